What follows belongs to an exercise in optimizing a design on an open flow for small area and a short achievable clock period; a production flow would make more cautious choices.
RTL that was checked went through simulation tests only; none was proved equivalent to the original.
The runs stand in the order in which they began. Some may have run side by side, so a run need not build on the results above it, and the first need not be the original design.
The series may have gaps, and a smaller design here may also do less where the tests do not look.
Only the layout flow was run in runs 4 to 7, 16, 17 and 20; the RTL was not checked for function there.
Power figures rest on the tool's default switching activity, not on a simulated workload.

### run.sh
#!/bin/bash
# synth_recipe.tcl (not shown) runs the flow's synth.tcl, then flattens the netlist and writes it again
# the make line also repeats each setting of config.mk as NAME=value (left out here)
make -C /OpenROAD-flow-scripts/flow DESIGN_CONFIG=/design/flow/config.mk WORK_HOME=/design/flow/orfs CLKGATE_MAP_FILE= SYNTH_SCRIPT=/design/flow/synth_recipe.tcl finish
### config.mk
export PLATFORM = sky130hd
export DESIGN_NAME = peripheral_packet_slave
export DESIGN_NICKNAME = peripheral_packet_slave
export VERILOG_FILES = /design/flow/design.v
export SDC_FILE = /design/flow/constraint.sdc
export NUM_CORES = 4
export LEC_CHECK = 0
export CAP_MARGIN = 20
export CORE_MARGIN = 2
export CORE_UTILIZATION = 40
export SLEW_MARGIN = 20
### design.v
module peripheral_packet_slave #(
  parameter int DEPTH        = 32,
  parameter int READ_LATENCY = 2
) (
  input  logic        clk,
  input  logic        reset,
  input  logic [3:0]  av_nativeaddress,
  input  logic [3:0]  av_byteenable,
  input  logic        av_read,
  input  logic        av_write,
  input  logic [31:0] av_writedata,
  output logic        av_waitrequest,
  output logic [31:0] av_readdata,
  output logic        av_readdatavalid,
  output logic        av_endofpacket,
  input  logic [31:0] st_data,
  input  logic        st_valid,
  input  logic        st_endofpacket,
  output logic        st_ready
);
  localparam int AW = $clog2(DEPTH);
  logic [32:0]   mem [DEPTH];
  logic [AW-1:0] wr_ptr, rd_ptr;
  logic [AW:0]   level, level_nxt;
  logic [7:0]    pkt_cnt, pkt_nxt;
  logic [31:0]   scratch [16];
  logic          empty, full, wr_acc, rd_acc, flush, push, pop;
  logic [32:0]   head;
  logic [31:0]   rsp_dat;
  logic          rsp_eop;
  logic          pipe_vld [READ_LATENCY];
  logic [31:0]   pipe_dat [READ_LATENCY];
  logic          pipe_eop [READ_LATENCY];
  assign empty          = (level == '0);
  assign full           = (level == (AW+1)'(DEPTH));
  assign av_waitrequest = av_read & (av_nativeaddress == 4'd0) & empty;
  assign wr_acc         = av_write & ~av_waitrequest;
  assign rd_acc         = av_read & ~av_write & ~av_waitrequest;
  assign flush          = wr_acc & (av_nativeaddress == 4'd2) & av_byteenable[0] & av_writedata[0];
  assign st_ready       = ~full & ~reset & ~flush;
  assign push           = st_valid & st_ready;
  assign pop            = rd_acc & (av_nativeaddress == 4'd0);
  assign head           = mem[rd_ptr];
  assign level_nxt      = level + (AW+1)'(push) - (AW+1)'(pop);
  always_comb begin
    pkt_nxt = pkt_cnt;
    if (push & st_endofpacket & ~(pop & head[32])) begin
      if (pkt_cnt != 8'hff) pkt_nxt = pkt_cnt + 8'd1;
    end else if (~(push & st_endofpacket) & pop & head[32]) begin
      if (pkt_cnt != 8'h00) pkt_nxt = pkt_cnt - 8'd1;
    end
    if (level_nxt == '0) pkt_nxt = 8'h00;
  end
  always_comb begin
    rsp_dat = '0;
    rsp_eop = 1'b0;
    case (av_nativeaddress)
      4'd0: begin
        rsp_dat = head[31:0];
        rsp_eop = head[32];
      end
      4'd1:    rsp_dat = {8'h00, pkt_cnt, 7'h00, 9'(level)};
      4'd2:    rsp_dat = '0;
      default: rsp_dat = scratch[av_nativeaddress];
    endcase
  end
  always_ff @(posedge clk) begin
    if (push) mem[wr_ptr] <= {st_endofpacket, st_data};
  end
  always_ff @(posedge clk) begin
    if (reset) begin
      wr_ptr  <= '0;
      rd_ptr  <= '0;
      level   <= '0;
      pkt_cnt <= '0;
      for (int i = 0; i < 16; i++) scratch[i] <= '0;
      for (int i = 0; i < READ_LATENCY; i++) begin
        pipe_vld[i] <= 1'b0;
        pipe_dat[i] <= '0;
        pipe_eop[i] <= 1'b0;
      end
    end else begin
      if (flush) begin
        wr_ptr  <= '0;
        rd_ptr  <= '0;
        level   <= '0;
        pkt_cnt <= '0;
      end else begin
        if (push) wr_ptr <= wr_ptr + 1'b1;
        if (pop)  rd_ptr <= rd_ptr + 1'b1;
        level   <= level_nxt;
        pkt_cnt <= pkt_nxt;
      end
      if (wr_acc && av_nativeaddress >= 4'd3) begin
        for (int b = 0; b < 4; b++)
          if (av_byteenable[b]) scratch[av_nativeaddress][8*b +: 8] <= av_writedata[8*b +: 8];
      end
      pipe_vld[0] <= rd_acc;
      pipe_dat[0] <= rsp_dat;
      pipe_eop[0] <= rsp_eop & rd_acc;
      for (int i = 1; i < READ_LATENCY; i++) begin
        pipe_vld[i] <= pipe_vld[i-1];
        pipe_dat[i] <= pipe_dat[i-1];
        pipe_eop[i] <= pipe_eop[i-1];
      end
    end
  end
  assign av_readdatavalid = pipe_vld[READ_LATENCY-1];
  assign av_readdata      = pipe_dat[READ_LATENCY-1];
  assign av_endofpacket   = pipe_eop[READ_LATENCY-1] & pipe_vld[READ_LATENCY-1];
endmodule
### constraint.sdc
create_clock -name core_clock -period 4.5 [get_ports {clk}]
set_input_delay 0.9000 -clock core_clock [delete_from_list [all_inputs] [get_ports {clk}]]
set_output_delay 0.9000 -clock core_clock [all_outputs]
set_load 0.01 [all_outputs]
==> impl_metrics.prom, run 1 <==
# TYPE chip_impl_metric gauge
chip_impl_info{name="status",value="no timing/DRC/antenna violations"} 1
chip_impl_metric{name="cts_made_buffers",unit=""} 168
chip_impl_metric{name="largest_net_degree_at_the_start_of_global_routing",unit=""} 115
chip_impl_metric{name="fin_worst_hold_slack",unit="ps"} 437
chip_impl_metric{name="dieArea",unit="mm^2"} 0.165
chip_impl_metric{name="mappedNetlistArea",unit="mm^2"} 0.0649
chip_impl_metric{name="detail-route-antenna-nets",unit=""} 0
chip_impl_metric{name="share_of_final_layout_standard_cells_stronger_than_drive_strength_1",unit=""} 0.266
chip_impl_metric{name="synth.avg_cell_area",unit="um^2"} 19.9
chip_impl_metric{name="detailed_place.area",unit="mm^2"} 0.0699
chip_impl_metric{name="num-fill-cells",unit=""} 13400
chip_impl_metric{name="overflow",unit=""} 0
chip_impl_metric{name="peakVddDrop",unit="mV"} 0.381
chip_impl_metric{name="wire_length_of_the_first_global_routing_pass",unit="mm"} 236
chip_impl_metric{name="remaining_drc_errors",unit=""} 0
chip_impl_metric{name="stdcell_area",unit="mm^2"} 0.0753
chip_impl_metric{name="finalHoldViolations",unit=""} 0
chip_impl_metric{name="min_period_over_period",unit=""} 0.919
chip_impl_metric{name="worst-endpoint-arrival",unit="ps"} 3230
chip_impl_metric{name="cellLeakagePower",unit="nW"} 23.9
chip_impl_metric{name="core_region_area",unit="mm^2"} 0.161
chip_impl_metric{name="report.final.slew_viol_count",unit=""} 0
chip_impl_metric{name="worstMarginPinSlew",unit="ps"} 1080
chip_impl_info{name="synth_comb_area_leader",value="multiplexers"} 1
chip_impl_metric{name="finalClockSkew",unit="ps"} 45.9
chip_impl_info{name="root_buffer_cell",value="clkbuf_16"} 1
chip_impl_metric{name="port_buffers",unit=""} 113
chip_impl_metric{name="cts_num_sinks",unit=""} 1623
chip_impl_metric{name="period_minus_slack",unit="ps"} 4130
chip_impl_info{name="worst-setup-path-type",value="in2out"} 1
chip_impl_metric{name="cts_h_tree_depth",unit=""} 4
chip_impl_metric{name="fin_cells",unit=""} 5861
chip_impl_info{name="cts_tree",value="done"} 1
chip_impl_metric{name="initial_core_util",unit=""} 0.404
chip_impl_metric{name="row_count",unit=""} 147
chip_impl_metric{name="post_drt_via_cell_ratio",unit=""} 5.46
chip_impl_metric{name="num_io_pins",unit=""} 114
chip_impl_metric{name="async_reset_ff_frac",unit=""} 0
chip_impl_metric{name="clock.fmax",unit="MHz"} 242
chip_impl_metric{name="p_per_area",unit="mW/mm^2"} 433
chip_impl_info{name="setup_repair_after_global_routing_missed_its_margin",value="false"} 1
chip_impl_metric{name="max_transition_margin",unit=""} 0.275
chip_impl_metric{name="critical_path_required",unit="ps"} 3600
chip_impl_metric{name="final-setup-viol-count",unit=""} 0
chip_impl_metric{name="synth-adder-area-share",unit=""} 0.00447
chip_impl_metric{name="cts.clk_slew.worst_paths",unit="ps"} 50
chip_impl_metric{name="detail_route.wl_per_cell",unit="um"} 27.8
chip_impl_metric{name="critical-path-max-stage-delay",unit="ps"} 550
chip_impl_info{name="path_class_of_the_lowest_slack_min_delay_path",value="reg2reg"} 1
chip_impl_metric{name="flops_latches_synth",unit=""} 1623
chip_impl_metric{name="first_pass_iters",unit=""} 5
chip_impl_metric{name="place.detailed.instances",unit=""} 5543
chip_impl_metric{name="num_vias",unit=""} 32000
chip_impl_metric{name="regArea",unit="mm^2"} 0.0478
chip_impl_metric{name="number_of_global_route_vias_before_repair",unit=""} 32100
chip_impl_metric{name="multiInputGateArea",unit="mm^2"} 0.0167
chip_impl_info{name="synth-main-ff-cell",value="edfxtp_1"} 1
chip_impl_metric{name="number_of_antenna_violations_at_the_first_check_in_global_routing",unit=""} 12
chip_impl_metric{name="layout-area-overhead-vs-synth",unit="%"} 16.1
chip_impl_metric{name="clock_latency_late_sink",unit="ps"} 820
chip_impl_metric{name="nets",unit=""} 3653
chip_impl_metric{name="yosysSeqAreaShare",unit=""} 0.736
chip_impl_metric{name="ys.warnings.count",unit=""} 4
chip_impl_metric{name="timing.max_cap.violations",unit=""} 0
chip_impl_info{name="critical_path_startpoint_category",value="primary input"} 1
chip_impl_metric{name="hpwlAfterDp",unit="mm"} 96.9
chip_impl_metric{name="cts.hold.buffers_added",unit=""} 0
chip_impl_metric{name="yosysUniqueCellTypes",unit=""} 53
chip_impl_metric{name="detail_route.wirelength",unit="mm"} 163
chip_impl_metric{name="clock_tree.buffer_depth",unit=""} 3
chip_impl_metric{name="fin_tns_setup",unit="ps"} 0
chip_impl_metric{name="synth_compound_gate_area_share",unit=""} 0.00897
chip_impl_metric{name="dieWidth",unit="um"} 407
chip_impl_metric{name="post-cts-setup-buffer-count",unit=""} 0
chip_impl_metric{name="floorplan.die.height",unit="um"} 407
chip_impl_metric{name="gr-usage-all-layers",unit=""} 0.200
chip_impl_metric{name="netlist_instances",unit=""} 3253
chip_impl_info{name="cell_with_the_largest_stage_delay_on_the_worst_path",value="clkdlybuf4s50_1"} 1
chip_impl_metric{name="number_of_synthesized_flops_with_an_enable_pin",unit=""} 1526
chip_impl_metric{name="synthSimpleGateAreaFrac",unit=""} 0.0671
chip_impl_metric{name="ctsResizeCount",unit=""} 0
chip_impl_metric{name="post_synth_mux_area_share",unit=""} 0.167
chip_impl_metric{name="first_iter_violations",unit=""} 3236
chip_impl_info{name="path_cells",value="clkdlybuf4s50_1 -> nor2_1 -> buf_4 -> a41o_1 -> nor2_1 -> buf_4 -> clkdlybuf4s50_1"} 1
chip_impl_metric{name="post_synth_xor_area_fraction",unit=""} 0.00243
chip_impl_metric{name="place.gp.congestion",unit=""} 0.853
chip_impl_info{name="crit_path_end_kind",value="output pin"} 1
chip_impl_metric{name="critical_path.max_fanout",unit=""} 13
worst max-delay path: cells and delay by family:
family	cells	cell delay (ps)
buffers and inverters	4	1540
AND/OR/NAND/NOR	2	470
AO/OA/AOI/OAI	1	310
state kept, by name (all words and copies together), names as in the netlist, named ones only:
register / flops
mem: 1056
scratch: 470
pipe_dat: 64
pkt_cnt: 8
level: 6
rd_ptr: 5
wr_ptr: 5
pipe_eop: 2
pipe_vld: 2
routing by layer:
layer	wire, um	global-route usage
met2	75700	0.307
met3	11600	0.0389
met4	3830	0.0546
met1	72000	0.292
met5	80	0
path summary, 6_finish.rpt:
path	from	end	slack (ps)	depth (start not counted)
min	pipe_dat[0][10]	pipe_dat[1][10]	440	1
min reg2reg	pipe_dat[0][10]	pipe_dat[1][10]	440	1
max	av_nativeaddress[3]	st_ready	370	7
max reg2reg	register	pkt_cnt[6]	730	14
metrics by stage:
stage,total power [W],util,worst slack [ps]
detailed placement,0.0192,0.435,276
floorplan,0.0184,-,421
global placement,0.0192,0.435,259
global route,0.0337,0.469,381
CTS,0.0329,0.469,457
finish,0.0327,0.469,365
cells by family (layout without fill, tap and decap cells):
| group | count (synthesis) | count (layout) |
|---|---|---|
| compound gates | 94 | 94 |
| xor+xnor | 18 | 18 |
| fa+ha+maj | 22 | 22 |
| buf+inv | 205 | 593 |
| flops | 1623 | 1623 |
| mux | 507 | 507 |
| other cells | 1 | 61 |
| simple gates | 783 | 783 |
layout make-up:
| type | count | share of cell area |
|---|---|---|
| Timing Repair Buffer | 270 | 0.0353 |
| Antenna cell | 7 | 0.000232 |
| Clock inverter | 110 | 0.0137 |
| Clock buffer | 201 | 0.0586 |
| Multi-Input combinational cell | 1478 | 0.221 |
| Sequential cell | 1623 | 0.634 |
| Inverter | 12 | 0.000598 |
| Tap cell | 2160 | 0.0359 |
placed cells by master, fill, tap and decap left out, types with 16 or more instances in the layout:
cell             count
nor2_4              32
clkinv_2            27
and2_1             423
o21ai_0             27
edfxtp_1          1526
buf_12              34
conb_1              54
nand2_1             80
ha_1                20
mux4_2             458
clkdlybuf4s50_1     94
buf_2               16
clkbuf_16          171
nor2b_1             40
nor2_1             111
a21oi_1             24
clkinv_1            46
dfxtp_1             92
clkbuf_1            28
buf_4              123
mux2i_1             35
or2_2               54
where the power goes:
part	internal (W)	total, W	leakage (nW)	switching (W)
clock	0.00784	0.0137	2.64	0.00590
combinational	0.000754	0.00186	6.53	0.00110
sequential	0.0169	0.0170	14.8	0.000154
total	0.0255	0.0327	23.9	0.00716
synthesized netlist by cell type, types with 7 or more instances:
library cell | instances | share of area
nor2b_1 | 40 | 0.0039
buf_2 | 45 | 0.0035
buf_4 | 7 | 0.00081
mux2i_1 | 35 | 0.0054
nand2_1 | 80 | 0.0046
xnor2_1 | 11 | 0.0015
buf_1 | 16 | 0.00093
o21ai_0 | 27 | 0.0021
o22ai_1 | 13 | 0.0013
nor2_1 | 143 | 0.0083
dfxtp_1 | 97 | 0.030
edfxtp_1 | 1526 | 0.71
nand3_1 | 12 | 0.00093
inv_1 | 12 | 0.00069
and2_1 | 423 | 0.041
xor2_1 | 7 | 0.00094
ha_1 | 20 | 0.0039
clkbuf_1 | 122 | 0.0071
or2_2 | 54 | 0.0052
mux4_2 | 458 | 0.16
mux2_2 | 11 | 0.0019
a21oi_1 | 25 | 0.0019
==> inputs of run 2 (changes only) <==
==> design.v (replaced) <==
module peripheral_packet_slave #(
  parameter int DEPTH        = 32,
  parameter int READ_LATENCY = 2
) (
  input  logic        clk,
  input  logic        reset,
  input  logic [3:0]  av_nativeaddress,
  input  logic [3:0]  av_byteenable,
  input  logic        av_read,
  input  logic        av_write,
  input  logic [31:0] av_writedata,
  output logic        av_waitrequest,
  output logic [31:0] av_readdata,
  output logic        av_readdatavalid,
  output logic        av_endofpacket,
  input  logic [31:0] st_data,
  input  logic        st_valid,
  input  logic        st_endofpacket,
  output logic        st_ready
);
  logic [32:0]   mem [32];
  logic [4:0]    wr_ptr, rd_ptr;
  logic [5:0]    pkt_cnt;
  logic          empty, full;
  logic [31:0]   scratch [3:15];
  logic          flush, push, pop, clr, head_eop;
  logic [5:0]    level;
  logic [31:0]   wd_r;
  logic          s0_vld, s0_eop;
  logic [3:0]    s0_addr;
  logic [11:0]   s0_f;
  logic          s1_vld, s1_eop;
  logic [31:0]   s1_dat;
  assign av_waitrequest = av_read & (av_nativeaddress == 4'd0) & empty;
  assign flush    = av_write & (av_nativeaddress == 4'd2) & av_byteenable[0] & av_writedata[0];
  assign st_ready = ~full & ~reset & ~flush;
  assign push     = st_valid & st_ready;
  assign pop      = av_read & ~av_write & (av_nativeaddress == 4'd0) & ~empty;
  assign clr      = reset | flush;
  assign level    = {full, wr_ptr - rd_ptr};
  assign head_eop = mem[rd_ptr][32];
  always_ff @(posedge clk) begin
    if (~full) mem[wr_ptr] <= {st_endofpacket, st_data};
  end
  always_ff @(posedge clk) begin
    if (clr) begin
      wr_ptr  <= '0;
      rd_ptr  <= '0;
      pkt_cnt <= '0;
      empty   <= 1'b1;
      full    <= 1'b0;
    end else begin
      if (push) wr_ptr <= wr_ptr + 5'd1;
      if (pop)  rd_ptr <= rd_ptr + 5'd1;
      pkt_cnt <= pkt_cnt + 6'(push & st_endofpacket) - 6'(pop & head_eop);
      empty   <= (empty & ~push) | (level == 6'd1 & pop & ~push);
      full    <= (full & ~pop) | (level == 6'd31 & push & ~pop);
    end
  end
  assign wd_r = av_writedata & {32{~reset}};
  always_ff @(posedge clk) begin
    for (int a = 3; a < 16; a++)
      for (int b = 0; b < 4; b++)
        if (reset | (av_write & (av_nativeaddress == 4'(a)) & av_byteenable[b]))
          scratch[a][8*b +: 8] <= wd_r[8*b +: 8];
  end
  always_ff @(posedge clk) begin
    s0_vld  <= ~reset & av_read & ~av_write & ~av_waitrequest;
    s0_eop  <= head_eop;
    s0_addr <= av_nativeaddress;
    s0_f    <= (av_nativeaddress == 4'd1) ? {pkt_cnt, level} : {7'd0, rd_ptr};
  end
  logic [31:0] rsp_dat;
  always_comb begin
    case (s0_addr)
      4'd0:    rsp_dat = mem[s0_f[4:0]][31:0];
      4'd1:    rsp_dat = {10'h000, s0_f[11:6], 10'h000, s0_f[5:0]};
      4'd2:    rsp_dat = '0;
      default: rsp_dat = scratch[s0_addr];
    endcase
  end
  always_ff @(posedge clk) begin
    s1_vld <= ~reset & s0_vld;
    s1_eop <= ~reset & s0_vld & (s0_addr == 4'd0) & s0_eop;
    s1_dat <= rsp_dat;
  end
  assign av_readdatavalid = s1_vld;
  assign av_readdata      = s1_dat;
  assign av_endofpacket   = s1_eop;
endmodule
==> run 2 against run 1 <==
Net effect: cell area shrank 9.8%; utilization is 0.30 points lower; cell count decreased by 10%; critical endpoint unchanged; worst hold slack improved by 39 ps; global-route usage rose by 0.68 points; clock-buffer cell count up 9; fmax up 8.7%; die area is 9.2% lower; flip-flop and latch count down 76; critical path type unchanged; clock skew is 11 ps lower; synthesized cell count down 8.0%; first-iteration DRC count increased by 28%; largest cell class unchanged.
==> impl_metrics.prom, run 2 <==
# TYPE chip_impl_metric gauge
chip_impl_metric{name="fin_cells",unit=""} 5267
chip_impl_metric{name="place.detailed.instances",unit=""} 4975
chip_impl_metric{name="gr-usage-all-layers",unit=""} 0.207
chip_impl_metric{name="stdcell_area",unit="mm^2"} 0.0680
chip_impl_metric{name="number_of_antenna_violations_at_the_first_check_in_global_routing",unit=""} 12
chip_impl_metric{name="first_pass_iters",unit=""} 5
chip_impl_metric{name="remaining_drc_errors",unit=""} 0
chip_impl_metric{name="clock_tree.buffer_depth",unit=""} 3
chip_impl_metric{name="synth.avg_cell_area",unit="um^2"} 19.7
chip_impl_metric{name="initial_core_util",unit=""} 0.404
chip_impl_metric{name="share_comb_of_total_power",unit=""} 0.042
chip_impl_metric{name="min_period_over_period",unit=""} 0.845
chip_impl_metric{name="port_buffers",unit=""} 113
chip_impl_metric{name="yosysTopAreaCellShare",unit=""} 0.751
chip_impl_metric{name="finalHoldViolations",unit=""} 0
chip_impl_info{name="path_class_of_the_lowest_slack_min_delay_path",value="reg2reg"} 1
chip_impl_metric{name="fin_tns_setup",unit="ps"} 0
chip_impl_info{name="synthTopCellsByCount",value="1,472 x edfxtp_1, 268 x mux4_2, 183 x nand2_1, 129 x nor2_1, 94 x a22oi_1"} 1
chip_impl_info{name="layout_commonest_cell",value="edfxtp_1"} 1
chip_impl_metric{name="switching_power",unit="W"} 0.00653
chip_impl_metric{name="utilization",unit=""} 0.466
chip_impl_metric{name="floorplan.die.height",unit="um"} 388
chip_impl_metric{name="number_of_synthesized_flops_with_an_enable_pin",unit=""} 1472
chip_impl_metric{name="place.gp.congestion",unit=""} 0.852
chip_impl_metric{name="netlist_instances",unit=""} 2994
chip_impl_metric{name="number_of_global_route_vias_before_repair",unit=""} 30000
chip_impl_metric{name="worstMarginPinSlew",unit="ps"} 1150
chip_impl_metric{name="clock_latency_late_sink",unit="ps"} 800
chip_impl_metric{name="peakVddDrop",unit="mV"} 0.393
chip_impl_metric{name="largest_net_degree_at_the_start_of_global_routing",unit=""} 53
chip_impl_metric{name="reg_power_frac",unit=""} 0.540
chip_impl_metric{name="worst-endpoint-arrival",unit="ps"} 2900
chip_impl_metric{name="dieWidth",unit="um"} 388
chip_impl_metric{name="power.internal",unit="W"} 0.0239
chip_impl_metric{name="critical_path.max_fanout",unit=""} 6
chip_impl_metric{name="yosysUniqueCellTypes",unit=""} 65
chip_impl_metric{name="report.final.slew_viol_count",unit=""} 0
chip_impl_metric{name="wire_length_of_the_first_global_routing_pass",unit="mm"} 223
chip_impl_metric{name="swShare",unit=""} 0.215
chip_impl_info{name="reg_top3",value="mem x1056, scratch x416, s1_dat x32"} 1
chip_impl_metric{name="layout-area-overhead-vs-synth",unit="%"} 15.4
chip_impl_info{name="cts_tree",value="done"} 1
chip_impl_metric{name="cellLeakagePower",unit="nW"} 21.1
chip_impl_metric{name="hpwlAfterDp",unit="mm"} 93.2
chip_impl_metric{name="timing.max_cap.violations",unit=""} 0
chip_impl_metric{name="clock.fmax",unit="MHz"} 263
chip_impl_info{name="cell_with_the_largest_stage_delay_on_the_worst_path",value="o31ai_4"} 1
chip_impl_metric{name="overflow",unit=""} 0
chip_impl_metric{name="period_minus_slack",unit="ps"} 3800
chip_impl_metric{name="detail-route-antenna-nets",unit=""} 0
chip_impl_metric{name="num-fill-cells",unit=""} 12100
chip_impl_info{name="synth-main-ff-cell",value="edfxtp_1"} 1
chip_impl_info{name="critical_path_startpoint_category",value="primary input"} 1
chip_impl_info{name="crit_path_end_kind",value="output pin"} 1
chip_impl_metric{name="cts_h_tree_depth",unit=""} 4
chip_impl_metric{name="core_region_area",unit="mm^2"} 0.146
chip_impl_info{name="netlist.top_cell.by_area",value="edfxtp_1"} 1
chip_impl_metric{name="post-cts-setup-buffer-count",unit=""} 0
chip_impl_metric{name="nets",unit=""} 3312
chip_impl_metric{name="fin_worst_hold_slack",unit="ps"} 476
chip_impl_metric{name="finalClockSkew",unit="ps"} 34.7
chip_impl_info{name="status",value="no timing/DRC/antenna violations"} 1
chip_impl_info{name="worst-setup-path-type",value="in2out"} 1
chip_impl_metric{name="detailed_place.area",unit="mm^2"} 0.0630
chip_impl_metric{name="p_per_area",unit="mW/mm^2"} 447
chip_impl_metric{name="cts_made_buffers",unit=""} 157
chip_impl_metric{name="yosysSeqAreaShare",unit=""} 0.776
chip_impl_metric{name="cts_num_sinks",unit=""} 1547
chip_impl_info{name="synthTopCellsByArea",value="edfxtp_1 75%, mux4_2 10%, dfxtp_1 2.5%"} 1
chip_impl_metric{name="critical-path-max-stage-delay",unit="ps"} 540
chip_impl_info{name="setup_repair_after_global_routing_missed_its_margin",value="false"} 1
chip_impl_metric{name="largest_register_ff_count",unit=""} 1056
chip_impl_metric{name="ys.warnings.count",unit=""} 98
chip_impl_metric{name="flops_latches_synth",unit=""} 1547
chip_impl_metric{name="num_io_pins",unit=""} 114
chip_impl_metric{name="async_reset_ff_frac",unit=""} 0
chip_impl_metric{name="dieArea",unit="mm^2"} 0.150
chip_impl_metric{name="critical_path_required",unit="ps"} 3600
chip_impl_info{name="root_buffer_cell",value="clkbuf_16"} 1
chip_impl_info{name="critPathMostFrequentCell",value="clkdlybuf4s50_1"} 1
chip_impl_metric{name="num_vias",unit=""} 30500
chip_impl_info{name="final_cell_mix",value="1,472 x edfxtp_1, 268 x mux4_2, 182 x nand2_1"} 1
chip_impl_metric{name="first_iter_violations",unit=""} 4133
chip_impl_metric{name="clock_power_share",unit=""} 0.418
chip_impl_info{name="largest_register",value="mem"} 1
chip_impl_metric{name="cts.clk_slew.worst_paths",unit="ps"} 60
chip_impl_metric{name="row_count",unit=""} 140
chip_impl_metric{name="mappedNetlistArea",unit="mm^2"} 0.0589
chip_impl_metric{name="regArea",unit="mm^2"} 0.0457
chip_impl_metric{name="final-setup-viol-count",unit=""} 0
chip_impl_metric{name="share_of_final_layout_standard_cells_stronger_than_drive_strength_1",unit=""} 0.210
chip_impl_metric{name="detail_route.wl_per_cell",unit="um"} 29.6
chip_impl_metric{name="multiInputGateArea",unit="mm^2"} 0.0126
chip_impl_info{name="path_cells",value="clkdlybuf4s50_1 -> nand2b_1 -> o31ai_4 -> nor2_1 -> clkdlybuf4s50_1"} 1
chip_impl_metric{name="detail_route.wirelength",unit="mm"} 156
chip_impl_metric{name="cts.hold.buffers_added",unit=""} 0
chip_impl_metric{name="ctsResizeCount",unit=""} 0
chip_impl_metric{name="post_drt_via_cell_ratio",unit=""} 5.79
chip_impl_info{name="yosys.cell_count.top_type",value="edfxtp_1"} 1
chip_impl_metric{name="max_transition_margin",unit=""} 0.229
-- run 2: changes by cell type in the layout (fill, tap and decap cells not counted), sizes merged, moves of 36 or more --
cell	previous run	this run
nand3	12	48
a22oi	0	94
or2	54	2
buf	175	137
mux2i	35	75
mux4	460	268
conb	54	0
o22ai	13	63
edfxtp	1526	1472
and2	423	6
nand2	80	183
-- run 2: kinds of logic (layout without fill, tap and decap cells) --
| kind of cell | after synthesis | after routing | synth area share |
|---|---|---|---|
| flip-flops | 1547 | 1547 | 0.776 |
| AND/OR/NAND/NOR | 506 | 506 | 0.0399 |
| AO/OA/AOI/OAI | 370 | 370 | 0.0457 |
| multiplexers | 351 | 351 | 0.117 |
| buffers and inverters | 186 | 540 | 0.0151 |
| adder cells (fa/ha/maj) | 17 | 17 | 0.00387 |
| XOR/XNOR | 17 | 17 | 0.00253 |
| other | 0 | 2 | 0 |
-- run 2: power groups by stage --
stage	combinational, W	sequential [W]	clock [W]
2_1_floorplan	0.000575	0.0167	0
3_3_place_gp	0.00127	0.0167	0
3_5_place_dp	0.00128	0.0167	0
4_1_cts	0.00129	0.0164	0.0129
5_1_grt	0.00137	0.0164	0.0134
6_report	0.00128	0.0164	0.0127
-- run 2: critical path: cells and delay by family --
| family | cells | cell delay, ps |
|---|---|---|
| compound gates | 1 | 540 |
| simple gates | 2 | 450 |
| buf+inv | 2 | 1000 |
-- run 2: worst paths after layout --
path	slack, ps	to	from	depth (start not counted)
worst max register to register	800	pkt_cnt[4]	register	13
worst min register to register	480	s1_dat[6]	scratch[5][6]	2
worst min-delay path	480	s1_dat[6]	scratch[5][6]	2
worst max-delay path	700	st_ready	av_nativeaddress[0]	5
-- run 2: final cells by class --
class	instances	share of cell area
antenna	2	0.0000736
sequential	1547	0.673
clock buffer	210	0.0629
inverter	18	0.000994
clock inverter	80	0.0105
timing repair buffer	232	0.0320
tap	1917	0.0353
multi-input combinational	1261	0.185
-- run 2: metal layers --
| metal | share of wire | wire length, um | GRT usage |
|---|---|---|---|
| met3 | 0.077 | 12000 | 0.0381 |
| met5 | 0.00045 | 70 | 0 |
| met2 | 0.48 | 74700 | 0.329 |
| met4 | 0.022 | 3510 | 0.0542 |
| met1 | 0.42 | 65800 | 0.294 |
-- run 2: stage by stage --
step                      setup slack [ps]  power, W
after global placement                 487    0.0180
after CTS                              635    0.0306
after floorplan                       1080    0.0172
after detailed placement               489    0.0180
after global routing                   502    0.0312
final                                  697    0.0304
==> inputs of run 3 (changes only) <==
--- a/config.mk
+++ b/config.mk
@@ -8,4 +8,5 @@
 export CAP_MARGIN = 20
 export CORE_MARGIN = 2
 export CORE_UTILIZATION = 40
+export SETUP_SLACK_MARGIN = 1.8
 export SLEW_MARGIN = 20
==> run 3 against run 2 <==
Net effect: still clean on timing, DRC and antenna; area after synthesis unchanged; wire length up 3.4%; global-route usage up 0.74 points; cell area up 1.7%; first-iteration DRC count up 1.0%; utilization up 0.77 points; via count up 1.5%; worst hold slack worse by 160 ps; clock power about the same; register-to-register slack better by 360 ps; fmax up 14%; non-clock buffer count up 73; critical endpoint is now pkt_cnt[4]; largest cell class unchanged; highest routed layer unchanged.
==> impl_metrics.prom, run 3 <==
# TYPE chip_impl_metric gauge
chip_impl_info{name="status",value="no timing/DRC/antenna violations"} 1
chip_impl_info{name="synthTopCellsByArea",value="edfxtp_1 75%, mux4_2 10%, dfxtp_1 2.5%"} 1
chip_impl_metric{name="rr_worst_depth",unit=""} 13
chip_impl_metric{name="num_vias",unit=""} 31000
chip_impl_metric{name="num_io_pins",unit=""} 114
chip_impl_info{name="cts_tree",value="done"} 1
chip_impl_metric{name="min_period_over_period",unit=""} 0.742
chip_impl_metric{name="worstMarginPinSlew",unit="ps"} 1050
chip_impl_info{name="netlist.top_cell.by_area",value="edfxtp_1"} 1
chip_impl_info{name="route.top_layer_used",value="met5"} 1
chip_impl_metric{name="worst-endpoint-arrival",unit="ps"} 4010
chip_impl_metric{name="mappedNetlistArea",unit="mm^2"} 0.0589
chip_impl_metric{name="detail_route.wl_per_cell",unit="um"} 30.2
chip_impl_metric{name="p_per_area",unit="mW/mm^2"} 441
chip_impl_metric{name="yosysUniqueCellTypes",unit=""} 65
chip_impl_metric{name="ys.warnings.count",unit=""} 98
chip_impl_metric{name="fin_cells",unit=""} 5344
chip_impl_metric{name="detail_route.wirelength",unit="mm"} 161
chip_impl_metric{name="initial_core_util",unit=""} 0.404
chip_impl_metric{name="synth.avg_cell_area",unit="um^2"} 19.7
chip_impl_metric{name="place.gp.congestion",unit=""} 0.827
chip_impl_info{name="yosys.cell_count.top_type",value="edfxtp_1"} 1
chip_impl_metric{name="first_pass_iters",unit=""} 6
chip_impl_metric{name="row_count",unit=""} 140
chip_impl_metric{name="share_of_final_layout_standard_cells_stronger_than_drive_strength_1",unit=""} 0.241
chip_impl_info{name="largest_register",value="mem"} 1
chip_impl_metric{name="synth_compound_gate_area_share",unit=""} 0.0457
chip_impl_metric{name="report.power.total",unit="W"} 0.0305
chip_impl_metric{name="cellLeakagePower",unit="nW"} 21.7
chip_impl_metric{name="nets",unit=""} 3387
chip_impl_metric{name="layout-area-overhead-vs-synth",unit="%"} 17.3
chip_impl_info{name="setup_repair_after_global_routing_missed_its_margin",value="true"} 1
chip_impl_info{name="timing.rr.end",value="pkt_cnt[4]"} 1
chip_impl_metric{name="cts_made_buffers",unit=""} 159
chip_impl_info{name="path_class_of_the_lowest_slack_min_delay_path",value="in2reg"} 1
chip_impl_metric{name="post_drt_via_cell_ratio",unit=""} 5.79
chip_impl_metric{name="synthSimpleGateAreaFrac",unit=""} 0.0399
chip_impl_metric{name="rrSetupSlack",unit="ps"} 1160
chip_impl_info{name="layout_commonest_cell",value="edfxtp_1"} 1
chip_impl_metric{name="cts.hold.buffers_added",unit=""} 0
chip_impl_metric{name="report.final.slew_viol_count",unit=""} 0
chip_impl_info{name="root_buffer_cell",value="clkbuf_16"} 1
chip_impl_metric{name="flops_latches_synth",unit=""} 1547
chip_impl_metric{name="clock_tree.buffer_depth",unit=""} 3
chip_impl_metric{name="yosysSeqAreaShare",unit=""} 0.776
chip_impl_info{name="crit_path_end_kind",value="register"} 1
chip_impl_metric{name="cts.clk_slew.worst_paths",unit="ps"} 60
chip_impl_metric{name="final-setup-viol-count",unit=""} 0
chip_impl_metric{name="floorplan.die.height",unit="um"} 388
chip_impl_metric{name="detail-route-antenna-nets",unit=""} 0
chip_impl_info{name="critical_path_startpoint_category",value="register"} 1
chip_impl_metric{name="critical-path-max-stage-delay",unit="ps"} 600
chip_impl_info{name="cell_with_the_largest_stage_delay_on_the_worst_path",value="dfxtp_1"} 1
chip_impl_metric{name="cts_num_sinks",unit=""} 1547
chip_impl_metric{name="core_region_area",unit="mm^2"} 0.146
chip_impl_metric{name="largest_register_ff_count",unit=""} 1056
chip_impl_metric{name="yosysTopAreaCellShare",unit=""} 0.751
chip_impl_metric{name="dieWidth",unit="um"} 388
chip_impl_metric{name="number_of_antenna_violations_at_the_first_check_in_global_routing",unit=""} 8
chip_impl_metric{name="max_transition_margin",unit=""} 0.295
chip_impl_metric{name="route.met3.wl",unit="mm"} 12.9
chip_impl_metric{name="gr-usage-all-layers",unit=""} 0.214
chip_impl_metric{name="hpwlAfterDp",unit="mm"} 93.8
chip_impl_metric{name="async_reset_ff_frac",unit=""} 0
chip_impl_metric{name="remaining_drc_errors",unit=""} 0
chip_impl_metric{name="number_of_global_route_vias_before_repair",unit=""} 30800
chip_impl_metric{name="overflow",unit=""} 0
chip_impl_metric{name="clock.fmax",unit="MHz"} 300
chip_impl_metric{name="cts_h_tree_depth",unit=""} 4
chip_impl_info{name="reg_top3",value="mem x1056, scratch x416, s1_dat x32"} 1
chip_impl_info{name="critPathMostFrequentCell",value="nor2_1"} 1
chip_impl_metric{name="multiInputGateArea",unit="mm^2"} 0.0128
chip_impl_metric{name="dieArea",unit="mm^2"} 0.150
chip_impl_metric{name="peakVddDrop",unit="mV"} 0.356
chip_impl_info{name="synth_comb_area_leader",value="multiplexers"} 1
chip_impl_info{name="critPathCapture",value="pkt_cnt[4]"} 1
chip_impl_info{name="final_cell_mix",value="1,472 x edfxtp_1, 268 x mux4_2, 181 x nand2_1"} 1
chip_impl_info{name="worst-setup-path-type",value="reg2reg"} 1
chip_impl_metric{name="period_minus_slack",unit="ps"} 3340
chip_impl_metric{name="met2WireLength",unit="mm"} 78.1
chip_impl_info{name="synth-main-ff-cell",value="edfxtp_1"} 1
chip_impl_metric{name="synth-adder-area-share",unit=""} 0.00387
chip_impl_metric{name="largest_net_degree_at_the_start_of_global_routing",unit=""} 54
chip_impl_metric{name="critical_path_required",unit="ps"} 5170
chip_impl_metric{name="fin_tns_setup",unit="ps"} 0
chip_impl_metric{name="post_synth_xor_area_fraction",unit=""} 0.00253
chip_impl_metric{name="critical_path.max_fanout",unit=""} 8
chip_impl_metric{name="place.detailed.instances",unit=""} 4976
chip_impl_info{name="path_cells",value="mux4_2 -> mux4_2 -> mux2_4 -> and2_4 -> ha_4 -> inv_2 -> ha_4 -> fa_2 -> a21oi_2 -> nor2_1 -> nor2_1 -> xor2_1 -> nor2_1"} 1
chip_impl_metric{name="netlist_instances",unit=""} 2994
chip_impl_metric{name="timing.max_cap.violations",unit=""} 0
chip_impl_metric{name="regArea",unit="mm^2"} 0.0457
chip_impl_metric{name="finalClockSkew",unit="ps"} 29.2
chip_impl_metric{name="post_synth_mux_area_share",unit=""} 0.117
chip_impl_metric{name="first_iter_violations",unit=""} 4175
chip_impl_metric{name="num-fill-cells",unit=""} 12000
chip_impl_metric{name="finalHoldViolations",unit=""} 0
chip_impl_metric{name="number_of_synthesized_flops_with_an_enable_pin",unit=""} 1472
chip_impl_metric{name="wire_length_of_the_first_global_routing_pass",unit="mm"} 230
chip_impl_metric{name="met1Wirelength",unit="mm"} 67.4
chip_impl_metric{name="port_buffers",unit=""} 113
chip_impl_info{name="synthTopCellsByCount",value="1,472 x edfxtp_1, 268 x mux4_2, 183 x nand2_1, 129 x nor2_1, 94 x a22oi_1"} 1
chip_impl_metric{name="clock_latency_late_sink",unit="ps"} 800
run 3: critical path, delay by kind of cell (launching register included):
family	cells	cell delay, ps
xor+xnor	1	160
simple gates	4	360
compound gates	1	130
buf+inv	1	40
fa+ha+maj	3	760
flops	1	600
mux	3	1170
run 3: how the worst min path moves through the flow:
stage | end | slack, ps | startpoint | depth (start not counted)
after global routing | s0_addr[1] | 280 | av_nativeaddress[1] | 1
after floorplan | s1_eop | 400 | s0_eop | 2
after global placement | s1_dat[10] | 480 | scratch[9][10] | 2
after CTS | s0_addr[1] | 280 | av_nativeaddress[1] | 1
after detailed placement | s0_f[8] | 480 | pkt_cnt[2] | 2
final | s0_addr[1] | 320 | av_nativeaddress[1] | 1
run 3: cell families after synthesis:
family                   Yosys count
flip-flops                      1547
multiplexers                     351
adder cells (fa/ha/maj)           17
AO/OA/AOI/OAI                    370
buffers and inverters            186
AND/OR/NAND/NOR                  506
XOR/XNOR                          17
run 3: report_power, final:
part,internal [W],switching [W],leakage [nW],total (W)
logic,0.000451,0.000879,5.02,0.00133
clock network,0.00717,0.00556,2.44,0.0127
registers,0.0163,0.000153,14.2,0.0164
run 3: per-stage QoR:
stage / worst slack (ps) / instance area, um^2 / util / hold slack [ps]
floorplan: 1340 / 59000 / - / 395
global placement: 418 / 63100 / 0.432 / 476
detailed placement: 388 / 63100 / 0.432 / 476
CTS: 1140 / 68900 / 0.472 / 284
global route: 1030 / 69100 / 0.473 / 276
finish: 1160 / 69100 / 0.473 / 316
run 3: per-layer routing:
metal / GRT usage / up-vias
met5: 0 / -
met4: 0.0488 / 10
met3: 0.0448 / 215
met2: 0.343 / 1288
met1: 0.301 / 16500
li1: - / 12900
run 3: repair_timing:
action                                  4_1_cts  5_1_grt
endpoints found under the setup margin      333      114
pin swaps                                    26        9
gates cloned                                  1        0
resized for setup                            60       36
setup buffers                                46       23
run 3: cell type report:
cell class	count	share of cell area
sequential	1547	0.662
multi-input combinational	1261	0.186
clock buffer	220	0.0619
timing repair buffer	305	0.0439
tap	1917	0.0347
clock inverter	75	0.0108
inverter	18	0.000978
antenna	1	0.0000362
==> inputs of run 4 (changes only) <==
--- a/design.v
+++ b/design.v
@@ -23,7 +23,9 @@
   logic [5:0]    pkt_cnt;
   logic          empty, full;
   logic [31:0]   scratch [3:15];
-  logic          flush, push, pop, clr, head_eop;
+  logic          flush, push, pop, clr, inc, dec;
+  logic          head_eop;   
+  logic [4:0]    rd_inc;
   logic [5:0]    level;
   logic [31:0]   wd_r;
   logic          s0_vld, s0_eop;
@@ -38,7 +40,9 @@
   assign pop      = av_read & ~av_write & (av_nativeaddress == 4'd0) & ~empty;
   assign clr      = reset | flush;
   assign level    = {full, wr_ptr - rd_ptr};
-  assign head_eop = mem[rd_ptr][32];
+  assign rd_inc   = rd_ptr + 5'd1;
+  assign inc      = push & st_endofpacket;
+  assign dec      = pop & head_eop;
   always_ff @(posedge clk) begin
     if (~full) mem[wr_ptr] <= {st_endofpacket, st_data};
   end
@@ -51,11 +55,16 @@
       full    <= 1'b0;
     end else begin
       if (push) wr_ptr <= wr_ptr + 5'd1;
-      if (pop)  rd_ptr <= rd_ptr + 5'd1;
-      pkt_cnt <= pkt_cnt + 6'(push & st_endofpacket) - 6'(pop & head_eop);
+      if (pop)  rd_ptr <= rd_inc;
+      if (inc & ~dec)      pkt_cnt <= pkt_cnt + 6'd1;
+      else if (dec & ~inc) pkt_cnt <= pkt_cnt - 6'd1;
       empty   <= (empty & ~push) | (level == 6'd1 & pop & ~push);
       full    <= (full & ~pop) | (level == 6'd31 & push & ~pop);
     end
+  end
+  always_ff @(posedge clk) begin
+    if (pop)        head_eop <= (rd_inc == wr_ptr) ? st_endofpacket : mem[rd_inc][32];
+    else if (empty) head_eop <= st_endofpacket;
   end
   assign wd_r = av_writedata & {32{~reset}};
   always_ff @(posedge clk) begin
--- a/config.mk
+++ b/config.mk
@@ -8,5 +8,5 @@
 export CAP_MARGIN = 20
 export CORE_MARGIN = 2
 export CORE_UTILIZATION = 40
-export SETUP_SLACK_MARGIN = 1.8
+export SETUP_SLACK_MARGIN = 2.2
 export SLEW_MARGIN = 20
==> run 4 against run 3 <==
Net effect: combinational power up 45%; first-iteration DRC count up 5.6%; clock-buffer cell count down 7; fmax up 26%; critical path type unchanged; synthesized cell count down 1.8%; clock skew down 5.9 ps; register-to-register slack better by 690 ps; via count up 4.9%; utilization up 1.6 points; non-clock buffer count up 156; largest power group unchanged; worst hold slack worse by 61 ps.
==> impl_metrics.prom, run 4 <==
# TYPE chip_impl_metric gauge
chip_impl_info{name="status",value="no timing/DRC/antenna violations"} 1
chip_impl_metric{name="row_count",unit=""} 141
chip_impl_metric{name="post_drt_via_cell_ratio",unit=""} 5.96
chip_impl_metric{name="number_of_synthesized_flops_with_an_enable_pin",unit=""} 1473
chip_impl_info{name="synthTopCellsByArea",value="edfxtp_1 74%, mux4_2 12%, dfxtp_1 2.4%"} 1
chip_impl_metric{name="cts.clk_slew.worst_paths",unit="ps"} 60
chip_impl_metric{name="critical-path-max-stage-delay",unit="ps"} 500
chip_impl_metric{name="overflow",unit=""} 0
chip_impl_info{name="netlist.top_cell.by_area",value="edfxtp_1"} 1
chip_impl_metric{name="timing.max_cap.violations",unit=""} 0
chip_impl_metric{name="yosysUniqueCellTypes",unit=""} 64
chip_impl_metric{name="stdcell_area",unit="mm^2"} 0.0724
chip_impl_info{name="yosys.cell_count.top_type",value="edfxtp_1"} 1
chip_impl_metric{name="gr-usage-all-layers",unit=""} 0.233
chip_impl_info{name="final_cell_mix",value="1,473 x edfxtp_1, 317 x mux4_2, 214 x buf_4"} 1
chip_impl_metric{name="cellLeakagePower",unit="nW"} 23.4
chip_impl_metric{name="clock.fmax",unit="MHz"} 377
chip_impl_metric{name="number_of_global_route_vias_before_repair",unit=""} 31700
chip_impl_metric{name="max_transition_margin",unit=""} 0.251
chip_impl_metric{name="first_iter_violations",unit=""} 4408
chip_impl_metric{name="fin_ws",unit="ps"} 1850
chip_impl_metric{name="mappedNetlistArea",unit="mm^2"} 0.0595
chip_impl_metric{name="period_minus_slack",unit="ps"} 2650
chip_impl_metric{name="port_buffers",unit=""} 113
chip_impl_info{name="cts_tree",value="done"} 1
chip_impl_metric{name="netlist_instances",unit=""} 2939
chip_impl_metric{name="initial_core_util",unit=""} 0.403
chip_impl_metric{name="num_io_pins",unit=""} 114
chip_impl_metric{name="largest_register_ff_count",unit=""} 1056
chip_impl_metric{name="cts.hold.buffers_added",unit=""} 0
chip_impl_metric{name="flops_latches_synth",unit=""} 1543
chip_impl_metric{name="cts_made_buffers",unit=""} 156
chip_impl_info{name="root_buffer_cell",value="clkbuf_16"} 1
chip_impl_metric{name="preCtsSetupSlack",unit="ps"} 623
chip_impl_info{name="path_class_of_the_lowest_slack_min_delay_path",value="in2reg"} 1
chip_impl_metric{name="first_pass_iters",unit=""} 7
chip_impl_info{name="reg_top3",value="mem x1056, scratch x416, s1_dat x32"} 1
chip_impl_info{name="critPathMostFrequentCell",value="buf_12"} 1
chip_impl_info{name="largest_register",value="mem"} 1
chip_impl_metric{name="place.gp.congestion",unit=""} 0.882
chip_impl_metric{name="wire_length_of_the_first_global_routing_pass",unit="mm"} 248
chip_impl_metric{name="report.power.total",unit="W"} 0.0307
chip_impl_metric{name="remaining_drc_errors",unit=""} 0
chip_impl_metric{name="clock_tree.buffer_depth",unit=""} 3
chip_impl_metric{name="peakVddDrop",unit="mV"} 0.412
chip_impl_metric{name="dieWidth",unit="um"} 390
chip_impl_info{name="layout_commonest_cell",value="edfxtp_1"} 1
chip_impl_info{name="setup_repair_after_global_routing_missed_its_margin",value="true"} 1
chip_impl_metric{name="detailed_place.area",unit="mm^2"} 0.0640
chip_impl_metric{name="hpwlAfterDp",unit="mm"} 99.8
chip_impl_metric{name="largest_net_degree_at_the_start_of_global_routing",unit=""} 79
chip_impl_metric{name="fin_worst_hold_slack",unit="ps"} 255
chip_impl_metric{name="core_region_area",unit="mm^2"} 0.148
chip_impl_metric{name="number_of_antenna_violations_at_the_first_check_in_global_routing",unit=""} 10
chip_impl_info{name="critical_path_startpoint_category",value="register"} 1
chip_impl_metric{name="share_of_final_layout_standard_cells_stronger_than_drive_strength_1",unit=""} 0.311
chip_impl_metric{name="synth.avg_cell_area",unit="um^2"} 20.3
chip_impl_metric{name="clock_latency_late_sink",unit="ps"} 780
chip_impl_info{name="path_cells",value="buf_12 -> buf_12 -> buf_12 -> buf_16 -> mux4_2 -> mux4_2 -> a22oi_2 -> o21ai_1"} 1
chip_impl_metric{name="finalHoldViolations",unit=""} 0
chip_impl_metric{name="cts_num_sinks",unit=""} 1543
chip_impl_info{name="path_delay_family",value="multiplexers"} 1
chip_impl_metric{name="dieArea",unit="mm^2"} 0.152
chip_impl_metric{name="worstMarginPinSlew",unit="ps"} 1120
chip_impl_metric{name="cts_h_tree_depth",unit=""} 4
chip_impl_metric{name="yosysSeqAreaShare",unit=""} 0.766
chip_impl_info{name="cell_with_the_largest_stage_delay_on_the_worst_path",value="mux4_2"} 1
chip_impl_metric{name="worst-endpoint-arrival",unit="ps"} 3270
chip_impl_info{name="synth-main-ff-cell",value="edfxtp_1"} 1
chip_impl_metric{name="num_vias",unit=""} 32500
chip_impl_metric{name="detail-route-antenna-nets",unit=""} 0
chip_impl_metric{name="yosysTopAreaCellShare",unit=""} 0.743
chip_impl_metric{name="fin_tns_setup",unit="ps"} 0
chip_impl_metric{name="layout-area-overhead-vs-synth",unit="%"} 21.5
chip_impl_metric{name="floorplan.die.height",unit="um"} 390
chip_impl_metric{name="critical_path_required",unit="ps"} 5120
chip_impl_metric{name="async_reset_ff_frac",unit=""} 0
chip_impl_info{name="synthTopCellsByCount",value="1,473 x edfxtp_1, 317 x mux4_2, 134 x nor2_1, 84 x clkbuf_1, 78 x a22oi_1"} 1
chip_impl_metric{name="detail_route.wl_per_cell",unit="um"} 32.7
chip_impl_metric{name="nets",unit=""} 3488
chip_impl_metric{name="final-setup-viol-count",unit=""} 0
chip_impl_metric{name="report.final.slew_viol_count",unit=""} 0
chip_impl_metric{name="ys.warnings.count",unit=""} 98
chip_impl_metric{name="critical_path.max_fanout",unit=""} 5
chip_impl_metric{name="min_period_over_period",unit=""} 0.589
chip_impl_metric{name="detail_route.wirelength",unit="mm"} 178
chip_impl_metric{name="worst-path-buf-inv",unit=""} 4
chip_impl_info{name="worst-setup-path-type",value="reg2reg"} 1
chip_impl_metric{name="p_per_area",unit="mW/mm^2"} 425
chip_impl_metric{name="finalClockSkew",unit="ps"} 23.2
chip_impl_info{name="crit_path_end_kind",value="register"} 1
-- run 4: path summary, 6_finish.rpt --
path                       startpoint         end  slack, ps  depth (start not counted)
setup reg to reg              s0_f[0]  s1_dat[12]       1850                          8
setup / recovery              s0_f[0]  s1_dat[12]       1850                          8
hold reg to reg              head_eop      s0_eop        400                          0
hold / removal    av_nativeaddress[2]  s0_addr[2]        260                          1
-- run 4: cell type report --
| cell class | count | area (um^2) |
|---|---|---|
| antenna | 3 | 7.51 |
| timing repair buffer | 461 | 5340 |
| sequential | 1543 | 45700 |
| inverter | 17 | 76.3 |
| fill | 11900 | 75500 |
| clock inverter | 68 | 609 |
| tap | 1930 | 2410 |
| clock buffer | 213 | 4170 |
| multi-input combinational | 1215 | 14000 |
-- run 4: metal layers --
| metal | global-route usage | up-vias | share of wire |
|---|---|---|---|
| met1 | 0.326 | 17300 | 0.40 |
| met2 | 0.371 | 1712 | 0.48 |
| met4 | 0.0724 | 8 | 0.030 |
| met5 | 0 | - | 0.00030 |
| li1 | - | 13200 | - |
| met3 | 0.0449 | 295 | 0.090 |
-- run 4: repair_timing --
item / in CTS / in global routing
pin swaps: 54 / 39
resized for setup: 377 / 53
gates cloned: 27 / 3
setup buffers: 127 / 49
setup endpoints to repair: 1140 / 89
-- run 4: metrics by stage --
stage / cells / utilization
floorplan: 2939 / -
global placement: 4959 / 0.433
detailed placement: 4960 / 0.433
CTS: 5395 / 0.485
global route: 5449 / 0.489
finish: 5450 / 0.489
-- run 4: cells by family (layout without fill, tap and decap cells) --
group	after synthesis	after routing	synth area share
muxes	394	394	0.133
and+or+nand+nor	380	380	0.0309
AOI/OAI and AO/OA	405	405	0.0492
DFF	1543	1543	0.766
other	0	3	0
xor gates and xnor gates	20	20	0.00294
buffers and inverters	181	759	0.0137
adders and majority gates	16	16	0.00361
-- run 4: where the power goes --
| part | internal (W) | total [W] | switching [W] |
|---|---|---|---|
| clock | 0.00692 | 0.0124 | 0.00546 |
| sequential | 0.0163 | 0.0164 | 0.000167 |
| combinational | 0.000743 | 0.00193 | 0.00119 |
| total | 0.0239 | 0.0307 | 0.00681 |
==> inputs of run 5 (changes only) <==
==> flow/run.sh (new file) <==
#!/bin/bash
cp standard.sh synth_recipe.tcl config.mk out/ 2>/dev/null
bash standard.sh > standard.log 2>&1
==> standard.sh (new file) <==
#!/bin/bash
# synth_recipe.tcl (not shown) runs the flow's synth.tcl, then flattens the netlist and writes it again
# the make line also repeats each setting of config.mk as NAME=value (left out here)
make -C /OpenROAD-flow-scripts/flow DESIGN_CONFIG=/design/flow/config.mk WORK_HOME=/design/flow/orfs CLKGATE_MAP_FILE= SYNTH_SCRIPT=/design/flow/synth_recipe.tcl "${@:-finish}"
removed: run.sh
==> run 5 against run 4 <==
Net effect: non-clock buffer count stayed put; combinational power hardly changed; first-iteration DRC count stayed put; largest power group unchanged; flip-flop and latch count stayed put; utilization stayed put; area after synthesis stayed put; critical path depth stayed put; synthesized cell count stayed put; clock-buffer cell count stayed put; via count stayed put; die area stayed put.
==> impl_metrics.prom, run 5 <==
# TYPE chip_impl_metric gauge
chip_impl_metric{name="num_io_pins",unit=""} 114
chip_impl_metric{name="number_of_global_route_vias_before_repair",unit=""} 31700
chip_impl_info{name="grt.busiest_layer",value="met2"} 1
chip_impl_metric{name="async_reset_ff_frac",unit=""} 0
chip_impl_metric{name="timing.max_cap.violations",unit=""} 0
chip_impl_metric{name="row_count",unit=""} 141
chip_impl_metric{name="share_of_final_layout_standard_cells_stronger_than_drive_strength_1",unit=""} 0.311
chip_impl_metric{name="floorplan.die.height",unit="um"} 390
chip_impl_metric{name="cts_made_buffers",unit=""} 156
chip_impl_metric{name="remaining_drc_errors",unit=""} 0
chip_impl_metric{name="port_buffers",unit=""} 113
chip_impl_metric{name="period_minus_slack",unit="ps"} 2650
chip_impl_info{name="synthTopCellsByArea",value="edfxtp_1 74%, mux4_2 12%, dfxtp_1 2.4%"} 1
chip_impl_info{name="timing.rr.end",value="s1_dat[12]"} 1
chip_impl_metric{name="mappedNetlistArea",unit="mm^2"} 0.0595
chip_impl_info{name="final_cell_mix",value="1,473 x edfxtp_1, 317 x mux4_2, 214 x buf_4"} 1
chip_impl_metric{name="groute.layer.met1.usage",unit=""} 0.326
chip_impl_metric{name="max_transition_margin",unit=""} 0.251
chip_impl_metric{name="detail-route-antenna-nets",unit=""} 0
chip_impl_metric{name="dieWidth",unit="um"} 390
chip_impl_metric{name="detail_route.wirelength",unit="mm"} 178
chip_impl_metric{name="gr-usage-all-layers",unit=""} 0.233
chip_impl_metric{name="initial_core_util",unit=""} 0.403
chip_impl_info{name="hold_start",value="av_nativeaddress[2]"} 1
chip_impl_metric{name="rrSetupSlack",unit="ps"} 1850
chip_impl_info{name="worst-setup-path-type",value="reg2reg"} 1
chip_impl_info{name="hold_end",value="s0_addr[2]"} 1
chip_impl_metric{name="peakVddDrop",unit="mV"} 0.412
chip_impl_info{name="synthTopCellsByCount",value="1,473 x edfxtp_1, 317 x mux4_2, 134 x nor2_1, 84 x clkbuf_1, 78 x a22oi_1"} 1
chip_impl_metric{name="number_of_synthesized_flops_with_an_enable_pin",unit=""} 1473
chip_impl_info{name="reg_top3",value="mem x1056, scratch x416, s1_dat x32"} 1
chip_impl_info{name="cts_tree",value="done"} 1
chip_impl_metric{name="post_drt_via_cell_ratio",unit=""} 5.96
chip_impl_metric{name="dieArea",unit="mm^2"} 0.152
chip_impl_metric{name="yosysUniqueCellTypes",unit=""} 64
chip_impl_metric{name="place.detailed.instances",unit=""} 4960
chip_impl_info{name="critical_path_startpoint_category",value="register"} 1
chip_impl_metric{name="report.final.slew_viol_count",unit=""} 0
chip_impl_info{name="largest_register",value="mem"} 1
chip_impl_metric{name="num_vias",unit=""} 32500
chip_impl_metric{name="p_per_area",unit="mW/mm^2"} 425
chip_impl_metric{name="first_pass_iters",unit=""} 7
chip_impl_metric{name="cts_h_tree_depth",unit=""} 4
chip_impl_info{name="netlist.top_cell.by_area",value="edfxtp_1"} 1
chip_impl_metric{name="critical_path.max_fanout",unit=""} 5
chip_impl_metric{name="clock.fmax",unit="MHz"} 377
chip_impl_metric{name="fin_ws",unit="ps"} 1850
chip_impl_metric{name="worstMarginPinSlew",unit="ps"} 1120
chip_impl_metric{name="wire_length_of_the_first_global_routing_pass",unit="mm"} 248
chip_impl_metric{name="nets",unit=""} 3488
chip_impl_metric{name="finalHoldViolations",unit=""} 0
chip_impl_metric{name="hold_path_depth",unit=""} 1
chip_impl_metric{name="overflow",unit=""} 0
chip_impl_metric{name="first_iter_violations",unit=""} 4408
chip_impl_metric{name="detail_route.wl_per_cell",unit="um"} 32.7
chip_impl_metric{name="hpwlAfterDp",unit="mm"} 99.8
chip_impl_metric{name="largest_net_degree_at_the_start_of_global_routing",unit=""} 79
chip_impl_metric{name="yosysTopAreaCellShare",unit=""} 0.743
chip_impl_metric{name="fin_cells",unit=""} 5450
chip_impl_metric{name="yosysSeqAreaShare",unit=""} 0.766
chip_impl_metric{name="finalClockSkew",unit="ps"} 23.2
chip_impl_info{name="path_class_of_the_lowest_slack_min_delay_path",value="in2reg"} 1
chip_impl_info{name="synth-main-ff-cell",value="edfxtp_1"} 1
chip_impl_info{name="yosys.cell_count.top_type",value="edfxtp_1"} 1
chip_impl_info{name="crit_path_end_kind",value="register"} 1
chip_impl_metric{name="num-fill-cells",unit=""} 11900
chip_impl_metric{name="place.gp.congestion",unit=""} 0.882
chip_impl_info{name="critical_path.reg2reg.startpoint",value="s0_f[0]"} 1
chip_impl_metric{name="min_period_over_period",unit=""} 0.589
chip_impl_metric{name="critical_path_required",unit="ps"} 5120
chip_impl_metric{name="ys.warnings.count",unit=""} 98
chip_impl_metric{name="clock_latency_late_sink",unit="ps"} 780
chip_impl_metric{name="flops_latches_synth",unit=""} 1543
chip_impl_metric{name="number_of_antenna_violations_at_the_first_check_in_global_routing",unit=""} 10
chip_impl_metric{name="layout-area-overhead-vs-synth",unit="%"} 21.5
chip_impl_info{name="root_buffer_cell",value="clkbuf_16"} 1
chip_impl_metric{name="worst-endpoint-arrival",unit="ps"} 3270
chip_impl_metric{name="fin_tns_setup",unit="ps"} 0
chip_impl_info{name="setup_repair_after_global_routing_missed_its_margin",value="true"} 1
chip_impl_metric{name="rr_worst_depth",unit=""} 8
chip_impl_metric{name="cts.clk_slew.worst_paths",unit="ps"} 60
chip_impl_metric{name="preCtsSetupSlack",unit="ps"} 623
chip_impl_metric{name="grt.met2_usage",unit=""} 0.371
chip_impl_metric{name="global_route.usage.met3",unit=""} 0.0449
chip_impl_metric{name="final-setup-viol-count",unit=""} 0
chip_impl_metric{name="cellLeakagePower",unit="nW"} 23.4
chip_impl_metric{name="synth.avg_cell_area",unit="um^2"} 20.3
chip_impl_metric{name="cts_num_sinks",unit=""} 1543
chip_impl_metric{name="clock_tree.buffer_depth",unit=""} 3
chip_impl_info{name="status",value="no timing/DRC/antenna violations"} 1
chip_impl_metric{name="core_region_area",unit="mm^2"} 0.148
chip_impl_info{name="layout_commonest_cell",value="edfxtp_1"} 1
chip_impl_metric{name="netlist_instances",unit=""} 2939
chip_impl_metric{name="largest_register_ff_count",unit=""} 1056
==> run 5: through the flow <==
step	hold WS (ps)	power, W	instance area [um^2]	utilization
floorplan	348	0.0175	59700	-
finish	255	0.0307	72400	0.489
detailed placement	370	0.0184	64000	0.433
global placement	370	0.0184	64000	0.433
CTS	215	0.0308	71600	0.485
global route	242	0.0316	72400	0.489
==> run 5: kinds of logic after synthesis <==
family                   count (synthesis)  share of synthesized area
flip-flops                            1543                      0.766
AO/OA/AOI/OAI                          405                     0.0492
multiplexers                           394                      0.133
AND/OR/NAND/NOR                        380                     0.0309
buffers and inverters                  181                     0.0137
XOR/XNOR                                20                    0.00294
adder cells (fa/ha/maj)                 16                    0.00361
==> run 5: worst max-delay path, stage by stage (launching register included) <==
cell	delay (ps)
dfxtp_4	380
buf_12	140
buf_12	130
buf_12	110
buf_16	110
mux4_2	500
mux4_2	480
a22oi_2	450
o21ai_1	170
==> run 5: power by group <==
part           leakage [nW]  internal (W)  switching, W
Sequential             14.2        0.0163      0.000167
Combinational          6.91      0.000743       0.00119
Clock                  2.32       0.00692       0.00546
Total                  23.4        0.0239       0.00681
==> run 5: per-layer routing <==
metal | up-vias | routed length, um
li1 | 13200 | -
met2 | 1712 | 84800
met1 | 17300 | 71700
met4 | 8 | 5360
met5 | - | 54
met3 | 295 | 16000
==> run 5: worst max path at each step <==
| stage | startpoint | endpoint | slack [ps] |
|---|---|---|---|
| 2_1_floorplan | av_nativeaddress[3] | pkt_cnt[5] | 1550 |
| 3_3_place_gp | av_write | pkt_cnt[5] | 660 |
| 3_5_place_dp | av_nativeaddress[3] | pkt_cnt[5] | 620 |
| 4_1_cts | av_writedata[0] | st_ready | 1820 |
| 5_1_grt | s0_f[0] | s1_dat[26] | 1820 |
| 6_report | s0_f[0] | s1_dat[12] | 1850 |
==> run 5: timing repair <==
item | 4_1_cts | 5_1_grt
resized for setup | 377 | 53
hold endpoints to repair | 0 | 0
hold buffers | 0 | 0
gates cloned | 27 | 3
setup buffers | 127 | 49
pin swaps | 54 | 39
endpoints found under the setup margin | 1140 | 89
==> run 5: area by class of cell <==
cell class,count,area [um^2],share of cell area
multi-input combinational,1215,14000,0.194
clock inverter,68,609,0.00842
tap,1930,2410,0.0334
sequential,1543,45700,0.632
inverter,17,76.3,0.00105
antenna,3,7.51,0.000104
timing repair buffer,461,5340,0.0738
clock buffer,213,4170,0.0576
==> inputs of run 6 (changes only) <==
==> run.sh (new file) <==
#!/bin/bash
# synth_recipe.tcl (not shown) runs the flow's synth.tcl, then flattens the netlist and writes it again
# the make line also repeats each setting of config.mk as NAME=value (left out here)
make -C /OpenROAD-flow-scripts/flow DESIGN_CONFIG=/design/flow/config.mk WORK_HOME=/design/flow/orfs CLKGATE_MAP_FILE= SYNTH_SCRIPT=/design/flow/synth_recipe.tcl finish
--- a/config.mk
+++ b/config.mk
@@ -7,6 +7,7 @@
 export LEC_CHECK = 0
 export CAP_MARGIN = 20
 export CORE_MARGIN = 2
-export CORE_UTILIZATION = 40
+export CORE_UTILIZATION = 65
+export PLACE_DENSITY = 0.75
 export SETUP_SLACK_MARGIN = 2.2
 export SLEW_MARGIN = 20
removed: flow/run.sh
removed: standard.sh
==> run 6 against run 5 <==
Net effect: sequential power hardly changed; global-route usage increased by 16 points; sequential share of layout area is 1.4 points higher; clock power barely moved; flip-flop and latch count unchanged; die area fell by 38%; synthesized cell count unchanged; combinational power down 2%; first-iteration DRC count grew 37%; utilization grew 29 points; clock-buffer cell count down 18; critical endpoint is now s1_dat[13]; wire length grew 2.8%.
==> impl_metrics.prom, run 6 <==
# TYPE chip_impl_metric gauge
chip_impl_info{name="status",value="no timing/DRC/antenna violations"} 1
chip_impl_info{name="worst-setup-path-type",value="reg2reg"} 1
chip_impl_metric{name="synth.avg_cell_area",unit="um^2"} 20.3
chip_impl_metric{name="peakVddDrop",unit="mV"} 0.468
chip_impl_metric{name="port_buffers",unit=""} 113
chip_impl_metric{name="clock_latency_late_sink",unit="ps"} 780
chip_impl_metric{name="place.gp.congestion",unit=""} 1.01
chip_impl_metric{name="synthSimpleGateAreaFrac",unit=""} 0.0309
chip_impl_metric{name="wire_length_of_the_first_global_routing_pass",unit="mm"} 254
chip_impl_metric{name="core_region_area",unit="mm^2"} 0.0912
chip_impl_metric{name="first_pass_iters",unit=""} 9
chip_impl_metric{name="place.detailed.instances",unit=""} 4205
chip_impl_metric{name="finalHoldViolations",unit=""} 0
chip_impl_metric{name="cellLeakagePower",unit="nW"} 23.1
chip_impl_metric{name="num_io_pins",unit=""} 114
chip_impl_metric{name="cts_h_tree_depth",unit=""} 4
chip_impl_metric{name="netlist_instances",unit=""} 2939
chip_impl_metric{name="grt.met2_usage",unit=""} 0.629
chip_impl_metric{name="cts_num_sinks",unit=""} 1543
chip_impl_info{name="critical_path_startpoint_category",value="register"} 1
chip_impl_metric{name="post_synth_xor_area_fraction",unit=""} 0.00294
chip_impl_info{name="yosys.cell_count.top_type",value="edfxtp_1"} 1
chip_impl_metric{name="gr-usage-all-layers",unit=""} 0.392
chip_impl_metric{name="yosysSeqAreaShare",unit=""} 0.766
chip_impl_metric{name="num_vias",unit=""} 34300
chip_impl_metric{name="number_of_antenna_violations_at_the_first_check_in_global_routing",unit=""} 10
chip_impl_info{name="synthTopCellsByCount",value="1,473 x edfxtp_1, 317 x mux4_2, 134 x nor2_1, 84 x clkbuf_1, 78 x a22oi_1"} 1
chip_impl_metric{name="post_drt_via_cell_ratio",unit=""} 7.36
chip_impl_metric{name="row_count",unit=""} 111
chip_impl_metric{name="mappedNetlistArea",unit="mm^2"} 0.0595
chip_impl_info{name="final_cell_mix",value="1,473 x edfxtp_1, 317 x mux4_2, 173 x buf_4"} 1
chip_impl_metric{name="nets",unit=""} 3434
chip_impl_metric{name="cts.clk_slew.worst_paths",unit="ps"} 60
chip_impl_metric{name="largest_net_degree_at_the_start_of_global_routing",unit=""} 84
chip_impl_metric{name="layout-area-overhead-vs-synth",unit="%"} 18.8
chip_impl_metric{name="groute.layer.met1.usage",unit=""} 0.508
chip_impl_info{name="cts_tree",value="done"} 1
chip_impl_metric{name="initial_core_util",unit=""} 0.652
chip_impl_info{name="reg_top3",value="mem x1056, scratch x416, s1_dat x32"} 1
chip_impl_metric{name="fin_cells",unit=""} 4653
chip_impl_info{name="synth_comb_area_leader",value="multiplexers"} 1
chip_impl_metric{name="first_iter_violations",unit=""} 6017
chip_impl_metric{name="critical_path.max_fanout",unit=""} 5
chip_impl_metric{name="hpwlAfterDp",unit="mm"} 94.0
chip_impl_info{name="root_buffer_cell",value="clkbuf_16"} 1
chip_impl_metric{name="detail_route.wirelength",unit="mm"} 183
chip_impl_metric{name="yosysUniqueCellTypes",unit=""} 64
chip_impl_metric{name="period_minus_slack",unit="ps"} 2830
chip_impl_metric{name="async_reset_ff_frac",unit=""} 0
chip_impl_metric{name="global_route.usage.met3",unit=""} 0.0996
chip_impl_metric{name="remaining_drc_errors",unit=""} 0
chip_impl_metric{name="share_of_final_layout_standard_cells_stronger_than_drive_strength_1",unit=""} 0.302
chip_impl_metric{name="ys.warnings.count",unit=""} 98
chip_impl_metric{name="min_period_over_period",unit=""} 0.629
chip_impl_info{name="synthTopCellsByArea",value="edfxtp_1 74%, mux4_2 12%, dfxtp_1 2.4%"} 1
chip_impl_metric{name="floorplan.die.height",unit="um"} 307
chip_impl_metric{name="timing.max_cap.violations",unit=""} 0
chip_impl_metric{name="yosysTopAreaCellShare",unit=""} 0.743
chip_impl_metric{name="flops_latches_synth",unit=""} 1543
chip_impl_metric{name="dieWidth",unit="um"} 307
chip_impl_metric{name="critical_path_required",unit="ps"} 5110
chip_impl_metric{name="cts_made_buffers",unit=""} 151
chip_impl_info{name="path_class_of_the_lowest_slack_min_delay_path",value="in2reg"} 1
chip_impl_metric{name="detail-route-antenna-nets",unit=""} 0
chip_impl_info{name="grt.busiest_layer",value="met2"} 1
chip_impl_info{name="setup_repair_after_global_routing_missed_its_margin",value="true"} 1
chip_impl_metric{name="clock_tree.buffer_depth",unit=""} 3
chip_impl_metric{name="detail_route.wl_per_cell",unit="um"} 39.3
chip_impl_metric{name="p_per_area",unit="mW/mm^2"} 436
chip_impl_metric{name="synth-adder-area-share",unit=""} 0.00361
chip_impl_metric{name="synth_compound_gate_area_share",unit=""} 0.0492
chip_impl_info{name="layout_commonest_cell",value="edfxtp_1"} 1
chip_impl_metric{name="number_of_global_route_vias_before_repair",unit=""} 34100
chip_impl_metric{name="worstMarginPinSlew",unit="ps"} 1370
chip_impl_metric{name="largest_register_ff_count",unit=""} 1056
chip_impl_metric{name="final-setup-viol-count",unit=""} 0
chip_impl_info{name="synth-main-ff-cell",value="edfxtp_1"} 1
chip_impl_metric{name="report.final.slew_viol_count",unit=""} 0
chip_impl_metric{name="cts.hold.buffers_added",unit=""} 0
chip_impl_metric{name="clock.fmax",unit="MHz"} 353
chip_impl_info{name="netlist.top_cell.by_area",value="edfxtp_1"} 1
chip_impl_metric{name="number_of_synthesized_flops_with_an_enable_pin",unit=""} 1473
chip_impl_metric{name="post_synth_mux_area_share",unit=""} 0.133
chip_impl_metric{name="worst-endpoint-arrival",unit="ps"} 3440
chip_impl_metric{name="finalClockSkew",unit="ps"} 30.6
chip_impl_metric{name="fin_tns_setup",unit="ps"} 0
chip_impl_metric{name="max_transition_margin",unit=""} 0.0829
chip_impl_info{name="crit_path_end_kind",value="register"} 1
chip_impl_metric{name="utilization",unit=""} 0.775
chip_impl_info{name="largest_register",value="mem"} 1
chip_impl_metric{name="dieArea",unit="mm^2"} 0.0940
chip_impl_metric{name="overflow",unit=""} 0
[run 6: power by group]
| group | total (W) | internal [W] | switching (W) |
|---|---|---|---|
| Combinational | 0.00189 | 0.000724 | 0.00117 |
| Sequential | 0.0165 | 0.0163 | 0.000206 |
| Clock | 0.0125 | 0.00701 | 0.00549 |
[run 6: path summary, 6_finish.rpt]
check	from	end	slack (ps)	cells past startpoint
worst max-delay path	s0_f[0]	s1_dat[13]	1670	9
worst min-delay path	av_nativeaddress[3]	s0_addr[3]	240	1
worst min register to register	head_eop	s0_eop	410	0
worst max register to register	s0_f[0]	s1_dat[13]	1670	9
[run 6: cells by family (layout without fill, tap and decap cells)]
| group | count (synthesis) | in the layout |
|---|---|---|
| xor gates and xnor gates | 20 | 20 |
| other | 0 | 8 |
| DFF | 1543 | 1543 |
| buffers and inverters | 181 | 701 |
| and+or+nand+nor | 380 | 380 |
| adders and majority gates | 16 | 16 |
| AOI/OAI and AO/OA | 405 | 405 |
| muxes | 394 | 394 |
[run 6: routing by layer]
layer	routed length, um	vias to the layer above
met5	58	-
met4	11100	8
met3	25300	678
met2	87900	3300
met1	58700	17200
li1	-	13000
[run 6: layout make-up]
type | count | area, um^2
clock buffers | 195 | 4070
well taps | 1186 | 1480
flip-flops and latches | 1543 | 45700
multi-input cells | 1215 | 13900
inverters | 17 | 68.8
clock inverters | 77 | 757
repair buffers | 412 | 4700
fillers | 4548 | 20500
diodes | 8 | 20.0
[run 6: timing repair]
item,CTS,global route
resized for setup,352,61
hold endpoints to repair,0,0
setup buffers,106,39
gates cloned,22,1
endpoints found under the setup margin,1377,359
pin swaps,54,32
[run 6: critical path: stages, from the launching register on]
cell and delay [ps]:
dfxtp_4 460, buf_12 160, buf_16 120, buf_12 130, buf_8 130, buf_16 140
mux4_2 550, mux4_2 550, mux2i_4 290, o22ai_2 120
[run 6: through the flow]
step	area [um^2]	power [W]	setup slack, ps	hold slack, ps
6_report	70700	0.0308	1670	241
5_1_grt	70700	0.0314	1660	234
4_1_cts	70100	0.0306	1780	250
3_5_place_dp	62900	0.0183	501	390
3_3_place_gp	62900	0.0183	498	395
2_1_floorplan	59700	0.0175	1550	348
==> inputs of run 7 (changes only) <==
--- a/config.mk
+++ b/config.mk
@@ -7,7 +7,8 @@
 export LEC_CHECK = 0
 export CAP_MARGIN = 20
 export CORE_MARGIN = 2
-export CORE_UTILIZATION = 65
-export PLACE_DENSITY = 0.75
+export CORE_UTILIZATION = 40
+export CTS_BUF_LIST = sky130_fd_sc_hd__clkbuf_8
+export CTS_CLUSTER_SIZE = 30
 export SETUP_SLACK_MARGIN = 2.2
 export SLEW_MARGIN = 20
==> run 7 against run 6 <==
Net effect: still clean on timing, DRC and antenna; sequential share of layout area down 0.78 points; via count decreased by 4.4%; combinational power up 3%; non-clock buffer count rose by 9; cell area is 1.3% higher; cell count grew 20%; critical path type unchanged; largest cell class unchanged; highest routed layer unchanged.
==> impl_metrics.prom, run 7 <==
# TYPE chip_impl_metric gauge
chip_impl_metric{name="post_synth_xor_area_fraction",unit=""} 0.00294
chip_impl_info{name="synth-main-ff-cell",value="edfxtp_1"} 1
chip_impl_metric{name="critical_path.max_fanout",unit=""} 6
chip_impl_metric{name="nets",unit=""} 3528
chip_impl_metric{name="yosysTopAreaCellShare",unit=""} 0.743
chip_impl_metric{name="peakVddDrop",unit="mV"} 0.285
chip_impl_metric{name="rr_worst_depth",unit=""} 9
chip_impl_metric{name="row_count",unit=""} 141
chip_impl_info{name="synthTopCellsByCount",value="1,473 x edfxtp_1, 317 x mux4_2, 134 x nor2_1, 84 x clkbuf_1, 78 x a22oi_1"} 1
chip_impl_metric{name="wire_length_of_the_first_global_routing_pass",unit="mm"} 248
chip_impl_metric{name="netlist_instances",unit=""} 2939
chip_impl_metric{name="cts_made_buffers",unit=""} 236
chip_impl_metric{name="cts_num_sinks",unit=""} 1543
chip_impl_metric{name="place.gp.congestion",unit=""} 0.882
chip_impl_metric{name="num_io_pins",unit=""} 114
chip_impl_metric{name="cellLeakagePower",unit="nW"} 23.4
chip_impl_metric{name="report.final.slew_viol_count",unit=""} 0
chip_impl_metric{name="finalClockSkew",unit="ps"} 41.6
chip_impl_info{name="root_buffer_cell",value="clkbuf_8"} 1
chip_impl_info{name="synthTopCellsByArea",value="edfxtp_1 74%, mux4_2 12%, dfxtp_1 2.4%"} 1
chip_impl_metric{name="final-setup-viol-count",unit=""} 0
chip_impl_info{name="cts_tree",value="done"} 1
chip_impl_metric{name="worst-endpoint-arrival",unit="ps"} 3550
chip_impl_metric{name="synthSimpleGateAreaFrac",unit=""} 0.0309
chip_impl_metric{name="dieWidth",unit="um"} 390
chip_impl_info{name="critical_path.reg2reg.startpoint",value="s0_f[0]"} 1
chip_impl_metric{name="post_drt_via_cell_ratio",unit=""} 5.88
chip_impl_metric{name="hpwlAfterDp",unit="mm"} 99.8
chip_impl_info{name="reg_top3",value="mem x1056, scratch x416, s1_dat x32"} 1
chip_impl_metric{name="yosysSeqAreaShare",unit=""} 0.766
chip_impl_info{name="status",value="no timing/DRC/antenna violations"} 1
chip_impl_metric{name="critical-path-max-stage-delay",unit="ps"} 490
chip_impl_metric{name="first_iter_violations",unit=""} 4421
chip_impl_info{name="synth_comb_area_leader",value="multiplexers"} 1
chip_impl_metric{name="synth.avg_cell_area",unit="um^2"} 20.3
chip_impl_metric{name="floorplan.die.height",unit="um"} 390
chip_impl_metric{name="cts.hold.buffers_added",unit=""} 0
chip_impl_metric{name="number_of_global_route_vias_before_repair",unit=""} 32200
chip_impl_metric{name="post_synth_mux_area_share",unit=""} 0.133
chip_impl_metric{name="overflow",unit=""} 0
chip_impl_metric{name="layout-area-overhead-vs-synth",unit="%"} 20.3
chip_impl_metric{name="fin_worst_hold_slack",unit="ps"} 88.3
chip_impl_metric{name="clock.fmax",unit="MHz"} 365
chip_impl_metric{name="number_of_antenna_violations_at_the_first_check_in_global_routing",unit=""} 14
chip_impl_info{name="worst-setup-path-type",value="reg2reg"} 1
chip_impl_metric{name="cts.clk_slew.worst_paths",unit="ps"} 60
chip_impl_info{name="hold_end",value="s0_addr[2]"} 1
chip_impl_metric{name="gr-usage-all-layers",unit=""} 0.233
chip_impl_metric{name="dieArea",unit="mm^2"} 0.152
chip_impl_metric{name="mappedNetlistArea",unit="mm^2"} 0.0595
chip_impl_metric{name="yosysUniqueCellTypes",unit=""} 64
chip_impl_info{name="critical_path_startpoint_category",value="register"} 1
chip_impl_metric{name="multiInputGateArea",unit="mm^2"} 0.0140
chip_impl_info{name="path_class_of_the_lowest_slack_min_delay_path",value="in2reg"} 1
chip_impl_metric{name="critical_path_required",unit="ps"} 5310
chip_impl_metric{name="worstMarginPinSlew",unit="ps"} 1180
chip_impl_metric{name="share_of_final_layout_standard_cells_stronger_than_drive_strength_1",unit=""} 0.323
chip_impl_info{name="setup_repair_after_global_routing_missed_its_margin",value="true"} 1
chip_impl_info{name="yosys.cell_count.top_type",value="edfxtp_1"} 1
chip_impl_metric{name="largest_register_ff_count",unit=""} 1056
chip_impl_metric{name="flops_latches_synth",unit=""} 1543
chip_impl_metric{name="number_of_synthesized_flops_with_an_enable_pin",unit=""} 1473
chip_impl_info{name="largest_register",value="mem"} 1
chip_impl_info{name="netlist.top_cell.by_area",value="edfxtp_1"} 1
chip_impl_metric{name="max_transition_margin",unit=""} 0.213
chip_impl_metric{name="initial_core_util",unit=""} 0.403
chip_impl_metric{name="regArea",unit="mm^2"} 0.0457
chip_impl_metric{name="min_period_over_period",unit=""} 0.609
chip_impl_metric{name="async_reset_ff_frac",unit=""} 0
chip_impl_metric{name="timing.max_cap.violations",unit=""} 0
chip_impl_metric{name="detail_route.wirelength",unit="mm"} 178
chip_impl_metric{name="clock_latency_late_sink",unit="ps"} 980
chip_impl_metric{name="clock_tree.buffer_depth",unit=""} 3
chip_impl_metric{name="cts_h_tree_depth",unit=""} 4
chip_impl_metric{name="first_pass_iters",unit=""} 6
chip_impl_metric{name="period_minus_slack",unit="ps"} 2740
chip_impl_metric{name="synth_compound_gate_area_share",unit=""} 0.0492
chip_impl_metric{name="ys.warnings.count",unit=""} 98
chip_impl_metric{name="synth-adder-area-share",unit=""} 0.00361
chip_impl_metric{name="finalHoldViolations",unit=""} 0
chip_impl_metric{name="largest_net_degree_at_the_start_of_global_routing",unit=""} 79
chip_impl_metric{name="port_buffers",unit=""} 113
chip_impl_metric{name="core_region_area",unit="mm^2"} 0.148
chip_impl_info{name="layout_commonest_cell",value="edfxtp_1"} 1
chip_impl_info{name="timing.rr.end",value="s1_dat[3]"} 1
chip_impl_metric{name="detail_route.wl_per_cell",unit="um"} 32.0
chip_impl_metric{name="detail-route-antenna-nets",unit=""} 0
chip_impl_metric{name="num_vias",unit=""} 32800
chip_impl_metric{name="hold_path_depth",unit=""} 1
chip_impl_metric{name="remaining_drc_errors",unit=""} 0
chip_impl_info{name="cell_with_the_largest_stage_delay_on_the_worst_path",value="mux4_2"} 1
chip_impl_metric{name="rrSetupSlack",unit="ps"} 1760
chip_impl_info{name="path_cells",value="buf_12 -> buf_6 -> buf_12 -> buf_4 -> buf_16 -> mux4_2 -> mux4_2 -> a22oi_2 -> nand3_1"} 1
chip_impl_info{name="hold_start",value="av_nativeaddress[2]"} 1
chip_impl_info{name="crit_path_end_kind",value="register"} 1
chip_impl_metric{name="p_per_area",unit="mW/mm^2"} 408
chip_impl_info{name="final_cell_mix",value="1,473 x edfxtp_1, 317 x mux4_2, 242 x clkbuf_8"} 1
chip_impl_metric{name="num-fill-cells",unit=""} 12100
chip_impl_metric{name="fin_tns_setup",unit="ps"} 0
-- run 7: cell counts after synthesis --
Identical to the previous run, type by type.
-- run 7: through the flow --
| stage | cells | total power (W) | worst slack (ps) | instance area, um^2 | util |
|---|---|---|---|---|---|
| floorplan | 2939 | 0.0175 | 1550 | 59700 | - |
| global placement | 4959 | 0.0184 | 657 | 64000 | 0.433 |
| detailed placement | 4960 | 0.0184 | 623 | 64000 | 0.433 |
| CTS | 5533 | 0.0293 | 1740 | 71000 | 0.480 |
| global route | 5569 | 0.0302 | 1740 | 71600 | 0.485 |
| finish | 5570 | 0.0293 | 1760 | 71700 | 0.485 |
-- run 7: layer usage --
metal	vias to the layer above	share of wire	track usage	wire length, um
met1	17200	0.40	0.327	71300
li1	13300	-	-	-
met2	1897	0.48	0.368	84700
met5	-	0.00038	0	68
met3	319	0.095	0.0460	16900
met4	10	0.029	0.0757	5200
-- run 7: cell type report --
cell class / instances / share of cell area
flip-flops and latches: 1543 / 0.638
multi-input cells: 1215 / 0.196
repair buffers: 421 / 0.0701
clock buffers: 240 / 0.0461
well taps: 1930 / 0.0337
clock inverters: 200 / 0.0149
inverters: 17 / 0.00103
diodes: 4 / 0.000140
-- run 7: worst max-delay path by stage --
stage,start,endpoint,slack (ps),depth (start not counted)
after floorplan,av_nativeaddress[3],pkt_cnt[5],1550,13
after global placement,av_write,pkt_cnt[5],660,13
after detailed placement,av_nativeaddress[3],pkt_cnt[5],620,15
after CTS,av_byteenable[0],st_ready,1740,5
after global routing,s0_f[0],s1_dat[28],1740,9
final,s0_f[0],s1_dat[3],1760,9
-- run 7: cells by family after synthesis --
logic type                 after synthesis
adders and majority gates               16
and+or+nand+nor                        380
muxes                                  394
DFF                                   1543
buffers and inverters                  181
xor gates and xnor gates                20
AOI/OAI and AO/OA                      405
-- run 7: power breakdown --
part / switching [W] / internal (W)
registers: 0.000175 / 0.0163
logic: 0.00118 / 0.000756
clock network: 0.00558 / 0.00530
total: 0.00694 / 0.0223
-- run 7: critical path, delay by kind of cell, from the launching register on --
kind | cells | cell delay, ps
simple gates | 1 | 170
flops | 1 | 380
buf+inv | 5 | 590
mux | 2 | 970
compound gates | 1 | 450
-- run 7: repair_timing --
| item | in CTS | in global routing |
|---|---|---|
| pin swaps | 58 | 37 |
| cloned | 25 | 3 |
| endpoints found under the setup margin | 931 | 150 |
| setup buffers | 108 | 30 |
| resized for setup | 444 | 67 |
==> inputs of run 8 (changes only) <==
--- a/design.v
+++ b/design.v
@@ -79,14 +79,39 @@
     s0_addr <= av_nativeaddress;
     s0_f    <= (av_nativeaddress == 4'd1) ? {pkt_cnt, level} : {7'd0, rd_ptr};
   end
+  logic [31:0] msel;
+  logic [15:3] ssel;
+  logic        stsel;
+  logic [31:0] src [45];
+  logic [44:0] sel;
+  logic [14:0] grp [32];
   logic [31:0] rsp_dat;
   always_comb begin
-    case (s0_addr)
-      4'd0:    rsp_dat = mem[s0_f[4:0]][31:0];
-      4'd1:    rsp_dat = {10'h000, s0_f[11:6], 10'h000, s0_f[5:0]};
-      4'd2:    rsp_dat = '0;
-      default: rsp_dat = scratch[s0_addr];
-    endcase
+    for (int i = 0; i < 32; i++) msel[i] = (s0_addr == 4'd0) & (s0_f[4:0] == 5'(i));
+    for (int k = 3; k < 16; k++) ssel[k] = (s0_addr == 4'(k));
+    stsel = (s0_addr == 4'd1);
+    for (int i = 0; i < 32; i++) begin
+      src[i] = mem[i][31:0];
+      sel[i] = msel[i];
+    end
+    for (int k = 3; k < 16; k++) begin
+      src[32 + k - 3] = scratch[k];
+      sel[32 + k - 3] = ssel[k];
+    end
+  end
+  for (genvar b = 0; b < 32; b++) begin : g_bit
+    for (genvar g = 0; g < 15; g++) begin : g_grp
+      pkt_slave_aoi222 u_aoi (
+        .a0(src[3*g][b]),   .s0(sel[3*g]),
+        .a1(src[3*g+1][b]), .s1(sel[3*g+1]),
+        .a2(src[3*g+2][b]), .s2(sel[3*g+2]),
+        .y (grp[b][g])
+      );
+    end
+  end
+  always_comb begin
+    for (int b = 0; b < 32; b++) rsp_dat[b] = ~&grp[b];
+    rsp_dat = rsp_dat | ({32{stsel}} & {10'h000, s0_f[11:6], 10'h000, s0_f[5:0]});
   end
   always_ff @(posedge clk) begin
     s1_vld <= ~reset & s0_vld;
@@ -97,3 +122,9 @@
   assign av_readdata      = s1_dat;
   assign av_endofpacket   = s1_eop;
 endmodule
+module pkt_slave_aoi222 (
+  input  logic a0, s0, a1, s1, a2, s2,
+  output logic y
+);
+  assign y = ~((a0 & s0) | (a1 & s1) | (a2 & s2));
+endmodule
==> flow/run.sh (new file) <==
#!/bin/bash
set -o pipefail
bash standard.sh \
  BUFFER_PORTS_ARGS="-buffer_cell sky130_fd_sc_hd__buf_2" \
  CTS_ARGS="-sink_clustering_enable -repair_clock_nets -dont_use_dummy_load" \
  RECOVER_POWER=100 \
  finish > make.log 2>&1
==> standard.sh (new file) <==
#!/bin/bash
# synth_recipe.tcl (not shown) runs the flow's synth.tcl, then flattens the netlist and writes it again
# the make line also repeats each setting of config.mk as NAME=value (left out here)
make -C /OpenROAD-flow-scripts/flow DESIGN_CONFIG=/design/flow/config.mk WORK_HOME=/design/flow/orfs CLKGATE_MAP_FILE= SYNTH_SCRIPT=/design/flow/synth_recipe.tcl "${@:-finish}"
--- a/config.mk
+++ b/config.mk
@@ -8,7 +8,6 @@
 export CAP_MARGIN = 20
 export CORE_MARGIN = 2
 export CORE_UTILIZATION = 40
-export CTS_BUF_LIST = sky130_fd_sc_hd__clkbuf_8
-export CTS_CLUSTER_SIZE = 30
 export SETUP_SLACK_MARGIN = 2.2
 export SLEW_MARGIN = 20
+export SYNTH_HIERARCHICAL = 1
removed: run.sh
==> run 8 against run 7 <==
Net effect: the layout now fails its checks (max-capacitance violations, max-slew violations); die area fell by 9.1%; largest power group unchanged; via count is 5.6% lower; combinational power shrank 46%; wire length down 12%; cell area fell by 11%; worst hold slack better by 310 ps; clock skew grew 24 ps; area after synthesis is 9.2% lower; non-clock buffer count is 34 lower; first-iteration DRC count grew 28%; fmax shrank 22%.
==> impl_metrics.prom, run 8 <==
# TYPE chip_impl_metric gauge
chip_impl_info{name="status",value="failed layout checks"} 1
chip_impl_info{name="check_fault_list",value="max-capacitance violations, max-slew violations"} 1
chip_impl_metric{name="wire_length_of_the_first_global_routing_pass",unit="mm"} 220
chip_impl_metric{name="flops_latches_synth",unit=""} 1543
chip_impl_info{name="largest_register",value="mem"} 1
chip_impl_info{name="synthTopCellsByArea",value="edfxtp_1 82%, a222oi_1 8.9%, dfxtp_1 2.6%"} 1
chip_impl_metric{name="synth.avg_cell_area",unit="um^2"} 20.6
chip_impl_metric{name="p_per_area",unit="mW/mm^2"} 440
chip_impl_metric{name="share_of_final_layout_standard_cells_stronger_than_drive_strength_1",unit=""} 0.160
chip_impl_metric{name="port_buffers",unit=""} 113
chip_impl_info{name="synth-main-ff-cell",value="edfxtp_1"} 1
chip_impl_metric{name="layout-area-overhead-vs-synth",unit="%"} 18.0
chip_impl_metric{name="report.final.slew_viol_count",unit=""} 788
chip_impl_metric{name="ys.warnings.count",unit=""} 12
chip_impl_metric{name="finalClockSkew",unit="ps"} 65.8
chip_impl_metric{name="clock_latency_late_sink",unit="ps"} 770
chip_impl_metric{name="utilization",unit=""} 0.477
chip_impl_metric{name="place.gp.congestion",unit=""} 0.818
chip_impl_info{name="synthTopCellsByCount",value="1,473 x edfxtp_1, 480 x a222oi_1, 112 x nor2_1, 98 x nand4_1, 70 x dfxtp_1"} 1
chip_impl_metric{name="dieArea",unit="mm^2"} 0.138
chip_impl_info{name="path_class_of_the_lowest_slack_min_delay_path",value="in2reg"} 1
chip_impl_metric{name="first_iter_violations",unit=""} 5679
chip_impl_metric{name="mappedNetlistArea",unit="mm^2"} 0.0541
chip_impl_metric{name="period_minus_slack",unit="ps"} 3500
chip_impl_metric{name="first_pass_iters",unit=""} 13
chip_impl_info{name="worst-setup-path-type",value="reg2reg"} 1
chip_impl_metric{name="core_region_area",unit="mm^2"} 0.134
chip_impl_metric{name="timing.max_cap.violations",unit=""} 30
chip_impl_metric{name="multiInputGateArea",unit="mm^2"} 0.00898
chip_impl_metric{name="netlist_instances",unit=""} 2621
chip_impl_metric{name="number_of_global_route_vias_before_repair",unit=""} 30200
chip_impl_info{name="hold_start",value="av_nativeaddress[2]"} 1
chip_impl_metric{name="remaining_drc_errors",unit=""} 0
chip_impl_metric{name="row_count",unit=""} 134
chip_impl_metric{name="preCtsSetupSlack",unit="ps"} 820
chip_impl_metric{name="final-setup-viol-count",unit=""} 0
chip_impl_metric{name="floorplan.die.height",unit="um"} 372
chip_impl_info{name="crit_path_start",value="wr_ptr[1]"} 1
chip_impl_metric{name="cts_num_sinks",unit=""} 1543
chip_impl_metric{name="detail-route-antenna-nets",unit=""} 0
chip_impl_metric{name="nets",unit=""} 3232
chip_impl_info{name="layout_commonest_cell",value="edfxtp_1"} 1
chip_impl_metric{name="clock_tree.buffer_depth",unit=""} 3
chip_impl_metric{name="min_period_over_period",unit=""} 0.777
chip_impl_metric{name="cts_made_buffers",unit=""} 150
chip_impl_metric{name="report.power.total",unit="W"} 0.0281
chip_impl_metric{name="regArea",unit="mm^2"} 0.0457
chip_impl_metric{name="num-fill-cells",unit=""} 11000
chip_impl_info{name="reg_top3",value="mem x1056, scratch x416, s1_dat x32"} 1
chip_impl_metric{name="dieWidth",unit="um"} 372
chip_impl_metric{name="yosysTopAreaCellShare",unit=""} 0.818
chip_impl_metric{name="yosysSeqAreaShare",unit=""} 0.844
chip_impl_info{name="netlist.top_cell.by_area",value="edfxtp_1"} 1
chip_impl_metric{name="largest_net_degree_at_the_start_of_global_routing",unit=""} 47
chip_impl_info{name="yosys.cell_count.top_type",value="edfxtp_1"} 1
chip_impl_metric{name="fin_tns_setup",unit="ps"} 0
chip_impl_info{name="critical_path_startpoint_category",value="register"} 1
chip_impl_metric{name="async_reset_ff_frac",unit=""} 0
chip_impl_metric{name="overflow",unit=""} 0
chip_impl_metric{name="worstMarginPinSlew",unit="ps"} 2580
chip_impl_metric{name="num_vias",unit=""} 30900
chip_impl_metric{name="cts.hold.buffers_added",unit=""} 0
chip_impl_metric{name="fin_ws",unit="ps"} 1000
chip_impl_metric{name="finalHoldViolations",unit=""} 0
chip_impl_info{name="setup_repair_after_global_routing_missed_its_margin",value="true"} 1
chip_impl_metric{name="hpwlAfterDp",unit="mm"} 96.6
chip_impl_metric{name="worst-endpoint-arrival",unit="ps"} 3770
chip_impl_metric{name="cts_h_tree_depth",unit=""} 4
chip_impl_metric{name="detail_route.wl_per_cell",unit="um"} 31.9
chip_impl_metric{name="initial_core_util",unit=""} 0.404
chip_impl_metric{name="place.detailed.instances",unit=""} 4558
chip_impl_metric{name="peakVddDrop",unit="mV"} 0.284
chip_impl_metric{name="yosysUniqueCellTypes",unit=""} 42
chip_impl_metric{name="detail_route.wirelength",unit="mm"} 157
chip_impl_metric{name="clock.fmax",unit="MHz"} 286
chip_impl_metric{name="fin_cells",unit=""} 4919
chip_impl_metric{name="largest_register_ff_count",unit=""} 1056
chip_impl_metric{name="max_transition_margin",unit=""} -0.718
chip_impl_info{name="root_buffer_cell",value="clkbuf_16"} 1
chip_impl_info{name="critical_path.reg2reg.startpoint",value="wr_ptr[1]"} 1
chip_impl_info{name="final_cell_mix",value="1,473 x edfxtp_1, 480 x a222oi_1, 156 x clkbuf_1"} 1
chip_impl_metric{name="num_io_pins",unit=""} 114
chip_impl_metric{name="critical_path.max_fanout",unit=""} 33
chip_impl_metric{name="cts.clk_slew.worst_paths",unit="ps"} 60
chip_impl_metric{name="post_drt_via_cell_ratio",unit=""} 6.29
chip_impl_metric{name="critical_path_required",unit="ps"} 4770
chip_impl_metric{name="number_of_antenna_violations_at_the_first_check_in_global_routing",unit=""} 9
chip_impl_info{name="crit_path_end_kind",value="register"} 1
chip_impl_metric{name="cellLeakagePower",unit="nW"} 20.4
chip_impl_info{name="cts_tree",value="done"} 1
chip_impl_metric{name="number_of_synthesized_flops_with_an_enable_pin",unit=""} 1473
chip_impl_metric{name="gr-usage-all-layers",unit=""} 0.223
run 8: path summary, 6_finish.rpt:
| path | to | slack (ps) | depth (start not counted) |
|---|---|---|---|
| max | mem[24][28] | 1000 | 5 |
| min | s0_addr[2] | 400 | 1 |
| max reg2reg | mem[24][28] | 1000 | 5 |
| min reg2reg | s0_eop | 440 | 0 |
run 8: cell families (layout without fill, tap and decap cells):
group | Yosys count | count (layout) | synth area share
buffers and inverters | 39 | 545 | 0.00298
AO/OA/AOI/OAI | 563 | 563 | 0.0996
XOR/XNOR | 24 | 24 | 0.00403
adder cells (fa/ha/maj) | 16 | 16 | 0.00398
AND/OR/NAND/NOR | 422 | 431 | 0.0410
other | 0 | 15 | 0
multiplexers | 14 | 14 | 0.00447
flip-flops | 1543 | 1543 | 0.844
run 8: repair_timing:
item	in CTS	in global routing
resized for setup	220	51
cloned	20	4
setup endpoints to repair	1096	212
hold endpoints to repair	0	0
pin swaps	152	72
setup buffers	153	19
run 8: layout make-up:
| type | count | area share |
|---|---|---|
| multi-input cells | 1048 | 0.141 |
| inverters | 8 | 0.000490 |
| repair buffers | 387 | 0.0489 |
| flip-flops and latches | 1543 | 0.716 |
| clock buffers | 150 | 0.0588 |
| diodes | 15 | 0.000588 |
| well taps | 1768 | 0.0347 |
run 8: metal layers:
layer  up-vias  part of all wire  wire, um  global-route usage
li1      12900                 -         -                   -
met1     15900              0.39     60600               0.310
met2      1903              0.48     75100               0.363
met3       274              0.10     16100              0.0346
met4         8             0.032      5050              0.0693
met5         -           0.00026        40                   0
run 8: critical path, stage by stage, from the launching register on:
cell      delay, ps
dfxtp_1         410
inv_1           160
ha_1            220
nand2b_4        190
nor2_1          180
clkbuf_1       1830
run 8: per-module statistics from Yosys (local to each module, per instance):
module                   area (um^2)  flip-flops and latches  cells inside
peripheral_packet_slave        49300                    1543          2141
pkt_slave_aoi222                10.0                       0             1
run 8: report_power, final:
part | leakage (nW) | switching, W | internal [W]
clock network | 1.85 | 0.00471 | 0.00583
logic | 4.43 | 0.000788 | 0.000254
registers | 14.2 | 0.000207 | 0.0163
run 8: stage by stage:
stage,instance area [um^2],hold WS (ps)
floorplan,54400,368
global placement,57800,445
detailed placement,57900,417
CTS,64300,273
global route,63800,387
finish,63800,397
==> inputs of run 9 (changes only) <==
==> run.sh (new file) <==
#!/bin/bash
# synth_recipe.tcl (not shown) runs the flow's synth.tcl, then flattens the netlist and writes it again
# the make line also repeats each setting of config.mk as NAME=value (left out here)
make -C /OpenROAD-flow-scripts/flow DESIGN_CONFIG=/design/flow/config.mk WORK_HOME=/design/flow/orfs CLKGATE_MAP_FILE= SYNTH_SCRIPT=/design/flow/synth_recipe.tcl finish
removed: flow/run.sh
removed: standard.sh
==> run 9 against run 8 <==
Net effect: combinational power up 9.6%; critical path type is now in2out; setup slack better by 680 ps; clock power up 16%; register-to-register slack better by 730 ps; cell area up 3.8%; highest routed layer unchanged; area after synthesis unchanged; critical endpoint is now st_ready; utilization up 1.8 points; largest cell class unchanged; now clean on timing, DRC and antenna; flip-flop and latch count unchanged; clock-buffer cell count up 52; clock skew down 48 ps; via count up 1.8%.
==> impl_metrics.prom, run 9 <==
# TYPE chip_impl_metric gauge
chip_impl_metric{name="worst-endpoint-arrival",unit="ps"} 1920
chip_impl_metric{name="core_region_area",unit="mm^2"} 0.134
chip_impl_metric{name="row_count",unit=""} 134
chip_impl_metric{name="worst-path-buf-inv",unit=""} 4
chip_impl_metric{name="largest_register_ff_count",unit=""} 1056
chip_impl_info{name="grt.busiest_layer",value="met2"} 1
chip_impl_info{name="cts_tree",value="done"} 1
chip_impl_metric{name="first_pass_iters",unit=""} 12
chip_impl_metric{name="num_vias",unit=""} 31500
chip_impl_info{name="path_cells",value="buf_6 -> nor2_4 -> nand2_2 -> o31ai_4 -> buf_12 -> buf_6 -> nor2_1 -> buf_2"} 1
chip_impl_info{name="worst-setup-path-type",value="in2out"} 1
chip_impl_metric{name="hpwlAfterDp",unit="mm"} 96.3
chip_impl_metric{name="number_of_synthesized_flops_with_an_enable_pin",unit=""} 1473
chip_impl_metric{name="period_minus_slack",unit="ps"} 2820
chip_impl_metric{name="hold_path_depth",unit=""} 1
chip_impl_metric{name="yosysSeqAreaShare",unit=""} 0.844
chip_impl_metric{name="port_buffers",unit=""} 113
chip_impl_metric{name="reg_power_frac",unit=""} 0.552
chip_impl_metric{name="peakVddDrop",unit="mV"} 0.292
chip_impl_info{name="synth-main-ff-cell",value="edfxtp_1"} 1
chip_impl_metric{name="final-setup-viol-count",unit=""} 0
chip_impl_metric{name="layout-area-overhead-vs-synth",unit="%"} 22.5
chip_impl_info{name="synthTopCellsByCount",value="1,473 x edfxtp_1, 480 x a222oi_1, 112 x nor2_1, 98 x nand4_1, 70 x dfxtp_1"} 1
chip_impl_metric{name="groute.layer.met1.usage",unit=""} 0.297
chip_impl_metric{name="detail_route.wl_per_cell",unit="um"} 31.6
chip_impl_info{name="netlist.top_cell.by_area",value="edfxtp_1"} 1
chip_impl_metric{name="share_of_final_layout_standard_cells_stronger_than_drive_strength_1",unit=""} 0.235
chip_impl_metric{name="mappedNetlistArea",unit="mm^2"} 0.0541
chip_impl_metric{name="dieArea",unit="mm^2"} 0.138
chip_impl_metric{name="timing.max_cap.violations",unit=""} 0
chip_impl_metric{name="netlist_instances",unit=""} 2621
chip_impl_metric{name="global_route.usage.met3",unit=""} 0.0485
chip_impl_metric{name="number_of_global_route_vias_before_repair",unit=""} 30600
chip_impl_metric{name="post_drt_via_cell_ratio",unit=""} 6.23
chip_impl_metric{name="report.final.slew_viol_count",unit=""} 0
chip_impl_metric{name="clock.fmax",unit="MHz"} 355
chip_impl_metric{name="finalHoldViolations",unit=""} 0
chip_impl_metric{name="yosysTopAreaCellShare",unit=""} 0.818
chip_impl_info{name="layout_commonest_cell",value="edfxtp_1"} 1
chip_impl_info{name="critPathMostFrequentCell",value="buf_6"} 1
chip_impl_info{name="root_buffer_cell",value="clkbuf_16"} 1
chip_impl_metric{name="remaining_drc_errors",unit=""} 0
chip_impl_metric{name="critical-path-max-stage-delay",unit="ps"} 260
chip_impl_metric{name="ys.warnings.count",unit=""} 12
chip_impl_info{name="cell_with_the_largest_stage_delay_on_the_worst_path",value="o31ai_4"} 1
chip_impl_info{name="path_delay_family",value="buffers and inverters"} 1
chip_impl_metric{name="yosysUniqueCellTypes",unit=""} 42
chip_impl_metric{name="worstMarginPinSlew",unit="ps"} 1090
chip_impl_metric{name="async_reset_ff_frac",unit=""} 0
chip_impl_info{name="path_class_of_the_lowest_slack_min_delay_path",value="in2reg"} 1
chip_impl_info{name="yosys.cell_count.top_type",value="edfxtp_1"} 1
chip_impl_metric{name="synth.avg_cell_area",unit="um^2"} 20.6
chip_impl_metric{name="rrSetupSlack",unit="ps"} 1730
chip_impl_metric{name="first_iter_violations",unit=""} 5934
chip_impl_metric{name="rr_worst_depth",unit=""} 10
chip_impl_metric{name="cts_made_buffers",unit=""} 149
chip_impl_metric{name="swShare",unit=""} 0.208
chip_impl_metric{name="switching_power",unit="W"} 0.00620
chip_impl_metric{name="place.gp.congestion",unit=""} 0.855
chip_impl_metric{name="largest_net_degree_at_the_start_of_global_routing",unit=""} 64
chip_impl_metric{name="gr-usage-all-layers",unit=""} 0.224
chip_impl_metric{name="detail-route-antenna-nets",unit=""} 0
chip_impl_info{name="final_cell_mix",value="1,473 x edfxtp_1, 480 x a222oi_1, 192 x buf_4"} 1
chip_impl_metric{name="cts_h_tree_depth",unit=""} 4
chip_impl_info{name="crit_path_end_kind",value="output pin"} 1
chip_impl_info{name="setup_repair_after_global_routing_missed_its_margin",value="true"} 1
chip_impl_metric{name="nets",unit=""} 3254
chip_impl_metric{name="clock_tree.buffer_depth",unit=""} 3
chip_impl_metric{name="finalClockSkew",unit="ps"} 17.4
chip_impl_metric{name="num_io_pins",unit=""} 114
chip_impl_metric{name="max_transition_margin",unit=""} 0.275
chip_impl_metric{name="clock_latency_late_sink",unit="ps"} 760
chip_impl_metric{name="min_period_over_period",unit=""} 0.626
chip_impl_metric{name="wire_length_of_the_first_global_routing_pass",unit="mm"} 221
chip_impl_metric{name="worst_path_depth",unit=""} 8
chip_impl_metric{name="critical_path_required",unit="ps"} 3600
chip_impl_info{name="critical_path_startpoint_category",value="primary input"} 1
chip_impl_metric{name="cts.clk_slew.worst_paths",unit="ps"} 60
chip_impl_metric{name="detailed_place.area",unit="mm^2"} 0.0585
chip_impl_metric{name="share_comb_of_total_power",unit=""} 0.038
chip_impl_info{name="largest_register",value="mem"} 1
chip_impl_metric{name="grt.met2_usage",unit=""} 0.370
chip_impl_metric{name="initial_core_util",unit=""} 0.404
chip_impl_info{name="synthTopCellsByArea",value="edfxtp_1 82%, a222oi_1 8.9%, dfxtp_1 2.6%"} 1
chip_impl_metric{name="power.internal",unit="W"} 0.0236
chip_impl_metric{name="clock_power_share",unit=""} 0.410
chip_impl_info{name="reg_top3",value="mem x1056, scratch x416, s1_dat x32"} 1
chip_impl_metric{name="detail_route.wirelength",unit="mm"} 159
chip_impl_metric{name="p_per_area",unit="mW/mm^2"} 450
chip_impl_metric{name="number_of_antenna_violations_at_the_first_check_in_global_routing",unit=""} 10
chip_impl_info{name="status",value="no timing/DRC/antenna violations"} 1
chip_impl_metric{name="stdcell_area",unit="mm^2"} 0.0662
chip_impl_metric{name="floorplan.die.height",unit="um"} 372
chip_impl_metric{name="cellLeakagePower",unit="nW"} 21.7
chip_impl_metric{name="fin_tns_setup",unit="ps"} 0
chip_impl_metric{name="critical_path.max_fanout",unit=""} 7
chip_impl_metric{name="flops_latches_synth",unit=""} 1543
chip_impl_metric{name="dieWidth",unit="um"} 372
chip_impl_metric{name="overflow",unit=""} 0
chip_impl_metric{name="cts_num_sinks",unit=""} 1543
chip_impl_metric{name="utilization",unit=""} 0.495
==> run 9: cell counts after synthesis <==
No cell type changed its count.
==> run 9: cells by family (layout without fill, tap and decap cells) <==
family / count (synthesis) / count (layout) / synth area share
DFF: 1543 / 1543 / 0.844
AOI/OAI and AO/OA: 563 / 563 / 0.0996
buffers and inverters: 39 / 679 / 0.00298
other: 0 / 5 / 0
xor gates and xnor gates: 24 / 24 / 0.00403
adders and majority gates: 16 / 16 / 0.00398
muxes: 14 / 14 / 0.00447
and+or+nand+nor: 422 / 440 / 0.0410
==> run 9: area by class of cell <==
cell class	count	area [um^2]
Tap cell	1768	2210
Multi-Input combinational cell	1057	9430
Timing Repair Buffer	401	4070
Clock buffer	202	4120
Fill cell	10700	67600
Antenna cell	5	12.5
Inverter	8	35.0
Sequential cell	1543	45700
Clock inverter	68	646
==> run 9: final timing paths <==
check                                    startpoint         end
worst max register to register           s0_addr[1]  s1_dat[14]
worst max-delay path            av_nativeaddress[3]    st_ready
worst min-delay path            av_nativeaddress[0]  s0_addr[0]
worst min register to register              s0_f[7]  s1_dat[17]
==> run 9: power groups by stage <==
stage | Combinational (W) | Sequential (W) | Clock (W)
global route | 0.00121 | 0.0165 | 0.0129
global placement | 0.00102 | 0.0167 | 0
CTS | 0.00111 | 0.0165 | 0.0124
finish | 0.00114 | 0.0165 | 0.0122
floorplan | 0.000379 | 0.0167 | 0
detailed placement | 0.00106 | 0.0168 | 0
==> run 9: layer usage <==
layer	routed length (um)	share of wire
met5	41	0.00026
met2	77500	0.49
met1	60300	0.38
met3	16300	0.10
met4	5340	0.033
==> run 9: repair_timing <==
action,4_1_cts,5_1_grt
hold buffers,0,0
resized for setup,337,73
setup buffers,122,53
cloned,23,7
pin swaps,129,105
setup endpoints to repair,1335,503
==> run 9: Yosys stat by module (local to each module, per instance) <==
| module | area, um^2 | cells | flops+latches |
|---|---|---|---|
| pkt_slave_aoi222 | 10.0 | 1 | 0 |
| peripheral_packet_slave | 49300 | 2141 | 1543 |
==> run 9: stage by stage <==
step | worst slack (ps) | cells | power (W) | hold slack, ps
6_report | 1680 | 5052 | 0.0298 | 266
5_1_grt | 1660 | 5048 | 0.0306 | 252
4_1_cts | 1650 | 4987 | 0.0299 | 226
3_5_place_dp | 359 | 4572 | 0.0178 | 414
3_3_place_gp | 401 | 4571 | 0.0177 | 412
2_1_floorplan | 1430 | 2621 | 0.0171 | 368
==> inputs of run 10 (changes only) <==
--- a/design.v
+++ b/design.v
@@ -22,27 +22,37 @@
   logic [4:0]    wr_ptr, rd_ptr;
   logic [5:0]    pkt_cnt;
   logic          empty, full;
+  logic          head_eop;   
   logic [31:0]   scratch [3:15];
-  logic          flush, push, pop, clr, inc, dec;
-  logic          head_eop;   
+  logic          flush, push, pop, rd_acc, clr, inc, dec;
   logic [4:0]    rd_inc;
-  logic [5:0]    level;
+  logic [5:0]    level, pkt_inc, pkt_dec;
   logic [31:0]   wd_r;
   logic          s0_vld, s0_eop;
-  logic [3:0]    s0_addr;
-  logic [11:0]   s0_f;
+  logic [7:0]    s0_mhi;     
+  logic [3:0]    s0_mlo;     
+  logic [3:0]    s0_ahi;     
+  logic [3:0]    s0_alo;     
+  logic [11:0]   s0_stat;    
   logic          s1_vld, s1_eop;
   logic [31:0]   s1_dat;
-  assign av_waitrequest = av_read & (av_nativeaddress == 4'd0) & empty;
+  pkt_slave_waitreq u_waitreq (
+    .rd(av_read), .empty(empty), .addr(av_nativeaddress), .y(av_waitrequest)
+  );
+  pkt_slave_stready u_stready (
+    .full(full), .reset(reset), .wr(av_write), .be0(av_byteenable[0]),
+    .wd0(av_writedata[0]), .addr(av_nativeaddress), .y(st_ready)
+  );
   assign flush    = av_write & (av_nativeaddress == 4'd2) & av_byteenable[0] & av_writedata[0];
-  assign st_ready = ~full & ~reset & ~flush;
-  assign push     = st_valid & st_ready;
+  assign push     = st_valid & ~full & ~reset & ~flush;
+  assign rd_acc   = av_read & ~av_write & ~(av_nativeaddress == 4'd0 & empty);
   assign pop      = av_read & ~av_write & (av_nativeaddress == 4'd0) & ~empty;
   assign clr      = reset | flush;
   assign level    = {full, wr_ptr - rd_ptr};
   assign rd_inc   = rd_ptr + 5'd1;
   assign inc      = push & st_endofpacket;
   assign dec      = pop & head_eop;
+  pkt_slave_incdec u_pkt_incdec (.x(pkt_cnt), .inc(pkt_inc), .dec(pkt_dec));
   always_ff @(posedge clk) begin
     if (~full) mem[wr_ptr] <= {st_endofpacket, st_data};
   end
@@ -56,8 +66,8 @@
     end else begin
       if (push) wr_ptr <= wr_ptr + 5'd1;
       if (pop)  rd_ptr <= rd_inc;
-      if (inc & ~dec)      pkt_cnt <= pkt_cnt + 6'd1;
-      else if (dec & ~inc) pkt_cnt <= pkt_cnt - 6'd1;
+      if (inc & ~dec)      pkt_cnt <= pkt_inc;
+      else if (dec & ~inc) pkt_cnt <= pkt_dec;
       empty   <= (empty & ~push) | (level == 6'd1 & pop & ~push);
       full    <= (full & ~pop) | (level == 6'd31 & push & ~pop);
     end
@@ -74,29 +84,26 @@
           scratch[a][8*b +: 8] <= wd_r[8*b +: 8];
   end
   always_ff @(posedge clk) begin
-    s0_vld  <= ~reset & av_read & ~av_write & ~av_waitrequest;
-    s0_eop  <= head_eop;
-    s0_addr <= av_nativeaddress;
-    s0_f    <= (av_nativeaddress == 4'd1) ? {pkt_cnt, level} : {7'd0, rd_ptr};
+    s0_vld  <= ~reset & rd_acc;
+    s0_eop  <= head_eop & (av_nativeaddress == 4'd0);
+    for (int i = 0; i < 8; i++) s0_mhi[i] <= (av_nativeaddress == 4'd0) & (rd_ptr[4:2] == 3'(i));
+    for (int i = 0; i < 4; i++) s0_mlo[i] <= (rd_ptr[1:0] == 2'(i));
+    for (int i = 0; i < 4; i++) s0_ahi[i] <= (av_nativeaddress[3:2] == 2'(i));
+    for (int i = 0; i < 4; i++) s0_alo[i] <= (av_nativeaddress[1:0] == 2'(i));
+    s0_stat <= (av_nativeaddress == 4'd1) ? {pkt_cnt, level} : 12'd0;
   end
-  logic [31:0] msel;
-  logic [15:3] ssel;
-  logic        stsel;
   logic [31:0] src [45];
   logic [44:0] sel;
   logic [14:0] grp [32];
   logic [31:0] rsp_dat;
   always_comb begin
-    for (int i = 0; i < 32; i++) msel[i] = (s0_addr == 4'd0) & (s0_f[4:0] == 5'(i));
-    for (int k = 3; k < 16; k++) ssel[k] = (s0_addr == 4'(k));
-    stsel = (s0_addr == 4'd1);
     for (int i = 0; i < 32; i++) begin
       src[i] = mem[i][31:0];
-      sel[i] = msel[i];
+      sel[i] = s0_mhi[i / 4] & s0_mlo[i % 4];
     end
     for (int k = 3; k < 16; k++) begin
       src[32 + k - 3] = scratch[k];
-      sel[32 + k - 3] = ssel[k];
+      sel[32 + k - 3] = s0_ahi[k / 4] & s0_alo[k % 4];
     end
   end
   for (genvar b = 0; b < 32; b++) begin : g_bit
@@ -111,11 +118,11 @@
   end
   always_comb begin
     for (int b = 0; b < 32; b++) rsp_dat[b] = ~&grp[b];
-    rsp_dat = rsp_dat | ({32{stsel}} & {10'h000, s0_f[11:6], 10'h000, s0_f[5:0]});
+    rsp_dat = rsp_dat | {10'h000, s0_stat[11:6], 10'h000, s0_stat[5:0]};
   end
   always_ff @(posedge clk) begin
     s1_vld <= ~reset & s0_vld;
-    s1_eop <= ~reset & s0_vld & (s0_addr == 4'd0) & s0_eop;
+    s1_eop <= ~reset & s0_vld & s0_eop;
     s1_dat <= rsp_dat;
   end
   assign av_readdatavalid = s1_vld;
@@ -128,3 +135,24 @@
 );
   assign y = ~((a0 & s0) | (a1 & s1) | (a2 & s2));
 endmodule
+module pkt_slave_waitreq (
+  input  logic       rd, empty,
+  input  logic [3:0] addr,
+  output logic       y
+);
+  assign y = rd & (addr == 4'd0) & empty;
+endmodule
+module pkt_slave_stready (
+  input  logic       full, reset, wr, be0, wd0,
+  input  logic [3:0] addr,
+  output logic       y
+);
+  assign y = ~full & ~reset & ~(wr & (addr == 4'd2) & be0 & wd0);
+endmodule
+module pkt_slave_incdec (
+  input  logic [5:0] x,
+  output logic [5:0] inc, dec
+);
+  assign inc = x + 6'd1;
+  assign dec = x - 6'd1;
+endmodule
--- a/config.mk
+++ b/config.mk
@@ -8,6 +8,8 @@
 export CAP_MARGIN = 20
 export CORE_MARGIN = 2
 export CORE_UTILIZATION = 40
+export CTS_CLUSTER_DIAMETER = 150
+export CTS_CLUSTER_SIZE = 30
 export SETUP_SLACK_MARGIN = 2.2
 export SLEW_MARGIN = 20
 export SYNTH_HIERARCHICAL = 1
==> run 10 against run 9 <==
Net effect: die area increased by 0.96%; still clean on timing, DRC and antenna; clock power decreased by 45%; critical endpoint is now s1_dat[8]; flip-flop and latch count increased by 16; largest cell class unchanged; critical path type is now reg2reg; global-route usage decreased by 0.61 points; fmax increased by 5.7%.
==> impl_metrics.prom, run 10 <==
# TYPE chip_impl_metric gauge
chip_impl_info{name="status",value="no timing/DRC/antenna violations"} 1
chip_impl_metric{name="cts_h_tree_depth",unit=""} 2
chip_impl_metric{name="yosysUniqueCellTypes",unit=""} 55
chip_impl_metric{name="report.power.total",unit="W"} 0.0244
chip_impl_metric{name="share_comb_of_total_power",unit=""} 0.048
chip_impl_metric{name="remaining_drc_errors",unit=""} 0
chip_impl_info{name="reg_top3",value="mem x1056, scratch x416, s1_dat x32"} 1
chip_impl_metric{name="gr-usage-all-layers",unit=""} 0.218
chip_impl_metric{name="utilization",unit=""} 0.463
chip_impl_metric{name="largest_net_degree_at_the_start_of_global_routing",unit=""} 64
chip_impl_info{name="final_cell_mix",value="1,473 x edfxtp_1, 480 x a222oi_1, 156 x buf_4"} 1
chip_impl_metric{name="period_minus_slack",unit="ps"} 2660
chip_impl_metric{name="cts_num_sinks",unit=""} 1559
chip_impl_metric{name="route.met3.wl",unit="mm"} 14.3
chip_impl_metric{name="synth.avg_cell_area",unit="um^2"} 20.7
chip_impl_metric{name="cts.clk_slew.worst_paths",unit="ps"} 110
chip_impl_metric{name="reg_power_frac",unit=""} 0.678
chip_impl_metric{name="layout-area-overhead-vs-synth",unit="%"} 14.8
chip_impl_metric{name="peakVddDrop",unit="mV"} 0.332
chip_impl_metric{name="report.final.slew_viol_count",unit=""} 0
chip_impl_metric{name="number_of_synthesized_flops_with_an_enable_pin",unit=""} 1473
chip_impl_metric{name="post_drt_via_cell_ratio",unit=""} 6.31
chip_impl_metric{name="final-setup-viol-count",unit=""} 0
chip_impl_metric{name="cellLeakagePower",unit="nW"} 20.0
chip_impl_metric{name="floorplan.die.height",unit="um"} 373
chip_impl_metric{name="hpwlAfterDp",unit="mm"} 93.7
chip_impl_metric{name="swShare",unit=""} 0.210
chip_impl_metric{name="yosysSeqAreaShare",unit=""} 0.842
chip_impl_info{name="root_buffer_cell",value="clkbuf_16"} 1
chip_impl_metric{name="row_count",unit=""} 135
chip_impl_metric{name="met2WireLength",unit="mm"} 78.4
chip_impl_metric{name="p_per_area",unit="mW/mm^2"} 389
chip_impl_metric{name="first_iter_violations",unit=""} 6164
chip_impl_info{name="worst-setup-path-type",value="reg2reg"} 1
chip_impl_metric{name="clock_tree.buffer_depth",unit=""} 3
chip_impl_metric{name="flops_latches_synth",unit=""} 1559
chip_impl_metric{name="first_pass_iters",unit=""} 13
chip_impl_metric{name="share_of_final_layout_standard_cells_stronger_than_drive_strength_1",unit=""} 0.166
chip_impl_info{name="setup_repair_after_global_routing_missed_its_margin",value="true"} 1
chip_impl_metric{name="cts.hold.buffers_added",unit=""} 0
chip_impl_metric{name="critical_path.max_fanout",unit=""} 4
chip_impl_metric{name="cts_made_buffers",unit=""} 57
chip_impl_info{name="yosys.cell_count.top_type",value="edfxtp_1"} 1
chip_impl_info{name="cts_tree",value="done"} 1
chip_impl_metric{name="worstMarginPinSlew",unit="ps"} 1130
chip_impl_metric{name="met1Wirelength",unit="mm"} 61.9
chip_impl_metric{name="finalClockSkew",unit="ps"} 49.7
chip_impl_metric{name="clock_power_share",unit=""} 0.274
chip_impl_metric{name="detail_route.wl_per_cell",unit="um"} 32.7
chip_impl_metric{name="num_vias",unit=""} 30600
chip_impl_metric{name="number_of_global_route_vias_before_repair",unit=""} 29500
chip_impl_metric{name="ys.warnings.count",unit=""} 12
chip_impl_metric{name="dieWidth",unit="um"} 373
chip_impl_metric{name="netlist_instances",unit=""} 2637
chip_impl_metric{name="wire_length_of_the_first_global_routing_pass",unit="mm"} 221
chip_impl_metric{name="switching_power",unit="W"} 0.00511
chip_impl_info{name="route.top_layer_used",value="met5"} 1
chip_impl_metric{name="critical_path_required",unit="ps"} 5080
chip_impl_metric{name="power.internal",unit="W"} 0.0193
chip_impl_metric{name="min_period_over_period",unit=""} 0.592
chip_impl_info{name="synth-main-ff-cell",value="edfxtp_1"} 1
chip_impl_info{name="largest_register",value="mem"} 1
chip_impl_metric{name="largest_register_ff_count",unit=""} 1056
chip_impl_metric{name="timing.max_cap.violations",unit=""} 0
chip_impl_metric{name="fin_tns_setup",unit="ps"} 0
chip_impl_metric{name="yosysTopAreaCellShare",unit=""} 0.810
chip_impl_metric{name="place.gp.congestion",unit=""} 0.841
chip_impl_metric{name="port_buffers",unit=""} 113
chip_impl_metric{name="overflow",unit=""} 0
chip_impl_info{name="synthTopCellsByArea",value="edfxtp_1 81%, a222oi_1 8.8%, dfxtp_1 3.2%"} 1
chip_impl_metric{name="async_reset_ff_frac",unit=""} 0
chip_impl_metric{name="core_region_area",unit="mm^2"} 0.135
chip_impl_metric{name="clock_latency_late_sink",unit="ps"} 730
chip_impl_metric{name="dieArea",unit="mm^2"} 0.139
chip_impl_metric{name="number_of_antenna_violations_at_the_first_check_in_global_routing",unit=""} 7
chip_impl_metric{name="initial_core_util",unit=""} 0.403
chip_impl_info{name="netlist.top_cell.by_area",value="edfxtp_1"} 1
chip_impl_info{name="crit_path_end_kind",value="register"} 1
chip_impl_metric{name="max_transition_margin",unit=""} 0.245
chip_impl_info{name="path_class_of_the_lowest_slack_min_delay_path",value="in2reg"} 1
chip_impl_metric{name="num_io_pins",unit=""} 114
chip_impl_metric{name="detail_route.wirelength",unit="mm"} 159
chip_impl_info{name="layout_commonest_cell",value="edfxtp_1"} 1
chip_impl_info{name="critical_path_startpoint_category",value="register"} 1
chip_impl_metric{name="clock.fmax",unit="MHz"} 376
chip_impl_metric{name="nets",unit=""} 3115
chip_impl_metric{name="finalHoldViolations",unit=""} 0
chip_impl_info{name="synthTopCellsByCount",value="1,473 x edfxtp_1, 480 x a222oi_1, 98 x nand4_1, 90 x nor2_1, 86 x dfxtp_1"} 1
chip_impl_metric{name="worst-endpoint-arrival",unit="ps"} 3240
chip_impl_metric{name="mappedNetlistArea",unit="mm^2"} 0.0546
chip_impl_metric{name="detail-route-antenna-nets",unit=""} 0
run 10: cell count changes after synthesis, sizes merged, moves of 9 or more:
| cell | before | now |
|---|---|---|
| nor3 | 14 | 5 |
| nor4 | 15 | 3 |
| nand4b | 0 | 13 |
| dfxtp | 70 | 86 |
| nor2 | 112 | 92 |
| nand2 | 49 | 22 |
| or4 | 21 | 34 |
| and2 | 8 | 48 |
run 10: path summary, 6_finish.rpt:
check                 startpoint   endpoint  slack, ps  cells past startpoint
max                    s0_ahi[3]  s1_dat[8]       1840                      6
min          av_nativeaddress[0]  s0_alo[2]        420                      2
max reg2reg            s0_ahi[3]  s1_dat[8]       1840                      6
min reg2reg               s0_eop     s1_eop        460                      1
run 10: modules after synthesis, one instance, submodules excluded:
module                   area, um^2  times used
pkt_slave_waitreq              21.3           1
pkt_slave_aoi222               10.0         480
pkt_slave_stready              28.8           1
pkt_slave_incdec                170           1
peripheral_packet_slave       49600           1
run 10: repair_timing:
| item | CTS | global route |
|---|---|---|
| setup buffers | 109 | 28 |
| gates cloned | 19 | 6 |
| pin swaps | 153 | 75 |
| endpoints found under the hold margin | 0 | 0 |
| resized for setup | 239 | 49 |
| setup endpoints to repair | 1407 | 551 |
run 10: per-stage QoR:
stage               setup slack [ps]  cells  hold WS (ps)  area (um^2)
CTS                             1850   4816           383        62200
finish                          1840   4854           417        62700
floorplan                       1740   2637           406        54700
global route                    1850   4852           411        62700
detailed placement               675   4580           435        58700
global placement                 907   4580           413        58700
run 10: cells by family (layout without fill, tap and decap cells):
| family | after synthesis | count (layout) | share of synthesized area |
|---|---|---|---|
| buffers and inverters | 46 | 470 | 0.00367 |
| AND/OR/NAND/NOR | 410 | 419 | 0.0433 |
| other | 0 | 3 | 0 |
| XOR/XNOR | 26 | 26 | 0.00451 |
| adder cells (fa/ha/maj) | 16 | 16 | 0.00380 |
| multiplexers | 22 | 22 | 0.00468 |
| AO/OA/AOI/OAI | 558 | 558 | 0.0983 |
| flip-flops | 1559 | 1559 | 0.842 |
run 10: final cells by class:
| type | count | area (um^2) |
|---|---|---|
| Inverter | 15 | 56.3 |
| Clock buffer | 106 | 1650 |
| Tap cell | 1781 | 2230 |
| Fill cell | 11200 | 72800 |
| Antenna cell | 3 | 7.51 |
| Clock inverter | 2 | 26.3 |
| Sequential cell | 1559 | 46000 |
| Multi-Input combinational cell | 1041 | 9140 |
| Timing Repair Buffer | 347 | 3590 |
run 10: critical path, stage by stage, from the launching register on:
cell      delay (ps)
dfxtp_2          360
and2_4           190
buf_12           140
buf_16           120
a222oi_1         780
nand4_1          290
or4_4            640
run 10: power by group through the flow:
stage	Clock [W]	Combinational [W]	Sequential (W)
floorplan	0	0.000366	0.0168
detailed placement	0	0.00107	0.0169
finish	0.00667	0.00117	0.0165
global route	0.00721	0.00122	0.0166
CTS	0.00676	0.00114	0.0165
global placement	0	0.00104	0.0168
run 10: metal layers:
layer,up-vias,GRT usage
li1,12600,-
met4,2,0.0565
met2,1855,0.369
met5,-,0
met3,202,0.0252
met1,15900,0.301
==> inputs of run 11 (changes only) <==
==> flow/run.sh (new file) <==
#!/bin/bash
bash standard.sh \
  BUFFER_PORTS_ARGS="-buffer_cell sky130_fd_sc_hd__buf_2" \
  CTS_ARGS="-sink_clustering_enable -repair_clock_nets -dont_use_dummy_load" \
  finish > make.log 2>&1
==> standard.sh (new file) <==
#!/bin/bash
# synth_recipe.tcl (not shown) runs the flow's synth.tcl, then flattens the netlist and writes it again
# the make line also repeats each setting of config.mk as NAME=value (left out here)
make -C /OpenROAD-flow-scripts/flow DESIGN_CONFIG=/design/flow/config.mk WORK_HOME=/design/flow/orfs CLKGATE_MAP_FILE= SYNTH_SCRIPT=/design/flow/synth_recipe.tcl "${@:-finish}"
--- a/config.mk
+++ b/config.mk
@@ -8,8 +8,6 @@
 export CAP_MARGIN = 20
 export CORE_MARGIN = 2
 export CORE_UTILIZATION = 40
-export CTS_CLUSTER_DIAMETER = 150
-export CTS_CLUSTER_SIZE = 30
 export SETUP_SLACK_MARGIN = 2.2
 export SLEW_MARGIN = 20
 export SYNTH_HIERARCHICAL = 1
removed: run.sh
==> run 11 against run 10 <==
Net effect: clock skew is 14 ps lower; first-iteration DRC count is 2.7% lower; critical endpoint is now s1_dat[25]; sequential power hardly changed; highest routed layer unchanged; largest cell class unchanged; clock-buffer cell count is 43 higher.
==> impl_metrics.prom, run 11 <==
# TYPE chip_impl_metric gauge
chip_impl_info{name="status",value="no timing/DRC/antenna violations"} 1
chip_impl_metric{name="ys.warnings.count",unit=""} 12
chip_impl_metric{name="cellLeakagePower",unit="nW"} 20.8
chip_impl_metric{name="largest_net_degree_at_the_start_of_global_routing",unit=""} 55
chip_impl_metric{name="clock_tree.buffer_depth",unit=""} 3
chip_impl_metric{name="dieArea",unit="mm^2"} 0.139
chip_impl_info{name="netlist.top_cell.by_area",value="edfxtp_1"} 1
chip_impl_metric{name="dieWidth",unit="um"} 373
chip_impl_info{name="synth-main-ff-cell",value="edfxtp_1"} 1
chip_impl_metric{name="fin_tns_setup",unit="ps"} 0
chip_impl_info{name="setup_repair_after_global_routing_missed_its_margin",value="true"} 1
chip_impl_metric{name="yosysTopAreaCellShare",unit=""} 0.810
chip_impl_metric{name="nets",unit=""} 3183
chip_impl_info{name="synthTopCellsByCount",value="1,473 x edfxtp_1, 480 x a222oi_1, 98 x nand4_1, 90 x nor2_1, 86 x dfxtp_1"} 1
chip_impl_metric{name="place.gp.congestion",unit=""} 0.854
chip_impl_metric{name="num-fill-cells",unit=""} 11100
chip_impl_metric{name="async_reset_ff_frac",unit=""} 0
chip_impl_info{name="path_class_of_the_lowest_slack_min_delay_path",value="in2reg"} 1
chip_impl_metric{name="worstMarginPinSlew",unit="ps"} 1130
chip_impl_metric{name="cts.hold.buffers_added",unit=""} 0
chip_impl_metric{name="stdcell_area",unit="mm^2"} 0.0640
chip_impl_metric{name="hpwlAfterDp",unit="mm"} 94.4
chip_impl_metric{name="final-setup-viol-count",unit=""} 0
chip_impl_info{name="critical_path_startpoint_category",value="register"} 1
chip_impl_metric{name="floorplan.die.height",unit="um"} 373
chip_impl_metric{name="core_region_area",unit="mm^2"} 0.135
chip_impl_metric{name="yosysUniqueCellTypes",unit=""} 55
chip_impl_metric{name="timing.max_cap.violations",unit=""} 0
chip_impl_metric{name="gr-usage-all-layers",unit=""} 0.216
chip_impl_metric{name="finalHoldViolations",unit=""} 0
chip_impl_metric{name="initial_core_util",unit=""} 0.403
chip_impl_metric{name="worst-endpoint-arrival",unit="ps"} 3150
chip_impl_metric{name="p_per_area",unit="mW/mm^2"} 441
chip_impl_metric{name="number_of_synthesized_flops_with_an_enable_pin",unit=""} 1473
chip_impl_info{name="path_cells",value="and2_4 -> buf_12 -> a222oi_1 -> nand4_1 -> or4_4"} 1
chip_impl_metric{name="remaining_drc_errors",unit=""} 0
chip_impl_info{name="path_delay_family",value="compound AO/OA/AOI/OAI gates"} 1
chip_impl_info{name="crit_path_end_kind",value="register"} 1
chip_impl_metric{name="cts_h_tree_depth",unit=""} 4
chip_impl_metric{name="number_of_global_route_vias_before_repair",unit=""} 30000
chip_impl_info{name="worst-setup-path-type",value="reg2reg"} 1
chip_impl_info{name="synthTopCellsByArea",value="edfxtp_1 81%, a222oi_1 8.8%, dfxtp_1 3.2%"} 1
chip_impl_metric{name="detail-route-antenna-nets",unit=""} 0
chip_impl_metric{name="netlist_instances",unit=""} 2637
chip_impl_metric{name="detail_route.wl_per_cell",unit="um"} 32.1
chip_impl_metric{name="critical-path-max-stage-delay",unit="ps"} 980
chip_impl_metric{name="finalClockSkew",unit="ps"} 36.0
chip_impl_info{name="cell_with_the_largest_stage_delay_on_the_worst_path",value="a222oi_1"} 1
chip_impl_metric{name="clock.fmax",unit="MHz"} 393
chip_impl_metric{name="first_iter_violations",unit=""} 5999
chip_impl_metric{name="row_count",unit=""} 135
chip_impl_info{name="crit_path_start",value="s0_ahi[3]"} 1
chip_impl_metric{name="critical_path.max_fanout",unit=""} 15
chip_impl_metric{name="overflow",unit=""} 0
chip_impl_info{name="cts_tree",value="done"} 1
chip_impl_metric{name="max_transition_margin",unit=""} 0.244
chip_impl_info{name="hold_start",value="av_nativeaddress[0]"} 1
chip_impl_metric{name="synth.avg_cell_area",unit="um^2"} 20.7
chip_impl_metric{name="num_io_pins",unit=""} 114
chip_impl_metric{name="worst-path-buf-inv",unit=""} 1
chip_impl_info{name="critical_path.reg2reg.startpoint",value="s0_ahi[3]"} 1
chip_impl_info{name="reg_top3",value="mem x1056, scratch x416, s1_dat x32"} 1
chip_impl_metric{name="cts_num_sinks",unit=""} 1559
chip_impl_metric{name="number_of_antenna_violations_at_the_first_check_in_global_routing",unit=""} 9
chip_impl_info{name="largest_register",value="mem"} 1
chip_impl_metric{name="detailed_place.area",unit="mm^2"} 0.0582
chip_impl_metric{name="mappedNetlistArea",unit="mm^2"} 0.0546
chip_impl_info{name="yosys.cell_count.top_type",value="edfxtp_1"} 1
chip_impl_info{name="layout_commonest_cell",value="edfxtp_1"} 1
chip_impl_metric{name="wire_length_of_the_first_global_routing_pass",unit="mm"} 218
chip_impl_metric{name="yosysSeqAreaShare",unit=""} 0.842
chip_impl_metric{name="clock_latency_late_sink",unit="ps"} 740
chip_impl_metric{name="share_of_final_layout_standard_cells_stronger_than_drive_strength_1",unit=""} 0.202
chip_impl_metric{name="critical_path_required",unit="ps"} 5110
chip_impl_metric{name="layout-area-overhead-vs-synth",unit="%"} 17.2
chip_impl_metric{name="min_period_over_period",unit=""} 0.565
chip_impl_metric{name="cts.clk_slew.worst_paths",unit="ps"} 60
chip_impl_metric{name="post_drt_via_cell_ratio",unit=""} 6.33
chip_impl_info{name="final_cell_mix",value="1,473 x edfxtp_1, 480 x a222oi_1, 153 x clkbuf_16"} 1
chip_impl_metric{name="port_buffers",unit=""} 113
chip_impl_metric{name="flops_latches_synth",unit=""} 1559
chip_impl_metric{name="first_pass_iters",unit=""} 15
chip_impl_metric{name="detail_route.wirelength",unit="mm"} 156
chip_impl_metric{name="cts_made_buffers",unit=""} 149
chip_impl_info{name="root_buffer_cell",value="clkbuf_16"} 1
chip_impl_metric{name="fin_worst_hold_slack",unit="ps"} 381
chip_impl_metric{name="largest_register_ff_count",unit=""} 1056
chip_impl_metric{name="period_minus_slack",unit="ps"} 2540
chip_impl_metric{name="num_vias",unit=""} 30800
chip_impl_metric{name="report.final.slew_viol_count",unit=""} 0
chip_impl_metric{name="peakVddDrop",unit="mV"} 0.388
run 11: path summary, 6_finish.rpt:
| path | slack (ps) | cells after the start | endpoint |
|---|---|---|---|
| setup / recovery | 1960 | 5 | s1_dat[25] |
| hold / removal | 380 | 2 | s0_alo[0] |
| setup reg to reg | 1960 | 5 | s1_dat[25] |
| hold reg to reg | 460 | 1 | s1_vld |
run 11: final cells by class:
type                       instances  area (um^2)  share of cell area
sequential                      1559        46000               0.719
timing repair buffer             325         2930              0.0458
clock buffer                     149         3730              0.0583
antenna                            2         5.00           0.0000782
tap                             1781         2230              0.0348
multi-input combinational       1039         9030               0.141
inverter                          15         56.3            0.000880
run 11: cells by family (layout without fill, tap and decap cells):
kind of cell | Yosys count | after routing | synth area share
compound gates | 558 | 558 | 0.0983
xor+xnor | 26 | 26 | 0.00451
fa+ha+maj | 16 | 16 | 0.00380
buf+inv | 46 | 489 | 0.00367
flops | 1559 | 1559 | 0.842
mux | 22 | 22 | 0.00468
other cells | 0 | 2 | 0
simple gates | 410 | 417 | 0.0433
run 11: routing by layer:
layer	share of wire	vias up	GRT usage
li1	-	12700	-
met4	0.031	2	0.0714
met1	0.38	15900	0.290
met2	0.49	1978	0.353
met5	0.000070	-	0
met3	0.10	234	0.0440
run 11: timing repair:
item,in CTS,in global routing
endpoints found under the hold margin,0,0
gates cloned,14,4
endpoints found under the setup margin,1028,334
setup buffers,97,24
pin swaps,126,54
gates resized for setup,136,53
run 11: where the power goes:
| part | internal, W | switching (W) | total, W |
|---|---|---|---|
| clock | 0.00579 | 0.00472 | 0.0105 |
| sequential | 0.0164 | 0.000174 | 0.0166 |
| combinational | 0.000303 | 0.000801 | 0.00110 |
run 11: stage by stage:
stage	utilization	total power, W	setup WS [ps]	std cells
2_1_floorplan	-	0.0172	1740	2637
3_3_place_gp	0.429	0.0178	1360	4577
3_5_place_dp	0.429	0.0178	1260	4579
4_1_cts	0.468	0.0283	1760	4839
5_1_grt	0.472	0.0290	1930	4869
6_report	0.472	0.0282	1960	4870
run 11: modules after synthesis (local to each module, per instance):
module                   cell area (um^2)  flip-flops and latches  times used
pkt_slave_incdec                      170                       0           1
pkt_slave_stready                    28.8                       0           1
pkt_slave_aoi222                     10.0                       0         480
peripheral_packet_slave             49600                    1559           1
pkt_slave_waitreq                    21.3                       0           1
==> inputs of run 12 (changes only) <==
==> flow/run.sh (replaced) <==
#!/bin/bash
bash standard.sh \
  BUFFER_PORTS_ARGS="-buffer_cell sky130_fd_sc_hd__buf_2" \
  CTS_ARGS="-sink_clustering_enable -repair_clock_nets -dont_use_dummy_load -sink_clustering_size 24 -sink_clustering_max_diameter 120" \
  finish > make.log 2>&1
==> run 12 against run 11 <==
Net effect: sequential power is essentially flat; largest power group unchanged; still clean on timing, DRC and antenna; utilization shrank 1.3 points; fmax shrank 1.2%; sequential share of layout area grew 2.1 points; register-to-register slack lost 30 ps; critical path type unchanged; flip-flop and latch count is the same.
==> impl_metrics.prom, run 12 <==
# TYPE chip_impl_metric gauge
chip_impl_metric{name="num_vias",unit=""} 30300
chip_impl_metric{name="met1Wirelength",unit="mm"} 59.4
chip_impl_metric{name="route.met3.wl",unit="mm"} 15.8
chip_impl_metric{name="port_buffers",unit=""} 113
chip_impl_metric{name="wire_length_of_the_first_global_routing_pass",unit="mm"} 215
chip_impl_metric{name="critical_path_required",unit="ps"} 5020
chip_impl_metric{name="netlist_instances",unit=""} 2637
chip_impl_info{name="yosys.cell_count.top_type",value="edfxtp_1"} 1
chip_impl_metric{name="share_comb_of_total_power",unit=""} 0.045
chip_impl_info{name="path_class_of_the_lowest_slack_min_delay_path",value="reg2reg"} 1
chip_impl_info{name="layout_commonest_cell",value="edfxtp_1"} 1
chip_impl_metric{name="initial_core_util",unit=""} 0.403
chip_impl_metric{name="finalClockSkew",unit="ps"} 58.7
chip_impl_metric{name="clock_power_share",unit=""} 0.287
chip_impl_metric{name="cts.clk_slew.worst_paths",unit="ps"} 100
chip_impl_metric{name="nets",unit=""} 3108
chip_impl_metric{name="swShare",unit=""} 0.207
chip_impl_metric{name="num_io_pins",unit=""} 114
chip_impl_metric{name="clock.fmax",unit="MHz"} 388
chip_impl_info{name="synth_comb_area_leader",value="compound AO/OA/AOI/OAI gates"} 1
chip_impl_metric{name="largest_register_ff_count",unit=""} 1056
chip_impl_metric{name="clock_latency_late_sink",unit="ps"} 680
chip_impl_metric{name="post_synth_mux_area_share",unit=""} 0.00468
chip_impl_metric{name="synth-adder-area-share",unit=""} 0.00380
chip_impl_metric{name="number_of_global_route_vias_before_repair",unit=""} 29400
chip_impl_metric{name="share_of_final_layout_standard_cells_stronger_than_drive_strength_1",unit=""} 0.182
chip_impl_metric{name="row_count",unit=""} 135
chip_impl_info{name="critical_path_startpoint_category",value="register"} 1
chip_impl_metric{name="reg_power_frac",unit=""} 0.668
chip_impl_metric{name="yosysUniqueCellTypes",unit=""} 55
chip_impl_info{name="reg_top3",value="mem x1056, scratch x416, s1_dat x32"} 1
chip_impl_metric{name="p_per_area",unit="mW/mm^2"} 398
chip_impl_metric{name="min_period_over_period",unit=""} 0.572
chip_impl_metric{name="layout-area-overhead-vs-synth",unit="%"} 13.8
chip_impl_metric{name="place.gp.congestion",unit=""} 0.854
chip_impl_metric{name="gr-usage-all-layers",unit=""} 0.212
chip_impl_metric{name="remaining_drc_errors",unit=""} 0
chip_impl_metric{name="num-fill-cells",unit=""} 11300
chip_impl_info{name="cts_tree",value="done"} 1
chip_impl_metric{name="period_minus_slack",unit="ps"} 2570
chip_impl_metric{name="flops_latches_synth",unit=""} 1559
chip_impl_info{name="synthTopCellsByArea",value="edfxtp_1 81%, a222oi_1 8.8%, dfxtp_1 3.2%"} 1
chip_impl_info{name="final_cell_mix",value="1,473 x edfxtp_1, 480 x a222oi_1, 142 x buf_4"} 1
chip_impl_metric{name="ys.warnings.count",unit=""} 12
chip_impl_metric{name="cts_h_tree_depth",unit=""} 3
chip_impl_info{name="setup_repair_after_global_routing_missed_its_margin",value="true"} 1
chip_impl_metric{name="first_iter_violations",unit=""} 6029
chip_impl_metric{name="post_drt_via_cell_ratio",unit=""} 6.32
chip_impl_metric{name="dieArea",unit="mm^2"} 0.139
chip_impl_metric{name="synthSimpleGateAreaFrac",unit=""} 0.0433
chip_impl_info{name="status",value="no timing/DRC/antenna violations"} 1
chip_impl_metric{name="fin_cells",unit=""} 4795
chip_impl_info{name="synth-main-ff-cell",value="edfxtp_1"} 1
chip_impl_metric{name="cellLeakagePower",unit="nW"} 19.9
chip_impl_metric{name="critical_path.max_fanout",unit=""} 15
chip_impl_metric{name="peakVddDrop",unit="mV"} 0.283
chip_impl_metric{name="multiInputGateArea",unit="mm^2"} 0.00901
chip_impl_metric{name="number_of_synthesized_flops_with_an_enable_pin",unit=""} 1473
chip_impl_metric{name="number_of_antenna_violations_at_the_first_check_in_global_routing",unit=""} 6
chip_impl_metric{name="clock_tree.buffer_depth",unit=""} 3
chip_impl_metric{name="synth.avg_cell_area",unit="um^2"} 20.7
chip_impl_metric{name="largest_net_degree_at_the_start_of_global_routing",unit=""} 55
chip_impl_info{name="worst-setup-path-type",value="reg2reg"} 1
chip_impl_metric{name="overflow",unit=""} 0
chip_impl_metric{name="detail_route.wl_per_cell",unit="um"} 32.3
chip_impl_metric{name="regArea",unit="mm^2"} 0.0460
chip_impl_metric{name="yosysSeqAreaShare",unit=""} 0.842
chip_impl_metric{name="floorplan.die.height",unit="um"} 373
chip_impl_metric{name="cts.hold.buffers_added",unit=""} 0
chip_impl_metric{name="cts_made_buffers",unit=""} 74
chip_impl_info{name="netlist.top_cell.by_area",value="edfxtp_1"} 1
chip_impl_info{name="crit_path_end_kind",value="register"} 1
chip_impl_metric{name="worstMarginPinSlew",unit="ps"} 1180
chip_impl_metric{name="dieWidth",unit="um"} 373
chip_impl_metric{name="first_pass_iters",unit=""} 14
chip_impl_metric{name="met2WireLength",unit="mm"} 75.4
chip_impl_metric{name="fin_tns_setup",unit="ps"} 0
chip_impl_metric{name="finalHoldViolations",unit=""} 0
chip_impl_info{name="largest_register",value="mem"} 1
chip_impl_metric{name="switching_power",unit="W"} 0.00513
chip_impl_metric{name="utilization",unit=""} 0.459
chip_impl_metric{name="mappedNetlistArea",unit="mm^2"} 0.0546
chip_impl_info{name="synthTopCellsByCount",value="1,473 x edfxtp_1, 480 x a222oi_1, 98 x nand4_1, 90 x nor2_1, 86 x dfxtp_1"} 1
chip_impl_metric{name="synth_compound_gate_area_share",unit=""} 0.0983
chip_impl_metric{name="place.detailed.instances",unit=""} 4579
chip_impl_metric{name="yosysTopAreaCellShare",unit=""} 0.810
chip_impl_metric{name="detail_route.wirelength",unit="mm"} 155
chip_impl_metric{name="power.internal",unit="W"} 0.0196
chip_impl_metric{name="detail-route-antenna-nets",unit=""} 0
chip_impl_metric{name="hpwlAfterDp",unit="mm"} 94.4
chip_impl_info{name="route.top_layer_used",value="met4"} 1
chip_impl_metric{name="report.final.slew_viol_count",unit=""} 0
chip_impl_metric{name="async_reset_ff_frac",unit=""} 0
chip_impl_metric{name="worst-endpoint-arrival",unit="ps"} 3100
chip_impl_metric{name="cts_num_sinks",unit=""} 1559
chip_impl_metric{name="final-setup-viol-count",unit=""} 0
chip_impl_info{name="root_buffer_cell",value="clkbuf_16"} 1
chip_impl_metric{name="core_region_area",unit="mm^2"} 0.135
chip_impl_metric{name="report.power.total",unit="W"} 0.0248
chip_impl_metric{name="post_synth_xor_area_fraction",unit=""} 0.00451
chip_impl_metric{name="max_transition_margin",unit=""} 0.214
chip_impl_metric{name="timing.max_cap.violations",unit=""} 0
==> run 12: changes by cell type in the layout (fill, tap and decap cells not counted), sizes merged <==
| cell | change |
|---|---|
| buf | -1 |
| bufbuf | +3 |
| clkbuf | -77 |
==> run 12: metal layers <==
layer  track usage  up-vias
met5             0        -
met4        0.0613        0
met3        0.0368      176
met2         0.349     1800
met1         0.290    15700
li1              -    12600
==> run 12: final timing paths <==
check / startpoint / end / slack [ps] / cells past startpoint
max: s0_alo[1] / s1_dat[25] / 1930 / 5
min: s0_vld / s1_vld / 470 / 1
min reg2reg: s0_vld / s1_vld / 470 / 1
max reg2reg: s0_alo[1] / s1_dat[25] / 1930 / 5
==> run 12: critical path: stages (launching register included) <==
cell and delay (ps):
dfxtp_1 350, and2_4 160, buf_12 140, a222oi_1 1010, nand4_1 240, or4_4 540
==> run 12: stage by stage <==
step	setup slack, ps	cell area [um^2]	hold slack (ps)
after detailed placement	1260	58200	440
after global routing	1910	62100	493
after floorplan	1740	54700	406
final	1930	62100	471
after global placement	1360	58100	447
after CTS	1730	61500	424
==> run 12: cell type report <==
cell class | instances | share of cell area
flip-flops and latches | 1559 | 0.740
repair buffers | 325 | 0.0483
diodes | 2 | 0.0000805
well taps | 1781 | 0.0359
inverters | 15 | 0.000906
clock buffers | 74 | 0.0298
multi-input cells | 1039 | 0.145
==> run 12: power groups by stage <==
stage          clock network (W)  registers, W  logic [W]
6_report                 0.00711        0.0165    0.00111
5_1_grt                  0.00770        0.0166    0.00117
4_1_cts                  0.00722        0.0165    0.00107
3_5_place_dp                   0        0.0169   0.000975
3_3_place_gp                   0        0.0168   0.000940
2_1_floorplan                  0        0.0168   0.000366
==> run 12: logic make-up after synthesis <==
logic type      after synthesis
fa+ha+maj                    16
buf+inv                      46
mux                          22
xor+xnor                     26
simple gates                410
flops                      1559
compound gates              558
==> run 12: repair_timing <==
item | 4_1_cts | 5_1_grt
endpoints found under the setup margin | 990 | 467
pin swaps | 120 | 63
setup buffers | 81 | 39
gates resized for setup | 140 | 47
gates cloned | 13 | 6
==> run 12: per-module statistics from Yosys (local to each module, per instance) <==
module / flops+latches / cells / times used / area [um^2]
pkt_slave_aoi222: 0 / 1 / 480 / 10.0
pkt_slave_stready: 0 / 3 / 1 / 28.8
pkt_slave_incdec: 0 / 24 / 1 / 170
peripheral_packet_slave: 1559 / 2128 / 1 / 49600
pkt_slave_waitreq: 0 / 2 / 1 / 21.3
==> inputs of run 13 (changes only) <==
--- a/design.v
+++ b/design.v
@@ -116,9 +116,21 @@
       );
     end
   end
-  always_comb begin
-    for (int b = 0; b < 32; b++) rsp_dat[b] = ~&grp[b];
-    rsp_dat = rsp_dat | {10'h000, s0_stat[11:6], 10'h000, s0_stat[5:0]};
+  logic [31:0] stat_n;
+  assign stat_n = ~{10'h000, s0_stat[11:6], 10'h000, s0_stat[5:0]};
+  for (genvar b = 0; b < 32; b++) begin : g_or
+    logic n0, n1, n2, n3, m0, m1;
+    pkt_slave_nand4 u_n0 (.a(grp[b][0]),  .b(grp[b][1]),  .c(grp[b][2]),  .d(grp[b][3]),  .y(n0));
+    pkt_slave_nand4 u_n1 (.a(grp[b][4]),  .b(grp[b][5]),  .c(grp[b][6]),  .d(grp[b][7]),  .y(n1));
+    pkt_slave_nand4 u_n2 (.a(grp[b][8]),  .b(grp[b][9]),  .c(grp[b][10]), .d(grp[b][11]), .y(n2));
+    if ((b < 6) || (b >= 16 && b < 22)) begin : g_st
+      pkt_slave_nand4 u_n3 (.a(grp[b][12]), .b(grp[b][13]), .c(grp[b][14]), .d(stat_n[b]), .y(n3));
+    end else begin : g_nost
+      pkt_slave_nand3 u_n3 (.a(grp[b][12]), .b(grp[b][13]), .c(grp[b][14]), .y(n3));
+    end
+    pkt_slave_nor2  u_m0 (.a(n0), .b(n1), .y(m0));
+    pkt_slave_nor2  u_m1 (.a(n2), .b(n3), .y(m1));
+    pkt_slave_nand2 u_y  (.a(m0), .b(m1), .y(rsp_dat[b]));
   end
   always_ff @(posedge clk) begin
     s1_vld <= ~reset & s0_vld;
@@ -156,3 +168,15 @@
   assign inc = x + 6'd1;
   assign dec = x - 6'd1;
 endmodule
+module pkt_slave_nand4 (input logic a, b, c, d, output logic y);
+  assign y = ~(a & b & c & d);
+endmodule
+module pkt_slave_nand3 (input logic a, b, c, output logic y);
+  assign y = ~(a & b & c);
+endmodule
+module pkt_slave_nor2 (input logic a, b, output logic y);
+  assign y = ~(a | b);
+endmodule
+module pkt_slave_nand2 (input logic a, b, output logic y);
+  assign y = ~(a & b);
+endmodule
==> run 13 against run 12 <==
Net effect: still clean; sequential power hardly changed; total power is 0.29% higher; cell count is 0.33% higher; register-to-register slack better by 120 ps; clock skew is 25 ps higher; die area is 0.23% higher; non-clock buffer count is 65 lower; clock-buffer cell count is 1 higher.
==> impl_metrics.prom, run 13 <==
# TYPE chip_impl_metric gauge
chip_impl_info{name="status",value="no timing/DRC/antenna violations"} 1
chip_impl_info{name="reg_top3",value="mem x1056, scratch x416, s1_dat x32"} 1
chip_impl_metric{name="mappedNetlistArea",unit="mm^2"} 0.0547
chip_impl_metric{name="first_iter_violations",unit=""} 5578
chip_impl_metric{name="detailed_place.area",unit="mm^2"} 0.0582
chip_impl_metric{name="max_transition_margin",unit=""} 0.216
chip_impl_info{name="path_cells",value="buf_12 -> and4b_1 -> a311oi_2 -> buf_2"} 1
chip_impl_metric{name="first_pass_iters",unit=""} 13
chip_impl_metric{name="critical_path.max_fanout",unit=""} 2
chip_impl_metric{name="netlist_instances",unit=""} 2716
chip_impl_metric{name="worst-path-buf-inv",unit=""} 2
chip_impl_metric{name="port_buffers",unit=""} 113
chip_impl_metric{name="switching_power",unit="W"} 0.00522
chip_impl_metric{name="timing.max_cap.violations",unit=""} 0
chip_impl_metric{name="hpwlAfterDp",unit="mm"} 92.0
chip_impl_metric{name="dieArea",unit="mm^2"} 0.140
chip_impl_metric{name="clock_power_share",unit=""} 0.291
chip_impl_metric{name="initial_core_util",unit=""} 0.403
chip_impl_metric{name="synth.avg_cell_area",unit="um^2"} 20.1
chip_impl_metric{name="core_region_area",unit="mm^2"} 0.136
chip_impl_metric{name="critical-path-max-stage-delay",unit="ps"} 220
chip_impl_metric{name="gr-usage-all-layers",unit=""} 0.209
chip_impl_metric{name="number_of_synthesized_flops_with_an_enable_pin",unit=""} 1473
chip_impl_metric{name="num_io_pins",unit=""} 114
chip_impl_info{name="path_delay_family",value="buffers and inverters"} 1
chip_impl_metric{name="clock_tree.buffer_depth",unit=""} 3
chip_impl_metric{name="worstMarginPinSlew",unit="ps"} 1170
chip_impl_metric{name="num-fill-cells",unit=""} 11500
chip_impl_metric{name="layout-area-overhead-vs-synth",unit="%"} 12.5
chip_impl_metric{name="cts.clk_slew.worst_paths",unit="ps"} 90
chip_impl_info{name="setup_repair_after_global_routing_missed_its_margin",value="true"} 1
chip_impl_metric{name="num_vias",unit=""} 30000
chip_impl_metric{name="wire_length_of_the_first_global_routing_pass",unit="mm"} 213
chip_impl_metric{name="flops_latches_synth",unit=""} 1559
chip_impl_metric{name="stdcell_area",unit="mm^2"} 0.0616
chip_impl_metric{name="period_minus_slack",unit="ps"} 2480
chip_impl_metric{name="async_reset_ff_frac",unit=""} 0
chip_impl_metric{name="place.gp.congestion",unit=""} 0.845
chip_impl_metric{name="largest_register_ff_count",unit=""} 1056
chip_impl_metric{name="dieWidth",unit="um"} 374
chip_impl_metric{name="nets",unit=""} 3125
chip_impl_metric{name="worst-endpoint-arrival",unit="ps"} 1580
chip_impl_metric{name="reg_power_frac",unit=""} 0.666
chip_impl_info{name="root_buffer_cell",value="clkbuf_16"} 1
chip_impl_metric{name="clock_latency_late_sink",unit="ps"} 690
chip_impl_metric{name="yosysSeqAreaShare",unit=""} 0.840
chip_impl_metric{name="report.power.total",unit="W"} 0.0248
chip_impl_metric{name="remaining_drc_errors",unit=""} 0
chip_impl_metric{name="row_count",unit=""} 135
chip_impl_metric{name="fin_tns_setup",unit="ps"} 0
chip_impl_metric{name="swShare",unit=""} 0.210
chip_impl_metric{name="cts_num_sinks",unit=""} 1559
chip_impl_metric{name="cts_made_buffers",unit=""} 75
chip_impl_info{name="critical_path_startpoint_category",value="primary input"} 1
chip_impl_metric{name="cellLeakagePower",unit="nW"} 19.7
chip_impl_info{name="synth-main-ff-cell",value="edfxtp_1"} 1
chip_impl_info{name="largest_register",value="mem"} 1
chip_impl_metric{name="ys.warnings.count",unit=""} 12
chip_impl_info{name="cts_tree",value="done"} 1
chip_impl_info{name="path_class_of_the_lowest_slack_min_delay_path",value="in2reg"} 1
chip_impl_info{name="layout_commonest_cell",value="edfxtp_1"} 1
chip_impl_metric{name="share_comb_of_total_power",unit=""} 0.043
chip_impl_metric{name="yosysTopAreaCellShare",unit=""} 0.808
chip_impl_metric{name="detail_route.wirelength",unit="mm"} 152
chip_impl_metric{name="place.detailed.instances",unit=""} 4641
chip_impl_metric{name="report.final.slew_viol_count",unit=""} 0
chip_impl_metric{name="peakVddDrop",unit="mV"} 0.248
chip_impl_info{name="final_cell_mix",value="1,473 x edfxtp_1, 480 x a222oi_1, 110 x nand4_1"} 1
chip_impl_metric{name="largest_net_degree_at_the_start_of_global_routing",unit=""} 51
chip_impl_metric{name="detail_route.wl_per_cell",unit="um"} 31.7
chip_impl_metric{name="final-setup-viol-count",unit=""} 0
chip_impl_info{name="yosys.cell_count.top_type",value="edfxtp_1"} 1
chip_impl_metric{name="clock.fmax",unit="MHz"} 402
chip_impl_metric{name="share_of_final_layout_standard_cells_stronger_than_drive_strength_1",unit=""} 0.159
chip_impl_metric{name="detail-route-antenna-nets",unit=""} 0
chip_impl_metric{name="cts_h_tree_depth",unit=""} 3
chip_impl_metric{name="power.internal",unit="W"} 0.0196
chip_impl_metric{name="fin_cells",unit=""} 4811
chip_impl_metric{name="number_of_global_route_vias_before_repair",unit=""} 28400
chip_impl_metric{name="number_of_antenna_violations_at_the_first_check_in_global_routing",unit=""} 13
chip_impl_metric{name="min_period_over_period",unit=""} 0.552
chip_impl_metric{name="finalHoldViolations",unit=""} 0
chip_impl_info{name="synthTopCellsByArea",value="edfxtp_1 81%, a222oi_1 8.8%, dfxtp_1 3.1%"} 1
chip_impl_metric{name="finalClockSkew",unit="ps"} 83.6
chip_impl_info{name="worst-setup-path-type",value="in2out"} 1
chip_impl_info{name="cell_with_the_largest_stage_delay_on_the_worst_path",value="a311oi_2"} 1
chip_impl_metric{name="critical_path_required",unit="ps"} 3600
chip_impl_metric{name="post_drt_via_cell_ratio",unit=""} 6.24
chip_impl_info{name="synthTopCellsByCount",value="1,473 x edfxtp_1, 480 x a222oi_1, 154 x nor2_1, 110 x nand4_1, 86 x dfxtp_1"} 1
chip_impl_metric{name="overflow",unit=""} 0
chip_impl_info{name="netlist.top_cell.by_area",value="edfxtp_1"} 1
chip_impl_info{name="crit_path_end_kind",value="output pin"} 1
chip_impl_metric{name="yosysUniqueCellTypes",unit=""} 52
chip_impl_metric{name="floorplan.die.height",unit="um"} 374
chip_impl_metric{name="p_per_area",unit="mW/mm^2"} 403
-- run 13: cell families after synthesis --
kind of cell | count (synthesis) | share of synthesized area
XOR/XNOR | 27 | 0.00446
buffers and inverters | 57 | 0.00444
adder cells (fa/ha/maj) | 16 | 0.00380
AND/OR/NAND/NOR | 474 | 0.0447
AO/OA/AOI/OAI | 560 | 0.0983
flip-flops | 1559 | 0.840
multiplexers | 23 | 0.00450
-- run 13: cell type report --
cell class | instances | area, um^2 | share of cell area
multi-input cells | 1108 | 9190 | 0.149
inverters | 27 | 101 | 0.00165
diodes | 1 | 2.50 | 0.0000406
well taps | 1781 | 2230 | 0.0362
repair buffers | 260 | 2210 | 0.0360
flip-flops and latches | 1559 | 46000 | 0.747
clock buffers | 75 | 1880 | 0.0305
-- run 13: final timing paths --
path	start	end	slack, ps	depth (start not counted)
max	av_byteenable[0]	st_ready	2020	4
min	av_nativeaddress[0]	s0_alo[2]	410	2
max reg2reg	rd_ptr[0]	head_eop	2050	8
min reg2reg	s0_eop	s1_eop	440	1
-- run 13: stage by stage --
stage | setup WS (ps) | hold WS, ps | util
after floorplan | 1740 | 406 | -
after global placement | 1460 | 445 | 0.428
after detailed placement | 1460 | 423 | 0.429
after CTS | 1680 | 383 | 0.450
after global routing | 1920 | 384 | 0.454
final | 2020 | 413 | 0.454
-- run 13: power groups by stage --
stage          combinational [W]  sequential (W)  clock (W)
2_1_floorplan           0.000375          0.0168          0
3_3_place_gp            0.000991          0.0169          0
3_5_place_dp             0.00101          0.0169          0
4_1_cts                  0.00107          0.0165    0.00735
5_1_grt                  0.00114          0.0166    0.00783
6_report                 0.00107          0.0165    0.00723
-- run 13: metal layers --
metal,routed length (um),global-route usage,part of all wire
met1,61400,0.299,0.40
met2,74000,0.342,0.49
met3,13600,0.0287,0.089
met4,3340,0.0477,0.022
met5,79,0,0.00052
-- run 13: Yosys stat by module, one instance, submodules excluded --
| module | flip-flops and latches | cells | times used | cell area (um^2) |
|---|---|---|---|---|
| peripheral_packet_slave | 1559 | 1983 | 1 | 48600 |
| pkt_slave_incdec | 0 | 24 | 1 | 170 |
| pkt_slave_stready | 0 | 3 | 1 | 28.8 |
| pkt_slave_waitreq | 0 | 2 | 1 | 21.3 |
| pkt_slave_aoi222 | 0 | 1 | 480 | 10.0 |
| pkt_slave_nand4 | 0 | 1 | 108 | 6.26 |
| pkt_slave_nand3 | 0 | 1 | 20 | 5.00 |
| pkt_slave_nand2 | 0 | 1 | 32 | 3.75 |
| pkt_slave_nor2 | 0 | 1 | 64 | 3.75 |
-- run 13: what timing repair did --
item | CTS | global route
pin swaps | 52 | 38
setup buffers | 51 | 28
gates cloned | 8 | 4
endpoints found under the setup margin | 1012 | 338
hold buffers | 0 | 0
resized for setup | 96 | 51
==> inputs of run 14 (changes only) <==
--- a/config.mk
+++ b/config.mk
@@ -8,6 +8,6 @@
 export CAP_MARGIN = 20
 export CORE_MARGIN = 2
 export CORE_UTILIZATION = 40
-export SETUP_SLACK_MARGIN = 2.2
+export SETUP_SLACK_MARGIN = 2.0
 export SLEW_MARGIN = 20
 export SYNTH_HIERARCHICAL = 1
==> run 14 against run 13 <==
Net effect: still clean on timing, DRC and antenna; sequential power about the same; die area unchanged; utilization down 0.44 points; critical endpoint is now mem[19][11]; highest routed layer unchanged.
==> impl_metrics.prom, run 14 <==
# TYPE chip_impl_metric gauge
chip_impl_info{name="crit_path_end_kind",value="register"} 1
chip_impl_metric{name="worst-path-buf-inv",unit=""} 1
chip_impl_metric{name="nets",unit=""} 3113
chip_impl_info{name="root_buffer_cell",value="clkbuf_16"} 1
chip_impl_metric{name="cts.clk_slew.worst_paths",unit="ps"} 100
chip_impl_metric{name="cellLeakagePower",unit="nW"} 19.5
chip_impl_metric{name="post_drt_via_cell_ratio",unit=""} 6.26
chip_impl_metric{name="largest_net_degree_at_the_start_of_global_routing",unit=""} 50
chip_impl_metric{name="worst-endpoint-arrival",unit="ps"} 3190
chip_impl_metric{name="critical-path-max-stage-delay",unit="ps"} 890
chip_impl_metric{name="timing.max_cap.violations",unit=""} 0
chip_impl_metric{name="detail_route.wl_per_cell",unit="um"} 31.2
chip_impl_metric{name="remaining_drc_errors",unit=""} 0
chip_impl_metric{name="share_of_final_layout_standard_cells_stronger_than_drive_strength_1",unit=""} 0.145
chip_impl_info{name="critical_path_startpoint_category",value="register"} 1
chip_impl_metric{name="report.final.slew_viol_count",unit=""} 0
chip_impl_metric{name="num_io_pins",unit=""} 114
chip_impl_metric{name="port_buffers",unit=""} 113
chip_impl_metric{name="finalClockSkew",unit="ps"} 60.6
chip_impl_metric{name="synth.avg_cell_area",unit="um^2"} 20.1
chip_impl_metric{name="async_reset_ff_frac",unit=""} 0
chip_impl_metric{name="number_of_synthesized_flops_with_an_enable_pin",unit=""} 1473
chip_impl_metric{name="yosysSeqAreaShare",unit=""} 0.840
chip_impl_info{name="final_cell_mix",value="1,473 x edfxtp_1, 480 x a222oi_1, 120 x buf_4"} 1
chip_impl_metric{name="number_of_antenna_violations_at_the_first_check_in_global_routing",unit=""} 11
chip_impl_info{name="setup_repair_after_global_routing_missed_its_margin",value="true"} 1
chip_impl_metric{name="number_of_global_route_vias_before_repair",unit=""} 28200
chip_impl_metric{name="period_minus_slack",unit="ps"} 2810
chip_impl_metric{name="critical_path_required",unit="ps"} 4880
chip_impl_metric{name="core_region_area",unit="mm^2"} 0.136
chip_impl_info{name="reg_top3",value="mem x1056, scratch x416, s1_dat x32"} 1
chip_impl_metric{name="preCtsSetupSlack",unit="ps"} 1430
chip_impl_metric{name="met1Wirelength",unit="mm"} 60.2
chip_impl_metric{name="yosysUniqueCellTypes",unit=""} 52
chip_impl_metric{name="flops_latches_synth",unit=""} 1559
chip_impl_metric{name="netlist_instances",unit=""} 2716
chip_impl_metric{name="largest_register_ff_count",unit=""} 1056
chip_impl_metric{name="finalHoldViolations",unit=""} 0
chip_impl_metric{name="ys.warnings.count",unit=""} 12
chip_impl_metric{name="worst_path_depth",unit=""} 4
chip_impl_info{name="cts_tree",value="done"} 1
chip_impl_info{name="netlist.top_cell.by_area",value="edfxtp_1"} 1
chip_impl_metric{name="num_vias",unit=""} 30100
chip_impl_metric{name="fin_ws",unit="ps"} 1690
chip_impl_metric{name="place.gp.congestion",unit=""} 0.816
chip_impl_info{name="synthTopCellsByArea",value="edfxtp_1 81%, a222oi_1 8.8%, dfxtp_1 3.1%"} 1
chip_impl_metric{name="hold_path_depth",unit=""} 2
chip_impl_metric{name="cts.hold.buffers_added",unit=""} 0
chip_impl_metric{name="p_per_area",unit="mW/mm^2"} 406
chip_impl_info{name="yosys.cell_count.top_type",value="edfxtp_1"} 1
chip_impl_metric{name="initial_core_util",unit=""} 0.403
chip_impl_info{name="largest_register",value="mem"} 1
chip_impl_metric{name="critical_path.max_fanout",unit=""} 22
chip_impl_metric{name="clock.fmax",unit="MHz"} 356
chip_impl_metric{name="clock_latency_late_sink",unit="ps"} 710
chip_impl_info{name="status",value="no timing/DRC/antenna violations"} 1
chip_impl_info{name="path_cells",value="ha_1 -> nand2b_1 -> nor2_4 -> buf_4"} 1
chip_impl_info{name="worst-setup-path-type",value="reg2reg"} 1
chip_impl_metric{name="overflow",unit=""} 0
chip_impl_info{name="synthTopCellsByCount",value="1,473 x edfxtp_1, 480 x a222oi_1, 154 x nor2_1, 110 x nand4_1, 86 x dfxtp_1"} 1
chip_impl_metric{name="wire_length_of_the_first_global_routing_pass",unit="mm"} 208
chip_impl_metric{name="dieWidth",unit="um"} 374
chip_impl_info{name="layout_commonest_cell",value="edfxtp_1"} 1
chip_impl_info{name="synth-main-ff-cell",value="edfxtp_1"} 1
chip_impl_metric{name="floorplan.die.height",unit="um"} 374
chip_impl_metric{name="route.met3.wl",unit="mm"} 14.6
chip_impl_metric{name="cts_h_tree_depth",unit=""} 3
chip_impl_metric{name="mappedNetlistArea",unit="mm^2"} 0.0547
chip_impl_metric{name="max_transition_margin",unit=""} 0.145
chip_impl_info{name="route.top_layer_used",value="met5"} 1
chip_impl_info{name="path_delay_family",value="simple AND/OR/NAND/NOR gates"} 1
chip_impl_metric{name="dieArea",unit="mm^2"} 0.140
chip_impl_metric{name="fin_worst_hold_slack",unit="ps"} 383
chip_impl_metric{name="first_iter_violations",unit=""} 5676
chip_impl_metric{name="min_period_over_period",unit=""} 0.623
chip_impl_metric{name="yosysTopAreaCellShare",unit=""} 0.808
chip_impl_info{name="path_class_of_the_lowest_slack_min_delay_path",value="in2reg"} 1
chip_impl_metric{name="cts_num_sinks",unit=""} 1559
chip_impl_metric{name="gr-usage-all-layers",unit=""} 0.205
chip_impl_metric{name="detail_route.wirelength",unit="mm"} 150
chip_impl_metric{name="clock_tree.buffer_depth",unit=""} 3
chip_impl_metric{name="final-setup-viol-count",unit=""} 0
chip_impl_metric{name="rr_worst_depth",unit=""} 4
chip_impl_metric{name="met2WireLength",unit="mm"} 71.5
chip_impl_metric{name="row_count",unit=""} 135
chip_impl_metric{name="first_pass_iters",unit=""} 14
chip_impl_metric{name="fin_tns_setup",unit="ps"} 0
chip_impl_metric{name="worstMarginPinSlew",unit="ps"} 1280
chip_impl_metric{name="layout-area-overhead-vs-synth",unit="%"} 11.5
chip_impl_metric{name="detail-route-antenna-nets",unit=""} 0
chip_impl_metric{name="peakVddDrop",unit="mV"} 0.251
chip_impl_metric{name="hpwlAfterDp",unit="mm"} 92.4
chip_impl_metric{name="cts_made_buffers",unit=""} 75
chip_impl_info{name="cell_with_the_largest_stage_delay_on_the_worst_path",value="nor2_4"} 1
[run 14: kinds of logic after synthesis]
kind of cell / Yosys count / share of synthesized area
flops: 1559 / 0.840
buf+inv: 57 / 0.00444
simple gates: 474 / 0.0447
compound gates: 560 / 0.0983
mux: 23 / 0.00450
fa+ha+maj: 16 / 0.00380
xor+xnor: 27 / 0.00446
[run 14: path summary, 6_finish.rpt]
kind                                           from     endpoint  slack, ps
worst max register to register            wr_ptr[1]  mem[19][11]       1690
worst min register to register               s0_eop       s1_eop        510
worst max-delay path                      wr_ptr[1]  mem[19][11]       1690
worst min-delay path            av_nativeaddress[1]    s0_alo[0]        380
[run 14: layout make-up]
cell class | count | area (um^2)
Antenna cell | 3 | 7.51
Clock buffer | 75 | 1880
Fill cell | 11500 | 74600
Inverter | 27 | 101
Multi-Input combinational cell | 1109 | 8970
Sequential cell | 1559 | 46000
Tap cell | 1781 | 2230
Timing Repair Buffer | 247 | 1840
[run 14: worst register-to-register path, cell delays in order, from the launching register on]
cell and delay [ps]:
dfxtp_1 470, ha_1 220, nand2b_1 520, nor2_4 910
buf_4 410
[run 14: layer usage]
| layer | GRT usage | vias to the layer above |
|---|---|---|
| met5 | 0 | - |
| met3 | 0.0314 | 149 |
| li1 | - | 12600 |
| met1 | 0.293 | 15700 |
| met2 | 0.330 | 1622 |
| met4 | 0.0515 | 4 |
[run 14: per-module statistics from Yosys, one instance, submodules excluded]
module / area [um^2] / cells inside
peripheral_packet_slave: 48600 / 1983
pkt_slave_incdec: 170 / 24
pkt_slave_stready: 28.8 / 3
pkt_slave_waitreq: 21.3 / 2
pkt_slave_aoi222: 10.0 / 1
pkt_slave_nand4: 6.26 / 1
pkt_slave_nand3: 5.00 / 1
pkt_slave_nand2: 3.75 / 1
pkt_slave_nor2: 3.75 / 1
[run 14: per-stage QoR]
stage | utilization | std cells | total power (W) | instance area, um^2
final | 0.450 | 4801 | 0.0248 | 61000
after global routing | 0.450 | 4798 | 0.0254 | 61000
after CTS | 0.446 | 4748 | 0.0249 | 60500
after detailed placement | 0.429 | 4641 | 0.0179 | 58200
after global placement | 0.428 | 4633 | 0.0179 | 58100
after floorplan | - | 2716 | 0.0172 | 54800
[run 14: timing repair]
action                     in CTS  in global routing
setup endpoints to repair     513                418
setup buffers                  31                 40
resized for setup              44                 23
gates cloned                    1                  8
hold endpoints to repair        0                  0
pin swaps                      24                 29
[run 14: where the power goes]
| group | switching [W] | internal [W] |
|---|---|---|
| sequential | 0.000154 | 0.0164 |
| combinational | 0.000829 | 0.000231 |
| clock | 0.00420 | 0.00299 |
| total | 0.00519 | 0.0196 |
==> inputs of run 15 (changes only) <==
--- a/config.mk
+++ b/config.mk
@@ -8,6 +8,6 @@
 export CAP_MARGIN = 20
 export CORE_MARGIN = 2
 export CORE_UTILIZATION = 40
-export SETUP_SLACK_MARGIN = 2.0
+export SETUP_SLACK_MARGIN = 2.4
 export SLEW_MARGIN = 20
 export SYNTH_HIERARCHICAL = 1
==> run 15 against run 14 <==
Net effect: sequential share of layout area fell by 2.2 points; setup slack improved by 290 ps; wire length rose by 0.67%; register-to-register slack improved by 660 ps; synthesized cell count did not move; critical endpoint is now st_ready; critical path type is now in2out; sequential power barely moved; cell area rose by 3.2%; still clean; die area did not move; clock skew rose by 3.7 ps; first-iteration DRC count rose by 2.4%.
==> impl_metrics.prom, run 15 <==
# TYPE chip_impl_metric gauge
chip_impl_metric{name="first_pass_iters",unit=""} 14
chip_impl_metric{name="dieArea",unit="mm^2"} 0.140
chip_impl_info{name="netlist.top_cell.by_area",value="edfxtp_1"} 1
chip_impl_metric{name="max_transition_margin",unit=""} 0.300
chip_impl_metric{name="yosysSeqAreaShare",unit=""} 0.840
chip_impl_metric{name="period_minus_slack",unit="ps"} 2510
chip_impl_metric{name="finalHoldViolations",unit=""} 0
chip_impl_metric{name="clock.fmax",unit="MHz"} 398
chip_impl_metric{name="layout-area-overhead-vs-synth",unit="%"} 15.1
chip_impl_metric{name="cellLeakagePower",unit="nW"} 20.2
chip_impl_metric{name="number_of_antenna_violations_at_the_first_check_in_global_routing",unit=""} 2
chip_impl_metric{name="hold_path_depth",unit=""} 2
chip_impl_metric{name="clock_latency_late_sink",unit="ps"} 710
chip_impl_info{name="cts_tree",value="done"} 1
chip_impl_metric{name="worstMarginPinSlew",unit="ps"} 1050
chip_impl_metric{name="report.final.slew_viol_count",unit=""} 0
chip_impl_metric{name="floorplan.die.height",unit="um"} 374
chip_impl_metric{name="clock_tree.buffer_depth",unit=""} 3
chip_impl_metric{name="first_iter_violations",unit=""} 5815
chip_impl_metric{name="hpwlAfterDp",unit="mm"} 87.3
chip_impl_info{name="hold_start",value="av_nativeaddress[0]"} 1
chip_impl_metric{name="critical_path.max_fanout",unit=""} 2
chip_impl_metric{name="place.detailed.instances",unit=""} 4657
chip_impl_metric{name="flops_latches_synth",unit=""} 1559
chip_impl_metric{name="peakVddDrop",unit="mV"} 0.309
chip_impl_info{name="yosys.cell_count.top_type",value="edfxtp_1"} 1
chip_impl_metric{name="rrSetupSlack",unit="ps"} 2350
chip_impl_metric{name="largest_net_degree_at_the_start_of_global_routing",unit=""} 50
chip_impl_metric{name="fin_worst_hold_slack",unit="ps"} 428
chip_impl_metric{name="remaining_drc_errors",unit=""} 0
chip_impl_metric{name="async_reset_ff_frac",unit=""} 0
chip_impl_metric{name="critical_path_required",unit="ps"} 3600
chip_impl_metric{name="finalClockSkew",unit="ps"} 64.3
chip_impl_info{name="hold_end",value="s0_alo[2]"} 1
chip_impl_metric{name="initial_core_util",unit=""} 0.403
chip_impl_info{name="setup_repair_after_global_routing_missed_its_margin",value="true"} 1
chip_impl_metric{name="detail_route.wl_per_cell",unit="um"} 30.8
chip_impl_info{name="final_cell_mix",value="1,473 x edfxtp_1, 480 x a222oi_1, 147 x buf_4"} 1
chip_impl_metric{name="cts_made_buffers",unit=""} 75
chip_impl_metric{name="synth.avg_cell_area",unit="um^2"} 20.1
chip_impl_metric{name="overflow",unit=""} 0
chip_impl_metric{name="min_period_over_period",unit=""} 0.558
chip_impl_info{name="synth-main-ff-cell",value="edfxtp_1"} 1
chip_impl_metric{name="yosysUniqueCellTypes",unit=""} 52
chip_impl_metric{name="timing.max_cap.violations",unit=""} 0
chip_impl_metric{name="dieWidth",unit="um"} 374
chip_impl_metric{name="cts_num_sinks",unit=""} 1559
chip_impl_info{name="crit_path_end_kind",value="output pin"} 1
chip_impl_info{name="path_class_of_the_lowest_slack_min_delay_path",value="in2reg"} 1
chip_impl_metric{name="post_drt_via_cell_ratio",unit=""} 6.25
chip_impl_info{name="layout_commonest_cell",value="edfxtp_1"} 1
chip_impl_metric{name="rr_worst_depth",unit=""} 7
chip_impl_metric{name="cts.clk_slew.worst_paths",unit="ps"} 90
chip_impl_info{name="status",value="no timing/DRC/antenna violations"} 1
chip_impl_info{name="worst-setup-path-type",value="in2out"} 1
chip_impl_metric{name="cts_h_tree_depth",unit=""} 3
chip_impl_metric{name="ys.warnings.count",unit=""} 12
chip_impl_metric{name="detail-route-antenna-nets",unit=""} 0
chip_impl_metric{name="num_io_pins",unit=""} 114
chip_impl_metric{name="largest_register_ff_count",unit=""} 1056
chip_impl_metric{name="number_of_global_route_vias_before_repair",unit=""} 28600
chip_impl_metric{name="port_buffers",unit=""} 113
chip_impl_metric{name="p_per_area",unit="mW/mm^2"} 395
chip_impl_metric{name="num_vias",unit=""} 30600
chip_impl_info{name="synthTopCellsByArea",value="edfxtp_1 81%, a222oi_1 8.8%, dfxtp_1 3.1%"} 1
chip_impl_metric{name="utilization",unit=""} 0.464
chip_impl_metric{name="detail_route.wirelength",unit="mm"} 151
chip_impl_metric{name="number_of_synthesized_flops_with_an_enable_pin",unit=""} 1473
chip_impl_metric{name="worst-endpoint-arrival",unit="ps"} 1610
chip_impl_info{name="reg_top3",value="mem x1056, scratch x416, s1_dat x32"} 1
chip_impl_metric{name="share_of_final_layout_standard_cells_stronger_than_drive_strength_1",unit=""} 0.201
chip_impl_metric{name="netlist_instances",unit=""} 2716
chip_impl_metric{name="place.gp.congestion",unit=""} 0.816
chip_impl_metric{name="fin_tns_setup",unit="ps"} 0
chip_impl_metric{name="gr-usage-all-layers",unit=""} 0.205
chip_impl_metric{name="mappedNetlistArea",unit="mm^2"} 0.0547
chip_impl_info{name="critical_path.reg2reg.startpoint",value="s0_mlo[0]"} 1
chip_impl_info{name="critical_path_startpoint_category",value="primary input"} 1
chip_impl_metric{name="report.power.total",unit="W"} 0.0249
chip_impl_info{name="root_buffer_cell",value="clkbuf_16"} 1
chip_impl_metric{name="wire_length_of_the_first_global_routing_pass",unit="mm"} 210
chip_impl_metric{name="fin_cells",unit=""} 4898
chip_impl_metric{name="row_count",unit=""} 135
chip_impl_metric{name="cts.hold.buffers_added",unit=""} 0
chip_impl_metric{name="nets",unit=""} 3212
chip_impl_info{name="timing.rr.end",value="s1_dat[1]"} 1
chip_impl_metric{name="core_region_area",unit="mm^2"} 0.136
chip_impl_info{name="synthTopCellsByCount",value="1,473 x edfxtp_1, 480 x a222oi_1, 154 x nor2_1, 110 x nand4_1, 86 x dfxtp_1"} 1
chip_impl_metric{name="final-setup-viol-count",unit=""} 0
chip_impl_info{name="largest_register",value="mem"} 1
chip_impl_metric{name="yosysTopAreaCellShare",unit=""} 0.808
-- run 15: repair_timing --
action	CTS	global route
gates resized for setup	243	105
setup buffers	84	47
setup endpoints to repair	1192	493
pin swaps	96	100
gates cloned	22	12
-- run 15: how the worst max path moves through the flow --
| stage | to | start | slack [ps] | cells past startpoint |
|---|---|---|---|---|
| 2_1_floorplan | pkt_cnt[5] | av_nativeaddress[3] | 2050 | 10 |
| 3_3_place_gp | scratch[5][12] | av_nativeaddress[0] | 1560 | 5 |
| 3_5_place_dp | scratch[5][1] | av_nativeaddress[0] | 1410 | 5 |
| 4_1_cts | st_ready | av_byteenable[0] | 1920 | 4 |
| 5_1_grt | st_ready | av_writedata[0] | 1960 | 4 |
| 6_report | st_ready | av_writedata[0] | 1990 | 4 |
-- run 15: report_power, final --
| group | switching, W | leakage, nW | total (W) | internal [W] |
|---|---|---|---|---|
| logic | 0.000807 | 5.01 | 0.00113 | 0.000324 |
| clock network | 0.00421 | 0.924 | 0.00720 | 0.00299 |
| registers | 0.000184 | 14.3 | 0.0166 | 0.0164 |
| total | 0.00520 | 20.2 | 0.0249 | 0.0197 |
-- run 15: cell families after synthesis --
kind of cell | synth area share
XOR/XNOR | 0.00446
adder cells (fa/ha/maj) | 0.00380
flip-flops | 0.840
multiplexers | 0.00450
AND/OR/NAND/NOR | 0.0447
AO/OA/AOI/OAI | 0.0983
buffers and inverters | 0.00444
-- run 15: worst max-delay path: stages --
cell and delay, ps:
buf_8 100, and4b_1 210, a311oi_2 230, buf_2 180
-- run 15: Yosys stat by module (local to each module, per instance), a selection --
module | cells | times used | flops+latches
peripheral_packet_slave | 1983 | 1 | 1559
pkt_slave_waitreq | 2 | 1 | 0
pkt_slave_nand4 | 1 | 108 | 0
pkt_slave_nand3 | 1 | 20 | 0
pkt_slave_nor2 | 1 | 64 | 0
pkt_slave_nand2 | 1 | 32 | 0
-- run 15: metrics by stage --
stage | setup slack [ps] | cell area [um^2]
after floorplan | 2050 | 55000
final | 1990 | 63000
after detailed placement | 1410 | 58200
after global routing | 1960 | 63000
after CTS | 1920 | 62000
after global placement | 1560 | 58200
-- run 15: layer usage --
metal	part of all wire	vias to the layer above	wire length [um]	GRT usage
met5	0	-	0	0
met4	0.017	0	2600	0.0385
met3	0.093	143	14000	0.0291
met2	0.47	1732	70900	0.318
met1	0.42	15900	63200	0.310
li1	-	12800	-	-
-- run 15: area by class of cell --
cell class | instances | area (um^2)
diodes | 1 | 2.50
clock buffers | 75 | 1880
inverters | 27 | 106
fillers | 11300 | 72700
flip-flops and latches | 1559 | 46000
repair buffers | 337 | 3290
multi-input cells | 1118 | 9420
well taps | 1781 | 2230
==> inputs of run 16 (changes only) <==
--- a/design.v
+++ b/design.v
@@ -53,8 +53,11 @@
   assign inc      = push & st_endofpacket;
   assign dec      = pop & head_eop;
   pkt_slave_incdec u_pkt_incdec (.x(pkt_cnt), .inc(pkt_inc), .dec(pkt_dec));
+  logic [31:0] wsel;
+  pkt_slave_wdec u_wdec (.p(wr_ptr), .full(full), .y(wsel));
   always_ff @(posedge clk) begin
-    if (~full) mem[wr_ptr] <= {st_endofpacket, st_data};
+    for (int i = 0; i < 32; i++)
+      if (wsel[i]) mem[i] <= {st_endofpacket, st_data};
   end
   always_ff @(posedge clk) begin
     if (clr) begin
@@ -180,3 +183,11 @@
 module pkt_slave_nand2 (input logic a, b, output logic y);
   assign y = ~(a & b);
 endmodule
+module pkt_slave_wdec (
+  input  logic [4:0]  p,
+  input  logic        full,
+  output logic [31:0] y
+);
+  always_comb
+    for (int i = 0; i < 32; i++) y[i] = ~full & (p == 5'(i));
+endmodule
--- a/config.mk
+++ b/config.mk
@@ -8,6 +8,6 @@
 export CAP_MARGIN = 20
 export CORE_MARGIN = 2
 export CORE_UTILIZATION = 40
-export SETUP_SLACK_MARGIN = 2.4
+export SETUP_SLACK_MARGIN = 2.2
 export SLEW_MARGIN = 20
 export SYNTH_HIERARCHICAL = 1
==> run 16 against run 15 <==
Net effect: clock-buffer cell count rose by 1; setup slack worse by 60 ps; largest power group unchanged; wire length down 0.30%; highest routed layer is now met5; area after synthesis is 0.76% higher; cell area decreased by 1.8%; die area rose by 0.75%; cell count up 0.86%; synthesized cell count rose by 3.8%; total power is 0.75% lower.
==> impl_metrics.prom, run 16 <==
# TYPE chip_impl_metric gauge
chip_impl_info{name="worst-setup-path-type",value="reg2reg"} 1
chip_impl_metric{name="largest_net_degree_at_the_start_of_global_routing",unit=""} 53
chip_impl_metric{name="post_drt_via_cell_ratio",unit=""} 6.24
chip_impl_metric{name="max_transition_margin",unit=""} 0.310
chip_impl_metric{name="fin_ws",unit="ps"} 1930
chip_impl_metric{name="critical_path.max_fanout",unit=""} 14
chip_impl_metric{name="row_count",unit=""} 136
chip_impl_metric{name="fin_tns_setup",unit="ps"} 0
chip_impl_metric{name="worstMarginPinSlew",unit="ps"} 1030
chip_impl_info{name="status",value="no timing/DRC/antenna violations"} 1
chip_impl_info{name="synthTopCellsByArea",value="edfxtp_1 80%, a222oi_1 8.7%, dfxtp_1 3.1%"} 1
chip_impl_metric{name="core_region_area",unit="mm^2"} 0.137
chip_impl_info{name="timing.rr.end",value="head_eop"} 1
chip_impl_info{name="path_class_of_the_lowest_slack_min_delay_path",value="in2reg"} 1
chip_impl_info{name="cts_tree",value="done"} 1
chip_impl_metric{name="clock.fmax",unit="MHz"} 389
chip_impl_metric{name="num_io_pins",unit=""} 114
chip_impl_metric{name="hpwlAfterDp",unit="mm"} 88.2
chip_impl_metric{name="place.gp.congestion",unit=""} 0.821
chip_impl_metric{name="number_of_antenna_violations_at_the_first_check_in_global_routing",unit=""} 11
chip_impl_metric{name="rr_worst_depth",unit=""} 9
chip_impl_metric{name="synth.avg_cell_area",unit="um^2"} 19.6
chip_impl_metric{name="p_per_area",unit="mW/mm^2"} 400
chip_impl_metric{name="number_of_global_route_vias_before_repair",unit=""} 29100
chip_impl_metric{name="clock_latency_late_sink",unit="ps"} 690
chip_impl_metric{name="async_reset_ff_frac",unit=""} 0
chip_impl_metric{name="yosysTopAreaCellShare",unit=""} 0.802
chip_impl_info{name="synthTopCellsByCount",value="1,473 x edfxtp_1, 481 x a222oi_1, 164 x nand2_1, 153 x nor2_1, 111 x nand4_1"} 1
chip_impl_metric{name="remaining_drc_errors",unit=""} 0
chip_impl_metric{name="detail-route-antenna-nets",unit=""} 0
chip_impl_metric{name="number_of_synthesized_flops_with_an_enable_pin",unit=""} 1473
chip_impl_metric{name="ys.warnings.count",unit=""} 15
chip_impl_info{name="layout_commonest_cell",value="edfxtp_1"} 1
chip_impl_metric{name="mappedNetlistArea",unit="mm^2"} 0.0551
chip_impl_metric{name="hold_path_depth",unit=""} 2
chip_impl_metric{name="preCtsSetupSlack",unit="ps"} 1210
chip_impl_metric{name="cts_h_tree_depth",unit=""} 3
chip_impl_metric{name="min_period_over_period",unit=""} 0.572
chip_impl_info{name="synth-main-ff-cell",value="edfxtp_1"} 1
chip_impl_metric{name="clock_tree.buffer_depth",unit=""} 3
chip_impl_metric{name="overflow",unit=""} 0
chip_impl_metric{name="timing.max_cap.violations",unit=""} 0
chip_impl_metric{name="cts.hold.buffers_added",unit=""} 0
chip_impl_metric{name="critical_path_required",unit="ps"} 4930
chip_impl_metric{name="netlist_instances",unit=""} 2819
chip_impl_metric{name="finalClockSkew",unit="ps"} 62.1
chip_impl_metric{name="cts_made_buffers",unit=""} 76
chip_impl_metric{name="num_vias",unit=""} 30800
chip_impl_metric{name="flops_latches_synth",unit=""} 1559
chip_impl_info{name="final_cell_mix",value="1,473 x edfxtp_1, 481 x a222oi_1, 158 x nand2_1"} 1
chip_impl_metric{name="largest_register_ff_count",unit=""} 1056
chip_impl_metric{name="port_buffers",unit=""} 113
chip_impl_info{name="yosys.cell_count.top_type",value="edfxtp_1"} 1
chip_impl_metric{name="cts_num_sinks",unit=""} 1559
chip_impl_metric{name="cts.clk_slew.worst_paths",unit="ps"} 100
chip_impl_metric{name="first_iter_violations",unit=""} 5486
chip_impl_metric{name="num-fill-cells",unit=""} 11600
chip_impl_metric{name="worst-endpoint-arrival",unit="ps"} 3010
chip_impl_info{name="netlist.top_cell.by_area",value="edfxtp_1"} 1
chip_impl_info{name="largest_register",value="mem"} 1
chip_impl_metric{name="dieWidth",unit="um"} 375
chip_impl_info{name="hold_start",value="av_nativeaddress[0]"} 1
chip_impl_info{name="critical_path_startpoint_category",value="register"} 1
chip_impl_metric{name="final-setup-viol-count",unit=""} 0
chip_impl_metric{name="yosysUniqueCellTypes",unit=""} 69
chip_impl_info{name="root_buffer_cell",value="clkbuf_16"} 1
chip_impl_metric{name="dieArea",unit="mm^2"} 0.141
chip_impl_metric{name="report.final.slew_viol_count",unit=""} 0
chip_impl_metric{name="cellLeakagePower",unit="nW"} 19.6
chip_impl_info{name="reg_top3",value="mem x1056, scratch x416, s1_dat x32"} 1
chip_impl_metric{name="detail_route.wl_per_cell",unit="um"} 30.4
chip_impl_metric{name="yosysSeqAreaShare",unit=""} 0.833
chip_impl_metric{name="gr-usage-all-layers",unit=""} 0.205
chip_impl_metric{name="period_minus_slack",unit="ps"} 2570
chip_impl_metric{name="nets",unit=""} 3242
chip_impl_info{name="setup_repair_after_global_routing_missed_its_margin",value="true"} 1
chip_impl_metric{name="share_of_final_layout_standard_cells_stronger_than_drive_strength_1",unit=""} 0.155
chip_impl_metric{name="rrSetupSlack",unit="ps"} 1930
chip_impl_metric{name="first_pass_iters",unit=""} 13
chip_impl_metric{name="floorplan.die.height",unit="um"} 375
chip_impl_metric{name="wire_length_of_the_first_global_routing_pass",unit="mm"} 210
chip_impl_info{name="critical_path.reg2reg.startpoint",value="rd_ptr[0]"} 1
chip_impl_info{name="hold_end",value="s0_alo[2]"} 1
chip_impl_metric{name="layout-area-overhead-vs-synth",unit="%"} 12.1
chip_impl_metric{name="finalHoldViolations",unit=""} 0
chip_impl_info{name="crit_path_end_kind",value="register"} 1
chip_impl_metric{name="initial_core_util",unit=""} 0.402
chip_impl_metric{name="peakVddDrop",unit="mV"} 0.236
chip_impl_metric{name="detail_route.wirelength",unit="mm"} 150
## run 16: changes by cell type after synthesis, sizes merged, moves of 4 or more
cell,delta
nand2,+107
a21o,-51
mux2i,+10
mux2,-9
a21oi,+5
nand2b,+5
o21ai,+5
o22ai,-5
and3,+4
nor3,+4
## run 16: power by group
group	switching [W]	internal, W	total, W
Clock	0.00422	0.00303	0.00725
Combinational	0.000764	0.000223	0.000988
Sequential	0.000140	0.0163	0.0165
## run 16: worst max-delay path: stages (launching register included)
cell and delay (ps):
dfxtp_2 460, ha_4 280, nand3_2 120, xor2_2 140, buf_4 240, mux2_4 330, a221oi_2 260, o22ai_1 120
nor4bb_1 300, a31oi_1 110
## run 16: worst max path at each step
stage               from        end  slack (ps)  cells past startpoint
6_report       rd_ptr[0]   head_eop        1930                      9
5_1_grt        rd_ptr[0]   head_eop        1820                      9
4_1_cts        rd_ptr[0]   head_eop        1680                      9
3_5_place_dp   rd_ptr[0]   head_eop        1210                      9
3_3_place_gp   rd_ptr[0]   head_eop        1300                      9
2_1_floorplan  wr_ptr[2]  mem[3][0]        1670                      2
## run 16: Yosys stat by module (local to each module, per instance)
module / times used / flip-flops and latches / cells
pkt_slave_stready: 1 / 0 / 3
peripheral_packet_slave: 1 / 1559 / 2039
pkt_slave_nand4: 108 / 0 / 1
pkt_slave_nor2: 64 / 0 / 1
pkt_slave_waitreq: 1 / 0 / 2
pkt_slave_incdec: 1 / 0 / 24
pkt_slave_wdec: 1 / 0 / 47
pkt_slave_aoi222: 480 / 0 / 1
pkt_slave_nand3: 20 / 0 / 1
pkt_slave_nand2: 32 / 0 / 1
## run 16: cell families (layout without fill, tap and decap cells)
kind of cell,Yosys count,in the layout,share of synthesized area
AOI/OAI and AO/OA,535,535,0.0944
xor gates and xnor gates,24,24,0.00429
adders and majority gates,17,17,0.00399
buffers and inverters,59,368,0.00445
DFF,1559,1559,0.833
muxes,24,24,0.00452
other,0,1,0
and+or+nand+nor,601,618,0.0549
## run 16: through the flow
step                utilization  std cells  hold slack, ps  cell area (um^2)  power [W]
global route              0.451       4939             349             61800     0.0254
detailed placement        0.427       4759             448             58600     0.0177
CTS                       0.445       4870             357             61000     0.0248
floorplan                     -       2819             406             55200     0.0171
global placement          0.427       4759             434             58600     0.0177
finish                    0.451       4940             381             61800     0.0247
## run 16: area by class of cell
class                      instances  area [um^2]  area share
clock buffer                      76         1900      0.0308
antenna                            1         2.50   0.0000405
multi-input combinational       1218         9610       0.156
inverter                          28          105     0.00170
timing repair buffer             264         1980      0.0320
tap                             1794         2240      0.0363
sequential                      1559        46000       0.744
## run 16: timing repair
| item | in CTS | in global routing |
|---|---|---|
| pin swaps | 32 | 33 |
| resized for setup | 82 | 44 |
| setup endpoints to repair | 996 | 672 |
| setup buffers | 24 | 63 |
| gates cloned | 11 | 6 |
## run 16: routing by layer
metal  part of all wire  wire [um]  vias up  track usage
met1               0.40      59400    16000        0.283
met5            0.00033         49        -            0
met2               0.47      71100     1612        0.327
li1                   -          -    13000            -
met3               0.10      15300      208       0.0431
met4              0.029       4390       10       0.0646
==> inputs of run 17 (changes only) <==
--- a/design.v
+++ b/design.v
@@ -53,11 +53,20 @@
   assign inc      = push & st_endofpacket;
   assign dec      = pop & head_eop;
   pkt_slave_incdec u_pkt_incdec (.x(pkt_cnt), .inc(pkt_inc), .dec(pkt_dec));
-  logic [31:0] wsel;
-  pkt_slave_wdec u_wdec (.p(wr_ptr), .full(full), .y(wsel));
+  logic [7:0] whi;
+  logic [3:0] wlo;
+  always_ff @(posedge clk) begin
+    if (clr) begin
+      whi <= 8'd1;
+      wlo <= 4'd1;
+    end else if (push) begin
+      wlo <= {wlo[2:0], wlo[3]};
+      if (wlo[3]) whi <= {whi[6:0], whi[7]};
+    end
+  end
   always_ff @(posedge clk) begin
     for (int i = 0; i < 32; i++)
-      if (wsel[i]) mem[i] <= {st_endofpacket, st_data};
+      if (~full & whi[i / 4] & wlo[i % 4]) mem[i] <= {st_endofpacket, st_data};
   end
   always_ff @(posedge clk) begin
     if (clr) begin
@@ -183,11 +192,3 @@
 module pkt_slave_nand2 (input logic a, b, output logic y);
   assign y = ~(a & b);
 endmodule
-module pkt_slave_wdec (
-  input  logic [4:0]  p,
-  input  logic        full,
-  output logic [31:0] y
-);
-  always_comb
-    for (int i = 0; i < 32; i++) y[i] = ~full & (p == 5'(i));
-endmodule
==> run 17 against run 16 <==
Net effect: wire length decreased by 4.1%; setup slack got worse by 43 ps; cell count decreased by 0.43%; first-iteration DRC count decreased by 3.0%; clock-buffer cell count unchanged; critical path type unchanged; largest power group unchanged.
==> impl_metrics.prom, run 17 <==
# TYPE chip_impl_metric gauge
chip_impl_metric{name="ys.warnings.count",unit=""} 14
chip_impl_metric{name="async_reset_ff_frac",unit=""} 0
chip_impl_metric{name="largest_register_ff_count",unit=""} 1056
chip_impl_info{name="path_cells",value="a21boi_2 -> nor2_2 -> a22o_1 -> a221o_1 -> a32o_1 -> or4_1 -> a22o_1"} 1
chip_impl_info{name="critical_path.reg2reg.startpoint",value="rd_ptr[3]"} 1
chip_impl_metric{name="critical-path-max-stage-delay",unit="ps"} 540
chip_impl_metric{name="place.gp.congestion",unit=""} 0.857
chip_impl_metric{name="timing.max_cap.violations",unit=""} 0
chip_impl_info{name="largest_register",value="mem"} 1
chip_impl_metric{name="nets",unit=""} 3221
chip_impl_info{name="worst-setup-path-type",value="reg2reg"} 1
chip_impl_metric{name="number_of_synthesized_flops_with_an_enable_pin",unit=""} 1473
chip_impl_metric{name="mappedNetlistArea",unit="mm^2"} 0.0555
chip_impl_metric{name="finalClockSkew",unit="ps"} 52.5
chip_impl_metric{name="worst-endpoint-arrival",unit="ps"} 3030
chip_impl_metric{name="remaining_drc_errors",unit=""} 0
chip_impl_info{name="hold_start",value="s0_eop"} 1
chip_impl_info{name="synthTopCellsByArea",value="edfxtp_1 80%, a222oi_1 8.7%, dfxtp_1 3.5%"} 1
chip_impl_info{name="timing.rr.end",value="head_eop"} 1
chip_impl_info{name="final_cell_mix",value="1,473 x edfxtp_1, 482 x a222oi_1, 182 x nand2_1"} 1
chip_impl_metric{name="number_of_antenna_violations_at_the_first_check_in_global_routing",unit=""} 7
chip_impl_info{name="netlist.top_cell.by_area",value="edfxtp_1"} 1
chip_impl_metric{name="rrSetupSlack",unit="ps"} 1880
chip_impl_metric{name="port_buffers",unit=""} 113
chip_impl_info{name="synthTopCellsByCount",value="1,473 x edfxtp_1, 482 x a222oi_1, 187 x nand2_1, 122 x nor2_1, 112 x nand4_1"} 1
chip_impl_info{name="yosys.cell_count.top_type",value="edfxtp_1"} 1
chip_impl_metric{name="max_transition_margin",unit=""} 0.305
chip_impl_metric{name="initial_core_util",unit=""} 0.403
chip_impl_metric{name="flops_latches_synth",unit=""} 1571
chip_impl_metric{name="hold_path_depth",unit=""} 1
chip_impl_metric{name="p_per_area",unit="mW/mm^2"} 404
chip_impl_metric{name="detail_route.wl_per_cell",unit="um"} 29.3
chip_impl_metric{name="cellLeakagePower",unit="nW"} 19.4
chip_impl_metric{name="cts_h_tree_depth",unit=""} 3
chip_impl_metric{name="detail_route.wirelength",unit="mm"} 144
chip_impl_metric{name="clock_tree.buffer_depth",unit=""} 3
chip_impl_info{name="hold_end",value="s1_eop"} 1
chip_impl_info{name="root_buffer_cell",value="clkbuf_16"} 1
chip_impl_metric{name="floorplan.die.height",unit="um"} 377
chip_impl_info{name="cts_tree",value="done"} 1
chip_impl_metric{name="number_of_global_route_vias_before_repair",unit=""} 29600
chip_impl_info{name="status",value="no timing/DRC/antenna violations"} 1
chip_impl_metric{name="hpwlAfterDp",unit="mm"} 89.0
chip_impl_metric{name="fin_worst_hold_slack",unit="ps"} 435
chip_impl_info{name="critPathMostFrequentCell",value="a22o_1"} 1
chip_impl_info{name="path_class_of_the_lowest_slack_min_delay_path",value="reg2reg"} 1
chip_impl_metric{name="num_vias",unit=""} 30400
chip_impl_metric{name="cts_made_buffers",unit=""} 76
chip_impl_info{name="synth-main-ff-cell",value="edfxtp_1"} 1
chip_impl_metric{name="cts.hold.buffers_added",unit=""} 0
chip_impl_metric{name="gr-usage-all-layers",unit=""} 0.199
chip_impl_metric{name="fin_tns_setup",unit="ps"} 0
chip_impl_metric{name="overflow",unit=""} 0
chip_impl_info{name="critical_path_startpoint_category",value="register"} 1
chip_impl_metric{name="first_pass_iters",unit=""} 13
chip_impl_metric{name="clock_latency_late_sink",unit="ps"} 680
chip_impl_metric{name="final-setup-viol-count",unit=""} 0
chip_impl_metric{name="share_of_final_layout_standard_cells_stronger_than_drive_strength_1",unit=""} 0.122
chip_impl_metric{name="netlist_instances",unit=""} 2879
chip_impl_metric{name="cts.clk_slew.worst_paths",unit="ps"} 100
chip_impl_metric{name="synth.avg_cell_area",unit="um^2"} 19.3
chip_impl_metric{name="worstMarginPinSlew",unit="ps"} 1040
chip_impl_metric{name="rr_worst_depth",unit=""} 7
chip_impl_metric{name="core_region_area",unit="mm^2"} 0.138
chip_impl_metric{name="row_count",unit=""} 136
chip_impl_metric{name="largest_net_degree_at_the_start_of_global_routing",unit=""} 53
chip_impl_metric{name="dieWidth",unit="um"} 377
chip_impl_metric{name="yosysSeqAreaShare",unit=""} 0.832
chip_impl_metric{name="num_io_pins",unit=""} 114
chip_impl_metric{name="yosysTopAreaCellShare",unit=""} 0.797
chip_impl_metric{name="num-fill-cells",unit=""} 11800
chip_impl_info{name="cell_with_the_largest_stage_delay_on_the_worst_path",value="or4_1"} 1
chip_impl_info{name="crit_path_end_kind",value="register"} 1
chip_impl_info{name="reg_top3",value="mem x1056, scratch x416, s1_dat x32"} 1
chip_impl_metric{name="clock.fmax",unit="MHz"} 382
chip_impl_metric{name="wire_length_of_the_first_global_routing_pass",unit="mm"} 207
chip_impl_metric{name="period_minus_slack",unit="ps"} 2620
chip_impl_metric{name="finalHoldViolations",unit=""} 0
chip_impl_metric{name="min_period_over_period",unit=""} 0.581
chip_impl_info{name="setup_repair_after_global_routing_missed_its_margin",value="true"} 1
chip_impl_metric{name="report.final.slew_viol_count",unit=""} 0
chip_impl_metric{name="post_drt_via_cell_ratio",unit=""} 6.17
chip_impl_metric{name="layout-area-overhead-vs-synth",unit="%"} 10.3
chip_impl_metric{name="yosysUniqueCellTypes",unit=""} 64
chip_impl_info{name="layout_commonest_cell",value="edfxtp_1"} 1
chip_impl_metric{name="critical_path_required",unit="ps"} 4920
chip_impl_metric{name="cts_num_sinks",unit=""} 1571
chip_impl_metric{name="first_iter_violations",unit=""} 5322
chip_impl_metric{name="utilization",unit=""} 0.445
chip_impl_metric{name="critical_path.max_fanout",unit=""} 20
chip_impl_metric{name="peakVddDrop",unit="mV"} 0.278
chip_impl_metric{name="dieArea",unit="mm^2"} 0.142
chip_impl_metric{name="detail-route-antenna-nets",unit=""} 0
[run 17: logic make-up (layout without fill, tap and decap cells)]
logic type / after synthesis / in the layout / share of synthesized area
flip-flops: 1571 / 1571 / 0.832
AND/OR/NAND/NOR: 624 / 624 / 0.0561
AO/OA/AOI/OAI: 563 / 563 / 0.0964
buffers and inverters: 65 / 310 / 0.00484
XOR/XNOR: 26 / 26 / 0.00437
adder cells (fa/ha/maj): 17 / 17 / 0.00397
multiplexers: 13 / 13 / 0.00241
other: 0 / 1 / 0
[run 17: area by class of cell]
cell class	instances	area (um^2)	area share
flip-flops and latches	1571	46200	0.755
multi-input cells	1243	9390	0.153
well taps	1794	2240	0.0367
clock buffers	76	1900	0.0311
repair buffers	204	1370	0.0223
inverters	30	115	0.00188
diodes	1	2.50	0.0000409
[run 17: layer usage]
| metal | GRT usage | vias to the layer above | part of all wire |
|---|---|---|---|
| met4 | 0.0555 | 6 | 0.026 |
| li1 | - | 13000 | - |
| met1 | 0.282 | 15700 | 0.40 |
| met2 | 0.324 | 1438 | 0.48 |
| met3 | 0.0261 | 190 | 0.088 |
| met5 | 0 | - | 0.00024 |
[run 17: how the worst max path moves through the flow]
stage,from,endpoint,slack (ps),cells after the start
after detailed placement,rd_ptr[3],head_eop,1310,7
after floorplan,rd_ptr[0],head_eop,2060,10
after global routing,rd_ptr[1],head_eop,1780,9
after CTS,rd_ptr[1],head_eop,1920,9
final,rd_ptr[3],head_eop,1880,7
after global placement,reset,pkt_cnt[3],1410,10
[run 17: where the power goes]
part	leakage [nW]	total [W]	switching, W	internal (W)
Combinational	4.11	0.000906	0.000697	0.000210
Sequential	14.4	0.0166	0.000141	0.0164
Clock	0.937	0.00724	0.00421	0.00303
[run 17: modules after synthesis (local to each module, per instance), excerpt]
| module | times used | flops+latches |
|---|---|---|
| pkt_slave_incdec | 1 | 0 |
| pkt_slave_aoi222 | 480 | 0 |
| pkt_slave_nand2 | 32 | 0 |
| pkt_slave_nor2 | 64 | 0 |
| pkt_slave_waitreq | 1 | 0 |
| pkt_slave_nand4 | 108 | 0 |
[run 17: critical path, delay by kind of cell (launching register included)]
family | cells | cell delay, ps
compound gates | 5 | 1250
flops | 1 | 490
simple gates | 2 | 640
[run 17: repair_timing]
item                                    4_1_cts  5_1_grt
gates resized for setup                      84       18
pin swaps                                    17       10
setup buffers                                16        5
endpoints found under the setup margin      711      279
[run 17: through the flow]
step / area [um^2] / worst slack, ps / cells / total power, W
2_1_floorplan: 55700 / 2060 / 2879 / 0.0172
3_3_place_gp: 58900 / 1410 / 4820 / 0.0178
3_5_place_dp: 58900 / 1310 / 4821 / 0.0178
4_1_cts: 61100 / 1920 / 4913 / 0.0249
5_1_grt: 61200 / 1780 / 4918 / 0.0254
6_report: 61200 / 1880 / 4919 / 0.0247
==> inputs of run 18 (changes only) <==
--- a/design.v
+++ b/design.v
@@ -53,20 +53,8 @@
   assign inc      = push & st_endofpacket;
   assign dec      = pop & head_eop;
   pkt_slave_incdec u_pkt_incdec (.x(pkt_cnt), .inc(pkt_inc), .dec(pkt_dec));
-  logic [7:0] whi;
-  logic [3:0] wlo;
-  always_ff @(posedge clk) begin
-    if (clr) begin
-      whi <= 8'd1;
-      wlo <= 4'd1;
-    end else if (push) begin
-      wlo <= {wlo[2:0], wlo[3]};
-      if (wlo[3]) whi <= {whi[6:0], whi[7]};
-    end
-  end
-  always_ff @(posedge clk) begin
-    for (int i = 0; i < 32; i++)
-      if (~full & whi[i / 4] & wlo[i % 4]) mem[i] <= {st_endofpacket, st_data};
+  always_ff @(posedge clk) begin
+    if (~full) mem[wr_ptr] <= {st_endofpacket, st_data};
   end
   always_ff @(posedge clk) begin
     if (clr) begin
@@ -84,8 +72,36 @@
       full    <= (full & ~pop) | (level == 6'd31 & push & ~pop);
     end
   end
-  always_ff @(posedge clk) begin
-    if (pop)        head_eop <= (rd_inc == wr_ptr) ? st_endofpacket : mem[rd_inc][32];
+  logic [31:0] rd_oh;
+  logic [10:0] eop_grp;
+  logic [32:0] eop_nxt_src;
+  logic [32:0] eop_nxt_sel;
+  logic        next_eop, one_left;
+  pkt_slave_dec32 u_rd_dec (.p(rd_ptr), .y(rd_oh));
+  always_comb begin
+    for (int i = 0; i < 32; i++) begin
+      eop_nxt_src[i] = mem[(i + 1) % 32][32];
+      eop_nxt_sel[i] = rd_oh[i];
+    end
+    eop_nxt_src[32] = 1'b0;
+    eop_nxt_sel[32] = 1'b0;
+  end
+  for (genvar g = 0; g < 11; g++) begin : g_eop
+    if (g < 10) begin : g_full
+      pkt_slave_aoi222 u_aoi (
+        .a0(eop_nxt_src[3*g]),   .s0(eop_nxt_sel[3*g]),
+        .a1(eop_nxt_src[3*g+1]), .s1(eop_nxt_sel[3*g+1]),
+        .a2(eop_nxt_src[3*g+2]), .s2(eop_nxt_sel[3*g+2]),
+        .y (eop_grp[g])
+      );
+    end else begin : g_last
+      assign eop_grp[g] = ~((eop_nxt_src[30] & eop_nxt_sel[30]) | (eop_nxt_src[31] & eop_nxt_sel[31]));
+    end
+  end
+  assign next_eop = ~&eop_grp;
+  assign one_left = (wr_ptr - rd_ptr == 5'd1) & ~full;
+  always_ff @(posedge clk) begin
+    if (pop)        head_eop <= one_left ? st_endofpacket : next_eop;
     else if (empty) head_eop <= st_endofpacket;
   end
   assign wd_r = av_writedata & {32{~reset}};
@@ -192,3 +208,10 @@
 module pkt_slave_nand2 (input logic a, b, output logic y);
   assign y = ~(a & b);
 endmodule
+module pkt_slave_dec32 (
+  input  logic [4:0]  p,
+  output logic [31:0] y
+);
+  always_comb
+    for (int i = 0; i < 32; i++) y[i] = (p == 5'(i));
+endmodule
==> run 18 against run 17 <==
Net effect: flip-flop and latch count down 12; total power grew 0.18%; area after synthesis down 1.5%; clock skew up 15 ps; cell count shrank 2.1%; die area shrank 1.5%; synthesized cell count decreased by 5.2%; largest cell class unchanged.
==> impl_metrics.prom, run 18 <==
# TYPE chip_impl_metric gauge
chip_impl_metric{name="cellLeakagePower",unit="nW"} 19.5
chip_impl_metric{name="number_of_global_route_vias_before_repair",unit=""} 28600
chip_impl_info{name="worst-setup-path-type",value="in2out"} 1
chip_impl_metric{name="dieWidth",unit="um"} 374
chip_impl_info{name="yosys.cell_count.top_type",value="edfxtp_1"} 1
chip_impl_metric{name="p_per_area",unit="mW/mm^2"} 405
chip_impl_info{name="critical_path.reg2reg.startpoint",value="wr_ptr[3]"} 1
chip_impl_metric{name="share_of_final_layout_standard_cells_stronger_than_drive_strength_1",unit=""} 0.144
chip_impl_info{name="hold_start",value="st_valid"} 1
chip_impl_metric{name="rr_worst_depth",unit=""} 2
chip_impl_info{name="synth-main-ff-cell",value="edfxtp_1"} 1
chip_impl_metric{name="gr-usage-all-layers",unit=""} 0.193
chip_impl_info{name="synthTopCellsByCount",value="1,473 x edfxtp_1, 490 x a222oi_1, 183 x nor2_1, 115 x nand4_1, 86 x dfxtp_1"} 1
chip_impl_metric{name="remaining_drc_errors",unit=""} 0
chip_impl_metric{name="critical_path.max_fanout",unit=""} 2
chip_impl_metric{name="finalHoldViolations",unit=""} 0
chip_impl_metric{name="place.detailed.instances",unit=""} 4664
chip_impl_metric{name="grt.met2_usage",unit=""} 0.321
chip_impl_metric{name="critical_path_required",unit="ps"} 3600
chip_impl_metric{name="global_route.usage.met3",unit=""} 0.0251
chip_impl_info{name="hold_end",value="empty"} 1
chip_impl_metric{name="report.final.slew_viol_count",unit=""} 0
chip_impl_info{name="cts_tree",value="done"} 1
chip_impl_metric{name="groute.layer.met1.usage",unit=""} 0.265
chip_impl_metric{name="min_period_over_period",unit=""} 0.549
chip_impl_metric{name="overflow",unit=""} 0
chip_impl_metric{name="yosysUniqueCellTypes",unit=""} 48
chip_impl_metric{name="core_region_area",unit="mm^2"} 0.136
chip_impl_metric{name="layout-area-overhead-vs-synth",unit="%"} 11.9
chip_impl_metric{name="ys.warnings.count",unit=""} 13
chip_impl_metric{name="clock.fmax",unit="MHz"} 405
chip_impl_metric{name="floorplan.die.height",unit="um"} 374
chip_impl_info{name="final_cell_mix",value="1,473 x edfxtp_1, 490 x a222oi_1, 134 x nor2_1"} 1
chip_impl_info{name="synthTopCellsByArea",value="edfxtp_1 81%, a222oi_1 9.0%, dfxtp_1 3.1%"} 1
chip_impl_metric{name="place.gp.congestion",unit=""} 0.832
chip_impl_metric{name="yosysTopAreaCellShare",unit=""} 0.808
chip_impl_info{name="layout_commonest_cell",value="edfxtp_1"} 1
chip_impl_metric{name="max_transition_margin",unit=""} 0.308
chip_impl_metric{name="rrSetupSlack",unit="ps"} 2170
chip_impl_metric{name="num_io_pins",unit=""} 114
chip_impl_metric{name="timing.max_cap.violations",unit=""} 0
chip_impl_metric{name="worstMarginPinSlew",unit="ps"} 1040
chip_impl_info{name="status",value="no timing/DRC/antenna violations"} 1
chip_impl_metric{name="detail_route.wirelength",unit="mm"} 141
chip_impl_metric{name="cts_h_tree_depth",unit=""} 3
chip_impl_metric{name="largest_register_ff_count",unit=""} 1056
chip_impl_metric{name="fin_worst_hold_slack",unit="ps"} 455
chip_impl_metric{name="fin_cells",unit=""} 4818
chip_impl_metric{name="detail-route-antenna-nets",unit=""} 0
chip_impl_info{name="reg_top3",value="mem x1056, scratch x416, s1_dat x32"} 1
chip_impl_metric{name="number_of_synthesized_flops_with_an_enable_pin",unit=""} 1473
chip_impl_metric{name="synth.avg_cell_area",unit="um^2"} 20.1
chip_impl_metric{name="flops_latches_synth",unit=""} 1559
chip_impl_metric{name="cts_made_buffers",unit=""} 76
chip_impl_metric{name="clock_tree.buffer_depth",unit=""} 3
chip_impl_info{name="root_buffer_cell",value="clkbuf_16"} 1
chip_impl_info{name="critical_path_startpoint_category",value="primary input"} 1
chip_impl_info{name="grt.busiest_layer",value="met2"} 1
chip_impl_info{name="netlist.top_cell.by_area",value="edfxtp_1"} 1
chip_impl_metric{name="hpwlAfterDp",unit="mm"} 85.6
chip_impl_metric{name="num_vias",unit=""} 29700
chip_impl_metric{name="fin_tns_setup",unit="ps"} 0
chip_impl_info{name="setup_repair_after_global_routing_missed_its_margin",value="true"} 1
chip_impl_metric{name="detail_route.wl_per_cell",unit="um"} 29.2
chip_impl_info{name="crit_path_end_kind",value="output pin"} 1
chip_impl_metric{name="cts.hold.buffers_added",unit=""} 0
chip_impl_metric{name="cts_num_sinks",unit=""} 1559
chip_impl_metric{name="hold_path_depth",unit=""} 2
chip_impl_metric{name="largest_net_degree_at_the_start_of_global_routing",unit=""} 89
chip_impl_metric{name="num-fill-cells",unit=""} 11500
chip_impl_metric{name="async_reset_ff_frac",unit=""} 0
chip_impl_metric{name="port_buffers",unit=""} 113
chip_impl_metric{name="report.power.total",unit="W"} 0.0248
chip_impl_metric{name="final-setup-viol-count",unit=""} 0
chip_impl_info{name="largest_register",value="mem"} 1
chip_impl_info{name="timing.rr.end",value="mem[10][2]"} 1
chip_impl_metric{name="initial_core_util",unit=""} 0.403
chip_impl_metric{name="nets",unit=""} 3130
chip_impl_info{name="path_class_of_the_lowest_slack_min_delay_path",value="in2reg"} 1
chip_impl_metric{name="wire_length_of_the_first_global_routing_pass",unit="mm"} 199
chip_impl_metric{name="dieArea",unit="mm^2"} 0.140
chip_impl_metric{name="clock_latency_late_sink",unit="ps"} 690
chip_impl_metric{name="worst-endpoint-arrival",unit="ps"} 1570
chip_impl_metric{name="post_drt_via_cell_ratio",unit=""} 6.16
chip_impl_metric{name="number_of_antenna_violations_at_the_first_check_in_global_routing",unit=""} 6
chip_impl_metric{name="netlist_instances",unit=""} 2728
chip_impl_metric{name="first_iter_violations",unit=""} 5282
chip_impl_metric{name="mappedNetlistArea",unit="mm^2"} 0.0547
chip_impl_metric{name="cts.clk_slew.worst_paths",unit="ps"} 70
chip_impl_metric{name="utilization",unit=""} 0.451
chip_impl_metric{name="finalClockSkew",unit="ps"} 67.4
chip_impl_metric{name="yosysSeqAreaShare",unit=""} 0.840
chip_impl_metric{name="period_minus_slack",unit="ps"} 2470
chip_impl_metric{name="peakVddDrop",unit="mV"} 0.261
chip_impl_metric{name="row_count",unit=""} 135
chip_impl_metric{name="first_pass_iters",unit=""} 13
[run 18: where the power goes]
part,switching (W),internal (W)
combinational,0.000770,0.000250
sequential,0.000149,0.0164
clock,0.00420,0.00303
[run 18: final cells by class]
class / count / area, um^2 / share of cell area
sequential: 1559 / 46000 / 0.751
multi-input combinational: 1122 / 9030 / 0.147
tap: 1781 / 2230 / 0.0364
timing repair buffer: 252 / 1970 / 0.0321
clock buffer: 76 / 1900 / 0.0311
inverter: 25 / 93.8 / 0.00153
antenna: 3 / 7.51 / 0.000123
[run 18: cells by family after synthesis]
| logic type | count (synthesis) | share of synthesized area |
|---|---|---|
| flip-flops | 1559 | 0.840 |
| AO/OA/AOI/OAI | 559 | 0.0989 |
| AND/OR/NAND/NOR | 508 | 0.0483 |
| buffers and inverters | 56 | 0.00409 |
| XOR/XNOR | 22 | 0.00352 |
| adder cells (fa/ha/maj) | 16 | 0.00380 |
| multiplexers | 8 | 0.00149 |
[run 18: critical path: stages]
cell and delay [ps]:
buf_8 90, and4b_1 200, a311oi_2 220, buf_2 160
[run 18: worst max-delay path by stage]
stage,endpoint,slack (ps),cells after the start,from
2_1_floorplan,mem[4][0],1700,3,wr_ptr[3]
3_3_place_gp,pkt_cnt[0],1460,7,reset
3_5_place_dp,pkt_cnt[3],1440,7,reset
4_1_cts,mem[3][11],1820,4,wr_ptr[1]
5_1_grt,st_ready,1980,4,av_writedata[0]
6_report,st_ready,2030,4,av_writedata[0]
[run 18: metal layers]
layer,share of wire,up-vias
met4,0.026,6
li1,-,12600
met1,0.40,15400
met2,0.49,1468
met5,0.00020,-
met3,0.086,184
[run 18: timing repair]
action                                 CTS  global route
setup buffers                           33            31
endpoints found under the hold margin    0             0
pin swaps                               44            33
cloned                                   4             5
gates resized for setup                 58            44
setup endpoints to repair              725           533
[run 18: modules after synthesis (local to each module, per instance)]
module,cell area [um^2],flip-flops and latches
pkt_slave_dec32,221,0
peripheral_packet_slave,48200,1559
pkt_slave_waitreq,21.3,0
pkt_slave_incdec,179,0
pkt_slave_nand4,6.26,0
pkt_slave_aoi222,10.0,0
pkt_slave_stready,28.8,0
pkt_slave_nand2,3.75,0
pkt_slave_nand3,5.00,0
pkt_slave_nor2,3.75,0
[run 18: stage by stage]
step           cell area, um^2  worst slack (ps)
2_1_floorplan            54800              1700
3_3_place_gp             58200              1460
3_5_place_dp             58200              1440
4_1_cts                  60600              1820
5_1_grt                  61200              1980
6_report                 61200              2030
==> inputs of run 19 (changes only) <==
--- a/config.mk
+++ b/config.mk
@@ -8,6 +8,6 @@
 export CAP_MARGIN = 20
 export CORE_MARGIN = 2
 export CORE_UTILIZATION = 40
-export SETUP_SLACK_MARGIN = 2.2
+export SETUP_SLACK_MARGIN = 2.3
 export SLEW_MARGIN = 20
 export SYNTH_HIERARCHICAL = 1
==> run 19 against run 18 <==
Net effect: cell area is 0.13% higher; combinational power is essentially flat; still clean; wire length is 2.0% higher; critical endpoint unchanged; area after synthesis stayed put.
==> impl_metrics.prom, run 19 <==
# TYPE chip_impl_metric gauge
chip_impl_metric{name="nets",unit=""} 3130
chip_impl_metric{name="detail-route-antenna-nets",unit=""} 0
chip_impl_metric{name="cts.hold.buffers_added",unit=""} 0
chip_impl_metric{name="cellLeakagePower",unit="nW"} 19.5
chip_impl_metric{name="remaining_drc_errors",unit=""} 0
chip_impl_metric{name="report.power.total",unit="W"} 0.0247
chip_impl_metric{name="row_count",unit=""} 135
chip_impl_metric{name="max_transition_margin",unit=""} 0.311
chip_impl_info{name="layout_commonest_cell",value="edfxtp_1"} 1
chip_impl_info{name="critical_path_startpoint_category",value="primary input"} 1
chip_impl_metric{name="number_of_antenna_violations_at_the_first_check_in_global_routing",unit=""} 8
chip_impl_metric{name="largest_net_degree_at_the_start_of_global_routing",unit=""} 58
chip_impl_info{name="reg_top3",value="mem x1056, scratch x416, s1_dat x32"} 1
chip_impl_metric{name="p_per_area",unit="mW/mm^2"} 404
chip_impl_metric{name="dieWidth",unit="um"} 374
chip_impl_metric{name="num_vias",unit=""} 29800
chip_impl_metric{name="clock.fmax",unit="MHz"} 410
chip_impl_metric{name="synth_compound_gate_area_share",unit=""} 0.0989
chip_impl_metric{name="post_synth_xor_area_fraction",unit=""} 0.00352
chip_impl_metric{name="fin_ws",unit="ps"} 2060
chip_impl_metric{name="clock_latency_late_sink",unit="ps"} 700
chip_impl_info{name="path_class_of_the_lowest_slack_min_delay_path",value="in2reg"} 1
chip_impl_metric{name="share_of_final_layout_standard_cells_stronger_than_drive_strength_1",unit=""} 0.155
chip_impl_metric{name="period_minus_slack",unit="ps"} 2440
chip_impl_metric{name="clock_tree.buffer_depth",unit=""} 3
chip_impl_metric{name="number_of_synthesized_flops_with_an_enable_pin",unit=""} 1473
chip_impl_metric{name="wire_length_of_the_first_global_routing_pass",unit="mm"} 204
chip_impl_metric{name="worstMarginPinSlew",unit="ps"} 1030
chip_impl_info{name="largest_register",value="mem"} 1
chip_impl_metric{name="critical_path_required",unit="ps"} 3600
chip_impl_info{name="worst-setup-path-type",value="in2out"} 1
chip_impl_metric{name="fin_tns_setup",unit="ps"} 0
chip_impl_info{name="synthTopCellsByArea",value="edfxtp_1 81%, a222oi_1 9.0%, dfxtp_1 3.1%"} 1
chip_impl_metric{name="detail_route.wl_per_cell",unit="um"} 29.7
chip_impl_metric{name="yosysSeqAreaShare",unit=""} 0.840
chip_impl_metric{name="floorplan.die.height",unit="um"} 374
chip_impl_metric{name="largest_register_ff_count",unit=""} 1056
chip_impl_metric{name="cts_made_buffers",unit=""} 75
chip_impl_metric{name="post_synth_mux_area_share",unit=""} 0.00149
chip_impl_metric{name="place.gp.congestion",unit=""} 0.839
chip_impl_metric{name="peakVddDrop",unit="mV"} 0.280
chip_impl_metric{name="layout-area-overhead-vs-synth",unit="%"} 12.0
chip_impl_metric{name="yosysTopAreaCellShare",unit=""} 0.808
chip_impl_info{name="final_cell_mix",value="1,473 x edfxtp_1, 490 x a222oi_1, 128 x nor2_1"} 1
chip_impl_metric{name="detailed_place.area",unit="mm^2"} 0.0582
chip_impl_info{name="cts_tree",value="done"} 1
chip_impl_metric{name="initial_core_util",unit=""} 0.403
chip_impl_metric{name="critical_path.max_fanout",unit=""} 2
chip_impl_metric{name="core_region_area",unit="mm^2"} 0.136
chip_impl_metric{name="post_drt_via_cell_ratio",unit=""} 6.18
chip_impl_metric{name="ys.warnings.count",unit=""} 13
chip_impl_metric{name="report.final.slew_viol_count",unit=""} 0
chip_impl_metric{name="synth-adder-area-share",unit=""} 0.00380
chip_impl_info{name="synth-main-ff-cell",value="edfxtp_1"} 1
chip_impl_metric{name="dieArea",unit="mm^2"} 0.140
chip_impl_info{name="crit_path_end_kind",value="output pin"} 1
chip_impl_metric{name="first_pass_iters",unit=""} 13
chip_impl_metric{name="fin_worst_hold_slack",unit="ps"} 423
chip_impl_info{name="synthTopCellsByCount",value="1,473 x edfxtp_1, 490 x a222oi_1, 183 x nor2_1, 115 x nand4_1, 86 x dfxtp_1"} 1
chip_impl_metric{name="netlist_instances",unit=""} 2728
chip_impl_metric{name="finalClockSkew",unit="ps"} 50.4
chip_impl_metric{name="num_io_pins",unit=""} 114
chip_impl_metric{name="port_buffers",unit=""} 113
chip_impl_metric{name="async_reset_ff_frac",unit=""} 0
chip_impl_info{name="netlist.top_cell.by_area",value="edfxtp_1"} 1
chip_impl_metric{name="min_period_over_period",unit=""} 0.542
chip_impl_metric{name="hpwlAfterDp",unit="mm"} 86.4
chip_impl_metric{name="synth.avg_cell_area",unit="um^2"} 20.1
chip_impl_metric{name="mappedNetlistArea",unit="mm^2"} 0.0547
chip_impl_metric{name="preCtsSetupSlack",unit="ps"} 1440
chip_impl_metric{name="first_iter_violations",unit=""} 5426
chip_impl_metric{name="worst-endpoint-arrival",unit="ps"} 1540
chip_impl_metric{name="synthSimpleGateAreaFrac",unit=""} 0.0483
chip_impl_metric{name="final-setup-viol-count",unit=""} 0
chip_impl_metric{name="flops_latches_synth",unit=""} 1559
chip_impl_info{name="yosys.cell_count.top_type",value="edfxtp_1"} 1
chip_impl_metric{name="gr-usage-all-layers",unit=""} 0.199
chip_impl_metric{name="cts_h_tree_depth",unit=""} 3
chip_impl_metric{name="finalHoldViolations",unit=""} 0
chip_impl_metric{name="yosysUniqueCellTypes",unit=""} 48
chip_impl_metric{name="detail_route.wirelength",unit="mm"} 143
chip_impl_info{name="synth_comb_area_leader",value="compound AO/OA/AOI/OAI gates"} 1
chip_impl_metric{name="cts.clk_slew.worst_paths",unit="ps"} 80
chip_impl_info{name="status",value="no timing/DRC/antenna violations"} 1
chip_impl_metric{name="timing.max_cap.violations",unit=""} 0
chip_impl_metric{name="number_of_global_route_vias_before_repair",unit=""} 28400
chip_impl_metric{name="stdcell_area",unit="mm^2"} 0.0613
chip_impl_metric{name="overflow",unit=""} 0
chip_impl_info{name="setup_repair_after_global_routing_missed_its_margin",value="true"} 1
chip_impl_metric{name="cts_num_sinks",unit=""} 1559
chip_impl_info{name="root_buffer_cell",value="clkbuf_16"} 1
[run 19: cell counts after synthesis]
Identical to the previous run, type by type.
[run 19: final timing paths]
check | to | startpoint | depth (start not counted) | slack [ps]
max | st_ready | av_writedata[0] | 4 | 2060
min | s0_alo[0] | av_nativeaddress[0] | 2 | 420
max reg2reg | head_eop | rd_ptr[2] | 6 | 2190
min reg2reg | s1_eop | s0_eop | 1 | 460
[run 19: repair_timing]
item	CTS	global route
resized for setup	92	60
pin swaps	60	34
endpoints found under the setup margin	1133	427
setup buffers	61	14
gates cloned	4	2
[run 19: worst max-delay path: stages]
cell	delay, ps
buf_8	90
and4b_1	200
a311oi_2	180
buf_2	160
[run 19: cell families (layout without fill, tap and decap cells)]
logic type,count (synthesis),count (layout)
AO/OA/AOI/OAI,559,559
XOR/XNOR,22,22
adder cells (fa/ha/maj),16,16
buffers and inverters,56,356
flip-flops,1559,1559
multiplexers,8,8
other,0,4
AND/OR/NAND/NOR,508,514
[run 19: area by class of cell]
type / instances / area (um^2)
multi-input cells: 1119 / 9110
inverters: 25 / 96.3
well taps: 1781 / 2230
fillers: 11400 / 74300
diodes: 4 / 10.0
repair buffers: 256 / 1990
clock buffers: 75 / 1880
flip-flops and latches: 1559 / 46000
[run 19: through the flow]
stage               cells  utilization
global route         4817        0.452
global placement     4658        0.429
finish               4819        0.452
floorplan            2728            -
detailed placement   4659        0.429
CTS                  4799        0.449
[run 19: where the power goes]
group	switching (W)	leakage (nW)	internal, W	total (W)
Combinational	0.000787	4.32	0.000257	0.00104
Clock	0.00419	0.924	0.00299	0.00718
Sequential	0.000152	14.3	0.0164	0.0165
[run 19: Yosys stat by module, one instance, submodules excluded, a selection]
module / cells inside / flip-flops and latches / area [um^2] / times used
peripheral_packet_slave: 1939 / 1559 / 48200 / 1
pkt_slave_incdec: 23 / 0 / 179 / 1
pkt_slave_nor2: 1 / 0 / 3.75 / 64
pkt_slave_stready: 3 / 0 / 28.8 / 1
pkt_slave_nand2: 1 / 0 / 3.75 / 32
pkt_slave_aoi222: 1 / 0 / 10.0 / 490
pkt_slave_nand3: 1 / 0 / 5.00 / 20
[run 19: per-layer routing]
layer | global-route usage | part of all wire | wire (um) | up-vias
met5 | 0.00789 | 0.00022 | 32 | -
li1 | - | - | - | 12600
met3 | 0.0330 | 0.094 | 13500 | 152
met4 | 0.0464 | 0.019 | 2720 | 6
met2 | 0.327 | 0.49 | 69700 | 1484
met1 | 0.277 | 0.40 | 57300 | 15500
==> inputs of run 20 (changes only) <==
--- a/design.v
+++ b/design.v
@@ -187,7 +187,13 @@
   input  logic [3:0] addr,
   output logic       y
 );
-  assign y = ~full & ~reset & ~(wr & (addr == 4'd2) & be0 & wd0);
+  logic n, fr_n;
+  pkt_slave_nand4 u_n  (.a(wr), .b(be0), .c(wd0), .d(addr[1]), .y(n));
+  pkt_slave_nor2  u_fr (.a(full), .b(reset), .y(fr_n));
+  pkt_slave_o41a  u_y  (.a1(n), .a2(addr[0]), .a3(addr[2]), .a4(addr[3]), .b1(fr_n), .y(y));
+endmodule
+module pkt_slave_o41a (input logic a1, a2, a3, a4, b1, output logic y);
+  assign y = (a1 | a2 | a3 | a4) & b1;
 endmodule
 module pkt_slave_incdec (
   input  logic [5:0] x,
==> run 20 against run 19 <==
Net effect: via count down 0.10%; cell area up 0.40%; cell count up 0.35%; first-iteration DRC count down 5.5%; total power about the same; utilization up 0.18 points; critical path depth down 1; synthesized cell count unchanged; non-clock buffer count up 10; sequential power about the same; largest cell class unchanged; still clean.
==> impl_metrics.prom, run 20 <==
# TYPE chip_impl_metric gauge
chip_impl_info{name="status",value="no timing/DRC/antenna violations"} 1
chip_impl_metric{name="row_count",unit=""} 135
chip_impl_metric{name="port_buffers",unit=""} 113
chip_impl_metric{name="detail-route-antenna-nets",unit=""} 0
chip_impl_metric{name="max_transition_margin",unit=""} 0.276
chip_impl_metric{name="floorplan.die.height",unit="um"} 374
chip_impl_metric{name="ys.warnings.count",unit=""} 13
chip_impl_metric{name="first_iter_violations",unit=""} 5125
chip_impl_metric{name="yosysTopAreaCellShare",unit=""} 0.809
chip_impl_metric{name="netlist_instances",unit=""} 2728
chip_impl_metric{name="share_of_final_layout_standard_cells_stronger_than_drive_strength_1",unit=""} 0.155
chip_impl_metric{name="mappedNetlistArea",unit="mm^2"} 0.0547
chip_impl_metric{name="number_of_global_route_vias_before_repair",unit=""} 28900
chip_impl_metric{name="overflow",unit=""} 0
chip_impl_metric{name="hpwlAfterDp",unit="mm"} 85.6
chip_impl_metric{name="cts_made_buffers",unit=""} 76
chip_impl_metric{name="yosysSeqAreaShare",unit=""} 0.840
chip_impl_metric{name="num_vias",unit=""} 29800
chip_impl_metric{name="cts_num_sinks",unit=""} 1559
chip_impl_info{name="path_delay_family",value="compound AO/OA/AOI/OAI gates"} 1
chip_impl_metric{name="largest_register_ff_count",unit=""} 1056
chip_impl_metric{name="regArea",unit="mm^2"} 0.0460
chip_impl_info{name="root_buffer_cell",value="clkbuf_16"} 1
chip_impl_metric{name="critical_path.max_fanout",unit=""} 3
chip_impl_metric{name="dieArea",unit="mm^2"} 0.140
chip_impl_metric{name="cts.clk_slew.worst_paths",unit="ps"} 90
chip_impl_metric{name="gr-usage-all-layers",unit=""} 0.197
chip_impl_metric{name="async_reset_ff_frac",unit=""} 0
chip_impl_metric{name="cellLeakagePower",unit="nW"} 19.6
chip_impl_metric{name="flops_latches_synth",unit=""} 1559
chip_impl_info{name="path_cells",value="buf_12 -> o41a_1 -> buf_2"} 1
chip_impl_metric{name="clock.fmax",unit="MHz"} 410
chip_impl_info{name="cts_tree",value="done"} 1
chip_impl_metric{name="clock_latency_late_sink",unit="ps"} 700
chip_impl_metric{name="worst-path-buf-inv",unit=""} 2
chip_impl_metric{name="post_drt_via_cell_ratio",unit=""} 6.15
chip_impl_metric{name="finalClockSkew",unit="ps"} 75.0
chip_impl_metric{name="report.final.slew_viol_count",unit=""} 0
chip_impl_metric{name="utilization",unit=""} 0.454
chip_impl_metric{name="met1Wirelength",unit="mm"} 56.9
chip_impl_metric{name="p_per_area",unit="mW/mm^2"} 402
chip_impl_metric{name="num_io_pins",unit=""} 114
chip_impl_info{name="largest_register",value="mem"} 1
chip_impl_metric{name="num-fill-cells",unit=""} 11400
chip_impl_metric{name="synth.avg_cell_area",unit="um^2"} 20.1
chip_impl_metric{name="rr_worst_depth",unit=""} 7
chip_impl_metric{name="layout-area-overhead-vs-synth",unit="%"} 12.5
chip_impl_metric{name="critical_path_required",unit="ps"} 3600
chip_impl_metric{name="reg_power_frac",unit=""} 0.667
chip_impl_metric{name="fin_tns_setup",unit="ps"} 0
chip_impl_metric{name="yosysUniqueCellTypes",unit=""} 47
chip_impl_metric{name="stdcell_area",unit="mm^2"} 0.0615
chip_impl_metric{name="share_comb_of_total_power",unit=""} 0.042
chip_impl_info{name="netlist.top_cell.by_area",value="edfxtp_1"} 1
chip_impl_metric{name="met2WireLength",unit="mm"} 68.6
chip_impl_metric{name="cts.hold.buffers_added",unit=""} 0
chip_impl_metric{name="largest_net_degree_at_the_start_of_global_routing",unit=""} 73
chip_impl_metric{name="worst_path_depth",unit=""} 3
chip_impl_metric{name="detail_route.wirelength",unit="mm"} 141
chip_impl_info{name="route.top_layer_used",value="met5"} 1
chip_impl_metric{name="switching_power",unit="W"} 0.00511
chip_impl_metric{name="power.internal",unit="W"} 0.0196
chip_impl_metric{name="cts_h_tree_depth",unit=""} 3
chip_impl_metric{name="place.gp.congestion",unit=""} 0.865
chip_impl_info{name="reg_top3",value="mem x1056, scratch x416, s1_dat x32"} 1
chip_impl_metric{name="period_minus_slack",unit="ps"} 2440
chip_impl_metric{name="peakVddDrop",unit="mV"} 0.255
chip_impl_info{name="synthTopCellsByCount",value="1,473 x edfxtp_1, 490 x a222oi_1, 183 x nor2_1, 116 x nand4_1, 86 x dfxtp_1"} 1
chip_impl_info{name="worst-setup-path-type",value="in2out"} 1
chip_impl_metric{name="wire_length_of_the_first_global_routing_pass",unit="mm"} 203
chip_impl_metric{name="detailed_place.area",unit="mm^2"} 0.0582
chip_impl_metric{name="nets",unit=""} 3149
chip_impl_metric{name="worstMarginPinSlew",unit="ps"} 1080
chip_impl_metric{name="hold_path_depth",unit=""} 2
chip_impl_metric{name="preCtsSetupSlack",unit="ps"} 1420
chip_impl_info{name="yosys.cell_count.top_type",value="edfxtp_1"} 1
chip_impl_metric{name="critical-path-max-stage-delay",unit="ps"} 390
chip_impl_metric{name="number_of_antenna_violations_at_the_first_check_in_global_routing",unit=""} 7
chip_impl_info{name="synth-main-ff-cell",value="edfxtp_1"} 1
chip_impl_metric{name="initial_core_util",unit=""} 0.403
chip_impl_metric{name="number_of_synthesized_flops_with_an_enable_pin",unit=""} 1473
chip_impl_metric{name="clock_tree.buffer_depth",unit=""} 3
chip_impl_metric{name="finalHoldViolations",unit=""} 0
chip_impl_info{name="setup_repair_after_global_routing_missed_its_margin",value="true"} 1
chip_impl_metric{name="final-setup-viol-count",unit=""} 0
chip_impl_metric{name="min_period_over_period",unit=""} 0.542
chip_impl_metric{name="detail_route.wl_per_cell",unit="um"} 29.2
chip_impl_info{name="path_class_of_the_lowest_slack_min_delay_path",value="in2reg"} 1
chip_impl_info{name="critical_path_startpoint_category",value="primary input"} 1
chip_impl_metric{name="timing.max_cap.violations",unit=""} 0
chip_impl_info{name="final_cell_mix",value="1,473 x edfxtp_1, 490 x a222oi_1, 134 x nor2_1"} 1
chip_impl_metric{name="first_pass_iters",unit=""} 12
chip_impl_info{name="cell_with_the_largest_stage_delay_on_the_worst_path",value="o41a_1"} 1
chip_impl_info{name="synthTopCellsByArea",value="edfxtp_1 81%, a222oi_1 9.0%, dfxtp_1 3.1%"} 1
chip_impl_info{name="layout_commonest_cell",value="edfxtp_1"} 1
chip_impl_metric{name="multiInputGateArea",unit="mm^2"} 0.00912
chip_impl_metric{name="core_region_area",unit="mm^2"} 0.136
chip_impl_metric{name="fin_ws",unit="ps"} 2060
chip_impl_metric{name="remaining_drc_errors",unit=""} 0
chip_impl_metric{name="clock_power_share",unit=""} 0.291
chip_impl_metric{name="worst-endpoint-arrival",unit="ps"} 1540
chip_impl_metric{name="swShare",unit=""} 0.206
chip_impl_info{name="crit_path_end_kind",value="output pin"} 1
chip_impl_metric{name="dieWidth",unit="um"} 374
chip_impl_metric{name="route.met3.wl",unit="mm"} 11.9
run 20: metrics by stage:
stage / hold WS [ps] / std cells / power [W]
2_1_floorplan: 406 / 2728 / 0.0172
3_3_place_gp: 419 / 4655 / 0.0178
3_5_place_dp: 426 / 4657 / 0.0178
4_1_cts: 400 / 4820 / 0.0249
5_1_grt: 405 / 4834 / 0.0255
6_report: 422 / 4836 / 0.0248
run 20: area by class of cell:
cell class | instances | share of cell area
sequential | 1559 | 0.748
multi-input combinational | 1127 | 0.148
inverter | 25 | 0.00157
clock buffer | 76 | 0.0309
tap | 1781 | 0.0362
timing repair buffer | 266 | 0.0355
antenna | 2 | 0.0000813
run 20: per-module statistics from Yosys, one instance, submodules excluded, a selection:
| module | flip-flops and latches | copies in the design | cells |
|---|---|---|---|
| peripheral_packet_slave | 1559 | 1 | 1939 |
| pkt_slave_dec32 | 0 | 1 | 47 |
| pkt_slave_incdec | 0 | 1 | 23 |
| pkt_slave_waitreq | 0 | 1 | 2 |
| pkt_slave_o41a | 0 | 1 | 1 |
| pkt_slave_aoi222 | 0 | 490 | 1 |
| pkt_slave_nand4 | 0 | 109 | 1 |
| pkt_slave_nand3 | 0 | 20 | 1 |
| pkt_slave_nand2 | 0 | 32 | 1 |
| pkt_slave_nor2 | 0 | 65 | 1 |
run 20: worst paths after layout:
check | startpoint | slack [ps] | to
hold reg to reg | s0_eop | 440 | s1_eop
setup reg to reg | rd_ptr[0] | 2210 | head_eop
hold / removal | av_nativeaddress[1] | 420 | s0_alo[0]
setup / recovery | av_nativeaddress[3] | 2060 | st_ready
run 20: logic make-up (layout without fill, tap and decap cells):
group / after synthesis / in the layout / share of synthesized area
DFF: 1559 / 1559 / 0.840
AOI/OAI and AO/OA: 559 / 559 / 0.0988
and+or+nand+nor: 508 / 522 / 0.0482
buffers and inverters: 56 / 367 / 0.00409
xor gates and xnor gates: 22 / 22 / 0.00352
adders and majority gates: 16 / 16 / 0.00380
muxes: 8 / 8 / 0.00149
other: 0 / 2 / 0
run 20: power by group through the flow:
stage	logic, W	clock network (W)	registers [W]
floorplan	0.000374	0	0.0168
global placement	0.000939	0	0.0168
detailed placement	0.000951	0	0.0168
CTS	0.00103	0.00736	0.0165
global route	0.00111	0.00782	0.0166
finish	0.00104	0.00721	0.0165
run 20: repair_timing:
action	in CTS	in global routing
gates resized for setup	101	47
endpoints found under the hold margin	0	0
setup endpoints to repair	1167	413
pin swaps	70	30
setup buffers	73	12
cloned	14	2
run 20: routing by layer:
| layer | up-vias | GRT usage |
|---|---|---|
| met5 | - | 0 |
| met4 | 8 | 0.0563 |
| met3 | 156 | 0.0268 |
| met2 | 1490 | 0.322 |
| met1 | 15400 | 0.277 |
| li1 | 12700 | - |
==> inputs of run 21 (changes only) <==
--- a/design.v
+++ b/design.v
@@ -187,13 +187,7 @@
   input  logic [3:0] addr,
   output logic       y
 );
-  logic n, fr_n;
-  pkt_slave_nand4 u_n  (.a(wr), .b(be0), .c(wd0), .d(addr[1]), .y(n));
-  pkt_slave_nor2  u_fr (.a(full), .b(reset), .y(fr_n));
-  pkt_slave_o41a  u_y  (.a1(n), .a2(addr[0]), .a3(addr[2]), .a4(addr[3]), .b1(fr_n), .y(y));
-endmodule
-module pkt_slave_o41a (input logic a1, a2, a3, a4, b1, output logic y);
-  assign y = (a1 | a2 | a3 | a4) & b1;
+  assign y = ~full & ~reset & ~(wr & (addr == 4'd2) & be0 & wd0);
 endmodule
 module pkt_slave_incdec (
   input  logic [5:0] x,
--- a/config.mk
+++ b/config.mk
@@ -7,7 +7,7 @@
 export LEC_CHECK = 0
 export CAP_MARGIN = 20
 export CORE_MARGIN = 2
-export CORE_UTILIZATION = 40
+export CORE_UTILIZATION = 50
 export SETUP_SLACK_MARGIN = 2.3
 export SLEW_MARGIN = 20
 export SYNTH_HIERARCHICAL = 1
==> run 21 against run 20 <==
Net effect: total power rose by 0.31%; wire length rose by 9.8%; fmax fell by 2.5%; first-iteration DRC count rose by 15%; critical path depth rose by 1; die area fell by 20%; via count rose by 3.4%.
==> impl_metrics.prom, run 21 <==
# TYPE chip_impl_metric gauge
chip_impl_metric{name="dieWidth",unit="um"} 335
chip_impl_info{name="yosys.cell_count.top_type",value="edfxtp_1"} 1
chip_impl_metric{name="yosysTopAreaCellShare",unit=""} 0.808
chip_impl_metric{name="place.gp.congestion",unit=""} 0.861
chip_impl_metric{name="first_iter_violations",unit=""} 5907
chip_impl_metric{name="cts_made_buffers",unit=""} 74
chip_impl_metric{name="post_drt_via_cell_ratio",unit=""} 6.84
chip_impl_info{name="critical_path_startpoint_category",value="primary input"} 1
chip_impl_metric{name="fin_worst_hold_slack",unit="ps"} 442
chip_impl_metric{name="flops_latches_synth",unit=""} 1559
chip_impl_info{name="hold_start",value="s0_eop"} 1
chip_impl_metric{name="floorplan.die.height",unit="um"} 335
chip_impl_metric{name="cts.clk_slew.worst_paths",unit="ps"} 80
chip_impl_metric{name="worst-endpoint-arrival",unit="ps"} 1600
chip_impl_metric{name="synth.avg_cell_area",unit="um^2"} 20.1
chip_impl_metric{name="layout-area-overhead-vs-synth",unit="%"} 13.2
chip_impl_metric{name="max_transition_margin",unit=""} 0.251
chip_impl_info{name="worst-setup-path-type",value="in2out"} 1
chip_impl_metric{name="yosysSeqAreaShare",unit=""} 0.840
chip_impl_metric{name="clock.fmax",unit="MHz"} 400
chip_impl_metric{name="detail-route-antenna-nets",unit=""} 0
chip_impl_metric{name="cts_num_sinks",unit=""} 1559
chip_impl_info{name="layout_commonest_cell",value="edfxtp_1"} 1
chip_impl_metric{name="reg_power_frac",unit=""} 0.667
chip_impl_metric{name="finalClockSkew",unit="ps"} 44.0
chip_impl_metric{name="initial_core_util",unit=""} 0.503
chip_impl_metric{name="cts_h_tree_depth",unit=""} 3
chip_impl_metric{name="fin_tns_setup",unit="ps"} 0
chip_impl_metric{name="min_period_over_period",unit=""} 0.556
chip_impl_info{name="setup_repair_after_global_routing_missed_its_margin",value="true"} 1
chip_impl_info{name="root_buffer_cell",value="clkbuf_16"} 1
chip_impl_metric{name="number_of_antenna_violations_at_the_first_check_in_global_routing",unit=""} 8
chip_impl_metric{name="clock_tree.buffer_depth",unit=""} 3
chip_impl_info{name="reg_top3",value="mem x1056, scratch x416, s1_dat x32"} 1
chip_impl_metric{name="remaining_drc_errors",unit=""} 0
chip_impl_metric{name="ys.warnings.count",unit=""} 13
chip_impl_metric{name="number_of_synthesized_flops_with_an_enable_pin",unit=""} 1473
chip_impl_metric{name="report.final.slew_viol_count",unit=""} 0
chip_impl_info{name="netlist.top_cell.by_area",value="edfxtp_1"} 1
chip_impl_info{name="timing.rr.end",value="s1_dat[2]"} 1
chip_impl_metric{name="detail_route.wirelength",unit="mm"} 155
chip_impl_info{name="final_cell_mix",value="1,473 x edfxtp_1, 490 x a222oi_1, 115 x nor2_1, 115 x nand4_1, 114 x buf_4"} 1
chip_impl_metric{name="share_of_final_layout_standard_cells_stronger_than_drive_strength_1",unit=""} 0.180
chip_impl_info{name="crit_path_end_kind",value="output pin"} 1
chip_impl_metric{name="first_pass_iters",unit=""} 13
chip_impl_metric{name="switching_power",unit="W"} 0.00522
chip_impl_metric{name="port_buffers",unit=""} 113
chip_impl_metric{name="p_per_area",unit="mW/mm^2"} 401
chip_impl_info{name="hold_end",value="s1_eop"} 1
chip_impl_metric{name="clock_power_share",unit=""} 0.287
chip_impl_metric{name="async_reset_ff_frac",unit=""} 0
chip_impl_metric{name="netlist_instances",unit=""} 2728
chip_impl_metric{name="finalHoldViolations",unit=""} 0
chip_impl_metric{name="hold_path_depth",unit=""} 1
chip_impl_metric{name="hpwlAfterDp",unit="mm"} 92.4
chip_impl_metric{name="cellLeakagePower",unit="nW"} 20.0
chip_impl_metric{name="number_of_global_route_vias_before_repair",unit=""} 29500
chip_impl_metric{name="dieArea",unit="mm^2"} 0.112
chip_impl_metric{name="row_count",unit=""} 121
chip_impl_metric{name="cts.hold.buffers_added",unit=""} 0
chip_impl_info{name="cts_tree",value="done"} 1
chip_impl_metric{name="swShare",unit=""} 0.210
chip_impl_metric{name="largest_register_ff_count",unit=""} 1056
chip_impl_metric{name="final-setup-viol-count",unit=""} 0
chip_impl_metric{name="yosysUniqueCellTypes",unit=""} 48
chip_impl_metric{name="rrSetupSlack",unit="ps"} 2150
chip_impl_metric{name="worstMarginPinSlew",unit="ps"} 1120
chip_impl_metric{name="nets",unit=""} 3183
chip_impl_metric{name="peakVddDrop",unit="mV"} 0.342
chip_impl_metric{name="detailed_place.area",unit="mm^2"} 0.0578
chip_impl_info{name="synth-main-ff-cell",value="edfxtp_1"} 1
chip_impl_metric{name="share_comb_of_total_power",unit=""} 0.046
chip_impl_metric{name="utilization",unit=""} 0.570
chip_impl_metric{name="detail_route.wl_per_cell",unit="um"} 34.4
chip_impl_metric{name="num_vias",unit=""} 30800
chip_impl_metric{name="largest_net_degree_at_the_start_of_global_routing",unit=""} 43
chip_impl_info{name="status",value="no timing/DRC/antenna violations"} 1
chip_impl_metric{name="power.internal",unit="W"} 0.0196
chip_impl_metric{name="overflow",unit=""} 0
chip_impl_info{name="synthTopCellsByCount",value="1,473 x edfxtp_1, 490 x a222oi_1, 183 x nor2_1, 115 x nand4_1, 86 x dfxtp_1"} 1
chip_impl_metric{name="gr-usage-all-layers",unit=""} 0.268
chip_impl_metric{name="mappedNetlistArea",unit="mm^2"} 0.0547
chip_impl_info{name="critical_path.reg2reg.startpoint",value="s0_alo[2]"} 1
chip_impl_metric{name="num_io_pins",unit=""} 114
chip_impl_info{name="largest_register",value="mem"} 1
chip_impl_metric{name="critical_path_required",unit="ps"} 3600
chip_impl_metric{name="core_region_area",unit="mm^2"} 0.109
chip_impl_metric{name="timing.max_cap.violations",unit=""} 0
chip_impl_metric{name="stdcell_area",unit="mm^2"} 0.0619
chip_impl_metric{name="clock_latency_late_sink",unit="ps"} 690
chip_impl_metric{name="period_minus_slack",unit="ps"} 2500
chip_impl_info{name="path_class_of_the_lowest_slack_min_delay_path",value="reg2reg"} 1
chip_impl_metric{name="critical_path.max_fanout",unit=""} 7
chip_impl_metric{name="wire_length_of_the_first_global_routing_pass",unit="mm"} 215
chip_impl_info{name="synthTopCellsByArea",value="edfxtp_1 81%, a222oi_1 9.0%, dfxtp_1 3.1%"} 1
chip_impl_metric{name="rr_worst_depth",unit=""} 5
## run 21: cell types whose count changed after synthesis, sizes merged
cell    change
a311oi      +1
and4b       +1
nand4       -1
o41a        -1
## run 21: metal layers
metal / wire length [um] / up-vias / track usage
li1: - / 12800 / -
met1: 59600 / 16000 / 0.387
met2: 74100 / 1873 / 0.429
met3: 17400 / 184 / 0.0471
met4: 3730 / 6 / 0.0664
met5: 39 / - / 0
## run 21: worst max-delay path by stage
stage	start	cells after the start	endpoint	slack (ps)
floorplan	wr_ptr[2]	3	mem[0][0]	1770
global placement	s0_ahi[2]	5	s1_dat[2]	1360
detailed placement	s0_ahi[2]	5	s1_dat[2]	1300
CTS	av_nativeaddress[1]	4	st_ready	2000
global route	av_nativeaddress[1]	4	st_ready	1960
finish	av_nativeaddress[1]	4	st_ready	2000
## run 21: critical path: stages
cell	delay [ps]
buf_2	150
and4b_1	190
a311oi_2	190
buf_2	170
## run 21: repair_timing
action | 4_1_cts | 5_1_grt
gates cloned | 14 | 4
endpoints found under the setup margin | 1279 | 408
resized for setup | 191 | 67
setup buffers | 77 | 39
pin swaps | 93 | 79
## run 21: Yosys stat by module (local to each module, per instance)
module,copies in the design,area (um^2),flip-flops and latches
pkt_slave_dec32,1,221,0
peripheral_packet_slave,1,48200,1559
pkt_slave_nand3,20,5.00,0
pkt_slave_nand4,108,6.26,0
pkt_slave_waitreq,1,21.3,0
pkt_slave_nor2,64,3.75,0
pkt_slave_nand2,32,3.75,0
pkt_slave_incdec,1,179,0
pkt_slave_stready,1,28.8,0
pkt_slave_aoi222,490,10.0,0
## run 21: through the flow
step / total power, W / setup WS (ps) / cells
global route: 0.0255 / 1960 / 4501
detailed placement: 0.0179 / 1300 / 4293
global placement: 0.0178 / 1360 / 4281
finish: 0.0248 / 2000 / 4502
CTS: 0.0249 / 2000 / 4458
floorplan: 0.0172 / 1770 / 2728
## run 21: cell type report
cell class | instances | area (um^2)
multi-input combinational | 1122 | 9220
timing repair buffer | 307 | 2950
antenna | 1 | 2.50
sequential | 1559 | 46000
clock buffer | 74 | 1850
tap | 1414 | 1770
inverter | 25 | 96.3
fill | 8082 | 46800
## run 21: cell families (layout without fill, tap and decap cells)
kind of cell | count (synthesis) | count (layout) | share of synthesized area
other | 0 | 1 | 0
and+or+nand+nor | 508 | 517 | 0.0483
adders and majority gates | 16 | 16 | 0.00380
xor gates and xnor gates | 22 | 22 | 0.00352
muxes | 8 | 8 | 0.00149
DFF | 1559 | 1559 | 0.840
AOI/OAI and AO/OA | 559 | 559 | 0.0989
buffers and inverters | 56 | 406 | 0.00409
## run 21: power groups by stage
stage               combinational, W  clock (W)  sequential (W)
floorplan                   0.000375          0          0.0168
global placement            0.000965          0          0.0169
detailed placement          0.000997          0          0.0169
CTS                          0.00111    0.00724          0.0166
global route                 0.00119    0.00771          0.0166
finish                       0.00114    0.00713          0.0166
==> inputs of run 22 (changes only) <==
==> flow/run.sh (replaced) <==
#!/bin/bash
bash standard.sh \
  BUFFER_PORTS_ARGS="-buffer_cell sky130_fd_sc_hd__buf_2" \
  CTS_ARGS="-sink_clustering_enable -repair_clock_nets -dont_use_dummy_load -sink_clustering_size 27 -sink_clustering_max_diameter 135" \
  finish > make.log 2>&1
--- a/config.mk
+++ b/config.mk
@@ -7,7 +7,7 @@
 export LEC_CHECK = 0
 export CAP_MARGIN = 20
 export CORE_MARGIN = 2
-export CORE_UTILIZATION = 50
+export CORE_UTILIZATION = 40
 export SETUP_SLACK_MARGIN = 2.3
 export SLEW_MARGIN = 20
 export SYNTH_HIERARCHICAL = 1
==> run 22 against run 21 <==
Net effect: flip-flop and latch count unchanged; cell area down 1.3%; clock-buffer cell count down 6; cell count up 6.9%; area after synthesis unchanged; wire length down 7.5%; worst hold slack worse by 3.4 ps; synthesized cell count unchanged; setup slack better by 64 ps; clock skew up 10 ps; global-route usage down 7.0 points; largest power group unchanged.
==> impl_metrics.prom, run 22 <==
# TYPE chip_impl_metric gauge
chip_impl_info{name="synth_comb_area_leader",value="compound AO/OA/AOI/OAI gates"} 1
chip_impl_metric{name="min_period_over_period",unit=""} 0.542
chip_impl_metric{name="first_pass_iters",unit=""} 14
chip_impl_metric{name="peakVddDrop",unit="mV"} 0.218
chip_impl_metric{name="number_of_antenna_violations_at_the_first_check_in_global_routing",unit=""} 6
chip_impl_metric{name="max_transition_margin",unit=""} 0.277
chip_impl_metric{name="met1Wirelength",unit="mm"} 56.8
chip_impl_info{name="layout_commonest_cell",value="edfxtp_1"} 1
chip_impl_info{name="critical_path_startpoint_category",value="primary input"} 1
chip_impl_metric{name="timing.max_cap.violations",unit=""} 0
chip_impl_metric{name="fin_tns_setup",unit="ps"} 0
chip_impl_info{name="largest_register",value="mem"} 1
chip_impl_info{name="cts_tree",value="done"} 1
chip_impl_metric{name="detail-route-antenna-nets",unit=""} 0
chip_impl_metric{name="period_minus_slack",unit="ps"} 2440
chip_impl_metric{name="netlist_instances",unit=""} 2728
chip_impl_metric{name="place.detailed.instances",unit=""} 4659
chip_impl_metric{name="share_of_final_layout_standard_cells_stronger_than_drive_strength_1",unit=""} 0.152
chip_impl_metric{name="number_of_synthesized_flops_with_an_enable_pin",unit=""} 1473
chip_impl_metric{name="port_buffers",unit=""} 113
chip_impl_info{name="route.top_layer_used",value="met5"} 1
chip_impl_metric{name="gr-usage-all-layers",unit=""} 0.199
chip_impl_info{name="reg_top3",value="mem x1056, scratch x416, s1_dat x32"} 1
chip_impl_metric{name="final-setup-viol-count",unit=""} 0
chip_impl_metric{name="met2WireLength",unit="mm"} 69.8
chip_impl_info{name="crit_path_end_kind",value="output pin"} 1
chip_impl_metric{name="worstMarginPinSlew",unit="ps"} 1080
chip_impl_metric{name="dieWidth",unit="um"} 374
chip_impl_metric{name="critical_path_required",unit="ps"} 3600
chip_impl_metric{name="nets",unit=""} 3126
chip_impl_metric{name="synth-adder-area-share",unit=""} 0.00380
chip_impl_metric{name="p_per_area",unit="mW/mm^2"} 400
chip_impl_metric{name="initial_core_util",unit=""} 0.403
chip_impl_info{name="status",value="no timing/DRC/antenna violations"} 1
chip_impl_metric{name="first_iter_violations",unit=""} 5363
chip_impl_metric{name="wire_length_of_the_first_global_routing_pass",unit="mm"} 204
chip_impl_info{name="synthTopCellsByCount",value="1,473 x edfxtp_1, 490 x a222oi_1, 183 x nor2_1, 115 x nand4_1, 86 x dfxtp_1"} 1
chip_impl_metric{name="largest_register_ff_count",unit=""} 1056
chip_impl_info{name="yosys.cell_count.top_type",value="edfxtp_1"} 1
chip_impl_metric{name="clock_tree.buffer_depth",unit=""} 3
chip_impl_metric{name="floorplan.die.height",unit="um"} 374
chip_impl_metric{name="dieArea",unit="mm^2"} 0.140
chip_impl_metric{name="num_io_pins",unit=""} 114
chip_impl_info{name="synth-main-ff-cell",value="edfxtp_1"} 1
chip_impl_metric{name="async_reset_ff_frac",unit=""} 0
chip_impl_info{name="setup_repair_after_global_routing_missed_its_margin",value="true"} 1
chip_impl_metric{name="critical_path.max_fanout",unit=""} 2
chip_impl_metric{name="synthSimpleGateAreaFrac",unit=""} 0.0483
chip_impl_metric{name="yosysTopAreaCellShare",unit=""} 0.808
chip_impl_metric{name="synth_compound_gate_area_share",unit=""} 0.0989
chip_impl_info{name="netlist.top_cell.by_area",value="edfxtp_1"} 1
chip_impl_metric{name="yosysUniqueCellTypes",unit=""} 48
chip_impl_metric{name="flops_latches_synth",unit=""} 1559
chip_impl_metric{name="num_vias",unit=""} 29700
chip_impl_metric{name="post_synth_mux_area_share",unit=""} 0.00149
chip_impl_metric{name="number_of_global_route_vias_before_repair",unit=""} 28400
chip_impl_metric{name="cellLeakagePower",unit="nW"} 19.5
chip_impl_metric{name="cts_num_sinks",unit=""} 1559
chip_impl_metric{name="finalClockSkew",unit="ps"} 54.0
chip_impl_metric{name="fin_ws",unit="ps"} 2060
chip_impl_metric{name="synth.avg_cell_area",unit="um^2"} 20.1
chip_impl_metric{name="layout-area-overhead-vs-synth",unit="%"} 11.7
chip_impl_metric{name="overflow",unit=""} 0
chip_impl_metric{name="remaining_drc_errors",unit=""} 0
chip_impl_metric{name="core_region_area",unit="mm^2"} 0.136
chip_impl_metric{name="row_count",unit=""} 135
chip_impl_metric{name="mappedNetlistArea",unit="mm^2"} 0.0547
chip_impl_metric{name="clock.fmax",unit="MHz"} 410
chip_impl_metric{name="clock_latency_late_sink",unit="ps"} 690
chip_impl_metric{name="yosysSeqAreaShare",unit=""} 0.840
chip_impl_info{name="root_buffer_cell",value="clkbuf_16"} 1
chip_impl_metric{name="post_synth_xor_area_fraction",unit=""} 0.00352
chip_impl_metric{name="cts.clk_slew.worst_paths",unit="ps"} 70
chip_impl_info{name="worst-setup-path-type",value="in2out"} 1
chip_impl_metric{name="cts_made_buffers",unit=""} 68
chip_impl_metric{name="post_drt_via_cell_ratio",unit=""} 6.17
chip_impl_metric{name="detail_route.wirelength",unit="mm"} 143
chip_impl_metric{name="cts.hold.buffers_added",unit=""} 0
chip_impl_info{name="synthTopCellsByArea",value="edfxtp_1 81%, a222oi_1 9.0%, dfxtp_1 3.1%"} 1
chip_impl_metric{name="preCtsSetupSlack",unit="ps"} 1440
chip_impl_metric{name="finalHoldViolations",unit=""} 0
chip_impl_metric{name="fin_cells",unit=""} 4813
chip_impl_metric{name="largest_net_degree_at_the_start_of_global_routing",unit=""} 58
chip_impl_metric{name="route.met3.wl",unit="mm"} 13.9
chip_impl_metric{name="cts_h_tree_depth",unit=""} 3
chip_impl_info{name="final_cell_mix",value="1,473 x edfxtp_1, 490 x a222oi_1, 127 x nor2_1"} 1
chip_impl_metric{name="worst-endpoint-arrival",unit="ps"} 1540
chip_impl_info{name="path_class_of_the_lowest_slack_min_delay_path",value="in2reg"} 1
chip_impl_metric{name="hpwlAfterDp",unit="mm"} 86.4
chip_impl_metric{name="fin_worst_hold_slack",unit="ps"} 439
chip_impl_metric{name="detail_route.wl_per_cell",unit="um"} 29.8
chip_impl_metric{name="report.final.slew_viol_count",unit=""} 0
chip_impl_metric{name="place.gp.congestion",unit=""} 0.839
chip_impl_metric{name="ys.warnings.count",unit=""} 13
## run 22: cell counts after synthesis
Identical to the previous run, type by type.
## run 22: metrics by stage
step | instance area [um^2] | util | power, W
4_1_cts | 60800 | 0.448 | 0.0246
3_5_place_dp | 58200 | 0.429 | 0.0178
6_report | 61100 | 0.451 | 0.0244
5_1_grt | 61100 | 0.451 | 0.0251
3_3_place_gp | 58200 | 0.429 | 0.0178
2_1_floorplan | 54800 | - | 0.0172
## run 22: path summary, 6_finish.rpt
check / startpoint / end / slack (ps) / cells past startpoint
setup reg to reg: rd_ptr[2] / head_eop / 2190 / 6
hold reg to reg: s0_eop / s1_eop / 460 / 1
hold / removal: av_nativeaddress[0] / s0_alo[0] / 440 / 2
setup / recovery: av_writedata[0] / st_ready / 2060 / 4
## run 22: cells by family (layout without fill, tap and decap cells)
group,count (synthesis),after routing
compound gates,559,559
xor+xnor,22,22
fa+ha+maj,16,16
buf+inv,56,352
flops,1559,1559
mux,8,8
other cells,0,2
simple gates,508,514
## run 22: where the power goes
| part | internal, W | total (W) | switching [W] |
|---|---|---|---|
| registers | 0.0164 | 0.0165 | 0.000153 |
| logic | 0.000257 | 0.00104 | 0.000781 |
| clock network | 0.00273 | 0.00688 | 0.00415 |
| total | 0.0193 | 0.0244 | 0.00508 |
## run 22: area by class of cell
class                   instances  area, um^2
flip-flops and latches       1559       46000
diodes                          2        5.00
multi-input cells            1119        9080
well taps                    1781        2230
clock buffers                  68        1700
repair buffers                259        2010
fillers                     11400       74500
inverters                      25        96.3
## run 22: routing by layer
metal / GRT usage / vias up
met4: 0.0460 / 6
met2: 0.328 / 1495
li1: - / 12600
met3: 0.0350 / 140
met1: 0.276 / 15400
met5: 0 / -
## run 22: critical path: stages
cell      delay [ps]
buf_8             90
and4b_1          200
a311oi_2         180
buf_2            160
## run 22: modules after synthesis, one instance, submodules excluded
module / cells inside / flip-flops and latches / times used
peripheral_packet_slave: 1939 / 1559 / 1
pkt_slave_dec32: 47 / 0 / 1
pkt_slave_incdec: 23 / 0 / 1
pkt_slave_stready: 3 / 0 / 1
pkt_slave_waitreq: 2 / 0 / 1
pkt_slave_aoi222: 1 / 0 / 490
pkt_slave_nand4: 1 / 0 / 108
pkt_slave_nand3: 1 / 0 / 20
pkt_slave_nand2: 1 / 0 / 32
pkt_slave_nor2: 1 / 0 / 64
## run 22: what timing repair did
action / 4_1_cts / 5_1_grt
resized for setup: 90 / 50
setup endpoints to repair: 1116 / 456
pin swaps: 59 / 22
cloned: 4 / 2
setup buffers: 66 / 12

==> what the ideal ports hide <==
No port has a modelled driver above. Below, the same layouts with a new extraction and two added sets of constraints.
Step 1 (the two cells are an assumption about what drives the block):
set clk [get_ports {clk}]
set_driving_cell -lib_cell sky130_fd_sc_hd__clkbuf_16 $clk
set_driving_cell -lib_cell sky130_fd_sc_hd__buf_2 [delete_from_list [all_inputs] $clk]
Step 2 also shifts input and output timing later by t, the mid clock arrival at the registers, as if the neighbouring blocks saw the same clock.
a / b / c = ideal / step 1 / step 2; a / b = the first two.
run | t, ns | setup slack, ns | worst setup path after step 2 | clock arrival spread, ns | slew at the worst register clock pin (ns) | max-slew violations
run 1 | 0.875 | 0.365 / 0.333 / 0.171 | input to register | 0.047 / 0.048 | 0.07 / 0.07 | 0 / 0
run 2 | 0.862 | 0.697 / 0.670 / 0.472 | input to register | 0.038 / 0.038 | 0.07 / 0.07 | 0 / 0
run 3 | 0.859 | 1.162 / 1.162 / 0.752 | input to register | 0.040 / 0.040 | 0.07 / 0.07 | 0 / 0
run 4 | 0.848 | 1.851 / 1.851 / 1.172 | input to register | 0.028 / 0.028 | 0.07 / 0.07 | 0 / 0
run 5 | 0.848 | 1.851 / 1.851 / 1.172 | input to register | 0.028 / 0.028 | 0.07 / 0.07 | 0 / 0
run 6 | 0.837 | 1.667 / 1.667 / 1.102 | input to register | 0.032 / 0.031 | 0.07 / 0.07 | 0 / 0
run 7 | 1.026 | 1.758 / 1.758 / 1.121 | input to register | 0.056 / 0.055 | 0.07 / 0.07 | 0 / 0
run 8 | 0.802 | 1.003 / 1.003 / 0.449 | input to register | 0.080 / 0.081 | 0.06 / 0.06 | 788 / 873
run 9 | 0.841 | 1.684 / 1.652 / 1.081 | input to register | 0.029 / 0.030 | 0.07 / 0.07 | 0 / 0
run 10 | 0.772 | 1.837 / 1.837 / 1.607 | input to register | 0.057 / 0.057 | 0.12 / 0.12 | 0 / 0
run 11 | 0.800 | 1.958 / 1.936 / 1.492 | input to register | 0.043 / 0.042 | 0.07 / 0.07 | 0 / 0
run 12 | 0.720 | 1.925 / 1.925 / 1.566 | input to register | 0.061 / 0.061 | 0.10 / 0.10 | 0 / 0
run 13 | 0.732 | 2.015 / 1.960 / 1.568 | input to register | 0.085 / 0.085 | 0.10 / 0.10 | 0 / 0
run 14 | 0.756 | 1.694 / 1.694 / 1.517 | input to register | 0.067 / 0.067 | 0.10 / 0.10 | 0 / 0
run 15 | 0.754 | 1.987 / 1.926 / 1.751 | input to register | 0.067 / 0.066 | 0.10 / 0.10 | 0 / 0
run 16 | 0.735 | 1.928 / 1.928 / 1.481 | input to register | 0.074 / 0.074 | 0.10 / 0.10 | 0 / 0
run 17 | 0.738 | 1.885 / 1.885 / 1.572 | input to register | 0.057 / 0.057 | 0.10 / 0.10 | 0 / 0
run 18 | 0.740 | 2.028 / 1.989 / 1.566 | input to register | 0.084 / 0.084 | 0.10 / 0.10 | 0 / 0
run 19 | 0.758 | 2.061 / 2.000 / 1.585 | input to register | 0.052 / 0.052 | 0.10 / 0.10 | 0 / 0
run 20 | 0.738 | 2.061 / 2.013 / 1.651 | input to register | 0.075 / 0.075 | 0.10 / 0.10 | 0 / 0
run 21 | 0.738 | 1.998 / 1.977 / 1.538 | input to register | 0.052 / 0.052 | 0.10 / 0.10 | 0 / 0
run 22 | 0.742 | 2.062 / 2.001 / 1.588 | input to register | 0.054 / 0.055 | 0.11 / 0.11 | 0 / 0
The drivers bring new slew violations in run 8.
